What follows belongs to an exercise in optimizing a design on an open flow for small area, a short achievable clock period and few clock cycles per item; a production flow would make more cautious choices. Function was checked by simulation only, so behaviour that the tests miss may differ from the original. Runs are listed by start time; runs that overlapped did not see each other's results, and the first one shown may already differ from the original design. Some runs may be left out. An edit can pass the tests and still lose a function that they never use.

==> flow/design.v <==
module dqp_cell #(
	parameter int DATA_W = 32
) (
	input  logic              clk,
	input  logic              we,           
	input  logic              front,        
	input  logic [DATA_W-1:0] new_val,
	input  logic [DATA_W-1:0] new_pri,
	output logic [DATA_W-1:0] val,
	output logic              new_beats     
);
	logic [DATA_W-1:0] val_q;
	logic [DATA_W-1:0] pri_q;
	always_ff @(posedge clk) begin
		if (we) begin
			val_q <= new_val;
			pri_q <= new_pri;
		end
	end
	assign new_beats = $signed({new_pri, front}) > $signed({pri_q, 1'b0});
	assign val       = val_q;
endmodule
module deque_with_max_priority_removal_core (
	input  logic        clk,
	input  logic        arst_n,
	input  logic        cmd_valid,
	output logic        cmd_ready,
	input  logic [2:0]  cmd_command,
	input  logic [31:0] cmd_entry_value,
	input  logic [31:0] cmd_entry_priority,
	output logic        rsp_valid,
	input  logic        rsp_ready,
	output logic [31:0] rsp_removed_value,
	output logic [1:0]  rsp_status,
	output logic [4:0]  rsp_occupancy
);
	localparam int DEPTH  = 16;
	localparam int CNT_W  = 5;
	localparam int DATA_W = 32;
	localparam int RSP_W  = DATA_W + 2 + CNT_W;
	localparam int NFIFO  = 3;
	localparam logic [2:0] CMD_PUSH_FRONT = 3'd0;
	localparam logic [2:0] CMD_PUSH_REAR  = 3'd1;
	localparam logic [2:0] CMD_POP_FRONT  = 3'd2;
	localparam logic [2:0] CMD_POP_REAR   = 3'd3;
	localparam logic [2:0] CMD_POP_MAX    = 3'd4;
	localparam logic [1:0] ST_DONE  = 2'd0;
	localparam logic [1:0] ST_EMPTY = 2'd1;
	localparam logic [1:0] ST_FULL  = 2'd2;
	logic              c_valid_q;
	logic [2:0]        c_cmd_q;
	logic [DATA_W-1:0] c_val_q;
	logic [DATA_W-1:0] c_pri_q;
	logic              ready_q;
	assign cmd_ready = ready_q;
	always_ff @(posedge clk or negedge arst_n) begin
		if (!arst_n) c_valid_q <= 1'b0;
		else         c_valid_q <= cmd_valid && ready_q;
	end
	always_ff @(posedge clk) begin
		c_cmd_q <= cmd_command;
		c_val_q <= cmd_entry_value;
		c_pri_q <= cmd_entry_priority;
	end
	logic [DEPTH-1:0]             valid_q;
	logic [CNT_W-1:0]             count_q;
	logic [DEPTH-1:0][DATA_W-1:0] slot_val;
	logic [DEPTH-1:0]             new_beats;
	logic [DEPTH-1:0]             slot_we;
	logic [DEPTH-1:0][DEPTH-1:0]  before_q;    
	logic [DEPTH-1:0][DEPTH-1:0]  beats_q;     
	logic is_push, is_pop, is_front;
	logic full, empty;
	logic push_ok, pop_ok;
	logic [DEPTH-1:0] free_oh;
	logic [DEPTH-1:0] sel_front, sel_rear, sel_max, sel;
	assign is_push  = (c_cmd_q == CMD_PUSH_FRONT) || (c_cmd_q == CMD_PUSH_REAR);
	assign is_pop   = (c_cmd_q == CMD_POP_FRONT) || (c_cmd_q == CMD_POP_REAR) ||
	                  (c_cmd_q == CMD_POP_MAX);
	assign is_front = (c_cmd_q == CMD_PUSH_FRONT);
	assign full     = &valid_q;
	assign empty    = ~|valid_q;
	assign push_ok  = c_valid_q && is_push && !full;
	assign pop_ok   = c_valid_q && is_pop && !empty;
	assign free_oh = ~valid_q & (valid_q + DEPTH'(1));
	assign slot_we = push_ok ? free_oh : '0;
	genvar g;
	generate
		for (g = 0; g < DEPTH; g++) begin : g_slot
			dqp_cell #(.DATA_W(DATA_W)) u_cell (
				.clk       (clk),
				.we        (slot_we[g]),
				.front     (is_front),
				.new_val   (c_val_q),
				.new_pri   (c_pri_q),
				.val       (slot_val[g]),
				.new_beats (new_beats[g])
			);
		end
	endgenerate
	always_comb begin
		for (int a = 0; a < DEPTH; a++) begin
			sel_front[a] = valid_q[a];
			sel_rear[a]  = valid_q[a];
			sel_max[a]   = valid_q[a];
			for (int b = 0; b < DEPTH; b++) begin
				if (b < a) begin
					sel_front[a] &= !valid_q[b] || !before_q[b][a];
					sel_rear[a]  &= !valid_q[b] ||  before_q[b][a];
					sel_max[a]   &= !valid_q[b] || !beats_q[b][a];
				end else if (b > a) begin
					sel_front[a] &= !valid_q[b] ||  before_q[a][b];
					sel_rear[a]  &= !valid_q[b] || !before_q[a][b];
					sel_max[a]   &= !valid_q[b] ||  beats_q[a][b];
				end
			end
		end
	end
	always_comb begin
		case (c_cmd_q)
			CMD_POP_FRONT: sel = sel_front;
			CMD_POP_REAR:  sel = sel_rear;
			default:       sel = sel_max;
		endcase
	end
	always_ff @(posedge clk or negedge arst_n) begin
		if (!arst_n) begin
			valid_q <= '0;
			count_q <= '0;
		end else begin
			if (push_ok) begin
				valid_q <= valid_q | free_oh;
				count_q <= count_q + CNT_W'(1);
			end else if (pop_ok) begin
				valid_q <= valid_q & ~sel;
				count_q <= count_q - CNT_W'(1);
			end
		end
	end
	always_ff @(posedge clk) begin
		for (int a = 0; a < DEPTH; a++) begin
			for (int b = a + 1; b < DEPTH; b++) begin
				if (slot_we[a]) begin
					before_q[a][b] <= is_front;
					beats_q[a][b]  <= new_beats[b];
				end else if (slot_we[b]) begin
					before_q[a][b] <= !is_front;
					beats_q[a][b]  <= !new_beats[a];
				end
			end
		end
	end
	logic [DATA_W-1:0] removed_d;
	logic [1:0]        status_d;
	logic [CNT_W-1:0]  occ_d;
	logic [RSP_W-1:0]  rsp_d;
	always_comb begin
		removed_d = '0;
		for (int a = 0; a < DEPTH; a++) begin
			removed_d |= slot_val[a] & {DATA_W{sel[a]}};
		end
		if (!pop_ok) removed_d = '0;
		status_d = ST_DONE;
		if (is_push && full) status_d = ST_FULL;
		if (is_pop && empty) status_d = ST_EMPTY;
		occ_d = count_q;
		if (push_ok) occ_d = count_q + CNT_W'(1);
		if (pop_ok)  occ_d = count_q - CNT_W'(1);
	end
	assign rsp_d = {removed_d, status_d, occ_d};
	logic [NFIFO-1:0]            f_valid_q;    
	logic [NFIFO-1:0][RSP_W-1:0] f_data_q;
	logic                        f_pop, f_push;
	logic [NFIFO-1:0]            f_valid_pop;
	logic [NFIFO-1:0]            f_valid_d;
	logic                        c_valid_d;
	assign f_pop       = f_valid_q[0] && rsp_ready;
	assign f_push      = c_valid_q;
	assign f_valid_pop = f_pop ? (f_valid_q >> 1) : f_valid_q;
	assign f_valid_d   = f_push ? {f_valid_pop[NFIFO-2:0], 1'b1} : f_valid_pop;
	assign c_valid_d   = cmd_valid && ready_q;
	always_ff @(posedge clk or negedge arst_n) begin
		if (!arst_n) begin
			f_valid_q <= '0;
			ready_q   <= 1'b1;
		end else begin
			f_valid_q <= f_valid_d;
			ready_q   <= c_valid_d ? !f_valid_d[NFIFO-2] : !f_valid_d[NFIFO-1];
		end
	end
	always_ff @(posedge clk) begin
		for (int i = 0; i < NFIFO; i++) begin
			if (f_push && !f_valid_pop[i] && (i == 0 || f_valid_pop[i-1])) begin
				f_data_q[i] <= rsp_d;
			end else if (f_pop) begin
				f_data_q[i] <= (i == NFIFO - 1) ? f_data_q[i] : f_data_q[i+1];
			end
		end
	end
	assign rsp_valid         = f_valid_q[0];
	assign rsp_removed_value = f_data_q[0][RSP_W-1 -: DATA_W];
	assign rsp_status        = f_data_q[0][CNT_W +: 2];
	assign rsp_occupancy     = f_data_q[0][CNT_W-1:0];
endmodule
==> flow/run.sh <==
#!/bin/bash
# synth_recipe.tcl (not shown) runs the flow's synth.tcl, then flattens the netlist and writes it again
# the make line also repeats each setting of config.mk as NAME=value (left out here)
make -C /OpenROAD-flow-scripts/flow DESIGN_CONFIG=/design/flow/config.mk WORK_HOME=/design/flow/orfs CLKGATE_MAP_FILE= SYNTH_SCRIPT=/design/flow/synth_recipe.tcl finish
==> flow/config.mk <==
export PLATFORM = sky130hd
export DESIGN_NAME = deque_with_max_priority_removal_core
export DESIGN_NICKNAME = deque_with_max_priority_removal_core
export VERILOG_FILES = /design/flow/design.v
export SDC_FILE = /design/flow/constraint.sdc
export NUM_CORES = 4
export LEC_CHECK = 0
export CAP_MARGIN = 20
export CELL_PAD_IN_SITES_DETAIL_PLACEMENT = 1
export CELL_PAD_IN_SITES_GLOBAL_PLACEMENT = 2
export CORE_MARGIN = 2
export CORE_UTILIZATION = 35
export SLEW_MARGIN = 20
==> flow/constraint.sdc <==
create_clock -name core_clock -period 5.5 [get_ports {clk}]
set_input_delay 1.1000 -clock core_clock [delete_from_list [all_inputs] [get_ports {clk}]]
set_output_delay 1.1000 -clock core_clock [all_outputs]
set_load 0.01 [all_outputs]
==> results.py, run 1 <==
metrics = {
    "detailed_routing": {
        "drc": 0,
        "dr.first_iter.drc_count": 4871,
        "vias": 50400,
        "wl_mm": 290,
        "final_antenna_net_count": 0,
        "first_pass_iters": 6,
        "wire_per_inst_um": 33.2,
        "routed_via_density": 5.76,
    },
    "timing": {
        "period_share": 0.865,
        "setup_viol": 0,
        "rsz0062_at_grt": "false",
        "max_slew.worst_pin.slew_ps": 1180,
        "hold_viol": 0,
        "post-route-min-period_ps": 4760,
        "fin_worst_skew_ps": 52.6,
        "final-max-slew-violation-count": 0,
        "max-slew-margin-rel": 0.210,
        "max_freq_mhz": 210,
        "setup_tns_ps": 0,
    },
    "setup_path": {
        "crit_arrival_ps": 5320,
        "path_class": "flop to flop",
        "cp_max_fo": 25,
        "cpPeakStageDelay_ps": 950,
        "slowest_stage": "dfrtp_2",
        "end_kind": "flop",
        "startpoint_type": "flop",
        "cp_top_family": "simple AND/OR/NAND/NOR gates",
        "cp_cell_sequence": "buf_4, nand2b_1, nand4_1, or4_1, o41ai_1, buf_4, a2111oi_0, nand4_1, nor3_1, buf_4, o21ai_0",
        "crit_path_frequent_cell": "buf_4",
        "cp_num_buf_inv": 3,
        "cp.required_ps": 6060,
    },
    "clock_network": {
        "cts_buffers": 172,
        "clock-root-buffer": "clkbuf_16",
        "clkLatencyLatePin_ps": 860,
        "clk_pin_slew_ps": 70,
        "cts_setup_buffers": 0,
        "cts_tree": "done",
        "clock-sinks": 1474,
        "cts-htree-levels": 4,
        "cts_hold_buf": 0,
        "cts_resized": 0,
        "cts_buffer_depth": 3,
    },
    "synthesis": {
        "synth_seq_cells": 1474,
        "synth_edf_count": 1381,
        "syn-num-nets": 6217,
        "async_reset_ff_frac": 0.0176,
        "syn_area_per_cell_um2": 12.5,
        "ys_seq_area_frac": 0.616,
        "syn_area_mm2": 0.0705,
        "yosys_warnings": 3,
        "synth.distinct_cells": 93,
        "synth_flop_cell": "edfxtp_1",
        "syn_inst": 5630,
    },
    "die": {
        "die-area_mm2": 0.205,
        "die_x_um": 453,
        "initial_core_util": 0.353,
        "pin_count": 112,
        "num_rows": 164,
        "core_mm2": 0.200,
        "die_height_um": 453,
    },
    "place": {
        "hpwl_mm": 206,
        "port-buffer-count": 111,
        "gp_congestion": 1.01,
    },
    "global_route": {
        "gr-total-overflow": 0,
        "grt.total_usage": 0.281,
        "grt_pass1_wl_mm": 406,
        "antenna_found_initial": 10,
        "grt_max_degree": 75,
        "grt_pass1_vias": 51100,
    },
    "job": {
        "maxCapViolCount": 0,
    },
    "layout": {
        "area_growth_pct": 16.1,
        "drive_gt1_frac": 0.108,
        "nNetsFinal": 6527,
    },
    "status": {
        "status": "no timing/DRC/antenna violations",
    },
    "worst_hold_path": {
        "hp-class": "flop to flop",
    },
}
cell families after synthesis:
kind of cell             count (synthesis)  synth area share
AO/OA/AOI/OAI                         1284             0.126
XOR/XNOR                                18           0.00223
buffers and inverters                  840            0.0518
multiplexers                            32           0.00474
adder cells (fa/ha/maj)                516            0.0915
AND/OR/NAND/NOR                       1466             0.108
flip-flops                            1474             0.616
per-stage QoR:
stage                     cells  utilization  hold slack [ps]  setup slack [ps]  cell area (µm²)
after global routing       8747        0.409              551               455            81900
after detailed placement   8422        0.381              514               614            76100
after floorplan            5630            -              486              1130            70500
after CTS                  8745        0.409              530               542            81900
after global placement     8420        0.380              502               658            76100
final                      8752        0.409              523               742            81900
worst min-delay path, cell delays in order, from the launching register on:
cell	delay, ps
edfxtp_1	320
nand2_1	40
o21ai_0	50
flip-flops by register name (all words and copies together) (netlist names):
signal               count
beats_q                120
before_q               120
c_cmd_q                  3
c_pri_q                 32
c_val_q                 32
c_valid_q                1
count_q                  5
f_data_q               117
f_valid_q                3
g_slot.u_cell.pri_q    512
g_slot.u_cell.val_q    512
ready_q                  1
valid_q                 16
synthesized netlist by cell type, types with 13 or more instances:
library cell	n	area share
a21oi_1	268	0.019
buf_4	74	0.0079
dfrtp_1	25	0.0089
clkbuf_1	74	0.0039
and4_1	16	0.0020
a21o_1	139	0.015
edfxtp_1	1381	0.59
buf_2	75	0.0053
nand4_1	222	0.020
a211oi_1	22	0.0023
a222oi_1	31	0.0044
o21a_1	27	0.0029
nand3_1	102	0.0072
a22o_1	52	0.0065
o22ai_1	34	0.0030
o221ai_1	15	0.0019
buf_6	17	0.0027
inv_1	584	0.031
a2111oi_0	16	0.0020
dfxtp_1	67	0.019
o21ai_1	15	0.0011
o21ai_0	183	0.013
nor2b_1	75	0.0067
and2_1	20	0.0018
nor3_1	56	0.0040
ha_1	516	0.092
mux2i_1	21	0.0030
and3_1	30	0.0027
o31ai_1	16	0.0017
or4_1	18	0.0019
nand2b_1	178	0.016
nor2_1	112	0.0060
a21boi_0	35	0.0037
a221oi_1	31	0.0038
nor4_2	13	0.0023
a22oi_1	247	0.026
o2111ai_1	50	0.0062
o211ai_1	17	0.0018
nand2_1	520	0.028
nor4_1	48	0.0043
layout by cell type (no fill, tap or decap), drive strengths merged, types with 17 or more instances in the layout:
master	netlist	layout
clkdlybuf4s50	0	111
o22ai	34	34
buf	169	268
a21boi	37	37
inv	595	602
nand2b	178	178
a211oi	22	22
a21o	139	139
a22o	52	52
nand4	222	222
nand3	105	105
clkinv	2	65
nor2	113	113
a2111oi	19	19
and2	23	23
or4	18	18
ha	516	516
and3	30	30
clkbuf	74	238
o21ai	199	199
a22oi	247	247
dfxtp	67	67
mux2i	21	21
o211ai	17	17
nor3	58	58
nor4	61	61
a222oi	31	31
a21oi	270	270
edfxtp	1381	1381
nand2	521	521
o2111ai	51	51
nor2b	76	76
o21a	27	27
a221oi	31	31
dfrtp	25	25
final cells by class:
type | instances | area, µm²
diodes | 7 | 17.5
clock buffers | 238 | 4830
clock inverters | 85 | 927
fillers | 20900 | 118000
inverters | 597 | 2280
multi-input cells | 3316 | 23600
flip-flops and latches | 1474 | 43500
well taps | 2656 | 3320
repair buffers | 379 | 3450
path summary, 6_finish.rpt:
kind	from	endpoint	slack [ps]	depth (start not counted)
hold / removal	f_data_q[78]	f_data_q[39]	520	2
max in group asynchronous	arst_n	valid_q[2]	4440	2
hold reg to reg	f_data_q[78]	f_data_q[39]	520	2
min in group asynchronous	arst_n	f_valid_q[1]	680	2
setup / recovery	valid_q[0]	f_data_q[55]	740	11
setup reg to reg	valid_q[0]	f_data_q[55]	740	11
routing by layer:
layer,GRT usage,wire length (µm)
met1,0.360,121000
met2,0.462,136000
met3,0.0492,18400
met4,0.128,14900
met5,0,34
Testbench counts, summed over its fixed seeds: cycles 16,016, items 16,000.
Power of run 1 is not shown: the default activity estimate is doubtful for this run.
==> inputs of run 2 (changes only) <==
==> flow/design.v (replaced) <==
module dqp_cell #(
	parameter int DATA_W = 32
) (
	input  logic              clk,
	input  logic              we,           
	input  logic              front,        
	input  logic [DATA_W-1:0] new_val,
	input  logic [DATA_W-1:0] new_pri,
	output logic [DATA_W-1:0] val,
	output logic              new_beats     
);
	logic [DATA_W-1:0] val_q;
	logic [DATA_W-1:0] pri_q;
	always_ff @(posedge clk) begin
		if (we) begin
			val_q <= new_val;
			pri_q <= new_pri;
		end
	end
	logic [DATA_W-1:0] a, b;
	assign a = {~new_pri[DATA_W-1], new_pri[DATA_W-2:0]};
	assign b = {~pri_q[DATA_W-1], pri_q[DATA_W-2:0]};
	localparam int LV = 5;    
	logic [LV:0][DATA_W-1:0] gg, pp;
	always_comb begin
		gg[0] = a & ~b;
		pp[0] = a | ~b;
		for (int l = 0; l < LV; l++) begin
			for (int i = 0; i < DATA_W; i++) begin
				if ((i >> l) % 2 == 1) begin
					gg[l+1][i] = gg[l][i] | (pp[l][i] & gg[l][i - (1 << l)]);
					pp[l+1][i] = pp[l][i] & pp[l][i - (1 << l)];
				end else begin
					gg[l+1][i] = gg[l][i];
					pp[l+1][i] = pp[l][i];
				end
			end
		end
	end
	assign new_beats = gg[LV][DATA_W-1] | (pp[LV][DATA_W-1] & front);
	assign val       = val_q;
endmodule
module deque_with_max_priority_removal_core (
	input  logic        clk,
	input  logic        arst_n,
	input  logic        cmd_valid,
	output logic        cmd_ready,
	input  logic [2:0]  cmd_command,
	input  logic [31:0] cmd_entry_value,
	input  logic [31:0] cmd_entry_priority,
	output logic        rsp_valid,
	input  logic        rsp_ready,
	output logic [31:0] rsp_removed_value,
	output logic [1:0]  rsp_status,
	output logic [4:0]  rsp_occupancy
);
	localparam int DEPTH  = 16;
	localparam int CNT_W  = 5;
	localparam int DATA_W = 32;
	localparam int RSP_W  = DATA_W + 2 + CNT_W;
	localparam logic [2:0] CMD_PUSH_FRONT = 3'd0;
	localparam logic [2:0] CMD_PUSH_REAR  = 3'd1;
	localparam logic [2:0] CMD_POP_FRONT  = 3'd2;
	localparam logic [2:0] CMD_POP_REAR   = 3'd3;
	localparam logic [2:0] CMD_POP_MAX    = 3'd4;
	localparam logic [1:0] ST_DONE  = 2'd0;
	localparam logic [1:0] ST_EMPTY = 2'd1;
	localparam logic [1:0] ST_FULL  = 2'd2;
	logic              rsp_valid_q;
	logic              cmd_fire;
	assign cmd_ready = !rsp_valid_q || rsp_ready;
	assign cmd_fire  = cmd_valid && cmd_ready;
	logic [DEPTH-1:0]             valid_q;
	logic [CNT_W-1:0]             count_q;
	logic [DEPTH-1:0][DATA_W-1:0] slot_val;
	logic [DEPTH-1:0]             new_beats;
	logic [DEPTH-1:0]             slot_we;
	logic [DEPTH-1:0][3:0]        pos_q;       
	logic [DEPTH-1:0][DEPTH-1:0]  beats_q;     
	logic is_push, is_pop, is_front;
	logic full, empty;
	logic push_ok, pop_ok;
	logic [DEPTH-1:0] free_oh;
	logic [DEPTH-1:0] sel_front, sel_rear, sel_max, sel;
	logic [3:0]       sel_pos;
	assign is_push  = (cmd_command == CMD_PUSH_FRONT) || (cmd_command == CMD_PUSH_REAR);
	assign is_pop   = (cmd_command == CMD_POP_FRONT) || (cmd_command == CMD_POP_REAR) ||
	                  (cmd_command == CMD_POP_MAX);
	assign is_front = (cmd_command == CMD_PUSH_FRONT);
	assign full     = &valid_q;
	assign empty    = ~|valid_q;
	assign push_ok  = cmd_fire && is_push && !full;
	assign pop_ok   = cmd_fire && is_pop && !empty;
	assign free_oh = ~valid_q & (valid_q + DEPTH'(1));
	assign slot_we = push_ok ? free_oh : '0;
	genvar g;
	generate
		for (g = 0; g < DEPTH; g++) begin : g_slot
			dqp_cell #(.DATA_W(DATA_W)) u_cell (
				.clk       (clk),
				.we        (slot_we[g]),
				.front     (is_front),
				.new_val   (cmd_entry_value),
				.new_pri   (cmd_entry_priority),
				.val       (slot_val[g]),
				.new_beats (new_beats[g])
			);
		end
	endgenerate
	always_comb begin
		for (int a = 0; a < DEPTH; a++) begin
			sel_front[a] = valid_q[a] && (pos_q[a] == 4'd0);
			sel_rear[a]  = valid_q[a] && (pos_q[a] == 4'(count_q - CNT_W'(1)));
			sel_max[a]   = valid_q[a];
			for (int b = 0; b < DEPTH; b++) begin
				if (b < a) begin
					sel_max[a] &= !valid_q[b] || !beats_q[b][a];
				end else if (b > a) begin
					sel_max[a] &= !valid_q[b] ||  beats_q[a][b];
				end
			end
		end
	end
	always_comb begin
		case (cmd_command)
			CMD_POP_FRONT: sel = sel_front;
			CMD_POP_REAR:  sel = sel_rear;
			default:       sel = sel_max;
		endcase
	end
	always_ff @(posedge clk or negedge arst_n) begin
		if (!arst_n) begin
			valid_q <= '0;
			count_q <= '0;
		end else begin
			if (push_ok) begin
				valid_q <= valid_q | free_oh;
				count_q <= count_q + CNT_W'(1);
			end else if (pop_ok) begin
				valid_q <= valid_q & ~sel;
				count_q <= count_q - CNT_W'(1);
			end
		end
	end
	always_ff @(posedge clk) begin
		for (int a = 0; a < DEPTH; a++) begin
			for (int b = a + 1; b < DEPTH; b++) begin
				if (slot_we[a]) begin
					beats_q[a][b] <= new_beats[b];
				end else if (slot_we[b]) begin
					beats_q[a][b] <= !new_beats[a];
				end
			end
		end
	end
	always_comb begin
		sel_pos = '0;
		for (int a = 0; a < DEPTH; a++) begin
			sel_pos |= pos_q[a] & {4{sel[a]}};
		end
	end
	always_ff @(posedge clk) begin
		for (int a = 0; a < DEPTH; a++) begin
			if (slot_we[a]) begin
				pos_q[a] <= is_front ? 4'd0 : count_q[3:0];
			end else if (push_ok && is_front) begin
				pos_q[a] <= pos_q[a] + 4'd1;
			end else if (pop_ok && (pos_q[a] > sel_pos)) begin
				pos_q[a] <= pos_q[a] - 4'd1;
			end
		end
	end
	logic [DATA_W-1:0] removed_d;
	logic [1:0]        status_d;
	logic [CNT_W-1:0]  occ_d;
	logic [RSP_W-1:0]  rsp_d;
	always_comb begin
		removed_d = '0;
		for (int a = 0; a < DEPTH; a++) begin
			removed_d |= slot_val[a] & {DATA_W{sel[a]}};
		end
		if (!pop_ok) removed_d = '0;
		status_d = ST_DONE;
		if (is_push && full) status_d = ST_FULL;
		if (is_pop && empty) status_d = ST_EMPTY;
		occ_d = count_q;
		if (push_ok) occ_d = count_q + CNT_W'(1);
		if (pop_ok)  occ_d = count_q - CNT_W'(1);
	end
	assign rsp_d = {removed_d, status_d, occ_d};
	logic [RSP_W-1:0] rsp_q;
	always_ff @(posedge clk or negedge arst_n) begin
		if (!arst_n)       rsp_valid_q <= 1'b0;
		else if (cmd_fire) rsp_valid_q <= 1'b1;
		else if (rsp_ready) rsp_valid_q <= 1'b0;
	end
	always_ff @(posedge clk) begin
		if (cmd_fire) rsp_q <= rsp_d;
	end
	assign rsp_valid         = rsp_valid_q;
	assign rsp_removed_value = rsp_q[RSP_W-1 -: DATA_W];
	assign rsp_status        = rsp_q[CNT_W +: 2];
	assign rsp_occupancy     = rsp_q[CNT_W-1:0];
endmodule
--- a/flow/config.mk
+++ b/flow/config.mk
@@ -11,3 +11,5 @@
 export CORE_MARGIN = 2
 export CORE_UTILIZATION = 35
+export SETUP_SLACK_MARGIN = 2.5
 export SLEW_MARGIN = 20
+export TNS_END_PERCENT = 5
==> run 2 against run 1 <==
- synthesized cell count decreased by 23%
- critical path depth increased by 6
- sequential cell count decreased by 205
- cell area decreased by 12%
- sequential share of layout area decreased by 0.22 points
==> results.py, run 2 <==
metrics = {
    "status": {
        "status": "no timing/DRC/antenna violations",
    },
    "detailed_routing": {
        "met3_length_mm": 12.0,
        "met1_length_mm": 101,
        "wl_met2_mm": 102,
        "wl_mm": 221,
        "highest_layer": "met4",
        "vias": 41600,
        "final_antenna_net_count": 0,
        "drc": 0,
        "wire_per_inst_um": 31.2,
        "dr.first_iter.drc_count": 4156,
        "routed_via_density": 5.87,
        "first_pass_iters": 6,
    },
    "worst_hold_path": {
        "hp-class": "flop to flop",
    },
    "setup_path": {
        "cp_top_family": "compound AO/OA/AOI/OAI gates",
        "cp_num_buf_inv": 4,
        "slowest_stage": "or4_4",
        "cp_max_fo": 5,
        "cp.required_ps": 6020,
        "startpoint_type": "flop",
        "crit_arrival_ps": 4900,
        "path_class": "flop to flop",
        "end_kind": "flop",
        "cp_cell_sequence": "or4_4, a21oi_4, buf_12, buf_6, xor2_1, nor2_1, a22o_2, a222oi_1, nand3_1, nor2_4, buf_12, buf_16, ha_4, a21o_1, o2111a_1, a311oi_2, o311ai_4",
        "crit_path_frequent_cell": "buf_12",
        "cpPeakStageDelay_ps": 580,
    },
    "synthesis": {
        "yosys_warnings": 2,
        "yosys-top-cells-count": "edfxtp_1 (1247), nand2_1 (364), o21ai_0 (253), clkbuf_1 (224), a21oi_1 (199)",
        "yosysTopAreaCell": "edfxtp_1",
        "ys_seq_area_frac": 0.656,
        "syn-num-nets": 4534,
        "yosysTopAreaCellShare": 0.647,
        "syn_area_per_cell_um2": 13.3,
        "synth_flop_cell": "edfxtp_1",
        "synth.distinct_cells": 94,
        "synth_area_leaders": "edfxtp_1 (65%), maj3_1 (3.4%), nand2_1 (2.4%)",
        "synth_seq_cells": 1269,
        "syn_inst": 4363,
        "yosysMostFrequentCell": "edfxtp_1",
        "syn_area_mm2": 0.0579,
        "synth_edf_count": 1247,
        "async_reset_ff_frac": 0.0173,
    },
    "timing": {
        "max-slew-margin-rel": 0.243,
        "period_share": 0.798,
        "setup_viol": 0,
        "max_freq_mhz": 228,
        "rsz0062_at_grt": "true",
        "fin_worst_skew_ps": 42.3,
        "hold_slack_ps": 500,
        "max_slew.worst_pin.slew_ps": 1130,
        "hold_viol": 0,
        "setup_tns_ps": 0,
        "final-max-slew-violation-count": 0,
        "post-route-min-period_ps": 4390,
    },
    "die": {
        "die_x_um": 411,
        "die-area_mm2": 0.169,
        "pin_count": 112,
        "core_mm2": 0.165,
        "num_rows": 149,
        "die_height_um": 411,
        "initial_core_util": 0.352,
    },
    "place": {
        "hpwl_mm": 142,
        "port-buffer-count": 111,
        "placed_area_mm2": 0.0641,
        "gp_congestion": 0.921,
    },
    "clock_network": {
        "cts_tree": "done",
        "cts_buffers": 147,
        "cts_buffer_depth": 3,
        "cts-htree-levels": 4,
        "clock-sinks": 1269,
        "clk_pin_slew_ps": 60,
        "clock-root-buffer": "clkbuf_16",
        "clkLatencyLatePin_ps": 810,
    },
    "global_route": {
        "gr-total-overflow": 0,
        "grt_pass1_vias": 42000,
        "antenna_found_initial": 2,
        "grt_pass1_wl_mm": 315,
        "grt_max_degree": 68,
        "grt.total_usage": 0.258,
    },
    "layout": {
        "fin_util": 0.437,
        "ff_latch_area_mm2": 0.0380,
        "nFillCells": 16700,
        "nNetsFinal": 4967,
        "multi_input_area_mm2": 0.0198,
        "biggestRegsByFlops": "g_slot.u_cell.pri_q x512, g_slot.u_cell.val_q x512, beats_q x120",
        "area_growth_pct": 24.2,
        "final_area_mm2": 0.0719,
        "drive_gt1_frac": 0.195,
        "final_common_cell": "edfxtp_1",
        "final_cell_mix": "edfxtp_1 (1247), nand2_1 (357), buf_4 (315)",
    },
    "job": {
        "maxCapViolCount": 0,
    },
}
run 2: changes by cell type in the layout (fill, tap and decap cells not counted), sizes merged, moves of 77 or more:
cell / change
a21o: -100
nand4: -193
ha: -432
nand2: -157
edfxtp: -134
inv: -411
buf: +166
maj3: +198
a22oi: -77
a222oi: +94
run 2: worst paths after layout:
path	end	slack (ps)	startpoint	depth (start not counted)
hold reg to reg	count_q[4]	500	count_q[4]	1
hold / removal	count_q[4]	500	count_q[4]	1
setup reg to reg	pos_q[7]	1110	count_q[0]	17
setup / recovery	pos_q[7]	1110	count_q[0]	17
min in group asynchronous	valid_q[5]	690	arst_n	2
max in group asynchronous	valid_q[3]	4490	arst_n	2
run 2: metal layers:
metal | global-route usage | vias to the layer above
met1 | 0.375 | 21900
met3 | 0.0290 | 298
met2 | 0.408 | 1370
li1 | - | 18100
met5 | 0 | -
met4 | 0.0722 | 0
run 2: layout make-up:
class                   count  share of cell area
repair buffers            551              0.0799
multi-input cells        2613               0.276
inverters                 214              0.0131
diodes                      1           0.0000348
clock buffers             183              0.0536
clock inverters            75              0.0110
well taps                2189              0.0381
flip-flops and latches   1269               0.529
run 2: cells by family after synthesis:
logic type | share of synthesized area
AO/OA/AOI/OAI | 0.159
XOR/XNOR | 0.0140
adder cells (fa/ha/maj) | 0.0579
buffers and inverters | 0.0323
flip-flops | 0.656
multiplexers | 0.00207
AND/OR/NAND/NOR | 0.0785
run 2: timing repair:
| item | in CTS | in global routing |
|---|---|---|
| hold buffers | 0 | 0 |
| setup endpoints to repair | 1424 | 1429 |
| cloned | 12 | 4 |
| resized for setup | 350 | 68 |
| setup buffers | 96 | 30 |
| pin swaps | 142 | 35 |
run 2: through the flow:
stage / cells / worst slack, ps
detailed placement: 6694 / -201
global route: 7094 / 867
finish: 7095 / 1110
CTS: 7060 / 1190
global placement: 6693 / -233
floorplan: 4363 / 729
run 2: worst register-to-register path, delay by kind of cell (launching register included):
kind                     cells  cell delay [ps]
AND/OR/NAND/NOR              4             1090
XOR/XNOR                     1              130
flip-flops                   1              440
buffers and inverters        4              530
adder cells (fa/ha/maj)      1              200
AO/OA/AOI/OAI                7             1760
Testbench counts for the RTL of run 2, summed over its fixed seeds: cycles 16,008, items 16,000.
Power of run 2 is not shown: the default activity estimate is doubtful for this run.
==> inputs of run 3 (changes only) <==
--- a/flow/config.mk
+++ b/flow/config.mk
@@ -11,5 +11,5 @@
 export CORE_MARGIN = 2
 export CORE_UTILIZATION = 35
-export SETUP_SLACK_MARGIN = 2.5
+export SETUP_SLACK_MARGIN = 1.5
 export SLEW_MARGIN = 20
 export TNS_END_PERCENT = 5
==> run 3 against run 2 <==
- still clean on timing, DRC and antenna
- utilization fell by 1.4 points
- register-to-register slack barely moved
- worst hold slack barely moved
- critical path type unchanged
- final cell count fell by 1.0%
- via count fell by 1.5%
- non-clock buffer count fell by 78
- largest cell class unchanged
- clock-buffer cell count rose by 16
- clock skew fell by 10 ps
- critical path depth fell by 1
- sequential cell count did not move
- area after synthesis did not move
==> results.py, run 3 <==
metrics = {
    "timing": {
        "max_slew.worst_pin.slew_ps": 1010,
        "hold_viol": 0,
        "setup_viol": 0,
        "period_share": 0.800,
        "post-route-min-period_ps": 4400,
        "hold_slack_ps": 499,
        "max_freq_mhz": 227,
        "fin_worst_skew_ps": 32.0,
        "max-slew-margin-rel": 0.323,
        "final-max-slew-violation-count": 0,
        "rsz0062_at_grt": "true",
    },
    "detailed_routing": {
        "drc": 0,
        "final_antenna_net_count": 0,
        "first_pass_iters": 9,
        "routed_via_density": 5.84,
        "wire_per_inst_um": 30.9,
        "vias": 41000,
        "dr.first_iter.drc_count": 3966,
        "wl_mm": 217,
    },
    "setup_path": {
        "cp.required_ps": 6030,
        "crit_arrival_ps": 4930,
        "cp_max_fo": 13,
        "end_kind": "flop",
        "path_class": "flop to flop",
        "startpoint_type": "flop",
    },
    "synthesis": {
        "syn_area_per_cell_um2": 13.3,
        "synth_seq_cells": 1269,
        "ys_seq_area_frac": 0.656,
        "synth_flop_cell": "edfxtp_1",
        "yosys_warnings": 2,
        "synth_area_leaders": "edfxtp_1 (65%), maj3_1 (3.4%), nand2_1 (2.4%)",
        "yosys-top-cells-count": "edfxtp_1 (1247), nand2_1 (364), o21ai_0 (253), clkbuf_1 (224), a21oi_1 (199)",
        "synth.distinct_cells": 94,
        "yosysMostFrequentCell": "edfxtp_1",
        "synth_edf_count": 1247,
        "async_reset_ff_frac": 0.0173,
        "syn_inst": 4363,
        "syn-num-nets": 4534,
        "yosysTopAreaCellShare": 0.647,
        "yosysTopAreaCell": "edfxtp_1",
        "syn_area_mm2": 0.0579,
    },
    "die": {
        "num_rows": 149,
        "initial_core_util": 0.352,
        "core_mm2": 0.165,
        "die-area_mm2": 0.169,
        "die_x_um": 411,
        "pin_count": 112,
        "die_height_um": 411,
    },
    "global_route": {
        "grt.total_usage": 0.253,
        "grt_max_degree": 71,
        "grt_pass1_wl_mm": 310,
        "gr-total-overflow": 0,
        "grt_pass1_vias": 41700,
        "antenna_found_initial": 7,
    },
    "clock_network": {
        "cts_buffers": 148,
        "cts-htree-levels": 4,
        "clock-root-buffer": "clkbuf_16",
        "cts_tree": "done",
        "cts_buffer_depth": 3,
        "clkLatencyLatePin_ps": 780,
        "clock-sinks": 1269,
        "clk_pin_slew_ps": 60,
    },
    "place": {
        "port-buffer-count": 111,
        "gp_congestion": 0.941,
        "hpwl_mm": 141,
    },
    "status": {
        "status": "no timing/DRC/antenna violations",
    },
    "layout": {
        "final_cell_mix": "edfxtp_1 (1247), nand2_1 (359), buf_4 (296)",
        "area_growth_pct": 20.1,
        "drive_gt1_frac": 0.149,
        "nNetsFinal": 4889,
        "biggestRegsByFlops": "g_slot.u_cell.pri_q x512, g_slot.u_cell.val_q x512, beats_q x120",
        "final_common_cell": "edfxtp_1",
    },
    "worst_hold_path": {
        "hp-class": "flop to flop",
    },
    "job": {
        "maxCapViolCount": 0,
    },
}
-- run 3: cell counts after synthesis --
No cell type changed its count.
-- run 3: cell families after synthesis --
| logic type | share of synthesized area |
|---|---|
| adders and majority gates | 0.0579 |
| DFF | 0.656 |
| xor gates and xnor gates | 0.0140 |
| muxes | 0.00207 |
| AOI/OAI and AO/OA | 0.159 |
| and+or+nand+nor | 0.0785 |
| buffers and inverters | 0.0323 |
-- run 3: layout make-up --
class                           count  area, µm²
Inverter                          214        905
Fill cell                       16800      95100
Multi-Input combinational cell   2612      18800
Clock buffer                      199       4000
Timing Repair Buffer              473       4540
Clock inverter                     66        537
Antenna cell                        1       2.50
Sequential cell                  1269      38000
Tap cell                         2189       2740
-- run 3: final timing paths --
kind	slack (ps)	depth (start not counted)	to	from
worst max register to register	1100	16	pos_q[9]	valid_q[2]
max in group asynchronous	4470	2	count_q[0]	arst_n
worst min register to register	500	1	count_q[4]	count_q[4]
worst max-delay path	1100	16	pos_q[9]	valid_q[2]
worst min-delay path	500	1	count_q[4]	count_q[4]
min in group asynchronous	730	2	count_q[2]	arst_n
-- run 3: critical path, cell delays in order (launching register included) --
cell and delay [ps]:
dfrtp_1 540, buf_4 270, a222oi_1 430, or4b_2 740
o22ai_4 280, a222oi_1 170, nand3_1 160, a221oi_2 60
nand2_2 150, buf_12 160, ha_1 150, inv_1 40
a21o_1 170, o2111a_1 240, a311oi_2 290, o311ai_2 110
buf_4 190
-- run 3: metrics by stage --
step,util,instance area [µm²],std cells,setup slack (ps),setup TNS [ps]
floorplan,-,58100,4363,729,0
global placement,0.387,63700,6686,-178,-3850
global route,0.422,69500,7022,979,0
detailed placement,0.387,63700,6686,-190,-5630
finish,0.422,69500,7023,1100,0
CTS,0.419,69000,6989,1150,0
-- run 3: routing by layer --
layer / global-route usage / up-vias / part of all wire
met2: 0.405 / 1325 / 0.46
li1: - / 17900 / -
met3: 0.0327 / 312 / 0.056
met1: 0.360 / 21400 / 0.45
met5: 0 / - / 0.00010
met4: 0.0750 / 4 / 0.030
-- run 3: timing repair --
item / in CTS / in global routing
gates resized for setup: 81 / 68
setup endpoints to repair: 403 / 373
pin swaps: 45 / 29
setup buffers: 36 / 30
hold buffers: 0 / 0
gates cloned: 2 / 3
Power of run 3 is not shown: the default activity estimate is doubtful for this run.
==> inputs of run 4 (changes only) <==
--- a/flow/design.v
+++ b/flow/design.v
@@ -73,4 +73,5 @@
 	logic [DEPTH-1:0]             valid_q;
 	logic [CNT_W-1:0]             count_q;
+	logic [3:0]                   last_q;      
 	logic [DEPTH-1:0][DATA_W-1:0] slot_val;
 	logic [DEPTH-1:0]             new_beats;
@@ -111,5 +112,5 @@
 		for (int a = 0; a < DEPTH; a++) begin
 			sel_front[a] = valid_q[a] && (pos_q[a] == 4'd0);
-			sel_rear[a]  = valid_q[a] && (pos_q[a] == 4'(count_q - CNT_W'(1)));
+			sel_rear[a]  = valid_q[a] && (pos_q[a] == last_q);
 			sel_max[a]   = valid_q[a];
 			for (int b = 0; b < DEPTH; b++) begin
@@ -133,21 +134,25 @@
 			valid_q <= '0;
 			count_q <= '0;
+			last_q  <= 4'hf;
 		end else begin
 			if (push_ok) begin
 				valid_q <= valid_q | free_oh;
 				count_q <= count_q + CNT_W'(1);
+				last_q  <= last_q + 4'd1;
 			end else if (pop_ok) begin
 				valid_q <= valid_q & ~sel;
 				count_q <= count_q - CNT_W'(1);
-			end
-		end
-	end
+				last_q  <= last_q - 4'd1;
+			end
+		end
+	end
+	logic [DEPTH-1:0] beat_lo, beat_hi;
+	assign beat_lo = slot_we | ~new_beats;
+	assign beat_hi = slot_we |  new_beats;
 	always_ff @(posedge clk) begin
 		for (int a = 0; a < DEPTH; a++) begin
 			for (int b = a + 1; b < DEPTH; b++) begin
-				if (slot_we[a]) begin
-					beats_q[a][b] <= new_beats[b];
-				end else if (slot_we[b]) begin
-					beats_q[a][b] <= !new_beats[a];
+				if (slot_we[a] || slot_we[b]) begin
+					beats_q[a][b] <= beat_lo[a] && beat_hi[b];
 				end
 			end
@@ -157,5 +162,14 @@
 		sel_pos = '0;
 		for (int a = 0; a < DEPTH; a++) begin
-			sel_pos |= pos_q[a] & {4{sel[a]}};
+			sel_pos |= pos_q[a] & {4{sel_max[a]}};
+		end
+	end
+	logic [DEPTH-1:0][3:0] pos_inc, pos_dec;
+	logic [DEPTH-1:0]      pos_after;    
+	always_comb begin
+		for (int a = 0; a < DEPTH; a++) begin
+			pos_inc[a]   = pos_q[a] ^ {&pos_q[a][2:0], &pos_q[a][1:0], pos_q[a][0], 1'b1};
+			pos_dec[a]   = pos_q[a] ^ {~|pos_q[a][2:0], ~|pos_q[a][1:0], ~pos_q[a][0], 1'b1};
+			pos_after[a] = pos_q[a] > sel_pos;
 		end
 	end
@@ -165,7 +179,8 @@
 				pos_q[a] <= is_front ? 4'd0 : count_q[3:0];
 			end else if (push_ok && is_front) begin
-				pos_q[a] <= pos_q[a] + 4'd1;
-			end else if (pop_ok && (pos_q[a] > sel_pos)) begin
-				pos_q[a] <= pos_q[a] - 4'd1;
+				pos_q[a] <= pos_inc[a];
+			end else if (pop_ok && ((cmd_command == CMD_POP_FRONT) ||
+			                        (cmd_command == CMD_POP_MAX && pos_after[a]))) begin
+				pos_q[a] <= pos_dec[a];
 			end
 		end
--- a/flow/config.mk
+++ b/flow/config.mk
@@ -11,5 +11,4 @@
 export CORE_MARGIN = 2
 export CORE_UTILIZATION = 35
-export SETUP_SLACK_MARGIN = 1.5
+export SETUP_SLACK_MARGIN = 2.5
 export SLEW_MARGIN = 20
-export TNS_END_PERCENT = 5
==> run 4 against run 3 <==
- maximum frequency grew 24%
- critical path depth fell by 2
- global-route usage rose by 2.2 points
- via count increased by 8.3%
- area after synthesis rose by 0.30%
==> results.py, run 4 <==
metrics = {
    "synthesis": {
        "synth-simple-area-share": 0.0918,
        "yosysMostFrequentCell": "edfxtp_1",
        "synth.distinct_cells": 92,
        "yosys-top-cells-count": "edfxtp_1 (1247), nand2_1 (312), nor2_1 (220), inv_1 (196), clkbuf_1 (195)",
        "synth_compound_area_frac": 0.152,
        "yosysTopAreaCellShare": 0.645,
        "ys_seq_area_frac": 0.656,
        "syn_area_mm2": 0.0581,
        "synth_xor_xnor_area_share": 0.0217,
        "syn-num-nets": 4576,
        "async_reset_ff_frac": 0.0204,
        "synth_edf_count": 1247,
        "syn_area_per_cell_um2": 13.1,
        "synth_flop_cell": "edfxtp_1",
        "synth_comb_area_leader": "compound AO/OA/AOI/OAI gates",
        "synth_area_leaders": "edfxtp_1 (64%), maj3_1 (2.7%), a22oi_1 (2.1%)",
        "yosysTopAreaCell": "edfxtp_1",
        "yosys.area_share.adder": 0.0427,
        "synth_seq_cells": 1273,
        "yosys_warnings": 2,
        "synth_mux_area_frac": 0.000366,
        "syn_inst": 4450,
    },
    "clock_network": {
        "cts-htree-levels": 4,
        "clock-root-buffer": "clkbuf_16",
        "cts_buffer_depth": 3,
        "cts_tree": "done",
        "clock-sinks": 1273,
        "clk_pin_slew_ps": 60,
        "cts_buffers": 147,
        "clkLatencyLatePin_ps": 830,
    },
    "layout": {
        "final_common_cell": "edfxtp_1",
        "nNetsFinal": 5331,
        "drive_gt1_frac": 0.337,
        "area_growth_pct": 37.8,
        "biggestRegsByFlops": "g_slot.u_cell.pri_q x512, g_slot.u_cell.val_q x512, beats_q x120",
        "final_cell_mix": "edfxtp_1 (1247), buf_4 (436), nand2_1 (297)",
    },
    "setup_path": {
        "cp_top_family": "compound AO/OA/AOI/OAI gates",
        "cp_cell_sequence": "clkinvlp_4, o2111ai_2, nor4_2, buf_4, a22oi_1, nand4_1, nor2_4, clkbuf_16, ha_4, a21o_1, maj3_2, a21oi_2, o211ai_1, buf_4",
        "startpoint_type": "flop",
        "crit_arrival_ps": 4140,
        "path_class": "flop to flop",
        "cpPeakStageDelay_ps": 490,
        "cp.required_ps": 6080,
        "crit_path_frequent_cell": "buf_4",
        "slowest_stage": "dfrtp_2",
        "cp_max_fo": 8,
        "end_kind": "flop",
        "cp_num_buf_inv": 4,
    },
    "timing": {
        "max-slew-margin-rel": 0.279,
        "setup_viol": 0,
        "max_slew.worst_pin.slew_ps": 1080,
        "setup_tns_ps": 0,
        "fin_worst_skew_ps": 50.2,
        "period_share": 0.646,
        "rsz0062_at_grt": "true",
        "final-max-slew-violation-count": 0,
        "post-route-min-period_ps": 3560,
        "hold_viol": 0,
        "max_freq_mhz": 281,
    },
    "detailed_routing": {
        "wire_per_inst_um": 33.2,
        "vias": 44400,
        "routed_via_density": 5.91,
        "drc": 0,
        "dr.first_iter.drc_count": 4888,
        "final_antenna_net_count": 0,
        "wl_mm": 250,
        "first_pass_iters": 6,
    },
    "die": {
        "core_mm2": 0.165,
        "die_height_um": 411,
        "pin_count": 112,
        "die-area_mm2": 0.169,
        "initial_core_util": 0.352,
        "num_rows": 149,
        "die_x_um": 411,
    },
    "worst_hold_path": {
        "hp-class": "input port to async pin",
    },
    "job": {
        "maxCapViolCount": 0,
    },
    "global_route": {
        "grt.total_usage": 0.275,
        "antenna_found_initial": 6,
        "grt_max_degree": 71,
        "grt_pass1_vias": 43200,
        "grt_pass1_wl_mm": 333,
        "gr-total-overflow": 0,
    },
    "place": {
        "hpwl_mm": 139,
        "gp_congestion": 0.894,
        "port-buffer-count": 111,
    },
    "status": {
        "status": "no timing/DRC/antenna violations",
    },
}
[run 4: path summary, 6_finish.rpt]
check	start	to	slack, ps	cells past startpoint
worst max register to register	valid_q[7]	pos_q[12]	1940	14
max in group asynchronous	arst_n	valid_q[3]	4490	1
worst min-delay path	arst_n	count_q[2]	380	1
worst min register to register	count_q[4]	count_q[4]	500	1
worst max-delay path	valid_q[7]	pos_q[12]	1940	14
min in group core_clock	cmd_entry_priority[10]	g_slot[14].u_cell.pri_q[10]	490	1
[run 4: metal layers]
| metal | routed length, µm | GRT usage |
|---|---|---|
| met5 | 23 | 0 |
| met4 | 8030 | 0.0871 |
| met3 | 16500 | 0.0414 |
| met2 | 114000 | 0.426 |
| met1 | 111000 | 0.396 |
[run 4: kinds of logic (layout without fill, tap and decap cells)]
| kind of cell | after synthesis | in the layout |
|---|---|---|
| buffers and inverters | 514 | 1386 |
| adders and majority gates | 231 | 231 |
| other | 0 | 1 |
| DFF | 1273 | 1273 |
| muxes | 2 | 2 |
| and+or+nand+nor | 1071 | 1076 |
| AOI/OAI and AO/OA | 1215 | 1215 |
| xor gates and xnor gates | 144 | 144 |
[run 4: area by class of cell]
| type | count | area [µm²] |
|---|---|---|
| Fill cell | 16300 | 84800 |
| Sequential cell | 1273 | 38100 |
| Multi-Input combinational cell | 2668 | 22500 |
| Timing Repair Buffer | 895 | 10700 |
| Clock buffer | 189 | 3880 |
| Tap cell | 2189 | 2740 |
| Inverter | 214 | 997 |
| Clock inverter | 82 | 930 |
| Timing Repair inverter | 6 | 123 |
| Antenna cell | 1 | 2.50 |
[run 4: per-stage QoR]
stage	area, µm²	worst slack (ps)	hold WS (ps)	utilization	std cells
global route	80000	1880	372	0.486	7516
finish	80000	1940	375	0.486	7517
floorplan	59000	1830	467	-	4450
global placement	63700	320	481	0.387	6697
detailed placement	63800	262	487	0.387	6699
CTS	74500	1960	334	0.452	7287
[run 4: timing repair]
action | 4_1_cts | 5_1_grt
hold buffers | 0 | 0
pin swaps | 167 | 261
setup buffers | 284 | 193
cloned | 33 | 36
setup endpoints to repair | 1366 | 670
resized for setup | 727 | 660
Testbench counts for the RTL of run 4, summed over its fixed seeds: cycles 16,008, items 16,000.
Power of run 4 is not shown: the default activity estimate is doubtful for this run.
==> inputs of run 5 (changes only) <==
--- a/flow/design.v
+++ b/flow/design.v
@@ -58,5 +58,5 @@
 	localparam int CNT_W  = 5;
 	localparam int DATA_W = 32;
-	localparam int RSP_W  = DATA_W + 2 + CNT_W;
+	localparam int RSP_W  = DATA_W + 2;
 	localparam logic [2:0] CMD_PUSH_FRONT = 3'd0;
 	localparam logic [2:0] CMD_PUSH_REAR  = 3'd1;
@@ -73,9 +73,8 @@
 	logic [DEPTH-1:0]             valid_q;
 	logic [CNT_W-1:0]             count_q;
-	logic [3:0]                   last_q;      
 	logic [DEPTH-1:0][DATA_W-1:0] slot_val;
 	logic [DEPTH-1:0]             new_beats;
 	logic [DEPTH-1:0]             slot_we;
-	logic [DEPTH-1:0][3:0]        pos_q;       
+	logic [DEPTH-1:0][DEPTH-1:0]  before_q;    
 	logic [DEPTH-1:0][DEPTH-1:0]  beats_q;     
 	logic is_push, is_pop, is_front;
@@ -84,5 +83,4 @@
 	logic [DEPTH-1:0] free_oh;
 	logic [DEPTH-1:0] sel_front, sel_rear, sel_max, sel;
-	logic [3:0]       sel_pos;
 	assign is_push  = (cmd_command == CMD_PUSH_FRONT) || (cmd_command == CMD_PUSH_REAR);
 	assign is_pop   = (cmd_command == CMD_POP_FRONT) || (cmd_command == CMD_POP_REAR) ||
@@ -111,12 +109,16 @@
 	always_comb begin
 		for (int a = 0; a < DEPTH; a++) begin
-			sel_front[a] = valid_q[a] && (pos_q[a] == 4'd0);
-			sel_rear[a]  = valid_q[a] && (pos_q[a] == last_q);
+			sel_front[a] = valid_q[a];
+			sel_rear[a]  = valid_q[a];
 			sel_max[a]   = valid_q[a];
 			for (int b = 0; b < DEPTH; b++) begin
 				if (b < a) begin
-					sel_max[a] &= !valid_q[b] || !beats_q[b][a];
+					sel_front[a] &= !valid_q[b] || !before_q[b][a];
+					sel_rear[a]  &= !valid_q[b] ||  before_q[b][a];
+					sel_max[a]   &= !valid_q[b] || !beats_q[b][a];
 				end else if (b > a) begin
-					sel_max[a] &= !valid_q[b] ||  beats_q[a][b];
+					sel_front[a] &= !valid_q[b] ||  before_q[a][b];
+					sel_rear[a]  &= !valid_q[b] || !before_q[a][b];
+					sel_max[a]   &= !valid_q[b] ||  beats_q[a][b];
 				end
 			end
@@ -134,14 +136,11 @@
 			valid_q <= '0;
 			count_q <= '0;
-			last_q  <= 4'hf;
 		end else begin
 			if (push_ok) begin
 				valid_q <= valid_q | free_oh;
 				count_q <= count_q + CNT_W'(1);
-				last_q  <= last_q + 4'd1;
 			end else if (pop_ok) begin
 				valid_q <= valid_q & ~sel;
 				count_q <= count_q - CNT_W'(1);
-				last_q  <= last_q - 4'd1;
 			end
 		end
@@ -154,33 +153,7 @@
 			for (int b = a + 1; b < DEPTH; b++) begin
 				if (slot_we[a] || slot_we[b]) begin
-					beats_q[a][b] <= beat_lo[a] && beat_hi[b];
+					before_q[a][b] <= slot_we[a] ? is_front : !is_front;
+					beats_q[a][b]  <= beat_lo[a] && beat_hi[b];
 				end
-			end
-		end
-	end
-	always_comb begin
-		sel_pos = '0;
-		for (int a = 0; a < DEPTH; a++) begin
-			sel_pos |= pos_q[a] & {4{sel_max[a]}};
-		end
-	end
-	logic [DEPTH-1:0][3:0] pos_inc, pos_dec;
-	logic [DEPTH-1:0]      pos_after;    
-	always_comb begin
-		for (int a = 0; a < DEPTH; a++) begin
-			pos_inc[a]   = pos_q[a] ^ {&pos_q[a][2:0], &pos_q[a][1:0], pos_q[a][0], 1'b1};
-			pos_dec[a]   = pos_q[a] ^ {~|pos_q[a][2:0], ~|pos_q[a][1:0], ~pos_q[a][0], 1'b1};
-			pos_after[a] = pos_q[a] > sel_pos;
-		end
-	end
-	always_ff @(posedge clk) begin
-		for (int a = 0; a < DEPTH; a++) begin
-			if (slot_we[a]) begin
-				pos_q[a] <= is_front ? 4'd0 : count_q[3:0];
-			end else if (push_ok && is_front) begin
-				pos_q[a] <= pos_inc[a];
-			end else if (pop_ok && ((cmd_command == CMD_POP_FRONT) ||
-			                        (cmd_command == CMD_POP_MAX && pos_after[a]))) begin
-				pos_q[a] <= pos_dec[a];
 			end
 		end
@@ -188,5 +161,4 @@
 	logic [DATA_W-1:0] removed_d;
 	logic [1:0]        status_d;
-	logic [CNT_W-1:0]  occ_d;
 	logic [RSP_W-1:0]  rsp_d;
 	always_comb begin
@@ -199,13 +171,10 @@
 		if (is_push && full) status_d = ST_FULL;
 		if (is_pop && empty) status_d = ST_EMPTY;
-		occ_d = count_q;
-		if (push_ok) occ_d = count_q + CNT_W'(1);
-		if (pop_ok)  occ_d = count_q - CNT_W'(1);
 	end
-	assign rsp_d = {removed_d, status_d, occ_d};
+	assign rsp_d = {removed_d, status_d};
 	logic [RSP_W-1:0] rsp_q;
 	always_ff @(posedge clk or negedge arst_n) begin
-		if (!arst_n)       rsp_valid_q <= 1'b0;
-		else if (cmd_fire) rsp_valid_q <= 1'b1;
+		if (!arst_n)        rsp_valid_q <= 1'b0;
+		else if (cmd_fire)  rsp_valid_q <= 1'b1;
 		else if (rsp_ready) rsp_valid_q <= 1'b0;
 	end
@@ -215,5 +184,5 @@
 	assign rsp_valid         = rsp_valid_q;
 	assign rsp_removed_value = rsp_q[RSP_W-1 -: DATA_W];
-	assign rsp_status        = rsp_q[CNT_W +: 2];
-	assign rsp_occupancy     = rsp_q[CNT_W-1:0];
+	assign rsp_status        = rsp_q[1:0];
+	assign rsp_occupancy     = count_q;
 endmodule
==> run 5 against run 4 <==
- first-iteration DRC count is 24% higher
- largest cell class unchanged
- still clean on timing, DRC and antenna
- utilization decreased by 3.2 points
- sequential cell count up 47
- clock skew fell by 16 ps
- highest routed layer unchanged
- critical path depth down 5
- routed wire length increased by 15%
- maximum frequency up 8.9%
- worst hold slack improved by 99 ps
- critical path type unchanged
- clock-buffer cell count down 2
==> results.py, run 5 <==
metrics = {
    "status": {
        "status": "no timing/DRC/antenna violations",
    },
    "die": {
        "core_mm2": 0.171,
        "die_height_um": 418,
        "initial_core_util": 0.351,
        "num_rows": 152,
        "die_x_um": 418,
        "die-area_mm2": 0.175,
        "pin_count": 112,
    },
    "setup_path": {
        "cp_max_fo": 11,
        "crit_arrival_ps": 3840,
        "startpoint_type": "flop",
        "cp_top_family": "compound AO/OA/AOI/OAI gates",
        "cp.required_ps": 6080,
        "end_kind": "flop",
        "path_class": "flop to flop",
        "slowest_stage": "a222oi_1",
        "cp_cell_sequence": "inv_1, buf_4, o221ai_1, or4_4, o211ai_1, clkbuf_16, a222oi_1, nand3_1, o31a_1",
        "cp_num_buf_inv": 3,
        "cpPeakStageDelay_ps": 610,
    },
    "timing": {
        "setup_tns_ps": 0,
        "hold_viol": 0,
        "max_slew.worst_pin.slew_ps": 1030,
        "fin_worst_skew_ps": 34.4,
        "final-max-slew-violation-count": 0,
        "period_share": 0.593,
        "setup_viol": 0,
        "max_freq_mhz": 306,
        "max-slew-margin-rel": 0.312,
        "post-route-min-period_ps": 3260,
        "rsz0062_at_grt": "true",
    },
    "global_route": {
        "antenna_found_initial": 10,
        "gr-total-overflow": 0,
        "grt.total_usage": 0.312,
        "grt_pass1_vias": 47600,
        "grt_max_degree": 66,
        "grt_pass1_wl_mm": 383,
    },
    "synthesis": {
        "synth_seq_cells": 1320,
        "yosysTopAreaCellShare": 0.649,
        "async_reset_ff_frac": 0.0167,
        "yosysTopAreaCell": "edfxtp_1",
        "synth.distinct_cells": 89,
        "synth_area_leaders": "edfxtp_1 (65%), a22oi_1 (2.8%), maj3_1 (2.8%)",
        "yosys-top-cells-count": "edfxtp_1 (1298), nand2_1 (377), nand2b_1 (241), a22oi_1 (228), clkbuf_1 (205)",
        "syn_inst": 4551,
        "synth_edf_count": 1298,
        "syn_area_mm2": 0.0601,
        "ys_seq_area_frac": 0.658,
        "syn_area_per_cell_um2": 13.2,
        "synth_flop_cell": "edfxtp_1",
        "yosysMostFrequentCell": "edfxtp_1",
        "syn-num-nets": 4626,
        "yosys_warnings": 2,
    },
    "detailed_routing": {
        "highest_layer": "met5",
        "met3_length_mm": 23.8,
        "dr.first_iter.drc_count": 6071,
        "final_antenna_net_count": 0,
        "met1_length_mm": 116,
        "drc": 0,
        "routed_via_density": 6.39,
        "wl_mm": 288,
        "first_pass_iters": 6,
        "vias": 47700,
        "wl_met2_mm": 133,
        "wire_per_inst_um": 38.5,
    },
    "clock_network": {
        "clk_pin_slew_ps": 60,
        "cts_hold_buf": 0,
        "cts-htree-levels": 4,
        "cts_buffer_depth": 3,
        "clock-sinks": 1320,
        "clock-root-buffer": "clkbuf_16",
        "clkLatencyLatePin_ps": 830,
        "cts_buffers": 155,
        "cts_tree": "done",
    },
    "layout": {
        "ff_latch_area_mm2": 0.0395,
        "final_cell_mix": "edfxtp_1 (1298), nand2_1 (359), buf_4 (341)",
        "biggestRegsByFlops": "g_slot.u_cell.pri_q x512, g_slot.u_cell.val_q x512",
        "multi_input_area_mm2": 0.0211,
        "area_growth_pct": 29.1,
        "final_common_cell": "edfxtp_1",
        "drive_gt1_frac": 0.242,
        "nNetsFinal": 5187,
        "final_area_mm2": 0.0776,
        "nFillCells": 17100,
    },
    "job": {
        "maxCapViolCount": 0,
    },
    "place": {
        "hpwl_mm": 173,
        "placed_area_mm2": 0.0665,
        "gp_congestion": 1.01,
        "port-buffer-count": 111,
    },
    "worst_hold_path": {
        "hp-class": "flop to flop",
    },
}
## run 5: layer usage
metal,vias up,track usage
met3,663,0.0570
met5,-,0
met4,10,0.130
met1,25000,0.410
li1,19500,-
met2,2530,0.509
## run 5: what timing repair did
| item | 4_1_cts | 5_1_grt |
|---|---|---|
| pin swaps | 88 | 163 |
| resized for setup | 493 | 340 |
| setup buffers | 161 | 98 |
| endpoints found under the setup margin | 1516 | 639 |
| endpoints found under the hold margin | 0 | 0 |
| gates cloned | 23 | 22 |
## run 5: final cells by class
cell class              instances  area share
diodes                          3   0.0000968
clock buffers                 187      0.0518
clock inverters                87      0.0103
inverters                     168      0.0117
multi-input cells            2767       0.272
flip-flops and latches       1320       0.510
well taps                    2233      0.0360
repair buffers                695       0.107
repair inverters                5    0.000661
## run 5: cells by family (layout without fill, tap and decap cells)
| group | Yosys count | in the layout | synth area share |
|---|---|---|---|
| xor gates and xnor gates | 19 | 19 | 0.00277 |
| and+or+nand+nor | 1199 | 1200 | 0.100 |
| muxes | 1 | 1 | 0.000187 |
| buffers and inverters | 466 | 1142 | 0.0302 |
| DFF | 1320 | 1320 | 0.658 |
| AOI/OAI and AO/OA | 1370 | 1371 | 0.179 |
| other | 0 | 3 | 0 |
| adders and majority gates | 176 | 176 | 0.0297 |
## run 5: path summary, 6_finish.rpt
path	from	slack, ps	cells past startpoint	to
worst max-delay path	valid_q[3]	2240	9	rsp_q[7]
min in group asynchronous	arst_n	680	2	valid_q[0]
worst min register to register	count_q[4]	470	1	count_q[4]
worst max register to register	valid_q[3]	2240	9	rsp_q[7]
max in group asynchronous	arst_n	4530	2	valid_q[12]
worst min-delay path	count_q[4]	470	1	count_q[4]
## run 5: worst reg2reg max path, cell delays in order, from the launching register on
cell and delay [ps]:
dfrtp_2 520, inv_1 210, buf_4 290, o221ai_1 250, or4_4 190, o211ai_1 220
clkbuf_16 290, a222oi_1 620, nand3_1 160, o31a_1 270
## run 5: per-stage QoR
stage	worst slack, ps	cells	hold slack, ps	util
after global placement	-19.6	6884	466	0.389
after detailed placement	39.5	6884	470	0.389
after floorplan	1530	4551	508	-
after global routing	2290	7464	496	0.453
after CTS	2310	7342	476	0.439
final	2240	7465	474	0.453
Testbench counts for the RTL of run 5, summed over its fixed seeds: cycles 16,008, items 16,000.
Power of run 5 is not shown: the default activity estimate is doubtful for this run.
==> inputs of run 6 (changes only) <==
--- a/flow/design.v
+++ b/flow/design.v
@@ -92,5 +92,5 @@
 	assign pop_ok   = cmd_fire && is_pop && !empty;
 	assign free_oh = ~valid_q & (valid_q + DEPTH'(1));
-	assign slot_we = push_ok ? free_oh : '0;
+	assign slot_we = free_oh;
 	genvar g;
 	generate
==> run 6 against run 5 <==
- critical path depth rose by 5
- sequential cell count stayed put
- via count down 4.5%
- worst hold slack lost 210 ps
- global-route usage rose by 0.14 points
- largest cell class unchanged
==> results.py, run 6 <==
metrics = {
    "synthesis": {
        "yosysTopAreaCellShare": 0.670,
        "syn-num-nets": 4400,
        "ys_seq_area_frac": 0.679,
        "yosys_warnings": 2,
        "synth.distinct_cells": 91,
        "syn_area_mm2": 0.0582,
        "synth_seq_cells": 1320,
        "syn_inst": 4325,
        "synth_flop_cell": "edfxtp_1",
        "syn_area_per_cell_um2": 13.5,
        "yosysMostFrequentCell": "edfxtp_1",
        "synth_area_leaders": "edfxtp_1 (67%), a22oi_1 (2.9%), maj3_1 (2.7%)",
        "yosysTopAreaCell": "edfxtp_1",
        "async_reset_ff_frac": 0.0167,
        "yosys-top-cells-count": "edfxtp_1 (1298), nand2_1 (383), a22oi_1 (228), clkbuf_1 (201), nor2_1 (196)",
        "synth_edf_count": 1298,
    },
    "detailed_routing": {
        "drc": 0,
        "routed_via_density": 6.21,
        "first_pass_iters": 8,
        "vias": 45500,
        "final_antenna_net_count": 0,
        "dr.first_iter.drc_count": 5745,
        "wire_per_inst_um": 37.1,
        "wl_mm": 272,
    },
    "timing": {
        "final-max-slew-violation-count": 0,
        "hold_viol": 0,
        "setup_viol": 0,
        "fin_worst_skew_ps": 40.0,
        "period_share": 0.610,
        "max_slew.worst_pin.slew_ps": 1330,
        "rsz0062_at_grt": "true",
        "post-route-min-period_ps": 3350,
        "max_freq_mhz": 298,
        "max-slew-margin-rel": 0.105,
        "setup_tns_ps": 0,
    },
    "place": {
        "hpwl_mm": 159,
        "port-buffer-count": 111,
        "gp_congestion": 0.990,
    },
    "clock_network": {
        "clock-sinks": 1320,
        "clk_pin_slew_ps": 60,
        "cts_buffer_depth": 3,
        "cts_buffers": 153,
        "cts_hold_buf": 0,
        "cts_tree": "done",
        "clkLatencyLatePin_ps": 830,
        "cts-htree-levels": 4,
        "clock-root-buffer": "clkbuf_16",
    },
    "setup_path": {
        "crit_end": "beats_q[157]",
        "crit-reg2reg-launch": "valid_q[0]",
        "end_kind": "flop",
        "r2r_cells": 16,
        "startpoint_type": "input port",
        "timing.critical_path.from": "cmd_command[0]",
        "path_class": "input port to flop",
        "rrSetupSlack_ps": 2170,
        "crit_arrival_ps": 3920,
        "cp_max_fo": 6,
        "cp.required_ps": 6070,
        "worstReg2RegEnd": "rsp_q[2]",
    },
    "die": {
        "die_height_um": 412,
        "core_mm2": 0.165,
        "initial_core_util": 0.353,
        "die-area_mm2": 0.170,
        "die_x_um": 412,
        "pin_count": 112,
        "num_rows": 149,
    },
    "layout": {
        "drive_gt1_frac": 0.291,
        "final_cell_mix": "edfxtp_1 (1298), buf_4 (383), nand2_1 (373)",
        "area_growth_pct": 33.4,
        "biggestRegsByFlops": "g_slot.u_cell.pri_q x512, g_slot.u_cell.val_q x512",
        "final_common_cell": "edfxtp_1",
        "multi_input_area_mm2": 0.0200,
        "nFillCells": 16300,
        "ff_latch_area_mm2": 0.0395,
        "nNetsFinal": 5089,
    },
    "status": {
        "status": "no timing/DRC/antenna violations",
    },
    "global_route": {
        "grt_pass1_vias": 45600,
        "grt.total_usage": 0.314,
        "gr-total-overflow": 0,
        "antenna_found_initial": 10,
        "grt_pass1_wl_mm": 373,
        "grt_max_degree": 66,
    },
    "worst_hold_path": {
        "hp-class": "input port to async pin",
    },
    "job": {
        "maxCapViolCount": 0,
    },
}
## run 6: cell types whose count changed in the layout (fill, tap and decap cells not counted), moves of 42 or more
cell / previous run / this run
buf_4: 341 / 383
maj3_2: 32 / 76
nand3_1: 89 / 40
nand2b_1: 239 / 146
buf_6: 62 / 118
nor2_1: 170 / 105
a22o_1: 137 / 94
## run 6: logic make-up after synthesis
kind of cell	synth area share
flops	0.679
compound gates	0.163
simple gates	0.0887
buf+inv	0.0315
fa+ha+maj	0.0342
xor+xnor	0.00286
mux	0.000366
## run 6: cell type report
cell class,count,share of cell area
repair inverters,5,0.000451
well taps,2189,0.0353
inverters,173,0.0114
repair buffers,808,0.122
clock buffers,195,0.0519
multi-input cells,2553,0.258
clock inverters,77,0.0113
diodes,6,0.000193
flip-flops and latches,1320,0.509
## run 6: what timing repair did
item,CTS,global route
pin swaps,212,165
endpoints found under the hold margin,0,0
setup endpoints to repair,985,323
setup buffers,343,40
gates cloned,46,6
gates resized for setup,771,291
## run 6: worst max-delay path, cell delays in order
cell and delay (ps):
buf_8 100, buf_6 120, buf_6 110, or3_4 390, maj3_2 310, o32a_1 380, a31oi_1 190, o21ai_2 110
a31oi_4 220, o211ai_1 230, buf_4 210, a21oi_2 140, buf_6 230, nor2_1 60
## run 6: how the worst min path moves through the flow
| stage | from | endpoint | slack (ps) | cells past startpoint |
|---|---|---|---|---|
| detailed placement | count_q[4] | count_q[4] | 470 | 1 |
| global route | arst_n | count_q[2] | 290 | 1 |
| CTS | cmd_entry_priority[26] | g_slot[0].u_cell.pri_q[26] | 470 | 1 |
| floorplan | count_q[4] | count_q[4] | 510 | 1 |
| finish | arst_n | valid_q[10] | 270 | 1 |
| global placement | count_q[4] | count_q[4] | 460 | 1 |
## run 6: metrics by stage
step                      hold WS (ps)  setup WS, ps  utilization  cells  instance area, µm²
final                              267          2150        0.471   7326               77600
after global routing               290          2090        0.470   7322               77600
after CTS                          468          2230        0.460   7274               75900
after detailed placement           469           112        0.387   6613               63900
after global placement             463           130        0.387   6612               63900
after floorplan                    508          1990            -   4325               59100
## run 6: per-layer routing
metal / GRT usage / vias to the layer above / wire length [µm]
met1: 0.421 / 23900 / 112000
met5: 0 / - / 41
li1: - / 18700 / -
met2: 0.494 / 2387 / 125000
met3: 0.0642 / 582 / 22500
met4: 0.130 / 6 / 12800
Testbench counts for the RTL of run 6, summed over its fixed seeds: cycles 16,008, items 16,000.
Power of run 6 is not shown: the default activity estimate is doubtful for this run.
==> inputs of run 7 (changes only) <==
--- a/flow/design.v
+++ b/flow/design.v
@@ -58,5 +58,4 @@
 	localparam int CNT_W  = 5;
 	localparam int DATA_W = 32;
-	localparam int RSP_W  = DATA_W + 2;
 	localparam logic [2:0] CMD_PUSH_FRONT = 3'd0;
 	localparam logic [2:0] CMD_PUSH_REAR  = 3'd1;
@@ -68,6 +67,9 @@
 	localparam logic [1:0] ST_FULL  = 2'd2;
 	logic              rsp_valid_q;
+	logic              s1_valid_q;
+	logic              s1_move;
 	logic              cmd_fire;
-	assign cmd_ready = !rsp_valid_q || rsp_ready;
+	assign s1_move   = s1_valid_q && (!rsp_valid_q || rsp_ready);
+	assign cmd_ready = !s1_valid_q || !rsp_valid_q || rsp_ready;
 	assign cmd_fire  = cmd_valid && cmd_ready;
 	logic [DEPTH-1:0]             valid_q;
@@ -92,5 +94,5 @@
 	assign pop_ok   = cmd_fire && is_pop && !empty;
 	assign free_oh = ~valid_q & (valid_q + DEPTH'(1));
-	assign slot_we = free_oh;
+	assign slot_we = push_ok ? free_oh : '0;
 	genvar g;
 	generate
@@ -159,30 +161,54 @@
 		end
 	end
-	logic [DATA_W-1:0] removed_d;
 	logic [1:0]        status_d;
-	logic [RSP_W-1:0]  rsp_d;
-	always_comb begin
-		removed_d = '0;
-		for (int a = 0; a < DEPTH; a++) begin
-			removed_d |= slot_val[a] & {DATA_W{sel[a]}};
-		end
-		if (!pop_ok) removed_d = '0;
+	logic [CNT_W-1:0]  occ_d;
+	always_comb begin
 		status_d = ST_DONE;
 		if (is_push && full) status_d = ST_FULL;
 		if (is_pop && empty) status_d = ST_EMPTY;
-	end
-	assign rsp_d = {removed_d, status_d};
-	logic [RSP_W-1:0] rsp_q;
+		occ_d = count_q;
+		if (push_ok) occ_d = count_q + CNT_W'(1);
+		if (pop_ok)  occ_d = count_q - CNT_W'(1);
+	end
+	logic [DEPTH-1:0]  s1_sel_q;      
+	logic [1:0]        s1_status_q;
+	logic [CNT_W-1:0]  s1_occ_q;
+	always_ff @(posedge clk or negedge arst_n) begin
+		if (!arst_n)       s1_valid_q <= 1'b0;
+		else if (cmd_fire) s1_valid_q <= 1'b1;
+		else if (s1_move)  s1_valid_q <= 1'b0;
+	end
+	always_ff @(posedge clk) begin
+		if (cmd_fire) begin
+			s1_sel_q    <= pop_ok ? sel : '0;
+			s1_status_q <= status_d;
+			s1_occ_q    <= occ_d;
+		end
+	end
+	logic [DATA_W-1:0] removed_d;
+	logic [DATA_W-1:0] rsp_val_q;
+	logic [1:0]        rsp_status_q;
+	logic [CNT_W-1:0]  rsp_occ_q;
+	always_comb begin
+		removed_d = '0;
+		for (int a = 0; a < DEPTH; a++) begin
+			removed_d |= slot_val[a] & {DATA_W{s1_sel_q[a]}};
+		end
+	end
 	always_ff @(posedge clk or negedge arst_n) begin
 		if (!arst_n)        rsp_valid_q <= 1'b0;
-		else if (cmd_fire)  rsp_valid_q <= 1'b1;
+		else if (s1_move)   rsp_valid_q <= 1'b1;
 		else if (rsp_ready) rsp_valid_q <= 1'b0;
 	end
 	always_ff @(posedge clk) begin
-		if (cmd_fire) rsp_q <= rsp_d;
+		if (s1_move) begin
+			rsp_val_q    <= removed_d;
+			rsp_status_q <= s1_status_q;
+			rsp_occ_q    <= s1_occ_q;
+		end
 	end
 	assign rsp_valid         = rsp_valid_q;
-	assign rsp_removed_value = rsp_q[RSP_W-1 -: DATA_W];
-	assign rsp_status        = rsp_q[1:0];
-	assign rsp_occupancy     = count_q;
+	assign rsp_removed_value = rsp_val_q;
+	assign rsp_status        = rsp_status_q;
+	assign rsp_occupancy     = rsp_occ_q;
 endmodule
==> run 7 against run 6 <==
- setup slack gained 110 ps
- global-route usage decreased by 3.4 points
- still clean
- worst hold slack gained 150 ps
- first-iteration DRC count fell by 10%
- sequential cell count grew 29
- critical endpoint is now beats_q[52]
- final cell count decreased by 6.4%
- register-to-register slack better by 260 ps
- critical path depth down 2
- clock-buffer cell count shrank 8
- maximum frequency grew 3.5%
- cell area decreased by 7.2%
- highest routed layer unchanged
==> results.py, run 7 <==
metrics = {
    "synthesis": {
        "async_reset_ff_frac": 0.0170,
        "yosysTopAreaCell": "edfxtp_1",
        "syn_area_per_cell_um2": 14.1,
        "yosys-top-cells-count": "edfxtp_1 (1326), nand2_1 (270), a221oi_1 (251), nor2_1 (214), inv_1 (181)",
        "syn-num-nets": 4194,
        "syn_inst": 4119,
        "synth_area_leaders": "edfxtp_1 (69%), a221oi_1 (3.8%), a22o_1 (2.3%)",
        "synth.distinct_cells": 99,
        "yosysTopAreaCellShare": 0.688,
        "syn_area_mm2": 0.0579,
        "yosysMostFrequentCell": "edfxtp_1",
        "synth_edf_count": 1326,
        "yosys_warnings": 2,
        "synth_seq_cells": 1349,
        "ys_seq_area_frac": 0.698,
        "synth_flop_cell": "edfxtp_1",
    },
    "setup_path": {
        "cp.required_ps": 5990,
        "rrSetupSlack_ps": 2430,
        "end_kind": "flop",
        "path_class": "input port to flop",
        "startpoint_type": "input port",
        "cp_max_fo": 6,
        "crit_arrival_ps": 3730,
    },
    "timing": {
        "period_share": 0.589,
        "max_slew.worst_pin.slew_ps": 840,
        "setup_viol": 0,
        "post-route-min-period_ps": 3240,
        "rsz0062_at_grt": "true",
        "finalWorstSetupSlack_ps": 2260,
        "setup_tns_ps": 0,
        "max-slew-margin-rel": 0.440,
        "hold_slack_ps": 418,
        "final-max-slew-violation-count": 0,
        "max_freq_mhz": 309,
        "fin_worst_skew_ps": 51.3,
        "hold_viol": 0,
    },
    "die": {
        "initial_core_util": 0.352,
        "die_height_um": 411,
        "die-area_mm2": 0.169,
        "core_mm2": 0.165,
        "die_x_um": 411,
        "num_rows": 149,
        "pin_count": 112,
    },
    "global_route": {
        "antenna_found_initial": 9,
        "grt.total_usage": 0.280,
        "grt_max_degree": 50,
        "grt_pass1_wl_mm": 336,
        "grt_pass1_vias": 42300,
        "gr-total-overflow": 0,
    },
    "clock_network": {
        "clkLatencyLatePin_ps": 790,
        "clk_pin_slew_ps": 60,
        "cts-htree-levels": 4,
        "cts_tree": "done",
        "cts_buffer_depth": 3,
        "clock-root-buffer": "clkbuf_16",
        "cts_buffers": 155,
        "clock-sinks": 1349,
    },
    "status": {
        "status": "no timing/DRC/antenna violations",
    },
    "layout": {
        "final_cell_mix": "edfxtp_1 (1326), buf_4 (268), nand2_1 (255)",
        "drive_gt1_frac": 0.213,
        "biggestRegsByFlops": "g_slot.u_cell.pri_q x512, g_slot.u_cell.val_q x512",
        "final_common_cell": "edfxtp_1",
        "nNetsFinal": 4622,
        "fin_util": 0.437,
        "area_growth_pct": 24.4,
    },
    "detailed_routing": {
        "dr.first_iter.drc_count": 5169,
        "wire_per_inst_um": 35.4,
        "wl_mm": 242,
        "vias": 42200,
        "first_pass_iters": 8,
        "final_antenna_net_count": 0,
        "drc": 0,
        "routed_via_density": 6.15,
    },
    "worst_hold_path": {
        "hp-class": "flop to flop",
    },
    "job": {
        "maxCapViolCount": 0,
    },
    "place": {
        "gp_congestion": 0.985,
        "port-buffer-count": 111,
        "hpwl_mm": 150,
        "dp_slack_ps": -252,
    },
}
run 7: cell types whose count changed in the layout (fill, tap and decap cells not counted), moves of 67 or more:
cell,before,now
nand2_1,373,255
a221oi_1,97,249
a22oi_1,213,31
buf_12,133,66
buf_6,118,46
buf_4,383,268
run 7: routing by layer:
| layer | vias to the layer above | track usage | part of all wire |
|---|---|---|---|
| met5 | - | 0 | 0.00013 |
| met4 | 4 | 0.0983 | 0.039 |
| met3 | 497 | 0.0526 | 0.077 |
| met2 | 1950 | 0.434 | 0.45 |
| met1 | 22200 | 0.392 | 0.43 |
| li1 | 17500 | - | - |
run 7: cell type report:
cell class / count / area [µm²]
Tap cell: 2189 / 2740
Timing Repair inverter: 5 / 58.8
Fill cell: 16400 / 92600
Timing Repair Buffer: 519 / 5570
Clock inverter: 89 / 858
Multi-Input combinational cell: 2314 / 17400
Clock buffer: 187 / 4020
Antenna cell: 3 / 7.51
Sequential cell: 1349 / 40400
Inverter: 203 / 983
run 7: worst paths after layout:
check,startpoint,endpoint,cells past startpoint
max in group asynchronous,arst_n,valid_q[13],2
worst max register to register,valid_q[5],beats_q[54],11
worst min-delay path,s1_occ_q[2],rsp_occ_q[2],0
worst max-delay path,cmd_command[1],beats_q[52],12
min in group asynchronous,arst_n,valid_q[2],2
worst min register to register,s1_occ_q[2],rsp_occ_q[2],0
run 7: stage by stage:
| step | instance area (µm²) | instances |
|---|---|---|
| finish | 72000 | 6858 |
| global route | 72000 | 6857 |
| CTS | 71000 | 6816 |
| detailed placement | 63100 | 6383 |
| global placement | 63100 | 6383 |
| floorplan | 58600 | 4119 |
run 7: kinds of logic (layout without fill, tap and decap cells):
family,Yosys count,in the layout,synth area share
compound gates,1198,1200,0.159
xor+xnor,20,20,0.00303
fa+ha+maj,148,148,0.0260
buf+inv,462,1003,0.0319
flops,1349,1349,0.698
other cells,0,3,0
simple gates,942,946,0.0819
run 7: worst max-delay path, cell delays in order:
cell and delay, ps:
buf_12 120, or3_4 490, buf_4 180, buf_6 110, o221ai_2 180, a41oi_1 140, o21a_2 200, o41a_1 430
o211ai_1 180, buf_4 240, and2_4 250, nor2_1 60
run 7: timing repair:
item                       4_1_cts  5_1_grt
setup endpoints to repair     1349      438
gates resized for setup        457      170
pin swaps                      108       69
cloned                          24        6
setup buffers                  133       33
hold buffers                     0        0
Testbench counts for the RTL of run 7, summed over its fixed seeds: cycles 16,016, items 16,000.
Power of run 7 is not shown: the default activity estimate is doubtful for this run.
==> inputs of run 8 (changes only) <==
--- a/flow/config.mk
+++ b/flow/config.mk
@@ -11,4 +11,6 @@
 export CORE_MARGIN = 2
 export CORE_UTILIZATION = 35
+export CTS_CLUSTER_DIAMETER = 100
+export CTS_CLUSTER_SIZE = 20
 export SETUP_SLACK_MARGIN = 2.5
 export SLEW_MARGIN = 20
==> run 8 against run 7 <==
- critical path depth is 1 higher
- area after synthesis stayed put
- largest cell class unchanged
- final cell count decreased by 1.9%
- register-to-register slack got worse by 30 ps
- highest routed layer unchanged
- still clean
- setup slack lost 48 ps
==> results.py, run 8 <==
metrics = {
    "synthesis": {
        "yosys-top-cells-count": "edfxtp_1 (1326), nand2_1 (270), a221oi_1 (251), nor2_1 (214), inv_1 (181)",
        "yosys_warnings": 2,
        "synth_flop_cell": "edfxtp_1",
        "synth_area_leaders": "edfxtp_1 (69%), a221oi_1 (3.8%), a22o_1 (2.3%)",
        "synth_seq_cells": 1349,
        "syn_area_mm2": 0.0579,
        "async_reset_ff_frac": 0.0170,
        "synth_edf_count": 1326,
        "yosysMostFrequentCell": "edfxtp_1",
        "ys_seq_area_frac": 0.698,
        "yosysTopAreaCell": "edfxtp_1",
        "syn-num-nets": 4194,
        "yosysTopAreaCellShare": 0.688,
        "synth.distinct_cells": 99,
        "syn_inst": 4119,
        "syn_area_per_cell_um2": 14.1,
    },
    "setup_path": {
        "cp_top_family": "simple AND/OR/NAND/NOR gates",
        "path_class": "input port to flop",
        "cp_num_buf_inv": 5,
        "startpoint_type": "input port",
        "cp_max_fo": 10,
        "crit_arrival_ps": 3870,
        "end_kind": "flop",
        "cp_cell_sequence": "buf_12, buf_12, or3_4, buf_4, buf_6, maj3_2, maj3_2, o21ai_4, a31oi_4, a31o_4, and4_4, buf_12, nor2_1",
        "r2r_cells": 7,
        "rrSetupSlack_ps": 2400,
        "slowest_stage": "or3_4",
        "crit-reg2reg-launch": "valid_q[7]",
        "worstReg2RegEnd": "s1_sel_q[1]",
        "cpPeakStageDelay_ps": 450,
        "cp.required_ps": 6080,
        "timing.critical_path.from": "cmd_command[0]",
        "crit_path_frequent_cell": "buf_12",
    },
    "global_route": {
        "grt.total_usage": 0.278,
        "grt_pass1_vias": 41400,
        "gr-total-overflow": 0,
        "grt_max_degree": 50,
        "antenna_found_initial": 7,
        "grt_pass1_wl_mm": 333,
    },
    "status": {
        "status": "no timing/DRC/antenna violations",
    },
    "layout": {
        "final_common_cell": "edfxtp_1",
        "nNetsFinal": 4586,
        "area_growth_pct": 20.7,
        "drive_gt1_frac": 0.205,
        "biggestRegsByFlops": "g_slot.u_cell.pri_q x512, g_slot.u_cell.val_q x512",
        "final_cell_mix": "edfxtp_1 (1326), buf_4 (291), nand2_1 (252)",
    },
    "die": {
        "num_rows": 149,
        "die_height_um": 411,
        "die-area_mm2": 0.169,
        "die_x_um": 411,
        "core_mm2": 0.165,
        "pin_count": 112,
        "initial_core_util": 0.352,
    },
    "detailed_routing": {
        "drc": 0,
        "final_antenna_net_count": 0,
        "routed_via_density": 6.21,
        "vias": 41700,
        "wl_mm": 241,
        "first_pass_iters": 7,
        "dr.first_iter.drc_count": 5068,
        "wire_per_inst_um": 35.9,
    },
    "clock_network": {
        "cts_buffer_depth": 3,
        "clock-root-buffer": "clkbuf_16",
        "clkLatencyLatePin_ps": 730,
        "cts_tree": "done",
        "clk_pin_slew_ps": 80,
        "cts-htree-levels": 3,
        "clock-sinks": 1349,
        "cts_buffers": 79,
    },
    "timing": {
        "max_freq_mhz": 304,
        "fin_worst_skew_ps": 33.4,
        "max_slew.worst_pin.slew_ps": 854,
        "period_share": 0.597,
        "rsz0062_at_grt": "true",
        "max-slew-margin-rel": 0.430,
        "post-route-min-period_ps": 3290,
        "setup_viol": 0,
        "hold_slack_ps": 424,
        "final-max-slew-violation-count": 0,
        "hold_viol": 0,
    },
    "worst_hold_path": {
        "whs_path_depth": 0,
        "min_from": "s1_occ_q[2]",
        "hp-class": "flop to flop",
        "min_to": "rsp_occ_q[2]",
    },
    "place": {
        "port-buffer-count": 111,
        "hpwl_mm": 150,
        "gp_congestion": 0.985,
    },
    "job": {
        "maxCapViolCount": 0,
    },
}
[run 8: worst max-delay path by stage]
stage	depth (start not counted)	to	slack, ps
after global routing	12	beats_q[121]	2220
after global placement	9	beats_q[37]	-190
after detailed placement	9	beats_q[37]	-250
after CTS	10	beats_q[35]	2240
after floorplan	10	beats_q[126]	1650
final	13	beats_q[77]	2210
[run 8: cell type report]
cell class / count / area, µm²
Antenna cell: 2 / 5.00
Clock buffer: 92 / 2030
Clock inverter: 12 / 160
Fill cell: 16500 / 94800
Inverter: 203 / 975
Multi-Input combinational cell: 2314 / 17500
Sequential cell: 1349 / 40400
Tap cell: 2189 / 2740
Timing Repair Buffer: 558 / 6040
Timing Repair inverter: 6 / 67.6
[run 8: what timing repair did]
action | 4_1_cts | 5_1_grt
pin swaps | 110 | 106
cloned | 27 | 5
setup buffers | 149 | 55
endpoints found under the setup margin | 1370 | 429
gates resized for setup | 470 | 228
hold buffers | 0 | 0
[run 8: metal layers]
layer,part of all wire,up-vias,track usage
met5,0.000029,-,0
met3,0.074,433,0.0445
met1,0.43,22100,0.398
li1,-,17300,-
met2,0.45,1904,0.434
met4,0.038,2,0.0872
[run 8: stage by stage]
step           setup WS (ps)  instance area [µm²]  TNS, ps  cells   util
2_1_floorplan           1650                58600        0   4119      -
3_3_place_gp            -194                63100    -2240   6383  0.383
3_5_place_dp            -252                63100    -2970   6383  0.383
4_1_cts                 2240                68600        0   6663  0.417
5_1_grt                 2220                69900        0   6724  0.424
6_report                2210                69900        0   6725  0.424
[run 8: kinds of logic after synthesis]
| group | count (synthesis) | share of synthesized area |
|---|---|---|
| AO/OA/AOI/OAI | 1198 | 0.159 |
| XOR/XNOR | 20 | 0.00303 |
| adder cells (fa/ha/maj) | 148 | 0.0260 |
| buffers and inverters | 462 | 0.0319 |
| flip-flops | 1349 | 0.698 |
| AND/OR/NAND/NOR | 942 | 0.0819 |
[run 8: worst register-to-register path: cells and delay by family (launching register included)]
kind	cells	cell delay (ps)
AND/OR/NAND/NOR	1	420
AO/OA/AOI/OAI	4	1370
buffers and inverters	2	590
flip-flops	1	550
Power of run 8 is not shown: the default activity estimate is doubtful for this run.
==> inputs of run 9 (changes only) <==
--- a/flow/design.v
+++ b/flow/design.v
@@ -88,5 +88,5 @@
 	assign is_pop   = (cmd_command == CMD_POP_FRONT) || (cmd_command == CMD_POP_REAR) ||
 	                  (cmd_command == CMD_POP_MAX);
-	assign is_front = (cmd_command == CMD_PUSH_FRONT);
+	assign is_front = !cmd_command[0];
 	assign full     = &valid_q;
 	assign empty    = ~|valid_q;
--- a/flow/config.mk
+++ b/flow/config.mk
@@ -11,6 +11,4 @@
 export CORE_MARGIN = 2
 export CORE_UTILIZATION = 35
-export CTS_CLUSTER_DIAMETER = 100
-export CTS_CLUSTER_SIZE = 20
 export SETUP_SLACK_MARGIN = 2.5
 export SLEW_MARGIN = 20
==> run 9 against run 8 <==
- global-route usage decreased by 0.30 points
- routed wire length decreased by 2.1%
- die area increased by 0.21%
- highest routed layer unchanged
==> results.py, run 9 <==
metrics = {
    "setup_path": {
        "r2r_cells": 6,
        "startpoint_type": "flop",
        "end_kind": "flop",
        "rrSetupSlack_ps": 2450,
        "crit_arrival_ps": 3680,
        "cp.required_ps": 6130,
        "path_class": "flop to flop",
        "cp_max_fo": 38,
        "worstReg2RegEnd": "valid_q[15]",
        "crit-reg2reg-launch": "valid_q[0]",
    },
    "synthesis": {
        "syn_area_mm2": 0.0580,
        "syn-num-nets": 4266,
        "synth_edf_count": 1326,
        "yosysTopAreaCellShare": 0.686,
        "yosys-top-cells-count": "edfxtp_1 (1326), nand2_1 (267), nor2_1 (245), a221oi_1 (236), o21ai_0 (183)",
        "synth.distinct_cells": 89,
        "yosysMostFrequentCell": "edfxtp_1",
        "synth_seq_cells": 1349,
        "synth_area_leaders": "edfxtp_1 (69%), a221oi_1 (3.6%), a22o_1 (2.3%)",
        "ys_seq_area_frac": 0.696,
        "syn_inst": 4191,
        "synth_flop_cell": "edfxtp_1",
        "yosys_warnings": 2,
        "yosysTopAreaCell": "edfxtp_1",
        "async_reset_ff_frac": 0.0170,
        "syn_area_per_cell_um2": 13.8,
    },
    "place": {
        "gp_congestion": 0.977,
        "dpl.cell_count": 6454,
        "port-buffer-count": 111,
        "hpwl_mm": 147,
        "dp_slack_ps": 410,
    },
    "global_route": {
        "antenna_found_initial": 5,
        "grt_pass1_wl_mm": 330,
        "grt.total_usage": 0.275,
        "gr-total-overflow": 0,
        "grt_max_degree": 65,
        "grt_pass1_vias": 42000,
    },
    "clock_network": {
        "cts_hold_buf": 0,
        "clock-sinks": 1349,
        "cts_tree": "done",
        "cts_buffers": 153,
        "clock-root-buffer": "clkbuf_16",
        "clk_pin_slew_ps": 60,
        "cts-htree-levels": 4,
        "cts_buffer_depth": 3,
        "clkLatencyLatePin_ps": 820,
    },
    "layout": {
        "final_common_cell": "edfxtp_1",
        "drive_gt1_frac": 0.199,
        "biggestRegsByFlops": "g_slot.u_cell.pri_q x512, g_slot.u_cell.val_q x512",
        "nNetsFinal": 4652,
        "final_cell_mix": "edfxtp_1 (1326), buf_4 (257), nand2_1 (234)",
        "area_growth_pct": 23.3,
        "fin_cells": 6893,
    },
    "timing": {
        "max-slew-margin-rel": 0.365,
        "finalWorstSetupSlack_ps": 2450,
        "hold_viol": 0,
        "setup_tns_ps": 0,
        "max_slew.worst_pin.slew_ps": 952,
        "fin_worst_skew_ps": 61.7,
        "rsz0062_at_grt": "true",
        "period_share": 0.554,
        "post-route-min-period_ps": 3050,
        "max_freq_mhz": 328,
        "final-max-slew-violation-count": 0,
        "setup_viol": 0,
    },
    "worst_hold_path": {
        "min_from": "s1_occ_q[1]",
        "min_to": "rsp_occ_q[1]",
        "whs_path_depth": 0,
        "hp-class": "flop to flop",
    },
    "die": {
        "pin_count": 112,
        "die_height_um": 411,
        "core_mm2": 0.165,
        "num_rows": 149,
        "die-area_mm2": 0.169,
        "initial_core_util": 0.352,
        "die_x_um": 411,
    },
    "detailed_routing": {
        "final_antenna_net_count": 0,
        "wl_mm": 236,
        "drc": 0,
        "wire_per_inst_um": 34.3,
        "dr.first_iter.drc_count": 4913,
        "routed_via_density": 6.10,
        "first_pass_iters": 6,
        "vias": 42000,
    },
    "status": {
        "status": "no timing/DRC/antenna violations",
    },
    "job": {
        "maxCapViolCount": 0,
    },
}
-- run 9: kinds of logic (layout without fill, tap and decap cells) --
kind of cell,count (synthesis),after routing,synth area share
DFF,1349,1349,0.696
xor gates and xnor gates,20,20,0.00302
AOI/OAI and AO/OA,1301,1301,0.168
adders and majority gates,109,109,0.0191
other,0,4,0
and+or+nand+nor,962,962,0.0821
buffers and inverters,450,959,0.0312
-- run 9: layout make-up --
| type | instances | area, µm² |
|---|---|---|
| Antenna cell | 4 | 10.0 |
| Clock buffer | 194 | 3990 |
| Clock inverter | 84 | 923 |
| Fill cell | 16400 | 93300 |
| Inverter | 187 | 896 |
| Multi-Input combinational cell | 2392 | 17300 |
| Sequential cell | 1349 | 40400 |
| Tap cell | 2189 | 2740 |
| Timing Repair Buffer | 490 | 5210 |
| Timing Repair inverter | 4 | 30.0 |
-- run 9: worst max path at each step --
stage | to | slack, ps | cells past startpoint | startpoint
after floorplan | beats_q[205] | 1820 | 8 | rsp_ready
after detailed placement | beats_q[22] | 410 | 11 | cmd_entry_priority[4]
after global routing | valid_q[3] | 2450 | 11 | valid_q[14]
after global placement | beats_q[59] | 540 | 11 | cmd_entry_priority[0]
final | valid_q[15] | 2450 | 6 | valid_q[0]
after CTS | beats_q[24] | 2490 | 13 | cmd_entry_priority[8]
-- run 9: repair_timing --
action	in CTS	in global routing
gates cloned	15	2
setup buffers	107	33
gates resized for setup	415	119
pin swaps	76	57
endpoints found under the setup margin	1309	396
endpoints found under the hold margin	0	0
-- run 9: metrics by stage --
step | utilization | area, µm² | hold slack [ps]
2_1_floorplan | - | 58500 | 400
3_3_place_gp | 0.383 | 63100 | 402
3_5_place_dp | 0.383 | 63100 | 406
4_1_cts | 0.430 | 70800 | 419
5_1_grt | 0.434 | 71500 | 426
6_report | 0.434 | 71500 | 416
-- run 9: layer usage --
metal / vias to the layer above / wire, µm / part of all wire / global-route usage
met5: - / 12 / 0.000051 / 0
met3: 456 / 16400 / 0.069 / 0.0467
met4: 2 / 8870 / 0.038 / 0.101
met2: 1855 / 110000 / 0.47 / 0.440
met1: 22100 / 101000 / 0.43 / 0.377
li1: 17600 / - / - / -
-- run 9: critical path: stages (launching register included) --
cell and delay, ps:
dfrtp_1 410, buf_6 280, a222oi_1 850, o2111ai_1 230, a2111o_1 580, a31oi_4 400
o21ai_0 120
Testbench counts for the RTL of run 9, summed over its fixed seeds: cycles 16,016, items 16,000.
Power of run 9 is not shown: the default activity estimate is doubtful for this run.
==> inputs of run 10 (changes only) <==
--- a/flow/config.mk
+++ b/flow/config.mk
@@ -11,4 +11,6 @@
 export CORE_MARGIN = 2
 export CORE_UTILIZATION = 35
+export CTS_CLUSTER_DIAMETER = 100
+export CTS_CLUSTER_SIZE = 20
 export SETUP_SLACK_MARGIN = 2.5
 export SLEW_MARGIN = 20
==> run 10 against run 9 <==
- final cell count decreased by 1.8%
- sequential cell count did not move
- setup slack lost 24 ps
- clock skew is 0.99 ps higher
- largest cell class unchanged
- highest routed layer unchanged
==> results.py, run 10 <==
metrics = {
    "status": {
        "status": "no timing/DRC/antenna violations",
    },
    "synthesis": {
        "synth_edf_count": 1326,
        "yosys-top-cells-count": "edfxtp_1 (1326), nand2_1 (267), nor2_1 (245), a221oi_1 (236), o21ai_0 (183)",
        "yosysMostFrequentCell": "edfxtp_1",
        "synth.distinct_cells": 89,
        "synth_flop_cell": "edfxtp_1",
        "syn_area_per_cell_um2": 13.8,
        "synth_area_leaders": "edfxtp_1 (69%), a221oi_1 (3.6%), a22o_1 (2.3%)",
        "yosysTopAreaCellShare": 0.686,
        "synth_seq_cells": 1349,
        "syn-num-nets": 4266,
        "yosysTopAreaCell": "edfxtp_1",
        "async_reset_ff_frac": 0.0170,
        "syn_inst": 4191,
        "syn_area_mm2": 0.0580,
        "ys_seq_area_frac": 0.696,
        "yosys_warnings": 2,
    },
    "job": {
        "maxCapViolCount": 0,
    },
    "layout": {
        "fin_util": 0.424,
        "biggestRegsByFlops": "g_slot.u_cell.pri_q x512, g_slot.u_cell.val_q x512",
        "fin_cells": 6767,
        "nNetsFinal": 4629,
        "multi_input_area_mm2": 0.0177,
        "ff_latch_area_mm2": 0.0404,
        "final_cell_mix": "edfxtp_1 (1326), buf_4 (279), nand2_1 (235)",
        "drive_gt1_frac": 0.202,
        "final_common_cell": "edfxtp_1",
        "area_growth_pct": 20.5,
        "final_area_mm2": 0.0699,
        "nFillCells": 16500,
    },
    "setup_path": {
        "r2r_cells": 9,
        "startpoint_type": "input port",
        "cp_max_fo": 7,
        "cpPeakStageDelay_ps": 330,
        "slowest_stage": "and3_4",
        "end_kind": "flop",
        "cp_cell_sequence": "buf_12, buf_12, nor2b_4, maj3_2, a2111oi_4, o21ai_2, a211oi_2, buf_4, o31a_1, and3_4, buf_16, nor2_4",
        "crit_arrival_ps": 3560,
        "path_class": "input port to flop",
        "crit_path_frequent_cell": "buf_12",
        "cp.required_ps": 5990,
    },
    "clock_network": {
        "cts_tree": "done",
        "clock-sinks": 1349,
        "cts-htree-levels": 3,
        "cts_buffers": 79,
        "clk_pin_slew_ps": 90,
        "cts_hold_buf": 0,
        "clkLatencyLatePin_ps": 740,
        "clock-root-buffer": "clkbuf_16",
        "cts_buffer_depth": 3,
    },
    "global_route": {
        "gr-usage-met1": 0.376,
        "grt_util_met3": 0.0437,
        "grt.total_usage": 0.273,
        "grt_pass1_wl_mm": 328,
        "grt_busiest_layer": "met2",
        "grt_pass1_vias": 41200,
        "gr-total-overflow": 0,
        "grtUsageMet2": 0.438,
        "grt_max_degree": 65,
        "antenna_found_initial": 5,
    },
    "timing": {
        "setup_viol": 0,
        "fin_worst_skew_ps": 62.6,
        "max_freq_mhz": 325,
        "setup_tns_ps": 0,
        "period_share": 0.559,
        "post-route-min-period_ps": 3070,
        "max-slew-margin-rel": 0.320,
        "hold_viol": 0,
        "final-max-slew-violation-count": 0,
        "rsz0062_at_grt": "true",
        "max_slew.worst_pin.slew_ps": 1020,
    },
    "detailed_routing": {
        "wl_mm": 237,
        "drc": 0,
        "first_pass_iters": 6,
        "routed_via_density": 6.13,
        "vias": 41500,
        "dr.first_iter.drc_count": 4930,
        "final_antenna_net_count": 0,
        "wire_per_inst_um": 35.0,
    },
    "die": {
        "num_rows": 149,
        "die-area_mm2": 0.169,
        "pin_count": 112,
        "die_height_um": 411,
        "die_x_um": 411,
        "core_mm2": 0.165,
        "initial_core_util": 0.352,
    },
    "place": {
        "hpwl_mm": 147,
        "dpl.cell_count": 6454,
        "placed_area_mm2": 0.0631,
        "gp_congestion": 0.977,
        "port-buffer-count": 111,
    },
    "worst_hold_path": {
        "whs_path_depth": 0,
        "hp-class": "flop to flop",
    },
}
==> run 10: cell counts after synthesis <==
No cell type changed its count.
==> run 10: repair_timing <==
action	in CTS	in global routing
endpoints found under the setup margin	1381	519
setup buffers	131	53
pin swaps	85	104
hold endpoints to repair	0	0
resized for setup	446	257
cloned	16	8
==> run 10: final cells by class <==
type / instances / share of cell area
flip-flops and latches: 1349 / 0.578
multi-input cells: 2392 / 0.253
repair buffers: 541 / 0.0838
well taps: 2189 / 0.0392
clock buffers: 87 / 0.0287
inverters: 187 / 0.0133
clock inverters: 15 / 0.00381
repair inverters: 4 / 0.000483
diodes: 3 / 0.000107
==> run 10: worst max-delay path, delay by kind of cell <==
family | cells | cell delay, ps
adders and majority gates | 1 | 320
buffers and inverters | 4 | 630
and+or+nand+nor | 3 | 480
AOI/OAI and AO/OA | 4 | 1000
==> run 10: per-layer routing <==
layer / part of all wire / routed length (µm)
met3: 0.069 / 16400
met5: 0.000097 / 23
met4: 0.039 / 9190
met1: 0.43 / 101000
met2: 0.47 / 110000
==> run 10: metrics by stage <==
stage / hold slack [ps] / setup WS, ps
CTS: 425 / 2430
detailed placement: 406 / 410
floorplan: 400 / 1820
global placement: 402 / 540
finish: 422 / 2430
global route: 433 / 2380
==> run 10: logic make-up (layout without fill, tap and decap cells) <==
family,count (synthesis),after routing,synth area share
DFF,1349,1349,0.696
and+or+nand+nor,962,962,0.0821
buffers and inverters,450,834,0.0312
AOI/OAI and AO/OA,1301,1301,0.168
other,0,3,0
adders and majority gates,109,109,0.0191
xor gates and xnor gates,20,20,0.00302
==> run 10: path summary, 6_finish.rpt <==
check | slack (ps) | endpoint | start
min in group asynchronous | 730 | valid_q[5] | arst_n
worst min-delay path | 420 | rsp_occ_q[1] | s1_occ_q[1]
worst min register to register | 420 | rsp_occ_q[1] | s1_occ_q[1]
max in group asynchronous | 4500 | valid_q[1] | arst_n
worst max register to register | 2500 | s1_sel_q[2] | valid_q[7]
worst max-delay path | 2430 | beats_q[14] | cmd_entry_priority[2]
Power of run 10 is not shown: the default activity estimate is doubtful for this run.
==> inputs of run 11 (changes only) <==
--- a/flow/config.mk
+++ b/flow/config.mk
@@ -10,5 +10,5 @@
 export CELL_PAD_IN_SITES_GLOBAL_PLACEMENT = 2
 export CORE_MARGIN = 2
-export CORE_UTILIZATION = 35
+export CORE_UTILIZATION = 45
 export CTS_CLUSTER_DIAMETER = 100
 export CTS_CLUSTER_SIZE = 20
==> run 11 against run 10 <==
- via count rose by 1.4%
- clock skew down 31 ps
- synthesized cell count did not move
- die area is 22% lower
- routed wire length fell by 3.3%
- final cell count fell by 8.0%
- sequential share of layout area grew 0.58 points
- critical path depth is the same
- clock-buffer cell count grew 1
- first-iteration DRC count increased by 15%
- setup slack got worse by 37 ps
- critical endpoint is now beats_q[142]
- largest cell class unchanged
==> results.py, run 11 <==
metrics = {
    "setup_path": {
        "cp.required_ps": 5970,
        "startpoint_type": "input port",
        "cp_max_fo": 7,
        "end_kind": "flop",
        "crit_arrival_ps": 3580,
        "path_class": "input port to flop",
    },
    "die": {
        "die_x_um": 363,
        "die_height_um": 363,
        "num_rows": 131,
        "die-area_mm2": 0.132,
        "core_mm2": 0.128,
        "pin_count": 112,
        "initial_core_util": 0.454,
    },
    "layout": {
        "nNetsFinal": 4615,
        "area_growth_pct": 19.3,
        "final_area_mm2": 0.0692,
        "drive_gt1_frac": 0.199,
        "fin_util": 0.542,
        "biggestRegsByFlops": "g_slot.u_cell.pri_q x512, g_slot.u_cell.val_q x512",
        "final_cell_mix": "edfxtp_1 (1326), buf_4 (261), nand2_1 (236)",
        "final_common_cell": "edfxtp_1",
    },
    "clock_network": {
        "cts_buffer_depth": 3,
        "cts_buffers": 78,
        "cts-htree-levels": 3,
        "clock-root-buffer": "clkbuf_16",
        "clock-sinks": 1349,
        "clkLatencyLatePin_ps": 730,
        "clk_pin_slew_ps": 90,
        "cts_tree": "done",
    },
    "timing": {
        "max-slew-margin-rel": 0.127,
        "fin_worst_skew_ps": 32.0,
        "max_freq_mhz": 322,
        "setup_tns_ps": 0,
        "post-route-min-period_ps": 3110,
        "rsz0062_at_grt": "true",
        "max_slew.worst_pin.slew_ps": 1310,
        "hold_viol": 0,
        "period_share": 0.565,
        "setup_viol": 0,
        "final-max-slew-violation-count": 0,
    },
    "global_route": {
        "grt_max_degree": 65,
        "grt_pass1_vias": 41700,
        "grt.total_usage": 0.339,
        "antenna_found_initial": 7,
        "gr-total-overflow": 0,
        "grt_pass1_wl_mm": 318,
    },
    "synthesis": {
        "yosysTopAreaCell": "edfxtp_1",
        "synth_area_leaders": "edfxtp_1 (69%), a221oi_1 (3.6%), a22o_1 (2.3%)",
        "yosysMostFrequentCell": "edfxtp_1",
        "synth_edf_count": 1326,
        "synth_seq_cells": 1349,
        "async_reset_ff_frac": 0.0170,
        "yosys_warnings": 2,
        "syn_area_mm2": 0.0580,
        "ys_seq_area_frac": 0.696,
        "yosysTopAreaCellShare": 0.686,
        "synth_flop_cell": "edfxtp_1",
        "syn_area_per_cell_um2": 13.8,
        "syn-num-nets": 4266,
        "syn_inst": 4191,
        "synth.distinct_cells": 89,
        "yosys-top-cells-count": "edfxtp_1 (1326), nand2_1 (267), nor2_1 (245), a221oi_1 (236), o21ai_0 (183)",
    },
    "detailed_routing": {
        "wl_mm": 229,
        "final_antenna_net_count": 0,
        "drc": 0,
        "dr.first_iter.drc_count": 5686,
        "first_pass_iters": 8,
        "wire_per_inst_um": 36.8,
        "routed_via_density": 6.76,
        "vias": 42100,
    },
    "place": {
        "gp_congestion": 1.03,
        "hpwl_mm": 138,
        "port-buffer-count": 111,
        "placed_area_mm2": 0.0624,
    },
    "job": {
        "maxCapViolCount": 0,
    },
    "status": {
        "status": "no timing/DRC/antenna violations",
    },
    "worst_hold_path": {
        "hp-class": "flop to flop",
    },
}
## run 11: changes by cell type in the layout (fill, tap and decap cells not counted), sizes merged
cell | previous run | this run
and3 | 16 | 17
buf | 434 | 413
bufbuf | 7 | 12
bufinv | 1 | 0
clkbuf | 105 | 102
clkdlybuf4s15 | 2 | 6
clkdlybuf4s50 | 73 | 71
clkinv | 17 | 14
clkinvlp | 31 | 26
dlygate4sd2 | 7 | 9
dlymetal6s2s | 0 | 1
inv | 157 | 162
## run 11: layout make-up
cell class	count	area, µm²
Clock inverter	10	183
Inverter	187	875
Sequential cell	1349	40400
Timing Repair Buffer	526	5970
Fill cell	12200	58500
Tap cell	1662	2080
Multi-Input combinational cell	2393	17700
Antenna cell	3	7.51
Timing Repair inverter	5	37.5
Clock buffer	88	1990
## run 11: path summary, 6_finish.rpt
check                                to  depth (start not counted)  slack (ps)                   from
setup / recovery           beats_q[142]                         12        2390  cmd_entry_priority[0]
hold reg to reg            rsp_occ_q[1]                          0         420            s1_occ_q[1]
max in group asynchronous    valid_q[1]                          2        4480                 arst_n
min in group asynchronous    valid_q[0]                          2         740                 arst_n
setup reg to reg            s1_sel_q[8]                          9        2460            valid_q[11]
hold / removal             rsp_occ_q[1]                          0         420            s1_occ_q[1]
## run 11: stage by stage
step           setup slack [ps]  cells  hold slack [ps]
2_1_floorplan              1820   4191              400
3_3_place_gp                566   5921              403
3_5_place_dp                524   5921              406
4_1_cts                    2450   6159              426
5_1_grt                    2400   6220              434
6_report                   2390   6223              424
## run 11: per-layer routing
layer / vias up / GRT usage / routed length, µm
li1: 17500 / - / -
met5: - / 0 / 69
met4: 10 / 0.128 / 9460
met3: 543 / 0.0803 / 21600
met1: 21900 / 0.464 / 92900
met2: 2145 / 0.528 / 105000
## run 11: repair_timing
| item | in CTS | in global routing |
|---|---|---|
| gates resized for setup | 484 | 212 |
| pin swaps | 92 | 95 |
| hold buffers | 0 | 0 |
| cloned | 23 | 9 |
| setup buffers | 117 | 52 |
| endpoints found under the setup margin | 1361 | 548 |
## run 11: cell families (layout without fill, tap and decap cells)
logic type,Yosys count,in the layout,share of synthesized area
compound gates,1301,1301,0.168
xor+xnor,20,20,0.00302
buf+inv,450,816,0.0312
flops,1349,1349,0.696
simple gates,962,963,0.0821
other cells,0,3,0
fa+ha+maj,109,109,0.0191
## run 11: worst max-delay path, cell delays in order
cell and delay, ps:
buf_8 90, inv_4 30, buf_8 120, maj3_2 300, maj3_2 340, o21a_1 210
o211ai_1 650, a2bb2oi_2 180, buf_4 180, a21oi_4 140, buf_12 160, nor2_1 50
Power of run 11 is not shown: the default activity estimate is doubtful for this run.
==> inputs of run 12 (changes only) <==
--- a/flow/design.v
+++ b/flow/design.v
@@ -74,4 +74,5 @@
 	assign cmd_fire  = cmd_valid && cmd_ready;
 	logic [DEPTH-1:0]             valid_q;
+	logic [DEPTH-1:0]             empty_q;     
 	logic [CNT_W-1:0]             count_q;
 	logic [DEPTH-1:0][DATA_W-1:0] slot_val;
@@ -116,11 +117,11 @@
 			for (int b = 0; b < DEPTH; b++) begin
 				if (b < a) begin
-					sel_front[a] &= !valid_q[b] || !before_q[b][a];
-					sel_rear[a]  &= !valid_q[b] ||  before_q[b][a];
-					sel_max[a]   &= !valid_q[b] || !beats_q[b][a];
+					sel_front[a] &= empty_q[b] || !before_q[b][a];
+					sel_rear[a]  &= empty_q[b] ||  before_q[b][a];
+					sel_max[a]   &= empty_q[b] || !beats_q[b][a];
 				end else if (b > a) begin
-					sel_front[a] &= !valid_q[b] ||  before_q[a][b];
-					sel_rear[a]  &= !valid_q[b] || !before_q[a][b];
-					sel_max[a]   &= !valid_q[b] ||  beats_q[a][b];
+					sel_front[a] &= empty_q[b] ||  before_q[a][b];
+					sel_rear[a]  &= empty_q[b] || !before_q[a][b];
+					sel_max[a]   &= empty_q[b] ||  beats_q[a][b];
 				end
 			end
@@ -137,11 +138,14 @@
 		if (!arst_n) begin
 			valid_q <= '0;
+			empty_q <= '1;
 			count_q <= '0;
 		end else begin
 			if (push_ok) begin
 				valid_q <= valid_q | free_oh;
+				empty_q <= empty_q & ~free_oh;
 				count_q <= count_q + CNT_W'(1);
 			end else if (pop_ok) begin
 				valid_q <= valid_q & ~sel;
+				empty_q <= empty_q | sel;
 				count_q <= count_q - CNT_W'(1);
 			end
--- a/flow/config.mk
+++ b/flow/config.mk
@@ -10,5 +10,5 @@
 export CELL_PAD_IN_SITES_GLOBAL_PLACEMENT = 2
 export CORE_MARGIN = 2
-export CORE_UTILIZATION = 45
+export CORE_UTILIZATION = 35
 export CTS_CLUSTER_DIAMETER = 100
 export CTS_CLUSTER_SIZE = 20
==> run 12 against run 11 <==
- clock skew up 20 ps
- non-clock buffer count fell by 9
- area after synthesis is 0.52% higher
- routed wire length rose by 5.3%
- first-iteration DRC count down 10%
- critical path type unchanged
- largest cell class unchanged
- highest routed layer unchanged
==> results.py, run 12 <==
metrics = {
    "timing": {
        "fin_worst_skew_ps": 51.7,
        "max_slew.worst_pin.slew_ps": 1070,
        "post-route-min-period_ps": 3230,
        "rsz0062_at_grt": "true",
        "setup_viol": 0,
        "max-slew-margin-rel": 0.286,
        "max_freq_mhz": 310,
        "final-max-slew-violation-count": 0,
        "hold_viol": 0,
        "setup_tns_ps": 0,
        "period_share": 0.586,
    },
    "layout": {
        "nFillCells": 16600,
        "final_common_cell": "edfxtp_1",
        "final_cell_mix": "edfxtp_1 (1326), buf_4 (240), a221oi_1 (224)",
        "drive_gt1_frac": 0.215,
        "ff_latch_area_mm2": 0.0408,
        "multi_input_area_mm2": 0.0177,
        "nNetsFinal": 4590,
        "biggestRegsByFlops": "g_slot.u_cell.pri_q x512, g_slot.u_cell.val_q x512",
        "area_growth_pct": 21.1,
    },
    "die": {
        "num_rows": 149,
        "die-area_mm2": 0.170,
        "pin_count": 112,
        "initial_core_util": 0.353,
        "die_height_um": 412,
        "core_mm2": 0.165,
        "die_x_um": 412,
    },
    "synthesis": {
        "syn_area_per_cell_um2": 14.0,
        "synth_edf_count": 1326,
        "syn-num-nets": 4236,
        "synth_flop_cell": "edfxtp_1",
        "ys_seq_area_frac": 0.700,
        "yosysTopAreaCell": "edfxtp_1",
        "yosys-top-cells-count": "edfxtp_1 (1326), nor2_1 (251), a221oi_1 (239), nand2_1 (221)",
        "synth_seq_cells": 1365,
        "async_reset_ff_frac": 0.0286,
        "yosysTopAreaCellShare": 0.683,
        "synth.distinct_cells": 84,
        "synth_area_leaders": "edfxtp_1 (68%), a221oi_1 (3.6%), a22o_1 (2.8%)",
        "syn_area_mm2": 0.0583,
        "yosysMostFrequentCell": "edfxtp_1",
        "yosys_warnings": 2,
        "syn_inst": 4161,
    },
    "setup_path": {
        "cp_top_family": "simple AND/OR/NAND/NOR gates",
        "crit_end": "beats_q[44]",
        "r2r_cells": 8,
        "cp_num_buf_inv": 4,
        "end_kind": "flop",
        "cp.depth": 12,
        "rrSetupSlack_ps": 2480,
        "startpoint_type": "input port",
        "slowest_stage": "or4_4",
        "cp_max_fo": 6,
        "crit_path_frequent_cell": "buf_6",
        "crit_arrival_ps": 3830,
        "worstReg2RegEnd": "valid_q[13]",
        "cpPeakStageDelay_ps": 540,
        "path_class": "input port to flop",
        "cp.required_ps": 6100,
        "timing.critical_path.from": "cmd_entry_priority[0]",
        "cp_cell_sequence": "buf_8, clkinvlp_4, buf_6, buf_6, maj3_2, a211oi_2, or4_4, a311o_2, o21ba_4, maj3_4, and2_4, nor2_4",
        "crit-reg2reg-launch": "empty_q[15]",
    },
    "global_route": {
        "gr-total-overflow": 0,
        "grt_pass1_vias": 41600,
        "grt.total_usage": 0.277,
        "grt_max_degree": 67,
        "grt_pass1_wl_mm": 332,
        "antenna_found_initial": 10,
    },
    "detailed_routing": {
        "vias": 41600,
        "final_antenna_net_count": 0,
        "drc": 0,
        "first_pass_iters": 8,
        "routed_via_density": 6.17,
        "dr.first_iter.drc_count": 5108,
        "wire_per_inst_um": 35.8,
        "wl_mm": 241,
    },
    "worst_hold_path": {
        "hp-class": "flop to flop",
    },
    "clock_network": {
        "cts_buffer_depth": 3,
        "cts_tree": "done",
        "clock-sinks": 1365,
        "clk_pin_slew_ps": 90,
        "cts-htree-levels": 3,
        "clkLatencyLatePin_ps": 770,
        "clock-root-buffer": "clkbuf_16",
        "cts_buffers": 80,
    },
    "job": {
        "maxCapViolCount": 0,
    },
    "place": {
        "port-buffer-count": 111,
        "gp_congestion": 0.997,
        "hpwl_mm": 146,
    },
    "status": {
        "status": "no timing/DRC/antenna violations",
    },
}
==> run 12: cell types whose count changed after synthesis, moves of 17 or more <==
cell / before / now
a21oi_1: 114 / 97
a22o_1: 155 / 186
a22oi_1: 63 / 31
a2bb2oi_1: 24 / 4
buf_2: 48 / 28
inv_1: 165 / 193
maj3_1: 101 / 158
nand2_1: 267 / 221
nor2b_1: 92 / 75
o21ai_0: 183 / 126
o22ai_1: 136 / 186
==> run 12: cell type report <==
cell class / count / share of cell area
inverter: 217 / 0.0144
multi-input combinational: 2330 / 0.250
tap: 2189 / 0.0388
timing repair buffer: 517 / 0.0844
timing repair inverter: 4 / 0.000461
sequential: 1365 / 0.578
clock buffer: 102 / 0.0295
clock inverter: 13 / 0.00379
antenna: 1 / 0.0000354
==> run 12: cell families (layout without fill, tap and decap cells) <==
logic type | after synthesis | in the layout | synth area share
AOI/OAI and AO/OA | 1197 | 1197 | 0.156
xor gates and xnor gates | 21 | 21 | 0.00315
adders and majority gates | 172 | 172 | 0.0299
buffers and inverters | 470 | 853 | 0.0315
DFF | 1365 | 1365 | 0.700
other | 0 | 1 | 0
and+or+nand+nor | 936 | 940 | 0.0800
==> run 12: worst min-delay path by stage <==
stage                              start              end  slack, ps  cells past startpoint
after floorplan              s1_occ_q[0]     rsp_occ_q[0]        400                      0
after global placement    s1_status_q[0]  rsp_status_q[0]        400                      0
after detailed placement     s1_occ_q[2]     rsp_occ_q[2]        410                      0
after CTS                    s1_occ_q[2]     rsp_occ_q[2]        430                      0
after global routing         s1_occ_q[4]     rsp_occ_q[4]        430                      0
final                        s1_occ_q[2]     rsp_occ_q[2]        420                      0
==> run 12: metrics by stage <==
stage | hold WS (ps) | utilization | setup WS [ps] | std cells | instance area [µm²]
2_1_floorplan | 400 | - | 1640 | 4161 | 59100
5_1_grt | 428 | 0.427 | 2290 | 6737 | 70600
6_report | 425 | 0.427 | 2270 | 6738 | 70600
3_5_place_dp | 405 | 0.383 | 324 | 6398 | 63300
3_3_place_gp | 401 | 0.383 | 194 | 6398 | 63300
4_1_cts | 427 | 0.418 | 2310 | 6683 | 69100
==> run 12: worst reg2reg max path: cells and delay by family, from the launching register on <==
kind / cells / cell delay [ps]
flip-flops: 1 / 540
buffers and inverters: 2 / 610
AND/OR/NAND/NOR: 1 / 360
AO/OA/AOI/OAI: 5 / 1400
==> run 12: what timing repair did <==
action                      CTS  global route
setup buffers               141            47
cloned                       29             7
resized for setup           544           273
hold buffers                  0             0
setup endpoints to repair  1480           685
pin swaps                   126           126
==> run 12: metal layers <==
layer,vias up,wire [µm],GRT usage
met1,21900,100000,0.377
met5,-,21,0
met4,4,10700,0.0967
met2,1842,113000,0.449
li1,17300,-,-
met3,494,17000,0.0439
Testbench counts for the RTL of run 12, summed over its fixed seeds: cycles 16,016, items 16,000.
Power of run 12 is not shown: the default activity estimate is doubtful for this run.
==> inputs of run 13 (changes only) <==
--- a/flow/design.v
+++ b/flow/design.v
@@ -74,5 +74,4 @@
 	assign cmd_fire  = cmd_valid && cmd_ready;
 	logic [DEPTH-1:0]             valid_q;
-	logic [DEPTH-1:0]             empty_q;     
 	logic [CNT_W-1:0]             count_q;
 	logic [DEPTH-1:0][DATA_W-1:0] slot_val;
@@ -117,11 +116,11 @@
 			for (int b = 0; b < DEPTH; b++) begin
 				if (b < a) begin
-					sel_front[a] &= empty_q[b] || !before_q[b][a];
-					sel_rear[a]  &= empty_q[b] ||  before_q[b][a];
-					sel_max[a]   &= empty_q[b] || !beats_q[b][a];
+					sel_front[a] &= !valid_q[b] || !before_q[b][a];
+					sel_rear[a]  &= !valid_q[b] ||  before_q[b][a];
+					sel_max[a]   &= !valid_q[b] || !beats_q[b][a];
 				end else if (b > a) begin
-					sel_front[a] &= empty_q[b] ||  before_q[a][b];
-					sel_rear[a]  &= empty_q[b] || !before_q[a][b];
-					sel_max[a]   &= empty_q[b] ||  beats_q[a][b];
+					sel_front[a] &= !valid_q[b] ||  before_q[a][b];
+					sel_rear[a]  &= !valid_q[b] || !before_q[a][b];
+					sel_max[a]   &= !valid_q[b] ||  beats_q[a][b];
 				end
 			end
@@ -138,14 +137,11 @@
 		if (!arst_n) begin
 			valid_q <= '0;
-			empty_q <= '1;
 			count_q <= '0;
 		end else begin
 			if (push_ok) begin
 				valid_q <= valid_q | free_oh;
-				empty_q <= empty_q & ~free_oh;
 				count_q <= count_q + CNT_W'(1);
 			end else if (pop_ok) begin
 				valid_q <= valid_q & ~sel;
-				empty_q <= empty_q | sel;
 				count_q <= count_q - CNT_W'(1);
 			end
--- a/flow/config.mk
+++ b/flow/config.mk
@@ -10,7 +10,7 @@
 export CELL_PAD_IN_SITES_GLOBAL_PLACEMENT = 2
 export CORE_MARGIN = 2
-export CORE_UTILIZATION = 35
+export CORE_UTILIZATION = 40
 export CTS_CLUSTER_DIAMETER = 100
 export CTS_CLUSTER_SIZE = 20
-export SETUP_SLACK_MARGIN = 2.5
+export SETUP_SLACK_MARGIN = 2.3
 export SLEW_MARGIN = 20
==> run 13 against run 12 <==
- die area decreased by 13%
- first-iteration DRC count fell by 10%
- critical path depth shrank 2
- utilization grew 4.3 points
- setup slack worse by 130 ps
- final cell count is 5.0% lower
==> results.py, run 13 <==
metrics = {
    "layout": {
        "final_common_cell": "edfxtp_1",
        "drive_gt1_frac": 0.164,
        "nNetsFinal": 4552,
        "nFillCells": 14300,
        "biggestRegsByFlops": "g_slot.u_cell.pri_q x512, g_slot.u_cell.val_q x512",
        "final_cell_mix": "edfxtp_1 (1326), nand2_1 (257), buf_4 (255)",
        "area_growth_pct": 16.6,
    },
    "setup_path": {
        "crit_arrival_ps": 3970,
        "path_class": "flop to flop",
        "end_kind": "flop",
        "cp.required_ps": 6120,
        "cp_max_fo": 20,
        "startpoint_type": "flop",
    },
    "timing": {
        "rsz0062_at_grt": "true",
        "setup_tns_ps": 0,
        "finalWorstSetupSlack_ps": 2150,
        "setup_viol": 0,
        "hold_viol": 0,
        "hold_slack_ps": 424,
        "fin_worst_skew_ps": 43.1,
        "period_share": 0.610,
        "max_freq_mhz": 298,
        "max-slew-margin-rel": 0.397,
        "final-max-slew-violation-count": 0,
        "post-route-min-period_ps": 3350,
        "max_slew.worst_pin.slew_ps": 904,
    },
    "synthesis": {
        "synth_area_leaders": "edfxtp_1 (69%), a221oi_1 (3.6%), a22o_1 (2.3%)",
        "syn_area_per_cell_um2": 13.8,
        "synth_seq_cells": 1349,
        "syn_inst": 4191,
        "yosysTopAreaCell": "edfxtp_1",
        "synth_flop_cell": "edfxtp_1",
        "async_reset_ff_frac": 0.0170,
        "synth.distinct_cells": 89,
        "yosys-top-cells-count": "edfxtp_1 (1326), nand2_1 (267), nor2_1 (245), a221oi_1 (236), o21ai_0 (183)",
        "yosysTopAreaCellShare": 0.686,
        "syn_area_mm2": 0.0580,
        "synth_edf_count": 1326,
        "ys_seq_area_frac": 0.696,
        "yosys_warnings": 2,
        "syn-num-nets": 4266,
        "yosysMostFrequentCell": "edfxtp_1",
    },
    "detailed_routing": {
        "first_pass_iters": 10,
        "drc": 0,
        "wl_mm": 241,
        "routed_via_density": 6.49,
        "dr.first_iter.drc_count": 4586,
        "final_antenna_net_count": 0,
        "wire_per_inst_um": 37.7,
        "vias": 41600,
    },
    "place": {
        "gp_congestion": 0.981,
        "dp_slack_ps": 297,
        "hpwl_mm": 155,
        "port-buffer-count": 111,
    },
    "clock_network": {
        "cts_buffer_depth": 3,
        "cts_buffers": 79,
        "cts_tree": "done",
        "clk_pin_slew_ps": 90,
        "clkLatencyLatePin_ps": 740,
        "clock-root-buffer": "clkbuf_16",
        "clock-sinks": 1349,
        "cts-htree-levels": 3,
    },
    "die": {
        "pin_count": 112,
        "core_mm2": 0.144,
        "die_height_um": 385,
        "initial_core_util": 0.403,
        "die-area_mm2": 0.148,
        "die_x_um": 385,
        "num_rows": 139,
    },
    "global_route": {
        "grt_pass1_wl_mm": 333,
        "grt_pass1_vias": 41100,
        "grt.total_usage": 0.321,
        "antenna_found_initial": 7,
        "gr-total-overflow": 0,
        "grt_max_degree": 66,
    },
    "job": {
        "maxCapViolCount": 0,
    },
    "status": {
        "status": "no timing/DRC/antenna violations",
    },
    "worst_hold_path": {
        "hp-class": "flop to flop",
    },
}
==> run 13: changes by cell type after synthesis, sizes merged, moves of 20 or more <==
cell,before,now
a22o,186,155
a2bb2oi,4,24
a21oi,98,120
maj3,168,105
o22ai,186,136
o21ai,129,191
a22oi,31,63
buf,59,83
nand2,221,268
inv,205,179
==> run 13: worst max-delay path: stages (launching register included) <==
cell      delay [ps]
dfrtp_1          390
buf_4            270
inv_2            260
buf_4            420
o22ai_1          150
a221oi_1         230
nand3_1          170
nor4_1           710
a31oi_1          250
a21oi_1          310
nor2_1            80
==> run 13: path summary, 6_finish.rpt <==
kind                             startpoint  slack [ps]           end  cells past startpoint
worst min register to register  s1_occ_q[4]         420  rsp_occ_q[4]                      0
min in group asynchronous            arst_n         750    valid_q[5]                      2
max in group asynchronous            arst_n        4470   valid_q[15]                      2
worst max-delay path            valid_q[10]        2150    valid_q[1]                     10
worst min-delay path            s1_occ_q[4]         420  rsp_occ_q[4]                      0
worst max register to register  valid_q[10]        2150    valid_q[1]                     10
==> run 13: cell type report <==
cell class / count / area (µm²) / share of cell area
multi-input cells: 2393 / 16900 / 0.250
diodes: 2 / 5.00 / 0.0000740
repair buffers: 465 / 4800 / 0.0710
clock buffers: 88 / 2010 / 0.0297
flip-flops and latches: 1349 / 40400 / 0.597
clock inverters: 15 / 310 / 0.00459
repair inverters: 2 / 17.5 / 0.000259
inverters: 187 / 861 / 0.0127
well taps: 1903 / 2380 / 0.0352
==> run 13: cell families after synthesis <==
logic type,after synthesis,share of synthesized area
flops,1349,0.696
buf+inv,450,0.0312
compound gates,1301,0.168
xor+xnor,20,0.00302
fa+ha+maj,109,0.0191
simple gates,962,0.0821
==> run 13: per-layer routing <==
| metal | part of all wire | global-route usage | vias up |
|---|---|---|---|
| met4 | 0.045 | 0.127 | 4 |
| met3 | 0.067 | 0.0458 | 435 |
| met2 | 0.48 | 0.538 | 1814 |
| met5 | 0.000087 | 0 | - |
| met1 | 0.40 | 0.421 | 22000 |
| li1 | - | - | 17400 |
==> run 13: timing repair <==
item | CTS | global route
setup endpoints to repair | 991 | 307
gates resized for setup | 337 | 134
cloned | 14 | 2
setup buffers | 85 | 15
pin swaps | 58 | 33
hold buffers | 0 | 0
==> run 13: metrics by stage <==
step           instance area, µm²   util  instances
6_report                    67700  0.470       6404
4_1_cts                     67200  0.467       6385
5_1_grt                     67700  0.470       6403
3_3_place_gp                62700  0.436       6183
3_5_place_dp                62700  0.436       6183
2_1_floorplan               58400      -       4191
Testbench counts for the RTL of run 13, summed over its fixed seeds: cycles 16,016, items 16,000.
Power of run 13 is not shown: the default activity estimate is doubtful for this run.
==> inputs of run 14 (changes only) <==
--- a/flow/config.mk
+++ b/flow/config.mk
@@ -13,4 +13,4 @@
 export CTS_CLUSTER_DIAMETER = 100
 export CTS_CLUSTER_SIZE = 20
-export SETUP_SLACK_MARGIN = 2.3
+export SETUP_SLACK_MARGIN = 2.7
 export SLEW_MARGIN = 20
==> run 14 against run 13 <==
- clock skew is 13 ps lower
- critical path depth is 4 higher
- sequential cell count stayed put
- via count is 2.6% higher
- setup slack better by 320 ps
- sequential share of layout area is 3.9 points lower
- worst hold slack better by 3.3 ps
- maximum frequency is 11% higher
- still clean on timing, DRC and antenna
- critical path type is now input port to flop
- die area stayed put
- cell area is 7.0% higher
- highest routed layer unchanged
==> results.py, run 14 <==
metrics = {
    "detailed_routing": {
        "routed_via_density": 6.48,
        "dr.first_iter.drc_count": 5077,
        "drc": 0,
        "wire_per_inst_um": 36.6,
        "wl_mm": 241,
        "first_pass_iters": 8,
        "final_antenna_net_count": 0,
        "vias": 42600,
    },
    "synthesis": {
        "synth.distinct_cells": 89,
        "synth_area_leaders": "edfxtp_1 (69%), a221oi_1 (3.6%), a22o_1 (2.3%)",
        "synth_edf_count": 1326,
        "yosysTopAreaCellShare": 0.686,
        "ys_seq_area_frac": 0.696,
        "yosys_warnings": 2,
        "syn_area_per_cell_um2": 13.8,
        "async_reset_ff_frac": 0.0170,
        "synth_seq_cells": 1349,
        "syn_area_mm2": 0.0580,
        "syn-num-nets": 4266,
        "yosysTopAreaCell": "edfxtp_1",
        "syn_inst": 4191,
        "yosysMostFrequentCell": "edfxtp_1",
        "yosys-top-cells-count": "edfxtp_1 (1326), nand2_1 (267), nor2_1 (245), a221oi_1 (236), o21ai_0 (183)",
        "synth_flop_cell": "edfxtp_1",
    },
    "timing": {
        "post-route-min-period_ps": 3030,
        "period_share": 0.550,
        "setup_viol": 0,
        "final-max-slew-violation-count": 0,
        "setup_tns_ps": 0,
        "max_freq_mhz": 330,
        "hold_viol": 0,
        "max-slew-margin-rel": 0.398,
        "max_slew.worst_pin.slew_ps": 902,
        "rsz0062_at_grt": "true",
        "fin_worst_skew_ps": 29.8,
    },
    "die": {
        "die-area_mm2": 0.148,
        "core_mm2": 0.144,
        "num_rows": 139,
        "die_height_um": 385,
        "die_x_um": 385,
        "pin_count": 112,
        "initial_core_util": 0.403,
    },
    "status": {
        "status": "no timing/DRC/antenna violations",
    },
    "global_route": {
        "grt_pass1_vias": 41800,
        "antenna_found_initial": 10,
        "grt_pass1_wl_mm": 331,
        "grt.total_usage": 0.316,
        "grt_max_degree": 66,
        "gr-total-overflow": 0,
    },
    "job": {
        "maxCapViolCount": 0,
    },
    "setup_path": {
        "cpPeakStageDelay_ps": 320,
        "crit_path_frequent_cell": "buf_12",
        "crit_arrival_ps": 3620,
        "startpoint_type": "input port",
        "cp_cell_sequence": "buf_12, buf_12, nor2b_4, maj3_2, a2111oi_4, o21ai_2, a211oi_2, buf_6, o31a_1, buf_4, a21oi_4, buf_12, buf_12, nor2_4",
        "r2r_cells": 11,
        "rrSetupSlack_ps": 2590,
        "slowest_stage": "maj3_2",
        "cp_max_fo": 7,
        "end_kind": "flop",
        "cp.required_ps": 6090,
        "path_class": "input port to flop",
    },
    "worst_hold_path": {
        "hp-class": "flop to flop",
        "whs_path_depth": 0,
    },
    "clock_network": {
        "clk_pin_slew_ps": 90,
        "cts_tree": "done",
        "cts_hold_buf": 0,
        "clock-root-buffer": "clkbuf_16",
        "cts_buffer_depth": 3,
        "cts-htree-levels": 3,
        "clkLatencyLatePin_ps": 740,
        "clock-sinks": 1349,
        "cts_buffers": 78,
    },
    "layout": {
        "final_common_cell": "edfxtp_1",
        "final_cell_mix": "edfxtp_1 (1326), buf_4 (283), nand2_1 (227)",
        "biggestRegsByFlops": "g_slot.u_cell.pri_q x512, g_slot.u_cell.val_q x512",
        "fin_util": 0.504,
        "nNetsFinal": 4727,
        "area_growth_pct": 24.8,
        "drive_gt1_frac": 0.245,
    },
    "place": {
        "gp_congestion": 0.987,
        "port-buffer-count": 111,
        "hpwl_mm": 142,
    },
}
-- run 14: cell counts after synthesis --
No cell type changed its count.
-- run 14: final timing paths --
path	from	endpoint
min	s1_occ_q[4]	rsp_occ_q[4]
min reg2reg	s1_occ_q[4]	rsp_occ_q[4]
max in group asynchronous	arst_n	valid_q[13]
max reg2reg	g_slot[2].u_cell.pri_q[0]	beats_q[47]
min in group asynchronous	arst_n	valid_q[3]
max	cmd_entry_priority[2]	beats_q[47]
-- run 14: through the flow --
step	hold WS, ps	worst slack (ps)	area, µm²	std cells
4_1_cts	428	2470	70400	6505
3_5_place_dp	406	282	62700	6161
3_3_place_gp	405	352	62700	6161
6_report	427	2470	72400	6582
5_1_grt	435	2400	72400	6580
2_1_floorplan	400	1820	58500	4191
-- run 14: layout make-up --
cell class | count | area (µm²)
multi-input cells | 2396 | 18700
fillers | 13800 | 71400
repair inverters | 10 | 110
inverters | 187 | 980
well taps | 1903 | 2380
diodes | 5 | 12.5
flip-flops and latches | 1349 | 40400
clock inverters | 11 | 216
clock buffers | 91 | 2000
repair buffers | 630 | 7590
-- run 14: kinds of logic after synthesis --
family,after synthesis,share of synthesized area
flip-flops,1349,0.696
XOR/XNOR,20,0.00302
AO/OA/AOI/OAI,1301,0.168
buffers and inverters,450,0.0312
AND/OR/NAND/NOR,962,0.0821
adder cells (fa/ha/maj),109,0.0191
-- run 14: layer usage --
layer / global-route usage / routed length (µm) / vias to the layer above / share of wire
li1: - / - / 17700 / -
met1: 0.440 / 101000 / 22300 / 0.42
met2: 0.498 / 110000 / 2068 / 0.46
met3: 0.0571 / 19500 / 533 / 0.081
met4: 0.113 / 10000 / 6 / 0.042
met5: 0 / 50 / - / 0.00021
-- run 14: timing repair --
action	4_1_cts	5_1_grt
cloned	41	13
setup endpoints to repair	1528	871
pin swaps	174	141
setup buffers	201	59
gates resized for setup	819	319
-- run 14: worst max-delay path: cells and delay by family --
family | cells | cell delay, ps
AO/OA/AOI/OAI | 5 | 1060
buffers and inverters | 6 | 900
adder cells (fa/ha/maj) | 1 | 320
AND/OR/NAND/NOR | 2 | 210
Power of run 14 is not shown: the default activity estimate is doubtful for this run.
==> inputs of run 15 (changes only) <==
--- a/flow/config.mk
+++ b/flow/config.mk
@@ -10,7 +10,8 @@
 export CELL_PAD_IN_SITES_GLOBAL_PLACEMENT = 2
 export CORE_MARGIN = 2
-export CORE_UTILIZATION = 40
+export CORE_UTILIZATION = 35
 export CTS_CLUSTER_DIAMETER = 100
 export CTS_CLUSTER_SIZE = 20
-export SETUP_SLACK_MARGIN = 2.7
+export SETUP_SLACK_MARGIN = 2.5
 export SLEW_MARGIN = 20
+export TNS_END_PERCENT = 50
==> run 15 against run 14 <==
- register-to-register slack lost 130 ps
- cell area shrank 4.3%
- non-clock buffer count is 138 lower
- utilization down 8.3 points
- die area up 14%
- clock-buffer cell count decreased by 7
- global-route usage down 4.1 points
- sequential share of layout area is 2.5 points higher
- worst hold slack got worse by 2.5 ps
- critical endpoint is now beats_q[239]
- critical path depth unchanged
==> results.py, run 15 <==
metrics = {
    "status": {
        "status": "no timing/DRC/antenna violations",
    },
    "synthesis": {
        "async_reset_ff_frac": 0.0170,
        "synth_flop_cell": "edfxtp_1",
        "yosysMostFrequentCell": "edfxtp_1",
        "synth.distinct_cells": 89,
        "ys_seq_area_frac": 0.696,
        "yosysTopAreaCellShare": 0.686,
        "yosys-top-cells-count": "edfxtp_1 (1326), nand2_1 (267), nor2_1 (245), a221oi_1 (236), o21ai_0 (183)",
        "syn_area_per_cell_um2": 13.8,
        "syn_area_mm2": 0.0580,
        "synth_area_leaders": "edfxtp_1 (69%), a221oi_1 (3.6%), a22o_1 (2.3%)",
        "syn-num-nets": 4266,
        "syn_inst": 4191,
        "synth_edf_count": 1326,
        "yosys_warnings": 2,
        "yosysTopAreaCell": "edfxtp_1",
        "synth_seq_cells": 1349,
    },
    "timing": {
        "final-max-slew-violation-count": 0,
        "hold_viol": 0,
        "rsz0062_at_grt": "true",
        "fin_worst_skew_ps": 60.7,
        "setup_tns_ps": 0,
        "max_slew.worst_pin.slew_ps": 954,
        "period_share": 0.557,
        "setup_viol": 0,
        "max-slew-margin-rel": 0.364,
        "post-route-min-period_ps": 3060,
        "max_freq_mhz": 326,
    },
    "clock_network": {
        "cts_buffers": 79,
        "cts-htree-levels": 3,
        "cts_hold_buf": 0,
        "clkLatencyLatePin_ps": 760,
        "clock-root-buffer": "clkbuf_16",
        "cts_tree": "done",
        "cts_buffer_depth": 3,
        "clk_pin_slew_ps": 100,
        "clock-sinks": 1349,
    },
    "layout": {
        "final_cell_mix": "edfxtp_1 (1326), nand2_1 (252), buf_4 (229)",
        "biggestRegsByFlops": "g_slot.u_cell.pri_q x512, g_slot.u_cell.val_q x512",
        "fin_util": 0.420,
        "drive_gt1_frac": 0.184,
        "nNetsFinal": 4581,
        "area_growth_pct": 19.4,
        "final_common_cell": "edfxtp_1",
    },
    "global_route": {
        "gr-total-overflow": 0,
        "grt.total_usage": 0.275,
        "grt_pass1_wl_mm": 330,
        "grt_pass1_vias": 41700,
        "antenna_found_initial": 7,
        "grt_max_degree": 66,
    },
    "place": {
        "gp_congestion": 0.999,
        "hpwl_mm": 145,
        "port-buffer-count": 111,
    },
    "detailed_routing": {
        "vias": 41800,
        "drc": 0,
        "wire_per_inst_um": 35.7,
        "final_antenna_net_count": 0,
        "routed_via_density": 6.23,
        "first_pass_iters": 7,
        "wl_mm": 239,
        "dr.first_iter.drc_count": 5267,
    },
    "die": {
        "die_x_um": 411,
        "initial_core_util": 0.352,
        "pin_count": 112,
        "core_mm2": 0.165,
        "die_height_um": 411,
        "num_rows": 149,
        "die-area_mm2": 0.169,
    },
    "setup_path": {
        "path_class": "input port to flop",
        "crit-reg2reg-launch": "valid_q[13]",
        "timing.critical_path.from": "cmd_entry_priority[15]",
        "end_kind": "flop",
        "startpoint_type": "input port",
        "cp_max_fo": 6,
        "crit_arrival_ps": 3540,
        "cp.required_ps": 5970,
    },
    "job": {
        "maxCapViolCount": 0,
    },
    "worst_hold_path": {
        "min_from": "s1_status_q[1]",
        "hp-class": "flop to flop",
    },
}
[run 15: final timing paths]
kind,end,slack (ps),cells after the start
max reg2reg,valid_q[10],2460,10
max in group asynchronous,valid_q[6],4470,2
min,rsp_status_q[1],420,0
min in group asynchronous,count_q[3],750,2
max,beats_q[239],2440,14
min reg2reg,rsp_status_q[1],420,0
[run 15: stage by stage]
stage / hold slack [ps] / instance area, µm² / instances / setup WS, ps
CTS: 427 / 68300 / 6677 / 2370
finish: 425 / 69300 / 6710 / 2440
global route: 439 / 69300 / 6709 / 2420
floorplan: 400 / 58400 / 4191 / 1820
global placement: 400 / 63000 / 6449 / 197
detailed placement: 406 / 63000 / 6449 / 459
[run 15: timing repair]
item / CTS / global route
setup buffers: 112 / 22
resized for setup: 495 / 175
pin swaps: 89 / 66
gates cloned: 21 / 10
setup endpoints to repair: 1332 / 718
[run 15: routing by layer]
layer / share of wire / up-vias / GRT usage / routed length (µm)
li1: - / 17400 / - / -
met1: 0.42 / 22100 / 0.372 / 100000
met2: 0.47 / 1852 / 0.449 / 112000
met3: 0.071 / 447 / 0.0445 / 17000
met4: 0.041 / 6 / 0.0933 / 9750
met5: 0.00013 / - / 0 / 31
[run 15: cell families (layout without fill, tap and decap cells)]
kind of cell,after synthesis,after routing,share of synthesized area
buffers and inverters,450,777,0.0312
AO/OA/AOI/OAI,1301,1302,0.168
other,0,1,0
AND/OR/NAND/NOR,962,963,0.0821
flip-flops,1349,1349,0.696
adder cells (fa/ha/maj),109,109,0.0191
XOR/XNOR,20,20,0.00302
[run 15: cell type report]
cell class / instances / area, µm²
clock buffer: 84 / 2000
timing repair inverter: 3 / 50.0
fill: 16600 / 95500
sequential: 1349 / 40400
antenna: 1 / 2.50
multi-input combinational: 2394 / 17400
tap: 2189 / 2740
inverter: 187 / 902
clock inverter: 11 / 225
timing repair buffer: 492 / 5520
[run 15: critical path: stages]
cell and delay, ps:
buf_12 90, clkinvlp_4 180, buf_6 180, buf_6 100, buf_4 120, a222oi_1 320
buf_4 180, o2111a_1 190, a211oi_2 70, buf_4 190, o31a_1 380, buf_4 180
a21oi_4 180, nor2_4 60
Power of run 15 is not shown: the default activity estimate is doubtful for this run.
==> inputs of run 16 (changes only) <==
--- a/flow/config.mk
+++ b/flow/config.mk
@@ -13,5 +13,5 @@
 export CTS_CLUSTER_DIAMETER = 100
 export CTS_CLUSTER_SIZE = 20
+export GPL_TIMING_DRIVEN = 0
 export SETUP_SLACK_MARGIN = 2.5
 export SLEW_MARGIN = 20
-export TNS_END_PERCENT = 50
==> run 16 against run 15 <==
- cell area increased by 4.8%
- first-iteration DRC count increased by 4.4%
- die area unchanged
- clock-buffer cell count increased by 14
- critical path type is now flop to flop
==> results.py, run 16 <==
metrics = {
    "synthesis": {
        "synth_edf_count": 1326,
        "synth_xor_xnor_area_share": 0.00302,
        "synth_comb_area_leader": "compound AO/OA/AOI/OAI gates",
        "syn_area_mm2": 0.0580,
        "synth_seq_cells": 1349,
        "yosys.area_share.adder": 0.0191,
        "syn-num-nets": 4266,
        "syn_area_per_cell_um2": 13.8,
        "yosysTopAreaCell": "edfxtp_1",
        "yosys_warnings": 2,
        "ys_seq_area_frac": 0.696,
        "synth.distinct_cells": 89,
        "syn_inst": 4191,
        "synth_flop_cell": "edfxtp_1",
        "synth_compound_area_frac": 0.168,
        "synth_area_leaders": "edfxtp_1 (69%), a221oi_1 (3.6%), a22o_1 (2.3%)",
        "yosys-top-cells-count": "edfxtp_1 (1326), nand2_1 (267), nor2_1 (245), a221oi_1 (236), o21ai_0 (183)",
        "async_reset_ff_frac": 0.0170,
        "yosysTopAreaCellShare": 0.686,
        "synth_mux_area_frac": 0,
        "yosysMostFrequentCell": "edfxtp_1",
        "synth-simple-area-share": 0.0821,
    },
    "detailed_routing": {
        "vias": 43600,
        "wl_mm": 276,
        "drc": 0,
        "first_pass_iters": 8,
        "routed_via_density": 6.28,
        "dr.first_iter.drc_count": 5501,
        "final_antenna_net_count": 0,
        "wire_per_inst_um": 39.8,
    },
    "setup_path": {
        "cp_top_family": "buffers and inverters",
        "crit_path_frequent_cell": "a21oi_1",
        "cpPeakStageDelay_ps": 760,
        "crit_arrival_ps": 3760,
        "end_kind": "flop",
        "cp.required_ps": 6110,
        "cp_max_fo": 10,
        "cp_cell_sequence": "buf_12, clkinv_1, clkbuf_1, o22ai_1, nor4_1, a31oi_1, a21oi_1, a21oi_1",
        "slowest_stage": "clkbuf_1",
        "path_class": "flop to flop",
        "startpoint_type": "flop",
        "cp_num_buf_inv": 3,
    },
    "clock_network": {
        "clock-sinks": 1349,
        "clkLatencyLatePin_ps": 750,
        "cts_buffers": 81,
        "cts_hold_buf": 0,
        "clock-root-buffer": "clkbuf_16",
        "cts-htree-levels": 3,
        "cts_buffer_depth": 3,
        "clk_pin_slew_ps": 90,
        "cts_tree": "done",
    },
    "place": {
        "hpwl_mm": 185,
        "port-buffer-count": 110,
        "gp_congestion": 1.04,
    },
    "timing": {
        "max_slew.worst_pin.slew_ps": 1220,
        "post-route-min-period_ps": 3140,
        "setup_tns_ps": 0,
        "setup_viol": 0,
        "final-max-slew-violation-count": 0,
        "hold_viol": 0,
        "period_share": 0.571,
        "max_freq_mhz": 318,
        "max-slew-margin-rel": 0.185,
        "rsz0062_at_grt": "true",
        "fin_worst_skew_ps": 38.0,
    },
    "global_route": {
        "grt_pass1_wl_mm": 369,
        "grt.total_usage": 0.317,
        "grt_pass1_vias": 42800,
        "gr-total-overflow": 0,
        "antenna_found_initial": 11,
        "grt_max_degree": 40,
    },
    "layout": {
        "ff_latch_area_mm2": 0.0404,
        "multi_input_area_mm2": 0.0182,
        "nNetsFinal": 4791,
        "nFillCells": 16500,
        "biggestRegsByFlops": "g_slot.u_cell.pri_q x512, g_slot.u_cell.val_q x512",
        "drive_gt1_frac": 0.233,
        "final_common_cell": "edfxtp_1",
        "area_growth_pct": 25.2,
        "final_cell_mix": "edfxtp_1 (1326), nand2_1 (227), a221oi_1 (215)",
    },
    "status": {
        "status": "no timing/DRC/antenna violations",
    },
    "die": {
        "num_rows": 149,
        "pin_count": 112,
        "initial_core_util": 0.352,
        "die-area_mm2": 0.169,
        "die_x_um": 411,
        "die_height_um": 411,
        "core_mm2": 0.165,
    },
    "job": {
        "maxCapViolCount": 0,
    },
    "worst_hold_path": {
        "hp-class": "input port to async pin",
    },
}
==> run 16: path summary, 6_finish.rpt <==
check,from,endpoint,cells past startpoint,slack (ps)
hold reg to reg,s1_occ_q[2],rsp_occ_q[2],0,430
setup reg to reg,valid_q[1],valid_q[11],8,2360
min in group core_clock,s1_occ_q[2],rsp_occ_q[2],0,430
setup / recovery,valid_q[1],valid_q[11],8,2360
max in group asynchronous,arst_n,count_q[2],2,4910
hold / removal,arst_n,valid_q[0],1,200
==> run 16: worst register-to-register path, cell delays in order (launching register included) <==
cell and delay (ps):
dfrtp_1 400, buf_12 140, clkinv_1 330, clkbuf_1 760
o22ai_1 390, nor4_1 610, a31oi_1 80, a21oi_1 240
a21oi_1 60
==> run 16: layout make-up <==
cell class,instances,area share
Sequential cell,1349,0.556
Multi-Input combinational cell,2393,0.251
Timing Repair Buffer,439,0.0775
Tap cell,2189,0.0377
Buffer,263,0.0329
Clock buffer,98,0.0291
Inverter,187,0.0124
Clock inverter,16,0.00315
Timing Repair inverter,2,0.000379
Antenna cell,3,0.000103
==> run 16: layer usage <==
metal | vias to the layer above | routed length [µm] | track usage
li1 | 17900 | - | -
met2 | 2056 | 127000 | 0.504
met1 | 23100 | 115000 | 0.435
met4 | 4 | 12900 | 0.116
met3 | 553 | 21200 | 0.0565
met5 | - | 23 | 0
==> run 16: cells by family (layout without fill, tap and decap cells) <==
family | count (synthesis) | in the layout
AOI/OAI and AO/OA | 1301 | 1301
DFF | 1349 | 1349
and+or+nand+nor | 962 | 963
adders and majority gates | 109 | 109
xor gates and xnor gates | 20 | 20
other | 0 | 3
buffers and inverters | 450 | 1005
==> run 16: metrics by stage <==
step	util	hold WS [ps]	setup WS, ps	instance area, µm²	cells
2_1_floorplan	-	400	1820	58500	4191
3_3_place_gp	0.378	406	-1550	62400	6490
3_5_place_dp	0.386	410	-1270	63500	6543
4_1_cts	0.425	159	2350	70100	6823
5_1_grt	0.441	178	2330	72600	6937
6_report	0.441	195	2360	72600	6939
==> run 16: timing repair <==
item,in CTS,in global routing
setup buffers,150,97
pin swaps,80,142
resized for setup,830,416
setup endpoints to repair,1502,869
gates cloned,16,15
Power of run 16 is not shown: the default activity estimate is doubtful for this run.
==> inputs of run 17 (changes only) <==
--- a/flow/config.mk
+++ b/flow/config.mk
@@ -13,5 +13,5 @@
 export CTS_CLUSTER_DIAMETER = 100
 export CTS_CLUSTER_SIZE = 20
-export GPL_TIMING_DRIVEN = 0
 export SETUP_SLACK_MARGIN = 2.5
 export SLEW_MARGIN = 20
+export TNS_END_PERCENT = 30
==> run 17 against run 16 <==
- still clean on timing, DRC and antenna
- sequential share of layout area increased by 2.5 points
- first-iteration DRC count decreased by 6.1%
- die area unchanged
- non-clock buffer count decreased by 173
- critical path depth decreased by 2
- global-route usage decreased by 4.2 points
- via count decreased by 4.3%
- worst hold slack improved by 230 ps
- final cell count decreased by 2.7%
- routed wire length decreased by 14%
- register-to-register slack about the same
- critical endpoint is now valid_q[15]
==> results.py, run 17 <==
metrics = {
    "status": {
        "status": "no timing/DRC/antenna violations",
    },
    "synthesis": {
        "syn_inst": 4191,
        "yosysMostFrequentCell": "edfxtp_1",
        "syn_area_per_cell_um2": 13.8,
        "synth_edf_count": 1326,
        "synth_flop_cell": "edfxtp_1",
        "yosys-top-cells-count": "edfxtp_1 (1326), nand2_1 (267), nor2_1 (245), a221oi_1 (236), o21ai_0 (183)",
        "yosys_warnings": 2,
        "synth.distinct_cells": 89,
        "syn-num-nets": 4266,
        "synth_seq_cells": 1349,
        "async_reset_ff_frac": 0.0170,
        "syn_area_mm2": 0.0580,
        "yosysTopAreaCell": "edfxtp_1",
        "yosysTopAreaCellShare": 0.686,
        "ys_seq_area_frac": 0.696,
        "synth_area_leaders": "edfxtp_1 (69%), a221oi_1 (3.6%), a22o_1 (2.3%)",
    },
    "detailed_routing": {
        "drc": 0,
        "wl_mm": 238,
        "vias": 41700,
        "final_antenna_net_count": 0,
        "routed_via_density": 6.18,
        "first_pass_iters": 6,
        "wire_per_inst_um": 35.3,
        "dr.first_iter.drc_count": 5163,
    },
    "layout": {
        "final_cell_mix": "edfxtp_1 (1326), buf_4 (275), nand2_1 (253)",
        "diodes": 0,
        "nFillCells": 16600,
        "drive_gt1_frac": 0.188,
        "ff_latch_area_mm2": 0.0404,
        "final_area_mm2": 0.0695,
        "biggestRegsByFlops": "g_slot.u_cell.pri_q x512, g_slot.u_cell.val_q x512",
        "multi_input_area_mm2": 0.0173,
        "nNetsFinal": 4621,
        "area_growth_pct": 19.7,
        "final_common_cell": "edfxtp_1",
    },
    "global_route": {
        "grt_pass1_wl_mm": 330,
        "antenna_found_initial": 9,
        "grt_pass1_vias": 41600,
        "grt.total_usage": 0.275,
        "gr-total-overflow": 0,
        "grt_max_degree": 65,
    },
    "setup_path": {
        "cp_max_fo": 38,
        "cp_num_buf_inv": 1,
        "slowest_stage": "a222oi_1",
        "cp_top_family": "compound AO/OA/AOI/OAI gates",
        "cpPeakStageDelay_ps": 920,
        "startpoint_type": "flop",
        "path_class": "flop to flop",
        "cp_cell_sequence": "buf_4, a222oi_1, o2111ai_1, a2111o_1, a31oi_1, o21ai_0",
        "end_kind": "flop",
        "crit_arrival_ps": 3730,
        "cp.required_ps": 6090,
    },
    "clock_network": {
        "cts-htree-levels": 3,
        "clock-sinks": 1349,
        "cts_buffer_depth": 3,
        "cts_tree": "done",
        "cts_buffers": 80,
        "clk_pin_slew_ps": 80,
        "clkLatencyLatePin_ps": 740,
        "cts_hold_buf": 0,
        "clock-root-buffer": "clkbuf_16",
    },
    "die": {
        "core_mm2": 0.165,
        "die_x_um": 411,
        "pin_count": 112,
        "initial_core_util": 0.352,
        "die-area_mm2": 0.169,
        "die_height_um": 411,
        "num_rows": 149,
    },
    "worst_hold_path": {
        "hp-class": "flop to flop",
    },
    "place": {
        "port-buffer-count": 111,
        "hpwl_mm": 146,
        "gp_congestion": 0.989,
        "placed_area_mm2": 0.0631,
    },
    "job": {
        "maxCapViolCount": 0,
    },
    "timing": {
        "period_share": 0.571,
        "max_slew.worst_pin.slew_ps": 1140,
        "max-slew-margin-rel": 0.234,
        "post-route-min-period_ps": 3140,
        "setup_tns_ps": 0,
        "rsz0062_at_grt": "true",
        "hold_viol": 0,
        "max_freq_mhz": 318,
        "fin_worst_skew_ps": 48.1,
        "final-max-slew-violation-count": 0,
        "setup_viol": 0,
    },
}
-- run 17: cell counts after synthesis --
Identical to the previous run, type by type.
-- run 17: worst paths after layout --
path | start | end | slack, ps | cells past startpoint
setup reg to reg | valid_q[0] | valid_q[15] | 2360 | 6
hold reg to reg | s1_occ_q[3] | rsp_occ_q[3] | 430 | 0
hold / removal | s1_occ_q[3] | rsp_occ_q[3] | 430 | 0
max in group asynchronous | arst_n | valid_q[15] | 4460 | 2
min in group asynchronous | arst_n | s1_valid_q | 750 | 2
setup / recovery | valid_q[0] | valid_q[15] | 2360 | 6
-- run 17: logic make-up after synthesis --
logic type,count (synthesis),synth area share
AOI/OAI and AO/OA,1301,0.168
xor gates and xnor gates,20,0.00302
adders and majority gates,109,0.0191
buffers and inverters,450,0.0312
DFF,1349,0.696
and+or+nand+nor,962,0.0821
-- run 17: cell type report --
type,count,share of cell area
flip-flops and latches,1349,0.582
clock inverters,13,0.00310
inverters,187,0.0131
repair buffers,529,0.0842
well taps,2189,0.0394
clock buffers,86,0.0291
repair inverters,5,0.000522
multi-input cells,2394,0.249
-- run 17: metal layers --
layer / wire length [µm] / track usage / vias up
met5: 52 / 0 / -
li1: - / - / 17500
met2: 112000 / 0.448 / 1820
met3: 16600 / 0.0430 / 420
met1: 101000 / 0.377 / 22000
met4: 9090 / 0.0865 / 10
-- run 17: metrics by stage --
stage,instances,util,hold slack (ps),worst slack [ps]
2_1_floorplan,4191,-,400,1820
3_3_place_gp,6461,0.383,401,303
3_5_place_dp,6461,0.383,409,313
4_1_cts,6702,0.414,429,2340
5_1_grt,6752,0.421,435,2400
6_report,6752,0.421,426,2360
-- run 17: timing repair --
action	in CTS	in global routing
resized for setup	456	174
pin swaps	79	75
endpoints found under the setup margin	1510	406
setup buffers	119	40
cloned	23	10
Power of run 17 is not shown: the default activity estimate is doubtful for this run.
==> inputs of run 18 (changes only) <==
--- a/flow/config.mk
+++ b/flow/config.mk
@@ -10,8 +10,8 @@
 export CELL_PAD_IN_SITES_GLOBAL_PLACEMENT = 2
 export CORE_MARGIN = 2
-export CORE_UTILIZATION = 35
+export CORE_UTILIZATION = 45
 export CTS_CLUSTER_DIAMETER = 100
 export CTS_CLUSTER_SIZE = 20
 export SETUP_SLACK_MARGIN = 2.5
 export SLEW_MARGIN = 20
-export TNS_END_PERCENT = 30
+export TNS_END_PERCENT = 50
==> run 18 against run 17 <==
- still clean on timing, DRC and antenna
- die area decreased by 22%
- clock-buffer cell count increased by 6
- utilization increased by 11 points
- non-clock buffer count decreased by 49
- register-to-register slack about the same
- critical path type unchanged
- critical endpoint is now s1_sel_q[15]
- area after synthesis unchanged
==> results.py, run 18 <==
metrics = {
    "timing": {
        "max_freq_mhz": 319,
        "rsz0062_at_grt": "true",
        "hold_viol": 0,
        "hold_slack_ps": 423,
        "fin_worst_skew_ps": 36.6,
        "setup_viol": 0,
        "period_share": 0.570,
        "max_slew.worst_pin.slew_ps": 1110,
        "final-max-slew-violation-count": 0,
        "max-slew-margin-rel": 0.258,
        "post-route-min-period_ps": 3130,
    },
    "detailed_routing": {
        "routed_via_density": 6.84,
        "drc": 0,
        "wire_per_inst_um": 38.3,
        "vias": 42300,
        "first_pass_iters": 8,
        "wl_mm": 236,
        "dr.first_iter.drc_count": 5285,
        "final_antenna_net_count": 0,
    },
    "layout": {
        "area_growth_pct": 17.8,
        "final_cell_mix": "edfxtp_1 (1326), nand2_1 (255), buf_4 (226)",
        "fin_util": 0.535,
        "ff_latch_area_mm2": 0.0404,
        "final_common_cell": "edfxtp_1",
        "nNetsFinal": 4568,
        "multi_input_area_mm2": 0.0174,
        "drive_gt1_frac": 0.178,
        "biggestRegsByFlops": "g_slot.u_cell.pri_q x512, g_slot.u_cell.val_q x512",
        "nFillCells": 12200,
        "final_area_mm2": 0.0683,
    },
    "die": {
        "core_mm2": 0.128,
        "die-area_mm2": 0.132,
        "initial_core_util": 0.454,
        "pin_count": 112,
        "die_height_um": 363,
        "die_x_um": 363,
        "num_rows": 131,
    },
    "setup_path": {
        "crit_path_frequent_cell": "buf_4",
        "r2r_cells": 7,
        "worstReg2RegEnd": "s1_sel_q[15]",
        "crit-reg2reg-launch": "valid_q[10]",
        "startpoint_type": "flop",
        "cpPeakStageDelay_ps": 760,
        "path_class": "flop to flop",
        "rrSetupSlack_ps": 2370,
        "cp_max_fo": 23,
        "crit_arrival_ps": 3520,
        "cp_cell_sequence": "buf_4, buf_4, nor4_1, nand4_1, nand3_1, buf_4, a31oi_1",
        "cp.required_ps": 5880,
        "end_kind": "flop",
        "slowest_stage": "a31oi_1",
    },
    "clock_network": {
        "cts_tree": "done",
        "cts_buffers": 78,
        "clkLatencyLatePin_ps": 730,
        "clock-sinks": 1349,
        "clock-root-buffer": "clkbuf_16",
        "clk_pin_slew_ps": 90,
        "cts-htree-levels": 3,
        "cts_buffer_depth": 3,
        "cts_hold_buf": 0,
    },
    "global_route": {
        "antenna_found_initial": 8,
        "grt_max_degree": 65,
        "grt_pass1_wl_mm": 328,
        "gr-total-overflow": 0,
        "grt.total_usage": 0.355,
        "grt_pass1_vias": 42000,
    },
    "synthesis": {
        "synth.distinct_cells": 89,
        "yosysTopAreaCell": "edfxtp_1",
        "yosys-top-cells-count": "edfxtp_1 (1326), nand2_1 (267), nor2_1 (245), a221oi_1 (236), o21ai_0 (183)",
        "yosysTopAreaCellShare": 0.686,
        "synth_flop_cell": "edfxtp_1",
        "async_reset_ff_frac": 0.0170,
        "synth_area_leaders": "edfxtp_1 (69%), a221oi_1 (3.6%), a22o_1 (2.3%)",
        "yosys_warnings": 2,
        "synth_edf_count": 1326,
        "syn-num-nets": 4266,
        "syn_inst": 4191,
        "yosysMostFrequentCell": "edfxtp_1",
        "syn_area_mm2": 0.0580,
        "syn_area_per_cell_um2": 13.8,
        "synth_seq_cells": 1349,
        "ys_seq_area_frac": 0.696,
    },
    "status": {
        "status": "no timing/DRC/antenna violations",
    },
    "worst_hold_path": {
        "hp-class": "flop to flop",
        "min_to": "rsp_status_q[0]",
        "whs_path_depth": 0,
        "min_from": "s1_status_q[0]",
    },
    "job": {
        "maxCapViolCount": 0,
    },
    "place": {
        "port-buffer-count": 111,
        "gp_congestion": 1.02,
        "placed_area_mm2": 0.0622,
        "hpwl_mm": 147,
    },
}
==> run 18: cell counts after synthesis <==
Identical to the previous run, type by type.
==> run 18: critical path, delay by kind of cell (launching register included) <==
family	cells	cell delay, ps
buffers and inverters	3	1040
AO/OA/AOI/OAI	1	760
flip-flops	1	490
AND/OR/NAND/NOR	3	420
==> run 18: kinds of logic (layout without fill, tap and decap cells) <==
logic type                 Yosys count  count (layout)  share of synthesized area
xor gates and xnor gates            20              20                    0.00302
AOI/OAI and AO/OA                 1301            1301                      0.168
adders and majority gates          109             109                     0.0191
and+or+nand+nor                    962             965                     0.0821
buffers and inverters              450             771                     0.0312
DFF                               1349            1349                      0.696
other                                0               2                          0
==> run 18: how the worst max path moves through the flow <==
stage | startpoint | endpoint
2_1_floorplan | rsp_ready | beats_q[205]
3_3_place_gp | cmd_entry_priority[1] | beats_q[58]
3_5_place_dp | cmd_entry_priority[1] | beats_q[74]
4_1_cts | valid_q[8] | s1_sel_q[13]
5_1_grt | cmd_entry_priority[8] | beats_q[19]
6_report | valid_q[10] | s1_sel_q[15]
==> run 18: cell type report <==
type,instances,area share
tap,1662,0.0304
clock buffer,92,0.0296
timing repair inverter,2,0.000293
antenna,2,0.0000733
inverter,187,0.0125
sequential,1349,0.591
clock inverter,10,0.00185
multi-input combinational,2395,0.255
timing repair buffer,480,0.0788
==> run 18: layer usage <==
metal / wire [µm] / part of all wire / track usage / up-vias
met5: 13 / 0.000055 / 0.000363 / -
met4: 15300 / 0.065 / 0.184 / 2
met3: 19500 / 0.083 / 0.0720 / 682
met1: 90200 / 0.38 / 0.451 / 21900
met2: 111000 / 0.47 / 0.577 / 2282
li1: - / - / - / 17400
==> run 18: per-stage QoR <==
| step | worst slack (ps) | instances | setup TNS, ps |
|---|---|---|---|
| global route | 2350 | 6177 | 0 |
| finish | 2370 | 6179 | 0 |
| global placement | -106 | 5924 | -940 |
| CTS | 2190 | 6161 | 0 |
| detailed placement | -195 | 5924 | -1800 |
| floorplan | 1820 | 4191 | 0 |
==> run 18: what timing repair did <==
| action | 4_1_cts | 5_1_grt |
|---|---|---|
| pin swaps | 87 | 62 |
| gates cloned | 29 | 2 |
| endpoints found under the setup margin | 1210 | 496 |
| gates resized for setup | 508 | 157 |
| setup buffers | 106 | 13 |
| endpoints found under the hold margin | 0 | 0 |
Power of run 18 is not shown: the default activity estimate is doubtful for this run.

afterwards: timing with drivers on the ports:
How much do the figures lean on ideal ports? The routed layouts below were timed once more, with nothing changed but the port constraints.
Step 1 sets driving cells, clkbuf_16 on the clock port and buf_2 on the other inputs (assumed; they add their load-dependent delay and slew).
Step 2 times the ports against the registers' clock, not the clock port: input delays grow and output delays shrink by t, the midpoint of the rising clock arrivals with the driver on.
a / b / c = no drivers / after step 1 / after step 2; a / b = the first two.
| run | t, ns | setup slack, ns | slew at the worst register clock pin (ns) |
|---|---|---|---|
| run 1 | 0.928 | 0.742 / 0.742 / 0.742 | 0.07 / 0.07 |
| run 2 | 0.877 | 1.111 / 1.111 / 0.598 | 0.06 / 0.06 |
| run 3 | 0.846 | 1.099 / 1.099 / 0.423 | 0.06 / 0.06 |
| run 4 | 0.898 | 1.945 / 1.945 / 1.370 | 0.07 / 0.07 |
| run 5 | 0.895 | 2.236 / 2.236 / 1.531 | 0.07 / 0.07 |
| run 6 | 0.897 | 2.147 / 2.146 / 1.249 | 0.07 / 0.07 |
| run 7 | 0.841 | 2.262 / 2.289 / 1.447 | 0.07 / 0.07 |
| run 8 | 0.788 | 2.214 / 2.240 / 1.452 | 0.09 / 0.09 |
| run 9 | 0.879 | 2.451 / 2.451 / 1.650 | 0.07 / 0.07 |
| run 10 | 0.794 | 2.427 / 2.458 / 1.664 | 0.10 / 0.10 |
| run 11 | 0.796 | 2.390 / 2.418 / 1.622 | 0.09 / 0.09 |
| run 12 | 0.832 | 2.274 / 2.319 / 1.487 | 0.10 / 0.10 |
| run 13 | 0.792 | 2.147 / 2.147 / 1.594 | 0.10 / 0.10 |
| run 14 | 0.801 | 2.472 / 2.498 / 1.697 | 0.10 / 0.10 |
| run 15 | 0.817 | 2.435 / 2.459 / 1.645 | 0.10 / 0.10 |
| run 16 | 0.821 | 2.357 / 2.357 / 1.570 | 0.09 / 0.09 |
| run 17 | 0.800 | 2.360 / 2.353 / 1.672 | 0.10 / 0.10 |
| run 18 | 0.794 | 2.366 / 2.366 / 1.638 | 0.10 / 0.10 |
After both steps every run listed still meets setup and hold. For run 6, which loses most, drivers alone change the setup slack by -0.001 ns; drivers and shift together by -0.898 ns.
